From an optimization exercise on the open Yosys and OpenROAD flow, aimed at small area; shortcuts taken in it are not production practice.
At most, simulation tests tie the RTL to the original design; equivalence was not proved.
Order is by start time. A run may have started before the one above it ended, and the first run may already hold edits.
Not every run is shown, and edits may drop behaviour that the tests do not exercise.
Only the layout flow was run in runs 3 and 7; the RTL was not checked for function there.
Power is estimated from default activity; no workload was simulated.

--- design/flow/constraint.sdc ---
create_clock -name core_clock -period 10.0 [get_ports {clk}]
set_input_delay 2.0000 -clock core_clock [delete_from_list [all_inputs] [get_ports {clk}]]
set_output_delay 2.0000 -clock core_clock [all_outputs]
set_load 0.01 [all_outputs]
--- design/flow/design.v ---
package lock_pkg;
  typedef logic [3:0] digit_t;
  typedef digit_t [4-1:0] code_t;
  typedef digit_t [20-1:0] entry_t;   
  typedef logic [1:0] code_sel_t;
  typedef logic [2:0] tries_t;
  typedef enum logic [3:0] {
    STARTUP,
    LOCKED,
    VALIDATE,
    BEEP,
    PENALTY,
    LOCKOUT,
    UNLOCKED,
    OPEN,
    DEBOUNCE_UNLOCK,
    DEBOUNCE_LOCK
  } lock_state_t;
  typedef enum logic [2:0] {
    TMR_DEBOUNCE,
    TMR_RELOCK,
    TMR_BEEP,
    TMR_PENALTY,
    TMR_LOCKOUT
  } timer_sel_t;
endpackage
`timescale 1ns/1ps
module code_bank (
  input  logic                                   clk,
  input  logic                                   rst,
  input  logic                                   code_wr,
  input  lock_pkg::code_sel_t                    code_sel,
  input  lock_pkg::code_t                        code_value,
  output lock_pkg::code_t [4-1:0]  codes,
  output logic [4-1:0]             code_ok
);
  always_ff @(posedge clk, posedge rst) begin
    if (rst) begin
      code_ok <= '0;
    end
    else if (code_wr) begin
      code_ok[code_sel] <= 1'b1;
    end
  end
  logic [16*4-1:0] code_bits;
  always_ff @(posedge clk) begin
    for (int c = 0; c < 4; c++) begin
      if (code_wr && (code_sel == c[1:0])) begin
        code_bits[16*c +: 16] <= code_value;   
      end
    end
  end
  assign codes = code_bits;
endmodule
`timescale 1ns/1ps
module code_matcher (
  input  logic                                   clk,
  input  logic                                   rst,
  input  logic                                   accept,
  input  lock_pkg::entry_t                       entry,
  input  lock_pkg::code_t [4-1:0]  codes,
  input  logic [4-1:0]             code_ok,
  output logic                                   match_valid,
  output logic                                   match
);
  lock_pkg::entry_t entry_q;
  always_ff @(posedge clk) begin
    if (accept) begin
      entry_q <= entry;
    end
  end
  always_ff @(posedge clk, posedge rst) begin
    if (rst) begin
      match_valid <= 1'b0;
    end
    else begin
      match_valid <= accept;
    end
  end
  logic [4*20-1:0] entry_bits;
  logic [16*4-1:0]   code_bits;
  assign entry_bits = entry_q;
  assign code_bits  = codes;
  always_comb begin
    match = 1'b0;
    for (int c = 0; c < 4; c++) begin
      for (int p = 0; p <= 20 - 4; p++) begin
        if (code_ok[c] && (entry_bits[4*p +: 4*4] == code_bits[16*c +: 16])) begin
          match = 1'b1;
        end
      end
    end
  end
endmodule
`timescale 1ns/1ps
module lock_timer (
  input  logic                  clk,
  input  logic                  rst,
  input  logic                  timer_start,
  input  lock_pkg::timer_sel_t  timer_sel,
  output logic                  expired
);
  logic [8-1:0] len;
  logic [8-1:0] count;
  logic                     running;
  always_comb begin
    case (timer_sel)
      lock_pkg::TMR_DEBOUNCE: len = 8'(8);
      lock_pkg::TMR_RELOCK:   len = 8'(40);
      lock_pkg::TMR_BEEP:     len = 8'(6);
      lock_pkg::TMR_PENALTY:  len = 8'(12);
      default:                len = 8'(60);
    endcase
  end
  assign expired = running && (count == '0);   
  always_ff @(posedge clk, posedge rst) begin
    if (rst) begin
      running <= 1'b0;
      count   <= '0;
    end
    else if (timer_start) begin
      running <= 1'b1;
      count   <= len - 8'(1);   
    end
    else if (running) begin
      if (count == '0) begin
        running <= 1'b0;
      end
      else begin
        count <= count - 8'(1);
      end
    end
  end
endmodule
`timescale 1ns/1ps
module lock_fsm (
  input  logic                  clk,
  input  logic                  rst,
  input  logic                  door_open,
  input  logic                  inside_button,
  input  logic                  entry_valid,
  input  lock_pkg::entry_t      entry,
  input  logic                  match_valid,
  input  logic                  match,
  input  logic                  expired,
  output logic                  accept,
  output logic                  timer_start,
  output lock_pkg::timer_sel_t  timer_sel,
  output logic                  bolt,
  output logic                  beep,
  output logic                  keypad_en,
  output lock_pkg::tries_t      fail_count
);
  lock_pkg::lock_state_t state;
  lock_pkg::lock_state_t state_d;
  lock_pkg::tries_t      fail_d;
  logic                  held;     
  logic                  held_d;
  logic                  key_error;
  logic                  key_confirm;
  logic [4*20-1:0] entry_bits;   
  assign entry_bits = entry;
  assign key_error   = entry_valid && (entry_bits[3:0] == 4'hE);
  assign key_confirm = entry_valid && (entry_bits[3:0] != 4'hE) &&
                       (entry_bits[3:0] != 4'hF);
  always_comb begin
    state_d     = state;
    fail_d      = fail_count;
    held_d      = held;
    accept      = 1'b0;
    timer_start = 1'b0;
    timer_sel   = lock_pkg::TMR_DEBOUNCE;
    case (state)
      lock_pkg::STARTUP: begin
        if (!door_open) state_d = lock_pkg::LOCKED;
      end
      lock_pkg::LOCKED: begin
        if (key_error) begin
          state_d     = lock_pkg::BEEP;
          timer_start = 1'b1;
          timer_sel   = lock_pkg::TMR_BEEP;
        end
        else if (key_confirm) begin
          state_d = lock_pkg::VALIDATE;
          accept  = 1'b1;
        end
        else if (inside_button) begin
          state_d     = lock_pkg::DEBOUNCE_UNLOCK;
          timer_start = 1'b1;
          held_d      = 1'b0;
        end
      end
      lock_pkg::VALIDATE: begin
        if (match_valid && match) begin
          state_d     = lock_pkg::UNLOCKED;
          timer_start = 1'b1;
          timer_sel   = lock_pkg::TMR_RELOCK;
        end
        else if (match_valid) begin
          state_d     = lock_pkg::PENALTY;
          fail_d      = fail_count + lock_pkg::tries_t'(1);
          timer_start = 1'b1;
          timer_sel   = lock_pkg::TMR_PENALTY;
        end
      end
      lock_pkg::BEEP: begin
        if (expired) state_d = lock_pkg::LOCKED;
      end
      lock_pkg::PENALTY: begin
        if (expired && (fail_count >= lock_pkg::tries_t'(5))) begin
          state_d     = lock_pkg::LOCKOUT;
          timer_start = 1'b1;
          timer_sel   = lock_pkg::TMR_LOCKOUT;
        end
        else if (expired) begin
          state_d = lock_pkg::LOCKED;
        end
      end
      lock_pkg::LOCKOUT: begin
        if (expired) begin
          state_d = lock_pkg::LOCKED;
          fail_d  = '0;
        end
      end
      lock_pkg::UNLOCKED: begin
        if (door_open) begin
          state_d = lock_pkg::OPEN;
        end
        else if (inside_button) begin
          state_d     = lock_pkg::DEBOUNCE_LOCK;
          timer_start = 1'b1;
          held_d      = 1'b0;
        end
        else if (expired) begin
          state_d = lock_pkg::LOCKED;   
          fail_d  = '0;
        end
      end
      lock_pkg::OPEN: begin
        if (!door_open) begin
          state_d     = lock_pkg::UNLOCKED;
          timer_start = 1'b1;
          timer_sel   = lock_pkg::TMR_RELOCK;
        end
      end
      lock_pkg::DEBOUNCE_UNLOCK: begin
        if (!inside_button && (held || expired)) begin
          state_d     = lock_pkg::UNLOCKED;
          timer_start = 1'b1;
          timer_sel   = lock_pkg::TMR_RELOCK;
        end
        else if (!inside_button) begin
          state_d = lock_pkg::LOCKED;   
        end
        else if (expired) begin
          held_d = 1'b1;
        end
      end
      lock_pkg::DEBOUNCE_LOCK: begin
        if (!inside_button && (held || expired)) begin
          state_d = lock_pkg::LOCKED;
          fail_d  = '0;
        end
        else if (!inside_button) begin
          state_d     = lock_pkg::UNLOCKED;
          timer_start = 1'b1;
          timer_sel   = lock_pkg::TMR_RELOCK;
        end
        else if (expired) begin
          held_d = 1'b1;
        end
      end
      default: state_d = lock_pkg::STARTUP;
    endcase
  end
  always_ff @(posedge clk, posedge rst) begin
    if (rst) begin
      state      <= lock_pkg::STARTUP;
      fail_count <= '0;
      held       <= 1'b0;
    end
    else begin
      state      <= state_d;
      fail_count <= fail_d;
      held       <= held_d;
    end
  end
  assign bolt = (state == lock_pkg::LOCKED) || (state == lock_pkg::VALIDATE) ||
                (state == lock_pkg::BEEP) || (state == lock_pkg::PENALTY) ||
                (state == lock_pkg::LOCKOUT) || (state == lock_pkg::DEBOUNCE_UNLOCK);
  assign beep      = (state == lock_pkg::BEEP);
  assign keypad_en = (state == lock_pkg::LOCKED);
endmodule
`timescale 1ns/1ps
module lock_top (
  input  logic                 clk,
  input  logic                 rst,
  input  logic                 door_open,
  input  logic                 inside_button,
  input  lock_pkg::entry_t     entry,
  input  logic                 entry_valid,
  input  logic                 code_wr,
  input  lock_pkg::code_sel_t  code_sel,
  input  lock_pkg::code_t      code_value,
  output logic                 bolt,
  output logic                 beep,
  output logic                 keypad_en,
  output lock_pkg::tries_t     fail_count
);
  lock_pkg::code_t [4-1:0] codes;
  logic [4-1:0]            code_ok;
  logic                                  accept;
  logic                                  match_valid;
  logic                                  match;
  logic                                  timer_start;
  lock_pkg::timer_sel_t                  timer_sel;
  logic                                  expired;
  code_bank u_bank (
    .clk        (clk),
    .rst        (rst),
    .code_wr    (code_wr),
    .code_sel   (code_sel),
    .code_value (code_value),
    .codes      (codes),
    .code_ok    (code_ok)
  );
  code_matcher u_matcher (
    .clk         (clk),
    .rst         (rst),
    .accept      (accept),
    .entry       (entry),
    .codes       (codes),
    .code_ok     (code_ok),
    .match_valid (match_valid),
    .match       (match)
  );
  lock_timer u_timer (
    .clk         (clk),
    .rst         (rst),
    .timer_start (timer_start),
    .timer_sel   (timer_sel),
    .expired     (expired)
  );
  lock_fsm u_fsm (
    .clk           (clk),
    .rst           (rst),
    .door_open     (door_open),
    .inside_button (inside_button),
    .entry_valid   (entry_valid),
    .entry         (entry),
    .match_valid   (match_valid),
    .match         (match),
    .expired       (expired),
    .accept        (accept),
    .timer_start   (timer_start),
    .timer_sel     (timer_sel),
    .bolt          (bolt),
    .beep          (beep),
    .keypad_en     (keypad_en),
    .fail_count    (fail_count)
  );
endmodule
--- design/flow/run.sh ---
#!/bin/bash
# synth_recipe.tcl (not shown) runs the flow's synth.tcl, then flattens the netlist and writes it again
# the make line also repeats each setting of config.mk as NAME=value (left out here)
make -C /OpenROAD-flow-scripts/flow DESIGN_CONFIG=/design/flow/config.mk WORK_HOME=/design/flow/orfs CLKGATE_MAP_FILE= SYNTH_SCRIPT=/design/flow/synth_recipe.tcl finish
--- design/flow/config.mk ---
export PLATFORM = sky130hd
export DESIGN_NAME = lock_top
export DESIGN_NICKNAME = lock_top
export VERILOG_FILES = /design/flow/design.v
export SDC_FILE = /design/flow/constraint.sdc
export NUM_CORES = 4
export LEC_CHECK = 0
export CAP_MARGIN = 20
export CORE_MARGIN = 2
export CORE_UTILIZATION = 40
export SLEW_MARGIN = 20
==> results.txt, run 1 <==
CTS root buffer clkbuf_16; Die Ht 227 um; PortBufs 109; worst min-delay path class register to register; Post-Syn Instances 2051; RSZ-0062 raised after global routing no; clock sinks 166; reg-to-reg slack, setup 5.78 ns; Post-Route WL 66400 um; Via density 5.93; core area 49000 um^2; CP Capture Type primary output; Avg WL per Cell 24.9 um; prevailing post-synth register cell edfxtp_1; overflow left after global routing 0; Worst Tran Pin Value 1.23 ns; Std-Cell Rows 81; die area 51400 um^2; gpl congestion 0.887; DIE WIDTH 227 um; CP startpoint kind register; CTS clock-pin slew for the worst setup and hold paths 0.06 ns; DPL Wire Length 43800 um; warnings from Yosys 4; initial antenna violation count 0; largest net degree at the start of global routing 65; GRT Total Usage 0.262; first-pass GRT wire length 101000 um; maximum VDD drop 0.000186 V; Period Utilization, post-route 0.440; hold violation total from the final report 0; final worst path period need 4.40 ns; first-pass detailed-route iteration total 5; number of global-route vias before repair 15649; DRT iter0 DRCs 1908; CP Launch Point u_fsm.state[0]$_DFFE_PP0P_; Max-Cap Viols 0; FF-to-FF End u_timer.count[5]$_DFFE_PP0P_; Fmax 0.227 GHz; CTS-repair resized insts 0; DRC violations left 0; share of layout cells above drive strength 1 0.0653; number of synthesized flops with an enable pin 144; setup TNS 0 ns; Cell variety after synth 58; fin nets 2100; Post-Layout Inst Area 20900 um^2; P_leak 6.14 nW; CTS buffer count 17; most frequent cells in the layout xnor2_1 (838), xor2_1 (260), nand4_1 (229); r2r worst-path depth 12; Async S/R FF share, synth 0.133; final setup fails 0; Arrival @ worst endpoint 2.40 ns; fin util 0.427; R2R Path Start u_bank.code_bits[7]$_DFFE_PP_; Seq/Total Area, Yosys 0.246; mean post-synth cell area 9.68 um^2; skew final 0.0104 ns; Post-Syn Area 19900 um^2; synth-to-layout area growth 5.19%; number of synthesized register bits 166; Vias 15822; CP required 8.00 ns; post-route ant nets 0; Clock Latency Late Sink 0.48 ns; PD cells 150 nW/um^2; outcome finished clean; commonest non-fill, non-tap cell in the layout xnor2_1; Slew Viols, Final 0; IO Count 110; CTS tree built; maximum fanout along the worst path 18; postcts setup bufs 0; Max clock buf depth 2; Fill cells 4688; Relative slew margins 0.180; ANT cells 0; initial core utilization 0.406; kind of critical path register to primary output; Setup crit end keypad_en; H-tree Lvls 4; CTS Hold Bufs 0; DP Area 20200 um^2
==> power breakdown <==
part	leakage (nW)	switching [mW]	total, mW	internal [mW]
clock network	0.271	0.288	0.637	0.350
registers	1.58	0.281	1.15	0.870
logic	4.29	0.685	1.35	0.661
total	6.14	1.25	3.14	1.88
==> worst min-delay path by stage <==
| stage | cells past startpoint | end | start |
|---|---|---|---|
| 6_report | 2 | u_fsm.held$_DFFE_PP0P_ | u_fsm.held$_DFFE_PP0P_ |
| 5_1_grt | 1 | u_bank.code_ok[3]$_DFFE_PP0P_ | u_bank.code_ok[3]$_DFFE_PP0P_ |
| 4_1_cts | 1 | u_bank.code_ok[3]$_DFFE_PP0P_ | u_bank.code_ok[3]$_DFFE_PP0P_ |
| 3_5_place_dp | 1 | u_bank.code_ok[3]$_DFFE_PP0P_ | u_bank.code_ok[3]$_DFFE_PP0P_ |
| 3_3_place_gp | 1 | u_bank.code_ok[3]$_DFFE_PP0P_ | u_bank.code_ok[3]$_DFFE_PP0P_ |
| 2_1_floorplan | 1 | u_bank.code_ok[0]$_DFFE_PP0P_ | u_bank.code_ok[0]$_DFFE_PP0P_ |
==> logic make-up (layout without fill, tap and decap cells) <==
logic type                 Yosys count  after routing  share of synthesized area
and+or+nand+nor                    449            449                      0.137
xor gates and xnor gates          1098           1098                      0.484
DFF                                166            166                      0.246
adders and majority gates            4              4                    0.00252
AOI/OAI and AO/OA                   50             50                     0.0177
buffers and inverters              281            235                      0.111
muxes                                3              3                    0.00164
==> flip-flops by register name, indices dropped and copies added (netlist names), 3 cells and up <==
signal / cells
u_matcher.entry_q: 80
u_bank.code_ok: 4
u_fsm.state: 4
u_fsm.fail_count: 3
u_timer.count: 8
u_bank.code_bits: 64
==> per-layer routing <==
metal / part of all wire / GRT usage / vias up
met1: 0.41 / 0.346 / 7847
met5: 0 / 0 / -
met3: 0.10 / 0.0565 / 210
li1: - / - / 6787
met4: 0.036 / 0.108 / 0
met2: 0.45 / 0.412 / 978
==> worst max-delay path, cell delays in order, from the launching register on <==
cell and delay (ns):
dfrtp_1 0.74, nand2b_1 0.18, or3_1 0.39, inv_2 0.08, clkdlybuf4s50_1 0.52
==> synth_stat cells (11+ instances only) <==
cell type	instances	share of area
xnor2_1	838	0.37
xor2_1	260	0.11
nand4_1	229	0.072
buf_4	156	0.059
edfxtp_1	144	0.22
nor4_1	124	0.039
buf_6	69	0.039
buf_2	33	0.0083
nor2_1	24	0.0045
dfrtp_1	22	0.028
nand2_1	16	0.0030
a21oi_1	13	0.0033
inv_1	11	0.0021
nor3_1	11	0.0028
==> cell type report <==
class	instances	area [um^2]	area share
flip-flops and latches	166	4870	0.233
clock inverters	13	120	0.00575
clock buffers	19	443	0.0212
inverters	12	45.0	0.00216
well taps	664	831	0.0398
repair buffers	191	1780	0.0852
multi-input cells	1604	12800	0.612
==> through the flow <==
step	hold slack [ns]	setup WS [ns]	power, mW	std cells
final	0.538	5.60	3.14	2669
after global placement	0.520	5.62	2.44	2629
after global routing	0.564	5.53	3.30	2669
after floorplan	0.439	3.89	2.20	2051
after CTS	0.540	5.60	3.13	2662
after detailed placement	0.523	5.59	2.48	2630
==> run 2: changes to the inputs <==
==> design/flow/design.v (replaced) <==
package lock_pkg;
  typedef logic [3:0] digit_t;
  typedef digit_t [4-1:0] code_t;
  typedef digit_t [20-1:0] entry_t;   
  typedef logic [1:0] code_sel_t;
  typedef logic [2:0] tries_t;
  typedef enum logic [3:0] {
    STARTUP,
    LOCKED,
    VALIDATE,
    BEEP,
    PENALTY,
    LOCKOUT,
    UNLOCKED,
    OPEN,
    DEBOUNCE_UNLOCK,
    DEBOUNCE_LOCK
  } lock_state_t;
  typedef enum logic [2:0] {
    TMR_DEBOUNCE,
    TMR_RELOCK,
    TMR_BEEP,
    TMR_PENALTY,
    TMR_LOCKOUT
  } timer_sel_t;
endpackage
`timescale 1ns/1ps
module dig_eq (
  input  logic [3:0] e,
  input  logic [3:0] ne,
  input  logic [3:0] c,
  input  logic [3:0] nc,
  output logic       eq
);
  assign eq = &((e | nc) & (ne | c));
endmodule
`timescale 1ns/1ps
module lock_top (
  input  logic                 clk,
  input  logic                 rst,
  input  logic                 door_open,
  input  logic                 inside_button,
  input  logic [79:0] entry,
  input  logic                 entry_valid,
  input  logic                 code_wr,
  input  logic [1:0]         code_sel,
  input  logic [15:0]        code_value,
  output logic                 bolt,
  output logic                 beep,
  output logic                 keypad_en,
  output logic [2:0]         fail_count
);
  localparam logic [3:0] S_STARTUP  = 4'd0;
  localparam logic [3:0] S_LOCKED   = 4'd1;
  localparam logic [3:0] S_VALIDATE = 4'd2;
  localparam logic [3:0] S_BEEP     = 4'd3;
  localparam logic [3:0] S_PENALTY  = 4'd4;
  localparam logic [3:0] S_LOCKOUT  = 4'd5;
  localparam logic [3:0] S_UNLOCKED = 4'd6;
  localparam logic [3:0] S_OPEN     = 4'd7;
  localparam logic [3:0] S_DEB_UNL  = 4'd8;
  localparam logic [3:0] S_DEB_LCK  = 4'd9;
  logic [63:0] code_bits;
  logic [63:0] code_next;
  logic [3:0]  code_ok;
  logic [3:0]  ok_next;
  always_comb begin
    code_next = code_bits;
    ok_next   = code_ok;
    for (int c = 0; c < 4; c++) begin
      if (code_wr && (code_sel == c[1:0])) begin
        code_next[16*c +: 16] = code_value;
        ok_next[c]            = 1'b1;
      end
    end
  end
  always_ff @(posedge clk, posedge rst) begin
    if (rst) code_ok <= '0;
    else     code_ok <= ok_next;
  end
  always_ff @(posedge clk) begin
    code_bits <= code_next;
  end
  logic [79:0] entry_bits;
  logic        match_now;
  logic        match_q;
  assign entry_bits = entry;
  logic [79:0] entry_n;
  logic [63:0] code_n;
  logic        deq [4][4][17];
  logic [3:0]  hit;
  assign entry_n = ~entry_bits;
  assign code_n  = ~code_next;
  for (genvar c = 0; c < 4; c++) begin : g_code
    for (genvar k = 0; k < 4; k++) begin : g_dig
      for (genvar p = 0; p <= 16; p++) begin : g_pos
        dig_eq u_eq (
          .e  (entry_bits[4*(p+k) +: 4]),
          .ne (entry_n[4*(p+k) +: 4]),
          .c  (code_next[16*c+4*k +: 4]),
          .nc (code_n[16*c+4*k +: 4]),
          .eq (deq[c][k][p])
        );
      end
    end
  end
  always_comb begin
    for (int c = 0; c < 4; c++) begin
      hit[c] = 1'b0;
      for (int p = 0; p <= 16; p++) begin
        if (deq[c][0][p] && deq[c][1][p] && deq[c][2][p] && deq[c][3][p]) hit[c] = 1'b1;
      end
    end
    match_now = |(hit & ok_next);
  end
  always_ff @(posedge clk) begin
    match_q <= match_now;
  end
  logic [5:0] tcnt;
  logic [5:0] tlen;
  logic       timer_start;
  logic       expired;
  assign expired = (tcnt == 6'd1);
  always_ff @(posedge clk, posedge rst) begin
    if (rst)                tcnt <= '0;
    else if (timer_start)   tcnt <= tlen;
    else if (tcnt != 6'd0)  tcnt <= tcnt - 6'd1;
  end
  logic [3:0] state, state_d;
  logic [2:0] fail_d;
  logic       held, held_d;
  logic       key_error, key_confirm;
  assign key_error   = entry_valid && (entry_bits[3:0] == 4'hE);
  assign key_confirm = entry_valid && (entry_bits[3:0] != 4'hE) && (entry_bits[3:0] != 4'hF);
  always_comb begin
    state_d     = state;
    fail_d      = fail_count;
    held_d      = held;
    timer_start = 1'b0;
    tlen        = 6'd8;
    case (state)
      S_STARTUP: begin
        if (!door_open) state_d = S_LOCKED;
      end
      S_LOCKED: begin
        if (key_error) begin
          state_d = S_BEEP; timer_start = 1'b1; tlen = 6'd6;
        end
        else if (key_confirm) begin
          state_d = S_VALIDATE;
        end
        else if (inside_button) begin
          state_d = S_DEB_UNL; timer_start = 1'b1; held_d = 1'b0;
        end
      end
      S_VALIDATE: begin
        if (match_q) begin
          state_d = S_UNLOCKED; timer_start = 1'b1; tlen = 6'd40;
        end
        else begin
          state_d = S_PENALTY; fail_d = fail_count + 3'd1;
          timer_start = 1'b1; tlen = 6'd12;
        end
      end
      S_BEEP: begin
        if (expired) state_d = S_LOCKED;
      end
      S_PENALTY: begin
        if (expired && (fail_count >= 3'd5)) begin
          state_d = S_LOCKOUT; timer_start = 1'b1; tlen = 6'd60;
        end
        else if (expired) begin
          state_d = S_LOCKED;
        end
      end
      S_LOCKOUT: begin
        if (expired) begin
          state_d = S_LOCKED; fail_d = '0;
        end
      end
      S_UNLOCKED: begin
        if (door_open) begin
          state_d = S_OPEN;
        end
        else if (inside_button) begin
          state_d = S_DEB_LCK; timer_start = 1'b1; held_d = 1'b0;
        end
        else if (expired) begin
          state_d = S_LOCKED; fail_d = '0;
        end
      end
      S_OPEN: begin
        if (!door_open) begin
          state_d = S_UNLOCKED; timer_start = 1'b1; tlen = 6'd40;
        end
      end
      S_DEB_UNL: begin
        if (!inside_button && (held || expired)) begin
          state_d = S_UNLOCKED; timer_start = 1'b1; tlen = 6'd40;
        end
        else if (!inside_button) begin
          state_d = S_LOCKED;
        end
        else if (expired) begin
          held_d = 1'b1;
        end
      end
      S_DEB_LCK: begin
        if (!inside_button && (held || expired)) begin
          state_d = S_LOCKED; fail_d = '0;
        end
        else if (!inside_button) begin
          state_d = S_UNLOCKED; timer_start = 1'b1; tlen = 6'd40;
        end
        else if (expired) begin
          held_d = 1'b1;
        end
      end
      default: state_d = S_STARTUP;
    endcase
  end
  always_ff @(posedge clk, posedge rst) begin
    if (rst) begin
      state      <= S_STARTUP;
      fail_count <= '0;
      held       <= 1'b0;
    end
    else begin
      state      <= state_d;
      fail_count <= fail_d;
      held       <= held_d;
    end
  end
  assign bolt = (state == S_LOCKED) || (state == S_VALIDATE) || (state == S_BEEP) ||
                (state == S_PENALTY) || (state == S_LOCKOUT) || (state == S_DEB_UNL);
  assign beep      = (state == S_BEEP);
  assign keypad_en = (state == S_LOCKED);
endmodule
--- a/design/flow/config.mk
+++ b/design/flow/config.mk
@@ -9,3 +9,4 @@
 export CORE_MARGIN = 2
 export CORE_UTILIZATION = 40
 export SLEW_MARGIN = 20
+export SYNTH_HIERARCHICAL = 1
==> run 2 against run 1 <==
Synthesized cell count decreased by 7.6%. Routed wire length grew 63%. Sequential share of layout area is 14 points lower. Clock power decreased by 48%. Maximum frequency decreased by 32%. Non-clock buffer count grew 63. Critical path depth up 9. Worst setup slack worse by 2.1 ns. Die area decreased by 26%. Largest cell class unchanged. Largest power group unchanged. Highest routed layer is now met5.
==> results.txt, run 2 <==
largest net degree at the start of global routing 21 (was 65); Worst Tran Pin Value 1.20 ns (was 1.23 ns); synth-to-layout area growth 22.1% (was 5.19%); most frequent cells in the layout o22ai_1 (1089), nor4_2 (272), inv_1 (155) (was xnor2_1 (838), xor2_1 (260), nand4_1 (229)); Yosys top cell area share 0.464 (was 0.370); clock sinks 83 (was 166); postcts setup bufs 0 (unchanged); DRC violations left 0 (unchanged); Via density 9.39 (was 5.93); Largest regs code_bits (64), tcnt (6) (was u_matcher.entry_q (80), u_bank.code_bits (64), u_timer.count (8)); PD cells 182 nW/um^2 (was 150 nW/um^2); P_leak 5.34 nW (was 6.14 nW); setup TNS 0 ns (unchanged); non-filler instance count after layout 2621 (was 2669); share of layout cells above drive strength 1 0.235 (was 0.0653); RSZ-0062 raised after global routing no (unchanged); skew final 0.00721 ns (was 0.0104 ns); prevailing post-synth register cell dfxtp_1 (was edfxtp_1); Slew Viols, Final 0 (unchanged); Fmax 0.155 GHz (was 0.227 GHz); CP Capture Type register (was primary output); DP Area 17600 um^2 (was 20200 um^2); Max clock buf depth 2 (unchanged); post-route ant nets 0 (unchanged); Post-Route WL 108000 um (was 66400 um); CP startpoint kind input port (was register); Seq pwr share 0.150 (was 0.367); Sw Ratio 0.574 (was 0.400); Switching Power 1.87 mW (was 1.25 mW); number of synthesized register bits 83 (was 166); max reg flops 64 (was 80); initial core utilization 0.404 (was 0.406); Pint 1.39 mW (was 1.88 mW); Avg WL per Cell 41.2 um (was 24.9 um); GRT Total Usage 0.541 (was 0.262); initial antenna violation count 1 (was 0); fin nets 2256 (was 2100); DRT iter0 DRCs 5342 (was 1908); gpl congestion 1.07 (was 0.887); Max-Cap Viols 0 (unchanged); Die Ht 196 um (was 227 um); number of global-route vias before repair 23433 (was 15649); Arrival @ worst endpoint 6.72 ns (was 2.40 ns); fin util 0.494 (was 0.427); ANT cells 0 (unchanged); CTS Hold Bufs 0 (unchanged); core area 36300 um^2 (was 49000 um^2); overflow left after global routing 0 (unchanged); Vias 24621 (was 15822); Clock Latency Late Sink 0.36 ns (was 0.48 ns); commonest cells in the netlist o22ai_1 (1089), nor4_2 (272), inv_1 (155) (was xnor2_1 (838), xor2_1 (260), nand4_1 (229)); Period Utilization, post-route 0.646 (was 0.440); final setup fails 0 (unchanged); Async S/R FF share, synth 0.217 (was 0.133); first-pass GRT wire length 158000 um (was 101000 um); die area 38300 um^2 (was 51400 um^2); IO Count 110 (unchanged); Seq/Total Area, Yosys 0.119 (was 0.246); WHS 0.478 ns (was 0.538 ns); CTS clock-pin slew for the worst setup and hold paths 0.07 ns (was 0.06 ns); DIE WIDTH 196 um (was 227 um); Std-Cell Rows 70 (was 81); Cell variety after synth 53 (was 58); Multi-input gate area 12600 um^2 (was 12800 um^2); H-tree Lvls 3 (was 4); maximum fanout along the worst path 18 (unchanged); CTS-repair resized insts 0 (unchanged); PortBufs 109 (unchanged); maximum VDD drop 0.000117 V (was 0.000186 V); Largest Register code_bits (was u_matcher.entry_q); CTS buffer count 9 (was 17); commonest non-fill, non-tap cell in the layout o22ai_1 (was xnor2_1); CP required 10.26 ns (was 8.00 ns); outcome finished clean (unchanged); DPL Wire Length 69100 um (was 43800 um); largest area contributor in the synthesized netlist o22ai_1 (was xnor2_1); CTS tree built (unchanged); worst min-delay path class register to register (unchanged); most common cell in the netlist o22ai_1 (was xnor2_1); Relative slew margins 0.182 (was 0.180); number of synthesized flops with an enable pin 0 (was 144); Post-Syn Instances 1896 (was 2051); warnings from Yosys 8 (was 4); CTS root buffer clkbuf_16 (unchanged); hold violation total from the final report 0 (unchanged); Post-Syn Area 14700 um^2 (was 19900 um^2); Fill cells 3652 (was 4688); synth top area cells o22ai_1 (46%), nor4_2 (23%), dfxtp_1 (8.9%) (was xnor2_1 (37%), edfxtp_1 (22%), xor2_1 (11%)); first-pass detailed-route iteration total 11 (was 5); kind of critical path input port to register (was register to primary output); Storage cell area 1750 um^2 (was 4870 um^2); power share of the clock group 0.101 (was 0.203); Post-Layout Inst Area 17900 um^2 (was 20900 um^2); Logic pwr share 0.749 (was 0.429); mean post-synth cell area 7.75 um^2 (was 9.68 um^2); final worst path period need 6.46 ns (was 4.40 ns); dpl cells 2605 (was 2630)
## run 2: changes by cell type after synthesis, sizes merged, moves of 7 or more
cell,change
xor2,-258
xnor2,-835
o22ai,+1089
inv,+143
nor2b,-7
nor2,-12
buf,-253
nor4,+154
nor3,-9
edfxtp,-144
dfxtp,+65
mux2i,+63
nand4,-143
## run 2: worst paths after layout
| kind | start | end | cells past startpoint | slack, ns |
|---|---|---|---|---|
| hold reg to reg | code_ok[0]$_DFF_PP0_ | code_ok[0]$_DFF_PP0_ | 1 | 0.48 |
| min in group asynchronous | rst | code_ok[0]$_DFF_PP0_ | 2 | 2.11 |
| setup / recovery | code_sel[1] | match_q$_DFF_P_ | 13 | 3.54 |
| hold / removal | code_ok[0]$_DFF_PP0_ | code_ok[0]$_DFF_PP0_ | 1 | 0.48 |
| max in group asynchronous | rst | tcnt[5]$_DFFE_PP0P_ | 2 | 7.34 |
| setup reg to reg | code_bits[27]$_DFF_P_ | match_q$_DFF_P_ | 10 | 6.13 |
## run 2: worst max-delay path, stage by stage
cell             delay (ns)
clkdlybuf4s50_1        0.53
nand3b_1               0.14
buf_4                  0.42
mux2i_2                1.05
inv_1                  0.70
o22ai_1                0.32
nor4_2                 0.08
nand4_1                0.20
nand4_1                0.22
nor4_1                 0.27
nand4_1                0.24
a22o_1                 0.24
a221o_1                0.25
## run 2: stage by stage
stage                     total power, mW  worst slack [ns]
after floorplan                      1.91              4.62
after global placement               2.74              3.46
after detailed placement             2.76              3.46
after CTS                            3.09              3.86
after global routing                 3.34              3.51
final                                3.26              3.54
## run 2: cell type report
cell class,instances,area share
Clock inverter,4,0.00146
Clock buffer,12,0.0137
Sequential cell,83,0.0976
Tap cell,468,0.0326
Timing Repair Buffer,254,0.122
Inverter,155,0.0324
Multi-Input combinational cell,1645,0.701
## run 2: cells by family after synthesis
| family | count (synthesis) | share of synthesized area |
|---|---|---|
| adder cells (fa/ha/maj) | 4 | 0.00341 |
| XOR/XNOR | 5 | 0.00298 |
| multiplexers | 65 | 0.0444 |
| AO/OA/AOI/OAI | 1144 | 0.489 |
| flip-flops | 83 | 0.119 |
| AND/OR/NAND/NOR | 427 | 0.295 |
| buffers and inverters | 168 | 0.0462 |
## run 2: power by group through the flow
| stage | Sequential, mW | Combinational [mW] | Clock [mW] |
|---|---|---|---|
| finish | 0.489 | 2.44 | 0.329 |
| global route | 0.501 | 2.50 | 0.339 |
| CTS | 0.487 | 2.28 | 0.327 |
| detailed placement | 0.494 | 2.27 | 0 |
| global placement | 0.491 | 2.25 | 0 |
| floorplan | 0.454 | 1.46 | 0 |
## run 2: modules after synthesis, one instance, submodules excluded
module / times used / area [um^2] / cells / flip-flops and latches
dig_eq: 272 / 37.5 / 5 / 0
lock_top: 1 / 4480 / 536 / 83
## run 2: layer usage
layer	track usage	routed length, um
met4	0.394	11500
met5	0.0140	80
met3	0.244	18200
met1	0.647	36900
met2	0.761	41400
==> run 3: changes to the inputs <==
--- a/design/flow/design.v
+++ b/design/flow/design.v
@@ -25,14 +25,27 @@
   } timer_sel_t;
 endpackage
 `timescale 1ns/1ps
+module bit_eq (
+  input  logic a,
+  input  logic na,
+  input  logic b,
+  input  logic nb,
+  output logic eq
+);
+  assign eq = ~((a | b) & (na | nb));
+endmodule
 module dig_eq (
   input  logic [3:0] e,
   input  logic [3:0] ne,
   input  logic [3:0] c,
   input  logic [3:0] nc,
-  output logic       eq
+  output logic       ne_out
 );
-  assign eq = &((e | nc) & (ne | c));
+  logic [3:0] beq;
+  for (genvar i = 0; i < 4; i++) begin : g_bit
+    bit_eq u_bit (.a(e[i]), .na(ne[i]), .b(c[i]), .nb(nc[i]), .eq(beq[i]));
+  end
+  assign ne_out = ~&beq;
 endmodule
 `timescale 1ns/1ps
 module lock_top (
@@ -58,8 +71,10 @@
   localparam logic [3:0] S_LOCKOUT  = 4'd5;
   localparam logic [3:0] S_UNLOCKED = 4'd6;
   localparam logic [3:0] S_OPEN     = 4'd7;
-  localparam logic [3:0] S_DEB_UNL  = 4'd8;
-  localparam logic [3:0] S_DEB_LCK  = 4'd9;
+  localparam logic [3:0] S_DU       = 4'd8;
+  localparam logic [3:0] S_DU_HELD  = 4'd9;
+  localparam logic [3:0] S_DL       = 4'd10;
+  localparam logic [3:0] S_DL_HELD  = 4'd11;
   logic [63:0] code_bits;
   logic [63:0] code_next;
   logic [3:0]  code_ok;
@@ -87,7 +102,7 @@
   assign entry_bits = entry;
   logic [79:0] entry_n;
   logic [63:0] code_n;
-  logic        deq [4][4][17];
+  logic        dne [4][4][17];
   logic [3:0]  hit;
   assign entry_n = ~entry_bits;
   assign code_n  = ~code_next;
@@ -99,7 +114,7 @@
           .ne (entry_n[4*(p+k) +: 4]),
           .c  (code_next[16*c+4*k +: 4]),
           .nc (code_n[16*c+4*k +: 4]),
-          .eq (deq[c][k][p])
+          .ne_out (dne[c][k][p])
         );
       end
     end
@@ -108,7 +123,7 @@
     for (int c = 0; c < 4; c++) begin
       hit[c] = 1'b0;
       for (int p = 0; p <= 16; p++) begin
-        if (deq[c][0][p] && deq[c][1][p] && deq[c][2][p] && deq[c][3][p]) hit[c] = 1'b1;
+        if (!(dne[c][0][p] || dne[c][1][p] || dne[c][2][p] || dne[c][3][p])) hit[c] = 1'b1;
       end
     end
     match_now = |(hit & ok_next);
@@ -116,58 +131,62 @@
   always_ff @(posedge clk) begin
     match_q <= match_now;
   end
+  localparam logic [5:0] T_EXP = 6'd1;
+  localparam logic [5:0] T_DEBOUNCE = 6'd31;   
+  localparam logic [5:0] T_RELOCK   = 6'd17;   
+  localparam logic [5:0] T_BEEP     = 6'd62;   
+  localparam logic [5:0] T_PENALTY  = 6'd21;   
+  localparam logic [5:0] T_LOCKOUT  = 6'd16;   
   logic [5:0] tcnt;
   logic [5:0] tlen;
   logic       timer_start;
   logic       expired;
-  assign expired = (tcnt == 6'd1);
+  assign expired = (tcnt == T_EXP);
   always_ff @(posedge clk, posedge rst) begin
-    if (rst)                tcnt <= '0;
-    else if (timer_start)   tcnt <= tlen;
-    else if (tcnt != 6'd0)  tcnt <= tcnt - 6'd1;
+    if (rst)              tcnt <= '0;
+    else if (timer_start) tcnt <= tlen;
+    else                  tcnt <= {tcnt[4:0], tcnt[5] ^ tcnt[4]};   
   end
   logic [3:0] state, state_d;
   logic [2:0] fail_d;
-  logic       held, held_d;
   logic       key_error, key_confirm;
   assign key_error   = entry_valid && (entry_bits[3:0] == 4'hE);
   assign key_confirm = entry_valid && (entry_bits[3:0] != 4'hE) && (entry_bits[3:0] != 4'hF);
   always_comb begin
     state_d     = state;
     fail_d      = fail_count;
-    held_d      = held;
     timer_start = 1'b0;
-    tlen        = 6'd8;
+    tlen        = T_DEBOUNCE;
     case (state)
       S_STARTUP: begin
         if (!door_open) state_d = S_LOCKED;
       end
       S_LOCKED: begin
         if (key_error) begin
-          state_d = S_BEEP; timer_start = 1'b1; tlen = 6'd6;
+          state_d = S_BEEP; timer_start = 1'b1; tlen = T_BEEP;
         end
         else if (key_confirm) begin
           state_d = S_VALIDATE;
         end
         else if (inside_button) begin
-          state_d = S_DEB_UNL; timer_start = 1'b1; held_d = 1'b0;
+          state_d = S_DU; timer_start = 1'b1;
         end
       end
       S_VALIDATE: begin
         if (match_q) begin
-          state_d = S_UNLOCKED; timer_start = 1'b1; tlen = 6'd40;
+          state_d = S_UNLOCKED; timer_start = 1'b1; tlen = T_RELOCK;
         end
         else begin
           state_d = S_PENALTY; fail_d = fail_count + 3'd1;
-          timer_start = 1'b1; tlen = 6'd12;
+          timer_start = 1'b1; tlen = T_PENALTY;
         end
       end
       S_BEEP: begin
         if (expired) state_d = S_LOCKED;
       end
       S_PENALTY: begin
-        if (expired && (fail_count >= 3'd5)) begin
-          state_d = S_LOCKOUT; timer_start = 1'b1; tlen = 6'd60;
+        if (expired && fail_count[2] && fail_count[0]) begin
+          state_d = S_LOCKOUT; timer_start = 1'b1; tlen = T_LOCKOUT;
         end
         else if (expired) begin
           state_d = S_LOCKED;
@@ -183,7 +202,7 @@
           state_d = S_OPEN;
         end
         else if (inside_button) begin
-          state_d = S_DEB_LCK; timer_start = 1'b1; held_d = 1'b0;
+          state_d = S_DL; timer_start = 1'b1;
         end
         else if (expired) begin
           state_d = S_LOCKED; fail_d = '0;
@@ -191,29 +210,39 @@
       end
       S_OPEN: begin
         if (!door_open) begin
-          state_d = S_UNLOCKED; timer_start = 1'b1; tlen = 6'd40;
-        end
-      end
-      S_DEB_UNL: begin
-        if (!inside_button && (held || expired)) begin
-          state_d = S_UNLOCKED; timer_start = 1'b1; tlen = 6'd40;
+          state_d = S_UNLOCKED; timer_start = 1'b1; tlen = T_RELOCK;
+        end
+      end
+      S_DU: begin
+        if (!inside_button && expired) begin
+          state_d = S_UNLOCKED; timer_start = 1'b1; tlen = T_RELOCK;
         end
         else if (!inside_button) begin
           state_d = S_LOCKED;
         end
         else if (expired) begin
-          held_d = 1'b1;
-        end
-      end
-      S_DEB_LCK: begin
-        if (!inside_button && (held || expired)) begin
+          state_d = S_DU_HELD;
+        end
+      end
+      S_DU_HELD: begin
+        if (!inside_button) begin
+          state_d = S_UNLOCKED; timer_start = 1'b1; tlen = T_RELOCK;
+        end
+      end
+      S_DL: begin
+        if (!inside_button && expired) begin
           state_d = S_LOCKED; fail_d = '0;
         end
         else if (!inside_button) begin
-          state_d = S_UNLOCKED; timer_start = 1'b1; tlen = 6'd40;
-        end
-        else if (expired) begin
-          held_d = 1'b1;
+          state_d = S_UNLOCKED; timer_start = 1'b1; tlen = T_RELOCK;
+        end
+        else if (expired) begin
+          state_d = S_DL_HELD;
+        end
+      end
+      S_DL_HELD: begin
+        if (!inside_button) begin
+          state_d = S_LOCKED; fail_d = '0;
         end
       end
       default: state_d = S_STARTUP;
@@ -223,16 +252,15 @@
     if (rst) begin
       state      <= S_STARTUP;
       fail_count <= '0;
-      held       <= 1'b0;
     end
     else begin
       state      <= state_d;
       fail_count <= fail_d;
-      held       <= held_d;
     end
   end
   assign bolt = (state == S_LOCKED) || (state == S_VALIDATE) || (state == S_BEEP) ||
-                (state == S_PENALTY) || (state == S_LOCKOUT) || (state == S_DEB_UNL);
+                (state == S_PENALTY) || (state == S_LOCKOUT) ||
+                (state == S_DU) || (state == S_DU_HELD);
   assign beep      = (state == S_BEEP);
   assign keypad_en = (state == S_LOCKED);
 endmodule
==> design/flow/config.mk (replaced) <==
export PLATFORM = sky130hd
export DESIGN_NAME = lock_top
export DESIGN_NICKNAME = lock_top
export VERILOG_FILES = /design/flow/design.v
export SDC_FILE = /design/flow/constraint.sdc
export NUM_CORES = 4
export LEC_CHECK = 0
export CAP_MARGIN = 0
export CORE_MARGIN = 2
export CORE_UTILIZATION = 70
export CTS_BUF_LIST = sky130_fd_sc_hd__clkbuf_2 sky130_fd_sc_hd__clkbuf_4
export SLEW_MARGIN = 0
export SYNTH_HIERARCHICAL = 1
==> run 3 against run 2 <==
The flow now stops in 5_1_grt. Synthesized area decreased by 12%. Synthesized cell count hardly changed.
==> results.txt, run 3 <==
GRT Total Usage 0.925; DPL Wire Length 52000 um (was 69100 um); Std-Cell Rows 49 (was 70); Cell variety after synth 60 (was 53); Die Ht 140 um (was 196 um); prevailing post-synth register cell dfxtp_1 (unchanged); overflow left after global routing 297; Post-Syn Instances 1895 (was 1896); CTS root buffer clkbuf_4 (was clkbuf_16); CTS buffer count 9 (unchanged); dpl cells 2284 (was 2605); largest net degree at the start of global routing 25; DIE WIDTH 140 um (was 196 um); commonest cells in the netlist o22ai_1 (1092), nand4_1 (280), inv_1 (153) (was o22ai_1 (1089), nor4_2 (272), inv_1 (155)); first error [ERROR GRT-0116] Global routing finished with congestion. Check the congestion regions in the DRC Viewer.; Yosys top cell area share 0.526 (was 0.464); postcts setup bufs 0 (unchanged); gpl congestion 1.33 (was 1.07); most common cell in the netlist o22ai_1 (unchanged); initial core utilization 0.719 (was 0.404); synth top area cells o22ai_1 (53%), nand4_1 (13%), dfxtp_1 (10%) (was o22ai_1 (46%), nor4_2 (23%), dfxtp_1 (8.9%)); Max clock buf depth 2 (unchanged); largest area contributor in the synthesized netlist o22ai_1 (unchanged); Async S/R FF share, synth 0.207 (was 0.217); warnings from Yosys 8 (unchanged); number of global-route vias before repair 26285; PortBufs 109 (unchanged); H-tree Lvls 3 (unchanged); clock sinks 82 (was 83); mean post-synth cell area 6.86 um^2 (was 7.75 um^2); CTS-repair resized insts 0 (unchanged); worst slack, placed 3.85 ns (was 3.46 ns); CTS Hold Bufs 0 (unchanged); Last stage 5_1_grt; first-pass GRT wire length 148000 um; outcome stopped before the end (was finished clean); Post-Syn Area 13000 um^2 (was 14700 um^2); number of synthesized register bits 82 (was 83); Seq/Total Area, Yosys 0.133 (was 0.119); IO Count 110 (unchanged); number of synthesized flops with an enable pin 0 (unchanged)
run 3: cell count changes after synthesis, sizes merged, moves of 4 or more:
cell,change
nor4,-196
nand4,+194
buf,+10
a21oi,-7
o21ai,-7
clkbuf,-6
nand2,-6
o31ai,-5
o41ai,+5
nor2,+4
or3,-4
run 3: power by group through the flow:
stage | clock, mW | combinational [mW] | sequential [mW]
after global placement | 0 | 1.76 | 0.473
after floorplan | 0 | 1.20 | 0.435
after detailed placement | 0 | 1.83 | 0.480
after CTS | 0.232 | 1.85 | 0.478
run 3: cells by family after synthesis:
logic type / Yosys count / share of synthesized area
AOI/OAI and AO/OA: 1140 / 0.555
and+or+nand+nor: 435 / 0.208
muxes: 65 / 0.0504
adders and majority gates: 2 / 0.00192
DFF: 82 / 0.133
xor gates and xnor gates: 1 / 0.000674
buffers and inverters: 170 / 0.0516
run 3: per-module statistics from Yosys (local to each module, per instance):
module / times used / cell area (um^2) / flip-flops and latches / cells inside
bit_eq: 1088 / 6.26 / 0 / 1
dig_eq: 272 / 6.26 / 0 / 1
lock_top: 1 / 4490 / 82 / 535
run 3: metrics by stage:
| step | area (um^2) | power, mW |
|---|---|---|
| after global placement | 15000 | 2.23 |
| after CTS | 15200 | 2.56 |
| after detailed placement | 15000 | 2.31 |
| after floorplan | 13000 | 1.64 |
run 3: worst max path at each step:
stage	startpoint	to	slack, ns	cells after the start
2_1_floorplan	code_sel[1]	match_q$_DFF_P_	5.10	12
3_3_place_gp	code_sel[0]	match_q$_DFF_P_	3.98	12
3_5_place_dp	code_sel[0]	match_q$_DFF_P_	3.85	12
4_1_cts	code_sel[0]	match_q$_DFF_P_	4.28	12
run 3: per-layer routing:
metal	track usage	GRT overflow
met1	0.919	31
met2	1.01	128
met3	0.878	48
met4	0.917	77
met5	0.596	13
==> run 4: changes to the inputs <==
--- a/design/flow/design.v
+++ b/design/flow/design.v
@@ -47,6 +47,14 @@
   end
   assign ne_out = ~&beq;
 endmodule
+module inv_drv #(
+  parameter int W = 1
+) (
+  input  logic [W-1:0] a,
+  output logic [W-1:0] y
+);
+  assign y = ~a;
+endmodule
 `timescale 1ns/1ps
 module lock_top (
   input  logic                 clk,
@@ -63,56 +71,58 @@
   output logic                 keypad_en,
   output logic [2:0]         fail_count
 );
-  localparam logic [3:0] S_STARTUP  = 4'd0;
-  localparam logic [3:0] S_LOCKED   = 4'd1;
-  localparam logic [3:0] S_VALIDATE = 4'd2;
-  localparam logic [3:0] S_BEEP     = 4'd3;
-  localparam logic [3:0] S_PENALTY  = 4'd4;
-  localparam logic [3:0] S_LOCKOUT  = 4'd5;
-  localparam logic [3:0] S_UNLOCKED = 4'd6;
-  localparam logic [3:0] S_OPEN     = 4'd7;
-  localparam logic [3:0] S_DU       = 4'd8;
-  localparam logic [3:0] S_DU_HELD  = 4'd9;
-  localparam logic [3:0] S_DL       = 4'd10;
-  localparam logic [3:0] S_DL_HELD  = 4'd11;
+  localparam logic [3:0] S_STARTUP  = 4'b0000;
+  localparam logic [3:0] S_LOCKED   = 4'b1000;
+  localparam logic [3:0] S_VALIDATE = 4'b1001;
+  localparam logic [3:0] S_BEEP     = 4'b1010;
+  localparam logic [3:0] S_PENALTY  = 4'b1011;
+  localparam logic [3:0] S_LOCKOUT  = 4'b1100;
+  localparam logic [3:0] S_UNLOCKED = 4'b0001;
+  localparam logic [3:0] S_OPEN     = 4'b0010;
+  localparam logic [3:0] S_DU       = 4'b1101;
+  localparam logic [3:0] S_DU_HELD  = 4'b1110;
+  localparam logic [3:0] S_DL       = 4'b0011;
+  localparam logic [3:0] S_DL_HELD  = 4'b0100;
   logic [63:0] code_bits;
   logic [63:0] code_next;
+  logic [63:0] code_next_n;
+  logic [63:0] code_p;        
   logic [3:0]  code_ok;
   logic [3:0]  ok_next;
-  always_comb begin
-    code_next = code_bits;
-    ok_next   = code_ok;
-    for (int c = 0; c < 4; c++) begin
-      if (code_wr && (code_sel == c[1:0])) begin
-        code_next[16*c +: 16] = code_value;
-        ok_next[c]            = 1'b1;
-      end
-    end
+  for (genvar c = 0; c < 4; c++) begin : g_slot
+    logic wr;
+    assign wr                     = code_wr && (code_sel == c);
+    assign code_next[16*c +: 16] = wr ? code_value : code_bits[16*c +: 16];
+    assign ok_next[c]             = wr || code_ok[c];
   end
   always_ff @(posedge clk, posedge rst) begin
     if (rst) code_ok <= '0;
     else     code_ok <= ok_next;
   end
   always_ff @(posedge clk) begin
-    code_bits <= code_next;
+    code_bits <= code_p;
   end
   logic [79:0] entry_bits;
   logic        match_now;
   logic        match_q;
   assign entry_bits = entry;
   logic [79:0] entry_n;
+  logic [79:0] entry_p;
   logic [63:0] code_n;
   logic        dne [4][4][17];
   logic [3:0]  hit;
-  assign entry_n = ~entry_bits;
-  assign code_n  = ~code_next;
+  assign code_next_n = ~code_next;
+  inv_drv #(.W(80)) u_entry_n (.a(entry_bits),  .y(entry_n));
+  inv_drv #(.W(80)) u_entry_p (.a(entry_n),     .y(entry_p));
+  inv_drv #(.W(64)) u_code_p  (.a(code_next_n), .y(code_p));
+  inv_drv #(.W(64)) u_code_n  (.a(code_p),      .y(code_n));
   for (genvar c = 0; c < 4; c++) begin : g_code
     for (genvar k = 0; k < 4; k++) begin : g_dig
       for (genvar p = 0; p <= 16; p++) begin : g_pos
         dig_eq u_eq (
-          .e  (entry_bits[4*(p+k) +: 4]),
+          .e  (entry_p[4*(p+k) +: 4]),
           .ne (entry_n[4*(p+k) +: 4]),
-          .c  (code_next[16*c+4*k +: 4]),
+          .c  (code_p[16*c+4*k +: 4]),
           .nc (code_n[16*c+4*k +: 4]),
           .ne_out (dne[c][k][p])
         );
@@ -258,9 +268,7 @@
       fail_count <= fail_d;
     end
   end
-  assign bolt = (state == S_LOCKED) || (state == S_VALIDATE) || (state == S_BEEP) ||
-                (state == S_PENALTY) || (state == S_LOCKOUT) ||
-                (state == S_DU) || (state == S_DU_HELD);
+  assign bolt = state[3];
   assign beep      = (state == S_BEEP);
   assign keypad_en = (state == S_LOCKED);
 endmodule
==> design/flow/flow/run.sh (new file) <==
#!/bin/bash
# Standard ORFS layout with two changes:
#  - the port buffers start at the smallest buffer, for repair_design to
#    size up only where a load needs it;
#  - after the standard synthesis, the inverters that drive the compare
#    array (nets entry_p/entry_n/code_p/code_n) are given a larger drive
#    strength, so layout need not buffer those wide-fanout nets.
set -euo pipefail
KNOBS=(BUFFER_PORTS_ARGS="-buffer_cell sky130_fd_sc_hd__buf_1")
bash standard.sh "${KNOBS[@]}" synth > orfs_synth.log 2>&1
NET=orfs/results/sky130hd/lock_top/base/1_2_yosys.v
python3 flow/size_drivers.py "$NET" > size_drivers.log 2>&1
bash standard.sh "${KNOBS[@]}" finish > orfs_finish.log 2>&1
==> design/flow/flow/size_drivers.py (new file) <==
"""Give the inverters that drive the compare array's nets a larger size.

Only the drive strength of combinational inverters changes; every
register and every connection stays as synthesis left it.
"""
import re
import sys

SIZE = "sky130_fd_sc_hd__inv_2"
path = sys.argv[1]
text = open(path).read()
pat = re.compile(
    r"sky130_fd_sc_hd__inv_1(\s+\S+\s*\(\s*\.A\([^)]*\)\s*,\s*\.Y\(\\(?:entry_p|entry_n|code_p|code_n)\[\d+\] \)\s*\);)"
)
text, n = pat.subn(SIZE + r"\1", text)
print(f"resized {n} inverters to {SIZE}")
open(path, "w").write(text)
==> design/flow/standard.sh (new file) <==
#!/bin/bash
# synth_recipe.tcl (not shown) runs the flow's synth.tcl, then flattens the netlist and writes it again
# the make line also repeats each setting of config.mk as NAME=value (left out here)
make -C /OpenROAD-flow-scripts/flow DESIGN_CONFIG=/design/flow/config.mk WORK_HOME=/design/flow/orfs CLKGATE_MAP_FILE= SYNTH_SCRIPT=/design/flow/synth_recipe.tcl "${@:-finish}"
==> design/flow/config.mk (replaced) <==
export PLATFORM = sky130hd
export DESIGN_NAME = lock_top
export DESIGN_NICKNAME = lock_top
export VERILOG_FILES = /design/flow/design.v
export SDC_FILE = /design/flow/constraint.sdc
export NUM_CORES = 4
export LEC_CHECK = 0
export CAP_MARGIN = 20
export CELL_PAD_IN_SITES_DETAIL_PLACEMENT = 1
export CELL_PAD_IN_SITES_GLOBAL_PLACEMENT = 1
export CORE_MARGIN = 2
export CORE_UTILIZATION = 28
export CTS_BUF_LIST = sky130_fd_sc_hd__clkbuf_8
export GPL_TIMING_DRIVEN = 0
export PLACE_DENSITY = 0.4
export SLEW_MARGIN = 20
export SYNTH_HIERARCHICAL = 1
removed: design/flow/run.sh
==> run 4 against run 3 <==
The run now finishes clean. Synthesized cell count increased by 7.8%. Synthesized area is 4.0% higher.
==> results.txt, run 4 <==
most frequent cells in the layout o22ai_1 (1092), inv_2 (290), nand4_1 (279); first-pass detailed-route iteration total 12; outcome finished clean (was stopped before the end); most common cell in the netlist o22ai_1 (unchanged); post-route ant nets 0; Cell variety after synth 60 (unchanged); Fill cells 6116; Clock Latency Late Sink 0.38 ns; initial antenna violation count 13; Relative slew margins 0.115; number of synthesized flops with an enable pin 0 (unchanged); CP Capture Type register; Max clock buf depth 2 (unchanged); fin nets 2269; DIE WIDTH 224 um (was 140 um); Vias 25228; reg-to-reg slack, setup 5.66 ns; H-tree Lvls 3 (unchanged); Worst Hold Launch fail_count[2]$_DFFE_PP0P_; synth-to-layout area growth 10.7%; mean post-synth cell area 6.62 um^2 (was 6.86 um^2); area share of fa/ha/maj cells after synthesis 0.00259 (was 0.00192); Switching Power 2.19 mW; GRT Total Usage 0.533; final setup fails 0; RSZ-0062 raised after global routing no; Slew Viols, Final 0; DRT iter0 DRCs 6050; gpl congestion 1.04 (was 1.33); warnings from Yosys 8 (unchanged); hold violation total from the final report 0; post-synthesis xor/xnor area fraction 0.000648 (was 0.000674); DRC violations left 0; CTS-repair resized insts 0 (unchanged); initial core utilization 0.283 (was 0.719); synth top area cells o22ai_1 (51%), nand4_1 (13%), dfxtp_1 (9.6%) (was o22ai_1 (53%), nand4_1 (13%), dfxtp_1 (10%)); prevailing post-synth register cell dfxtp_1 (unchanged); die area 50100 um^2; simple-gate share of the synthesized area 0.198 (was 0.208); commonest non-fill, non-tap cell in the layout o22ai_1; worst min-delay path class register to register; Via density 9.03; Seq/Total Area, Yosys 0.128 (was 0.133); first-pass GRT wire length 189000 um; number of synthesized register bits 82 (unchanged); commonest cells in the netlist o22ai_1 (1092), inv_1 (297), nand4_1 (279) (was o22ai_1 (1092), nand4_1 (280), inv_1 (153)); max reg flops 64; CP startpoint kind input port; PortBufs 109 (unchanged); CTS Hold Bufs 0 (unchanged); share of layout cells above drive strength 1 0.152; Largest regs code_bits (64), tcnt (6); kind of critical path input port to register; Avg WL per Cell 49.6 um; CTS buffer count 9 (unchanged); Largest Register code_bits; CTS tree built; postcts setup bufs 0 (unchanged); Std-Cell Rows 80 (was 49); DPL Wire Length 75500 um (was 52000 um); r2r worst-path depth 10; CP required 10.13 ns; Worst Tran Pin Value 1.32 ns; Logic pwr share 0.781; hold depth 1; Period Utilization, post-route 0.698; FF-to-FF End match_q$_DFF_P_; post-synthesis compound-gate area fraction 0.534 (was 0.555); overflow left after global routing 0; largest net degree at the start of global routing 20; fin util 0.314; IO Count 110 (unchanged); maximum VDD drop 0.0000867 V; P_leak 4.65 nW; final worst path period need 6.98 ns; power share of the clock group 0.084; hold path endpoint fail_count[2]$_DFFE_PP0P_; Die Ht 224 um (was 140 um); CTS root buffer clkbuf_8 (was clkbuf_4); Post-Syn Instances 2043 (was 1895); Yosys top cell area share 0.505 (was 0.526); skew final 0.0231 ns; Max-Cap Viols 0; largest area contributor in the synthesized netlist o22ai_1 (unchanged); Seq pwr share 0.134; clock sinks 82 (unchanged); largest family of logic cells by synthesized area compound AO/OA/AOI/OAI gates (unchanged); Post-Syn Area 13500 um^2 (was 13000 um^2); PD cells 222 nW/um^2; maximum fanout along the worst path 19; Pint 1.13 mW; Post-Route WL 139000 um; mux cell area share after synthesis 0.0489 (was 0.0504); Sw Ratio 0.660; Async S/R FF share, synth 0.207 (unchanged); core area 47700 um^2; setup TNS 0 ns; number of global-route vias before repair 24035; Fmax 0.143 GHz; Arrival @ worst endpoint 7.11 ns; R2R Path Start code_bits[3]$_DFF_P_; CTS clock-pin slew for the worst setup and hold paths 0.07 ns
[run 4: area by class of cell]
class / count / area, um^2 / share of cell area
Tap cell: 615 / 769 / 0.0514
Timing Repair Buffer: 109 / 409 / 0.0273
Sequential cell: 82 / 1730 / 0.115
Inverter: 299 / 1120 / 0.0749
Clock inverter: 6 / 87.6 / 0.00585
Buffer: 16 / 73.8 / 0.00493
Clock buffer: 10 / 138 / 0.00919
Multi-Input combinational cell: 1646 / 10600 / 0.709
Antenna cell: 11 / 27.5 / 0.00184
[run 4: cells by family after synthesis]
group | after synthesis
AOI/OAI and AO/OA | 1148
and+or+nand+nor | 428
buffers and inverters | 315
DFF | 82
muxes | 66
adders and majority gates | 3
xor gates and xnor gates | 1
[run 4: power by group through the flow]
stage / Clock [mW] / Sequential [mW] / Combinational, mW
after floorplan: 0 / 0.446 / 1.29
after global placement: 0 / 0.450 / 2.23
after detailed placement: 0 / 0.454 / 2.28
after CTS: 0.283 / 0.446 / 2.28
after global routing: 0.297 / 0.454 / 2.54
final: 0.280 / 0.446 / 2.60
[run 4: per-layer routing]
| metal | track usage | share of wire | vias to the layer above |
|---|---|---|---|
| li1 | - | - | 9268 |
| met1 | 0.613 | 0.35 | 11918 |
| met2 | 0.702 | 0.37 | 2995 |
| met3 | 0.318 | 0.17 | 1039 |
| met4 | 0.421 | 0.10 | 8 |
| met5 | 0.0186 | 0.0013 | - |
[run 4: per-stage QoR]
stage | hold WS, ns | power, mW | cells | cell area (um^2) | setup WS, ns
detailed placement | 0.512 | 2.73 | 2767 | 14700 | 3.32
floorplan | 0.426 | 1.74 | 2043 | 13500 | 5.51
global placement | 0.498 | 2.68 | 2767 | 14700 | 3.29
CTS | 0.531 | 3.01 | 2783 | 14900 | 3.69
global route | 0.562 | 3.29 | 2785 | 15000 | 3.11
finish | 0.523 | 3.32 | 2794 | 15000 | 3.02
[run 4: critical path: stages]
cell and delay (ns):
buf_1 0.14, nor3b_1 0.19, buf_1 0.47, buf_2 0.46, mux2i_1 0.30, inv_2 0.36, inv_2 0.76, o22ai_1 0.18
nand4_1 0.30, nor4_2 0.18, nor4_1 0.94, nand4_1 0.17, o41ai_1 0.30, nand4_1 0.33
[run 4: worst max path at each step]
| stage | from | to | slack [ns] | cells after the start |
|---|---|---|---|---|
| 4_1_cts | code_wr | match_q$_DFF_P_ | 3.69 | 14 |
| 3_5_place_dp | code_wr | match_q$_DFF_P_ | 3.32 | 14 |
| 2_1_floorplan | code_sel[0] | match_q$_DFF_P_ | 5.51 | 13 |
| 3_3_place_gp | code_wr | match_q$_DFF_P_ | 3.29 | 14 |
| 5_1_grt | code_wr | match_q$_DFF_P_ | 3.11 | 14 |
| 6_report | code_wr | match_q$_DFF_P_ | 3.02 | 14 |
[run 4: per-module statistics from Yosys, one instance, submodules excluded, a selection]
module,copies in the design,flops+latches
lock_top,1,82
bit_eq,1088,0
dig_eq,272,0
==> run 5: changes to the inputs <==
--- a/design/flow/config.mk
+++ b/design/flow/config.mk
@@ -10,7 +10,6 @@
 export CELL_PAD_IN_SITES_GLOBAL_PLACEMENT = 1
 export CORE_MARGIN = 2
 export CORE_UTILIZATION = 28
-export CTS_BUF_LIST = sky130_fd_sc_hd__clkbuf_8
 export GPL_TIMING_DRIVEN = 0
 export PLACE_DENSITY = 0.4
 export SLEW_MARGIN = 20
==> run 5 against run 4 <==
Global-route usage decreased by 0.23 points. Count of clock-buffer cells in the layout increased by 1. Maximum frequency decreased by 0.45%. Still clean. Synthesized area unchanged. Largest cell class unchanged. Design area increased by 0.66%. Worst hold slack about the same. Clock power increased by 31%. Largest power group unchanged. Cell count decreased by 0.29%.
==> results.txt, run 5 <==
largest net degree at the start of global routing 20 (unchanged); CTS tree built (unchanged); DRC violations left 0 (unchanged); CTS clock-pin slew for the worst setup and hold paths 0.05 ns (was 0.07 ns); post-route ant nets 0 (unchanged); die area 50100 um^2 (unchanged); Cell variety after synth 60 (unchanged); CP startpoint kind input port (unchanged); max reg flops 64 (unchanged); DIE WIDTH 224 um (unchanged); Vias 24890 (was 25228); most frequent cells in the layout o22ai_1 (1092), inv_2 (290), nand4_1 (279) (unchanged); largest area contributor in the synthesized netlist o22ai_1 (unchanged); Worst Tran Pin Value 1.37 ns (was 1.32 ns); CTS buffer count 9 (unchanged); CP max stage cell nor4_1 (unchanged); Largest regs code_bits (64), tcnt (6) (unchanged); prevailing post-synth register cell dfxtp_1 (unchanged); Tot Pwr 3.40 mW (was 3.32 mW); dpl cells 2767 (unchanged); CTS Hold Bufs 0 (unchanged); initial core utilization 0.283 (unchanged); Post-Syn Area 13500 um^2 (unchanged); hold depth 1 (unchanged); Post-Route WL 138000 um (was 139000 um); CTS root buffer clkbuf_16 (was clkbuf_8); H-tree Lvls 3 (unchanged); first-pass GRT wire length 189000 um (about the same); CP Cell Sequence buf_1 > nor3b_1 > buf_1 > buf_2 > mux2i_1 > inv_2 > inv_2 > o22ai_1 > nand4_1 > nor4_2 > nor4_1 > nand4_1 > o41ai_1 > nand4_1 (unchanged); Arrival @ worst endpoint 7.13 ns (was 7.11 ns); warnings from Yosys 8 (unchanged); RSZ-0062 raised after global routing no (unchanged); Via density 8.93 (was 9.03); Async S/R FF share, synth 0.207 (unchanged); synth top area cells o22ai_1 (51%), nand4_1 (13%), dfxtp_1 (9.6%) (unchanged); Max-Cap Viols 0 (unchanged); initial antenna violation count 9 (was 13); worst min-delay path class register to register (unchanged); first-pass detailed-route iteration total 16 (was 12); Largest Register code_bits (unchanged); reg-to-reg slack, setup 5.52 ns (was 5.66 ns); most common cell in the netlist o22ai_1 (unchanged); Post-Syn Instances 2043 (unchanged); Max clock buf depth 2 (unchanged); number of synthesized flops with an enable pin 0 (unchanged); skew final 0.0138 ns (was 0.0231 ns); CTS-repair resized insts 0 (unchanged); hold violation total from the final report 0 (unchanged); clock sinks 82 (unchanged); P_leak 4.69 nW (was 4.65 nW); Avg WL per Cell 49.6 um (about the same); overflow left after global routing 0 (unchanged); PD cells 225 nW/um^2 (was 222 nW/um^2); final setup fails 0 (unchanged); number of global-route vias before repair 24085 (was 24035); Period Utilization, post-route 0.701 (was 0.698); synth-to-layout area growth 11.5% (was 10.7%); number of synthesized register bits 82 (unchanged); IO Count 110 (unchanged); Fmax 0.143 GHz (about the same); core area 47700 um^2 (unchanged); Std-Cell Rows 80 (unchanged); gpl congestion 1.04 (unchanged); DPL Wire Length 75500 um (unchanged); Yosys top cell area share 0.505 (unchanged); postcts setup bufs 0 (unchanged); Die Ht 224 um (unchanged); CP Capture Type register (unchanged); crit-path most repeated cell nand4_1 (unchanged); commonest cells in the netlist o22ai_1 (1092), inv_1 (297), nand4_1 (279) (unchanged); setup TNS 0 ns (unchanged); non-filler instance count after layout 2786 (was 2794); slowest cell delay on critical path 1.01 ns (was 0.94 ns); PortBufs 109 (unchanged); GRT Total Usage 0.530 (was 0.533); Slew Viols, Final 0 (unchanged); kind of critical path input port to register (unchanged); mean post-synth cell area 6.62 um^2 (unchanged); share of layout cells above drive strength 1 0.153 (was 0.152); Clock Latency Late Sink 0.35 ns (was 0.38 ns); maximum VDD drop 0.0000985 V (was 0.0000867 V); maximum fanout along the worst path 19 (unchanged); DRT iter0 DRCs 5914 (was 6050); outcome finished clean (unchanged); Seq/Total Area, Yosys 0.128 (unchanged); commonest non-fill, non-tap cell in the layout o22ai_1 (unchanged); final worst path period need 7.01 ns (was 6.98 ns); CP required 10.12 ns (was 10.13 ns); WHS 0.523 ns (about the same); r2r worst-path depth 10 (unchanged); Relative slew margins 0.0769 (was 0.115); fin nets 2270 (was 2269)
run 5: cell count changes in the layout (fill, tap and decap cells not counted), sizes merged:
cell    delta
diode      -9
clkbuf     +2
inv        -1
run 5: layout make-up:
class / instances / area [um^2]
tap: 615 / 769
multi-input combinational: 1646 / 10600
timing repair buffer: 110 / 417
clock buffer: 11 / 243
fill: 6113 / 32700
antenna: 2 / 5.00
sequential: 82 / 1730
buffer: 16 / 73.8
inverter: 299 / 1120
clock inverter: 5 / 83.8
run 5: power breakdown:
part           leakage [nW]  internal [mW]  switching, mW
sequential            0.737          0.406         0.0400
combinational          3.80          0.577           2.01
clock                 0.161          0.227          0.140
total                  4.69           1.21           2.19
run 5: cell families (layout without fill, tap and decap cells):
logic type	count (synthesis)	count (layout)	share of synthesized area
adders and majority gates	3	3	0.00259
other	0	2	0
DFF	82	82	0.128
muxes	66	66	0.0489
and+or+nand+nor	428	428	0.198
xor gates and xnor gates	1	1	0.000648
buffers and inverters	315	441	0.0884
AOI/OAI and AO/OA	1148	1148	0.534
run 5: final timing paths:
| check | start | to |
|---|---|---|
| min reg2reg | fail_count[2]$_DFFE_PP0P_ | fail_count[2]$_DFFE_PP0P_ |
| min in group asynchronous | rst | fail_count[1]$_DFFE_PP0P_ |
| max in group asynchronous | rst | fail_count[0]$_DFFE_PP0P_ |
| max | code_wr | match_q$_DFF_P_ |
| min | fail_count[2]$_DFFE_PP0P_ | fail_count[2]$_DFFE_PP0P_ |
| max reg2reg | code_bits[35]$_DFF_P_ | match_q$_DFF_P_ |
run 5: modules after synthesis, one instance, submodules excluded, excerpt:
module	flip-flops and latches	cells	times used	cell area, um^2
bit_eq	0	1	1088	6.26
dig_eq	0	1	272	6.26
lock_top	82	395	1	3940
run 5: routing by layer:
| layer | GRT usage | routed length [um] | vias to the layer above |
|---|---|---|---|
| met5 | 0.0205 | 345 | - |
| met4 | 0.430 | 13600 | 22 |
| met3 | 0.303 | 23500 | 960 |
| met2 | 0.701 | 52100 | 2850 |
| met1 | 0.613 | 48600 | 11793 |
| li1 | - | - | 9265 |
run 5: critical path, delay by kind of cell:
kind	cells	cell delay, ns
muxes	1	0.29
AOI/OAI and AO/OA	2	0.53
buffers and inverters	5	2.07
and+or+nand+nor	6	2.23
run 5: stage by stage:
stage,instance area (um^2),utilization,setup WS [ns]
after detailed placement,14700,0.308,3.32
after floorplan,13500,-,5.51
after global routing,15100,0.316,3.06
final,15100,0.316,2.99
after CTS,15000,0.315,3.66
after global placement,14700,0.308,3.29
==> run 6: changes to the inputs <==
==> design/flow/flow/run.sh (replaced) <==
#!/bin/bash
# Standard ORFS layout with these changes:
#  - the port buffers start at the smallest buffer, for repair_design to
#    size up only where a load needs it;
#  - after the standard synthesis, flow/size_drivers.py re-sizes cells
#    (drive strength only): the inverters driving the compare array's
#    wide-fanout nets go to size 2, other combinational cells to size 1;
#  - the buffers synthesis left are removed at floorplan.
set -euo pipefail
KNOBS=(BUFFER_PORTS_ARGS="-buffer_cell sky130_fd_sc_hd__buf_1" REMOVE_ABC_BUFFERS=1)
bash standard.sh "${KNOBS[@]}" synth > orfs_synth.log 2>&1
NET=orfs/results/sky130hd/lock_top/base/1_2_yosys.v
python3 flow/size_drivers.py "$NET" "$FLOW_HOME/platforms/sky130hd/lib/sky130_fd_sc_hd__tt_025C_1v80.lib" > size_drivers.log 2>&1
bash standard.sh "${KNOBS[@]}" finish > orfs_finish.log 2>&1
==> design/flow/flow/size_drivers.py (replaced) <==
"""Re-size combinational cells in the standard synthesis netlist.

- The inverters that drive the compare array's nets (entry_p, entry_n,
  code_p, code_n; each has about 17 loads) get size 2, which has the
  same area as size 1, so layout need not buffer those nets.
- Every other combinational cell that synthesis gave a drive strength
  above 1 goes back to size 1, for repair_design to size up again only
  where a load needs it.

Only drive strengths change; every register, every cell's function and
every connection stay as synthesis left them.
"""
import re
import sys

LIB = sys.argv[2]
path = sys.argv[1]
lib = open(LIB).read()
cells = set(re.findall(r'cell\s*\(\s*"?(sky130_fd_sc_hd__\w+?)"?\s*\)', lib))
SEQ = re.compile(r"sky130_fd_sc_hd__(s?e?df|dl|conb|tap|fill|decap|diode|clkdly|dly|probe|lpflow)")

text = open(path).read()
n_down = 0


def down(m):
    global n_down
    name, size = m.group(2), m.group(3)
    cell = f"sky130_fd_sc_hd__{name}_{size}"
    small = f"sky130_fd_sc_hd__{name}_1"
    if int(size) <= 1 or SEQ.match(cell) or small not in cells:
        return m.group(0)
    n_down += 1
    return m.group(1) + small + m.group(4)


text = re.sub(r"(?m)^(\s*)sky130_fd_sc_hd__(\w+?)_(\d+)(\s+\S+\s*\(\s*)$", down, text)

drv = re.compile(
    r"sky130_fd_sc_hd__inv_\d+(\s+\S+\s*\(\s*\.A\([^)]*\)\s*,\s*\.Y\(\\(?:entry_p|entry_n|code_p|code_n)\[\d+\] \)\s*\);)"
)
text, n_drv = drv.subn(r"sky130_fd_sc_hd__inv_2\1", text)

print(f"cells back to size 1: {n_down}; compare-net inverters at size 2: {n_drv}")
open(path, "w").write(text)
--- a/design/flow/config.mk
+++ b/design/flow/config.mk
@@ -10,6 +10,7 @@
 export CELL_PAD_IN_SITES_GLOBAL_PLACEMENT = 1
 export CORE_MARGIN = 2
 export CORE_UTILIZATION = 28
+export CTS_BUF_LIST = sky130_fd_sc_hd__clkbuf_8
 export GPL_TIMING_DRIVEN = 0
 export PLACE_DENSITY = 0.4
 export SLEW_MARGIN = 20
==> run 6 against run 5 <==
Maximum frequency grew 6.5%. Critical path depth shrank 1. Cell count is 0.32% lower. Sequential power rose by 7.2%. Register-to-register slack better by 0.08 ns. Combinational power shrank 2%. Worst setup slack better by 0.43 ns. Sequential share of layout area is 0.17 points higher. Critical path type unchanged. Critical endpoint unchanged.
==> results.txt, run 6 <==
outcome finished clean (unchanged); worst slack, placed 3.60 ns (was 3.32 ns); synth-to-layout area growth 10.4% (was 11.5%); RSZ-0062 raised after global routing no (unchanged); PortBufs 109 (unchanged); Yosys top cell area share 0.505 (unchanged); Worst Tran Pin Value 1.28 ns (was 1.37 ns); CP Capture Type register (unchanged); first-pass detailed-route iteration total 11 (was 16); Arrival @ worst endpoint 6.72 ns (was 7.13 ns); final worst path period need 6.58 ns (was 7.01 ns); Largest Register code_bits (unchanged); CTS-repair resized insts 0 (unchanged); H-tree Lvls 3 (unchanged); number of global-route vias before repair 24052 (was 24085); fin nets 2258 (was 2270); Post-Syn Instances 2043 (unchanged); core area 47500 um^2 (was 47700 um^2); Pint 1.07 mW (was 1.21 mW); setup TNS 0 ns (unchanged); Switching Power 2.17 mW (was 2.19 mW); non-filler instance count after layout 2777 (was 2786); Die Ht 223 um (was 224 um); DRC violations left 0 (unchanged); P_leak 4.60 nW (was 4.69 nW); CTS buffer count 9 (unchanged); power share of the clock group 0.074 (was 0.108); number of synthesized flops with an enable pin 0 (unchanged); maximum VDD drop 0.0000854 V (was 0.0000985 V); skew final 0.0121 ns (was 0.0138 ns); CTS tree built (unchanged); hold violation total from the final report 0 (unchanged); mean post-synth cell area 6.58 um^2 (was 6.62 um^2); largest net degree at the start of global routing 26 (was 20); Max-Cap Viols 0 (unchanged); commonest non-fill, non-tap cell in the layout o22ai_1 (unchanged); clock sinks 82 (unchanged); Logic pwr share 0.779 (was 0.760); Vias 24988 (was 24890); Async S/R FF share, synth 0.207 (unchanged); Cell variety after synth 60 (unchanged); commonest cells in the netlist o22ai_1 (1092), inv_1 (297), nand4_1 (279) (unchanged); post-route ant nets 0 (unchanged); WHS 0.496 ns (was 0.523 ns); synth top area cells o22ai_1 (51%), nand4_1 (13%), dfxtp_1 (9.6%) (unchanged); kind of critical path input port to register (unchanged); GRT Total Usage 0.531 (was 0.530); CP startpoint kind input port (unchanged); warnings from Yosys 8 (unchanged); Fill cells 6063 (was 6113); DPL Wire Length 75300 um (was 75500 um); postcts setup bufs 0 (unchanged); worst min-delay path class register to register (unchanged); CTS Hold Bufs 0 (unchanged); Post-Route WL 139000 um (was 138000 um); initial core utilization 0.283 (about the same); most common cell in the netlist o22ai_1 (unchanged); CTS clock-pin slew for the worst setup and hold paths 0.09 ns (was 0.05 ns); CP required 10.13 ns (was 10.12 ns); CTS root buffer clkbuf_8 (was clkbuf_16); Relative slew margins 0.137 (was 0.0769); gpl congestion 0.993 (was 1.04); fin util 0.312 (was 0.316); final setup fails 0 (unchanged); number of synthesized register bits 82 (unchanged); Period Utilization, post-route 0.658 (was 0.701); prevailing post-synth register cell dfxtp_1 (unchanged); first-pass GRT wire length 189000 um (about the same); Std-Cell Rows 80 (unchanged); Clock Latency Late Sink 0.37 ns (was 0.35 ns); DIE WIDTH 223 um (was 224 um); Post-Syn Area 13500 um^2 (about the same); IO Count 110 (unchanged); overflow left after global routing 0 (unchanged); Slew Viols, Final 0 (unchanged); Yosys chip area 13500 um^2; Largest regs code_bits (64), tcnt (6) (unchanged); DRT iter0 DRCs 6221 (was 5914); max reg flops 64 (unchanged); Max clock buf depth 2 (unchanged); PD cells 218 nW/um^2 (was 225 nW/um^2); Fmax 0.152 GHz (was 0.143 GHz); Sw Ratio 0.670 (was 0.644); maximum fanout along the worst path 19 (unchanged); die area 49800 um^2 (was 50100 um^2); Avg WL per Cell 49.9 um (was 49.6 um); dpl cells 2755 (was 2767); most frequent cells in the layout o22ai_1 (1092), inv_2 (288), nand4_1 (280) (was o22ai_1 (1092), inv_2 (290), nand4_1 (279)); share of layout cells above drive strength 1 0.146 (was 0.153); Seq/Total Area, Yosys 0.128 (unchanged); Seq pwr share 0.147 (was 0.131); largest area contributor in the synthesized netlist o22ai_1 (unchanged); initial antenna violation count 11 (was 9); Via density 9.00 (was 8.93); worst setup margin 3.42 ns (was 2.99 ns)
==> run 6: layout make-up <==
type	count	area, um^2	share of cell area
timing repair buffer	114	452	0.0304
clock inverter	6	55.1	0.00371
sequential	82	1730	0.116
tap	615	769	0.0518
antenna	5	12.5	0.000843
multi-input combinational	1646	10600	0.712
clock buffer	10	138	0.00927
inverter	299	1120	0.0756
==> run 6: cell families after synthesis <==
logic type	count (synthesis)	share of synthesized area
xor+xnor	1	0.000648
simple gates	428	0.198
compound gates	1148	0.534
flops	82	0.128
buf+inv	315	0.0884
fa+ha+maj	3	0.00259
mux	66	0.0489
==> run 6: stage by stage <==
step	instance area [um^2]	power, mW
after global routing	14800	3.21
final	14800	3.24
after global placement	14600	2.66
after floorplan	13400	1.71
after CTS	14800	2.95
after detailed placement	14600	2.71
==> run 6: worst paths after layout <==
kind / from / end / slack, ns / depth (start not counted)
max: code_wr / match_q$_DFF_P_ / 3.42 / 13
min: tcnt[3]$_DFF_PP0_ / tcnt[4]$_DFF_PP0_ / 0.50 / 1
max reg2reg: code_bits[8]$_DFF_P_ / match_q$_DFF_P_ / 5.60 / 10
min reg2reg: tcnt[3]$_DFF_PP0_ / tcnt[4]$_DFF_PP0_ / 0.50 / 1
max in group asynchronous: rst / tcnt[3]$_DFF_PP0_ / 7.88 / 2
min in group asynchronous: rst / code_ok[3]$_DFF_PP0_ / 1.69 / 2
==> run 6: worst max-delay path, stage by stage <==
cell,delay [ns]
buf_1,0.14
nor3b_2,0.49
buf_4,0.30
mux2i_1,0.24
inv_2,0.35
inv_2,0.80
o22ai_1,0.21
nand4_1,0.36
nor4_1,0.21
nor4_1,0.65
nand4_1,0.17
o41ai_1,0.37
nand4_1,0.37
==> run 6: per-module statistics from Yosys (local to each module, per instance), excerpt <==
| module | copies in the design | flops+latches |
|---|---|---|
| lock_top | 1 | 82 |
| bit_eq | 1088 | 0 |
| dig_eq | 272 | 0 |
==> run 6: power by group through the flow <==
stage / registers (mW) / logic, mW / clock network [mW]
4_1_cts: 0.476 / 2.23 / 0.244
2_1_floorplan: 0.464 / 1.25 / 0
3_5_place_dp: 0.484 / 2.23 / 0
6_report: 0.478 / 2.52 / 0.240
3_3_place_gp: 0.481 / 2.18 / 0
5_1_grt: 0.488 / 2.47 / 0.256
==> run 6: layer usage <==
layer,part of all wire,vias to the layer above,GRT usage
li1,-,9236,-
met1,0.35,11834,0.627
met2,0.38,2908,0.710
met3,0.17,996,0.273
met4,0.10,14,0.428
met5,0.0018,-,0.0196
==> run 7: changes to the inputs <==
--- a/design/flow/design.v
+++ b/design/flow/design.v
@@ -107,20 +107,18 @@
   logic        match_q;
   assign entry_bits = entry;
   logic [79:0] entry_n;
-  logic [79:0] entry_p;
   logic [63:0] code_n;
   logic        dne [4][4][17];
   logic [3:0]  hit;
   assign code_next_n = ~code_next;
   inv_drv #(.W(80)) u_entry_n (.a(entry_bits),  .y(entry_n));
-  inv_drv #(.W(80)) u_entry_p (.a(entry_n),     .y(entry_p));
   inv_drv #(.W(64)) u_code_p  (.a(code_next_n), .y(code_p));
   inv_drv #(.W(64)) u_code_n  (.a(code_p),      .y(code_n));
   for (genvar c = 0; c < 4; c++) begin : g_code
     for (genvar k = 0; k < 4; k++) begin : g_dig
       for (genvar p = 0; p <= 16; p++) begin : g_pos
         dig_eq u_eq (
-          .e  (entry_p[4*(p+k) +: 4]),
+          .e  (entry_bits[4*(p+k) +: 4]),
           .ne (entry_n[4*(p+k) +: 4]),
           .c  (code_p[16*c+4*k +: 4]),
           .nc (code_n[16*c+4*k +: 4]),
--- a/design/flow/flow/run.sh
+++ b/design/flow/flow/run.sh
@@ -7,7 +7,7 @@
 #    wide-fanout nets go to size 2, other combinational cells to size 1;
 #  - the buffers synthesis left are removed at floorplan.
 set -euo pipefail
-KNOBS=(BUFFER_PORTS_ARGS="-buffer_cell sky130_fd_sc_hd__buf_1" REMOVE_ABC_BUFFERS=1)
+KNOBS=(BUFFER_PORTS_ARGS="-buffer_cell sky130_fd_sc_hd__buf_2" REMOVE_ABC_BUFFERS=1)
 bash standard.sh "${KNOBS[@]}" synth > orfs_synth.log 2>&1
 NET=orfs/results/sky130hd/lock_top/base/1_2_yosys.v
 python3 flow/size_drivers.py "$NET" "$FLOW_HOME/platforms/sky130hd/lib/sky130_fd_sc_hd__tt_025C_1v80.lib" > size_drivers.log 2>&1
==> run 7 against run 6 <==
Still clean on timing, DRC and antenna. Clock power increased by 13%. Via count decreased by 1.8%. Utilization increased by 0.44 points. Worst hold slack improved by 0.013 ns. Clock skew increased by 0.0014 ns. Worst setup slack got worse by 0.043 ns. Combinational power decreased by 2%. Register-to-register slack about the same. Critical path depth unchanged. Critical endpoint unchanged. Largest cell class unchanged. Largest power group unchanged. Highest routed layer unchanged.
==> results.txt, run 7 <==
hold violation total from the final report 0 (unchanged); Max clock buf depth 2 (unchanged); Die Ht 221 um (was 223 um); Tot Pwr 3.23 mW (was 3.24 mW); reg-to-reg slack, setup 5.61 ns (was 5.60 ns); Vias 24526 (was 24988); CTS tree built (unchanged); most frequent cells in the layout o22ai_1 (1092), nand4_1 (280), inv_2 (208) (was o22ai_1 (1092), inv_2 (288), nand4_1 (280)); Max-Cap Viols 0 (unchanged); final setup fails 0 (unchanged); Slew Viols, Final 0 (unchanged); Largest regs code_bits (64), tcnt (6) (unchanged); post-route ant nets 0 (unchanged); Largest Register code_bits (unchanged); initial core utilization 0.283 (about the same); P_leak 4.58 nW (was 4.60 nW); CTS-repair resized insts 0 (unchanged); largest area contributor in the synthesized netlist o22ai_1 (unchanged); warnings from Yosys 8 (unchanged); DPL Wire Length 75200 um (was 75300 um); CP required 10.15 ns (was 10.13 ns); Avg WL per Cell 50.2 um (was 49.9 um); core area 46500 um^2 (was 47500 um^2); Storage cell area 1730 um^2 (unchanged); Via density 9.13 (was 9.00); Period Utilization, post-route 0.662 (was 0.658); clock sinks 82 (unchanged); number of synthesized register bits 82 (unchanged); Worst Hold Launch tcnt[3]$_DFF_PP0_ (unchanged); CTS buffer count 9 (unchanged); Std-Cell Rows 79 (was 80); Async S/R FF share, synth 0.207 (unchanged); outcome finished clean (unchanged); skew final 0.0135 ns (was 0.0121 ns); CTS root buffer clkbuf_8 (unchanged); Arrival @ worst endpoint 6.78 ns (was 6.72 ns); synth-to-layout area growth 11.9% (was 10.4%); Fmax 0.151 GHz (was 0.152 GHz); DIE WIDTH 221 um (was 223 um); initial antenna violation count 4 (was 11); mean post-synth cell area 6.70 um^2 (was 6.58 um^2); H-tree Lvls 3 (unchanged); Clock Latency Late Sink 0.40 ns (was 0.37 ns); gpl congestion 1.07 (was 0.993); GRT Total Usage 0.533 (was 0.531); commonest cells in the netlist o22ai_1 (1092), nand4_1 (279), inv_1 (217) (was o22ai_1 (1092), inv_1 (297), nand4_1 (279)); share of layout cells above drive strength 1 0.166 (was 0.146); prevailing post-synth register cell dfxtp_1 (unchanged); commonest non-fill, non-tap cell in the layout o22ai_1 (unchanged); worst min-delay path class register to register (unchanged); fin nets 2179 (was 2258); metal2 WL 50000 um (was 52700 um); postcts setup bufs 0 (unchanged); final worst path period need 6.62 ns (was 6.58 ns); Seq/Total Area, Yosys 0.131 (was 0.128); number of synthesized flops with an enable pin 0 (unchanged); number of global-route vias before repair 23376 (was 24052); R2R Path Start code_bits[19]$_DFF_P_ (was code_bits[8]$_DFF_P_); PortBufs 109 (unchanged); maximum VDD drop 0.000131 V (was 0.0000854 V); setup TNS 0 ns (unchanged); DR top layer met5 (unchanged); first-pass detailed-route iteration total 12 (was 11); Yosys top cell area share 0.517 (was 0.505); CP startpoint kind input port (unchanged); most common cell in the netlist o22ai_1 (unchanged); M1 WL 49000 um (was 48600 um); die area 48700 um^2 (was 49800 um^2); first-pass GRT wire length 184000 um (was 189000 um); met3 WL 22900 um (was 23300 um); Fill cells 5917 (was 6063); overflow left after global routing 0 (unchanged); Post-Route WL 135000 um (was 139000 um); Post-Syn Instances 1963 (was 2043); Yosys chip area 13200 um^2 (was 13500 um^2); RSZ-0062 raised after global routing no (unchanged); synth top area cells o22ai_1 (52%), nand4_1 (13%), dfxtp_1 (9.8%) (was o22ai_1 (51%), nand4_1 (13%), dfxtp_1 (9.6%)); CTS Hold Bufs 0 (unchanged); CP Capture Type register (unchanged); CP Launch Point code_sel[1] (was code_wr); Post-Syn Area 13200 um^2 (was 13500 um^2); IO Count 110 (unchanged); Multi-input gate area 10600 um^2 (about the same); Cell variety after synth 60 (unchanged); largest net degree at the start of global routing 26 (unchanged); DRT iter0 DRCs 6374 (was 6221); PD cells 219 nW/um^2 (was 218 nW/um^2); CTS clock-pin slew for the worst setup and hold paths 0.10 ns (was 0.09 ns); Relative slew margins 0.0861 (was 0.137); Worst Tran Pin Value 1.36 ns (was 1.28 ns); DRC violations left 0 (unchanged); max reg flops 64 (unchanged); kind of critical path input port to register (unchanged); maximum fanout along the worst path 19 (unchanged)
## run 7: logic make-up after synthesis
group	Yosys count	synth area share
xor+xnor	1	0.000662
fa+ha+maj	3	0.00265
buf+inv	235	0.0677
mux	66	0.0501
flops	82	0.131
simple gates	428	0.202
compound gates	1148	0.546
## run 7: power by group
part / switching (mW) / total, mW / internal (mW)
registers: 0.0741 / 0.479 / 0.405
logic: 1.91 / 2.48 / 0.568
clock network: 0.146 / 0.272 / 0.126
total: 2.13 / 3.23 / 1.10
## run 7: path summary, 6_finish.rpt
path,to,cells past startpoint
max,match_q$_DFF_P_,13
min,tcnt[4]$_DFF_PP0_,1
max reg2reg,match_q$_DFF_P_,10
min reg2reg,tcnt[4]$_DFF_PP0_,1
max in group asynchronous,tcnt[2]$_DFF_PP0_,2
min in group asynchronous,fail_count[0]$_DFFE_PP0P_,2
## run 7: cell type report
type,count,share of cell area
antenna,2,0.000340
clock buffer,10,0.00936
clock inverter,6,0.00493
inverter,219,0.0559
multi-input combinational,1646,0.719
sequential,82,0.117
tap,607,0.0516
timing repair buffer,115,0.0414
## run 7: Yosys stat by module (local to each module, per instance), excerpt
module    cells  flops+latches  copies in the design
lock_top    395             82                     1
bit_eq        1              0                  1088
dig_eq        1              0                   272
## run 7: per-stage QoR
| stage | hold WS [ns] | util | setup slack (ns) | cells | cell area [um^2] |
|---|---|---|---|---|---|
| 3_5_place_dp | 0.503 | 0.312 | 3.56 | 2669 | 14500 |
| 5_1_grt | 0.541 | 0.317 | 3.53 | 2686 | 14700 |
| 3_3_place_gp | 0.495 | 0.310 | 1.23 | 2663 | 14400 |
| 2_1_floorplan | 0.427 | - | 4.47 | 1947 | 13100 |
| 4_1_cts | 0.523 | 0.316 | 3.97 | 2685 | 14700 |
| 6_report | 0.509 | 0.317 | 3.38 | 2687 | 14700 |
## run 7: layer usage
metal / global-route usage / up-vias
met4: 0.396 / 10
met1: 0.643 / 11675
met2: 0.699 / 2890
li1: - / 9078
met3: 0.288 / 873
met5: 0.0303 / -
## run 7: critical path, stage by stage
cell and delay (ns):
buf_2 0.13, nand3b_1 0.47, buf_6 0.31, mux2i_1 0.17, inv_2 0.34, inv_2 0.79
o22ai_1 0.18, nand4_1 0.27, nor4_1 0.18, nor4_1 1.03, nand4_1 0.17, o41ai_1 0.32
nand4_1 0.38
==> run 8: changes to the inputs <==
--- a/design/flow/design.v
+++ b/design/flow/design.v
@@ -73,16 +73,16 @@
 );
   localparam logic [3:0] S_STARTUP  = 4'b0000;
   localparam logic [3:0] S_LOCKED   = 4'b1000;
-  localparam logic [3:0] S_VALIDATE = 4'b1001;
-  localparam logic [3:0] S_BEEP     = 4'b1010;
+  localparam logic [3:0] S_VALIDATE = 4'b1010;
+  localparam logic [3:0] S_BEEP     = 4'b1001;
   localparam logic [3:0] S_PENALTY  = 4'b1011;
-  localparam logic [3:0] S_LOCKOUT  = 4'b1100;
-  localparam logic [3:0] S_UNLOCKED = 4'b0001;
-  localparam logic [3:0] S_OPEN     = 4'b0010;
-  localparam logic [3:0] S_DU       = 4'b1101;
-  localparam logic [3:0] S_DU_HELD  = 4'b1110;
-  localparam logic [3:0] S_DL       = 4'b0011;
-  localparam logic [3:0] S_DL_HELD  = 4'b0100;
+  localparam logic [3:0] S_LOCKOUT  = 4'b1111;
+  localparam logic [3:0] S_UNLOCKED = 4'b0100;
+  localparam logic [3:0] S_OPEN     = 4'b0110;
+  localparam logic [3:0] S_DU       = 4'b1100;
+  localparam logic [3:0] S_DU_HELD  = 4'b1101;
+  localparam logic [3:0] S_DL       = 4'b0101;
+  localparam logic [3:0] S_DL_HELD  = 4'b0111;
   logic [63:0] code_bits;
   logic [63:0] code_next;
   logic [63:0] code_next_n;
@@ -158,35 +158,35 @@
   logic [3:0] state, state_d;
   logic [2:0] fail_d;
   logic       key_error, key_confirm;
+  logic       start_c;
   assign key_error   = entry_valid && (entry_bits[3:0] == 4'hE);
   assign key_confirm = entry_valid && (entry_bits[3:0] != 4'hE) && (entry_bits[3:0] != 4'hF);
   always_comb begin
-    state_d     = state;
-    fail_d      = fail_count;
-    timer_start = 1'b0;
-    tlen        = T_DEBOUNCE;
+    state_d = state;
+    fail_d  = fail_count;
+    start_c = 1'b0;
     case (state)
       S_STARTUP: begin
         if (!door_open) state_d = S_LOCKED;
       end
       S_LOCKED: begin
         if (key_error) begin
-          state_d = S_BEEP; timer_start = 1'b1; tlen = T_BEEP;
+          state_d = S_BEEP; start_c = 1'b1;
         end
         else if (key_confirm) begin
           state_d = S_VALIDATE;
         end
         else if (inside_button) begin
-          state_d = S_DU; timer_start = 1'b1;
+          state_d = S_DU; start_c = 1'b1;
         end
       end
       S_VALIDATE: begin
         if (match_q) begin
-          state_d = S_UNLOCKED; timer_start = 1'b1; tlen = T_RELOCK;
+          state_d = S_UNLOCKED; start_c = 1'b1;
         end
         else begin
-          state_d = S_PENALTY; fail_d = fail_count + 3'd1;
-          timer_start = 1'b1; tlen = T_PENALTY;
+          state_d = S_PENALTY; start_c = 1'b1;
+          fail_d  = fail_count + 3'd1;
         end
       end
       S_BEEP: begin
@@ -194,7 +194,7 @@
       end
       S_PENALTY: begin
         if (expired && fail_count[2] && fail_count[0]) begin
-          state_d = S_LOCKOUT; timer_start = 1'b1; tlen = T_LOCKOUT;
+          state_d = S_LOCKOUT; start_c = 1'b1;
         end
         else if (expired) begin
           state_d = S_LOCKED;
@@ -210,7 +210,7 @@
           state_d = S_OPEN;
         end
         else if (inside_button) begin
-          state_d = S_DL; timer_start = 1'b1;
+          state_d = S_DL; start_c = 1'b1;
         end
         else if (expired) begin
           state_d = S_LOCKED; fail_d = '0;
@@ -218,12 +218,12 @@
       end
       S_OPEN: begin
         if (!door_open) begin
-          state_d = S_UNLOCKED; timer_start = 1'b1; tlen = T_RELOCK;
+          state_d = S_UNLOCKED; start_c = 1'b1;
         end
       end
       S_DU: begin
         if (!inside_button && expired) begin
-          state_d = S_UNLOCKED; timer_start = 1'b1; tlen = T_RELOCK;
+          state_d = S_UNLOCKED; start_c = 1'b1;
         end
         else if (!inside_button) begin
           state_d = S_LOCKED;
@@ -234,7 +234,7 @@
       end
       S_DU_HELD: begin
         if (!inside_button) begin
-          state_d = S_UNLOCKED; timer_start = 1'b1; tlen = T_RELOCK;
+          state_d = S_UNLOCKED; start_c = 1'b1;
         end
       end
       S_DL: begin
@@ -242,7 +242,7 @@
           state_d = S_LOCKED; fail_d = '0;
         end
         else if (!inside_button) begin
-          state_d = S_UNLOCKED; timer_start = 1'b1; tlen = T_RELOCK;
+          state_d = S_UNLOCKED; start_c = 1'b1;
         end
         else if (expired) begin
           state_d = S_DL_HELD;
@@ -256,6 +256,16 @@
       default: state_d = S_STARTUP;
     endcase
   end
+  always_comb begin
+    case (state_d)
+      S_BEEP:     tlen = T_BEEP;
+      S_PENALTY:  tlen = T_PENALTY;
+      S_LOCKOUT:  tlen = T_LOCKOUT;
+      S_UNLOCKED: tlen = T_RELOCK;
+      default:    tlen = T_DEBOUNCE;
+    endcase
+  end
+  assign timer_start = start_c;
   always_ff @(posedge clk, posedge rst) begin
     if (rst) begin
       state      <= S_STARTUP;
@@ -266,7 +276,7 @@
       fail_count <= fail_d;
     end
   end
-  assign bolt = state[3];
+  assign bolt      = state[3];   
   assign beep      = (state == S_BEEP);
   assign keypad_en = (state == S_LOCKED);
 endmodule
--- a/design/flow/flow/run.sh
+++ b/design/flow/flow/run.sh
@@ -1,7 +1,7 @@
 #!/bin/bash
 # Standard ORFS layout with these changes:
-#  - the port buffers start at the smallest buffer, for repair_design to
-#    size up only where a load needs it;
+#  - the port buffers are buf_2 (the entry bits' port buffers drive the
+#    compare array directly); repair_design sizes up where a load needs it;
 #  - after the standard synthesis, flow/size_drivers.py re-sizes cells
 #    (drive strength only): the inverters driving the compare array's
 #    wide-fanout nets go to size 2, other combinational cells to size 1;
==> run 8 against run 7 <==
Via count fell by 8.5%. Flip-flop and latch count unchanged. Cell count is 1.0% lower. Design area is 1.2% lower. Largest power group unchanged. Clock power decreased by 11%.
==> results.txt, run 8 <==
initial antenna violation count 1 (was 4); Cell variety after synth 50 (was 60); Fill cells 5879 (was 5917); GRT Total Usage 0.414 (was 0.533); mean post-synth cell area 6.73 um^2 (was 6.70 um^2); die area 48200 um^2 (was 48700 um^2); overflow left after global routing 0 (unchanged); outcome finished clean (unchanged); largest family of logic cells by synthesized area compound AO/OA/AOI/OAI gates (unchanged); postcts setup bufs 0 (unchanged); Die Ht 220 um (was 221 um); Post-Syn Instances 1936 (was 1963); crit-path most repeated cell nand4_1 (unchanged); slowest cell delay on critical path 0.80 ns (was 1.03 ns); most common cell in the netlist o22ai_1 (unchanged); clock sinks 82 (unchanged); CP max stage cell o41ai_1 (was nor4_1); core area 46300 um^2 (was 46500 um^2); commonest non-fill, non-tap cell in the layout o22ai_1 (unchanged); DRC violations left 0 (unchanged); r2r worst-path depth 10 (unchanged); maximum fanout along the worst path 19 (unchanged); gpl congestion 0.924 (was 1.07); Buf+Inv Stages, Crit Path 3 (was 4); number of global-route vias before repair 21705 (was 23376); Clock Latency Late Sink 0.36 ns (was 0.40 ns); CTS-repair resized insts 0 (unchanged); mux cell area share after synthesis 0.0523 (was 0.0501); share of layout cells above drive strength 1 0.166 (about the same); warnings from Yosys 8 (unchanged); first-pass GRT wire length 152000 um (was 184000 um); Worst Tran Pin Value 1.02 ns (was 1.36 ns); Logic pwr share 0.733 (was 0.768); synth-to-layout area growth 11.7% (was 11.9%); DIE WIDTH 220 um (was 221 um); CP Cell Sequence buf_2 > nand3_1 > mux2i_1 > inv_2 > inv_2 > o22ai_1 > nand4_1 > nor4_1 > nor4_1 > nand4_1 > o41ai_1 > nand4_1 (was buf_2 > nand3b_1 > buf_6 > mux2i_1 > inv_2 > inv_2 > o22ai_1 > nand4_1 > nor4_1 > nor4_1 > nand4_1 > o41ai_1 > nand4_1); largest area contributor in the synthesized netlist o22ai_1 (unchanged); Largest regs code_bits (64), tcnt (6) (unchanged); Sw Ratio 0.598 (was 0.660); Max-Cap Viols 0 (unchanged); max reg flops 64 (unchanged); Switching Power 1.59 mW (was 2.13 mW); Avg WL per Cell 39.3 um (was 50.2 um); final worst path period need 6.48 ns (was 6.62 ns); IO Count 110 (unchanged); DP Area 14300 um^2 (was 14500 um^2); maximum VDD drop 0.000153 V (was 0.000131 V); CTS tree built (unchanged); Yosys chip area 13100 um^2 (was 13200 um^2); RSZ-0062 raised after global routing no (unchanged); skew final 0.00638 ns (was 0.0135 ns); Async S/R FF share, synth 0.207 (unchanged); worst min-delay path class register to register (unchanged); Period Utilization, post-route 0.648 (was 0.662); hold violation total from the final report 0 (unchanged); post-synthesis xor/xnor area fraction 0 (was 0.000662); Multi-input gate area 10400 um^2 (was 10600 um^2); Pint 1.07 mW (was 1.10 mW); Seq pwr share 0.176 (was 0.148); Worst Hold Launch tcnt[4]$_DFF_PP0_ (was tcnt[3]$_DFF_PP0_); CP required 10.09 ns (was 10.15 ns); DPL Wire Length 72300 um (was 75200 um); fin nets 2153 (was 2179); ANT cells 0 (was 2); synth top area cells o22ai_1 (52%), nand4_1 (13%), dfxtp_1 (10%) (was o22ai_1 (52%), nand4_1 (13%), dfxtp_1 (9.8%)); Post-Layout Inst Area 14500 um^2 (was 14700 um^2); number of synthesized flops with an enable pin 0 (unchanged); H-tree Lvls 3 (unchanged); reg-to-reg slack, setup 5.96 ns (was 5.61 ns); PD cells 183 nW/um^2 (was 219 nW/um^2); CP startpoint kind input port (unchanged); post-route ant nets 0 (unchanged); Fmax 0.154 GHz (was 0.151 GHz); Post-Syn Area 13000 um^2 (was 13200 um^2); R2R Path Start code_bits[52]$_DFF_P_ (was code_bits[19]$_DFF_P_); simple-gate share of the synthesized area 0.199 (was 0.202); Std-Cell Rows 79 (unchanged); CTS clock-pin slew for the worst setup and hold paths 0.08 ns (was 0.10 ns); post-synthesis compound-gate area fraction 0.547 (was 0.546); setup TNS 0 ns (unchanged); prevailing post-synth register cell dfxtp_1 (unchanged); largest net degree at the start of global routing 21 (was 26); initial core utilization 0.281 (was 0.283); Yosys top cell area share 0.523 (was 0.517); Largest Register code_bits (unchanged); Post-Route WL 104000 um (was 135000 um); hold depth 1 (unchanged); CTS Hold Bufs 0 (unchanged); Relative slew margins 0.318 (was 0.0861); PortBufs 109 (unchanged); Storage cell area 1730 um^2 (unchanged); Vias 22450 (was 24526); FF-to-FF End match_q$_DFF_P_ (unchanged); Via density 8.44 (was 9.13); power share of the clock group 0.091 (was 0.084); Slew Viols, Final 0 (unchanged); CTS root buffer clkbuf_8 (unchanged); CP Capture Type register (unchanged); Seq/Total Area, Yosys 0.132 (was 0.131); area share of fa/ha/maj cells after synthesis 0.00191 (was 0.00265); hold path endpoint tcnt[5]$_DFF_PP0_ (was tcnt[4]$_DFF_PP0_); CP delay by family, top simple AND/OR/NAND/NOR gates (unchanged); most frequent cells in the layout o22ai_1 (1092), nand4_1 (280), inv_2 (208) (unchanged); Arrival @ worst endpoint 6.57 ns (was 6.78 ns); kind of critical path input port to register (unchanged); P_leak 4.54 nW (was 4.58 nW); commonest cells in the netlist o22ai_1 (1092), nand4_1 (280), inv_1 (218) (was o22ai_1 (1092), nand4_1 (279), inv_1 (217)); Max clock buf depth 2 (unchanged); CTS buffer count 9 (unchanged); first-pass detailed-route iteration total 6 (was 12); final setup fails 0 (unchanged); DRT iter0 DRCs 3370 (was 6374); number of synthesized register bits 82 (unchanged)
-- run 8: cell count changes after synthesis, sizes merged, moves of 2 or more --
cell   before  now
a21oi      14    7
o21ai      10    4
nand2      11    6
nand3       9    5
nor3b       5    1
buf        10    8
nor2b       3    1
o22a        2    0
o311a       2    0
o31a        2    0
or4b        2    0
-- run 8: worst max path at each step --
| stage | from | cells after the start | endpoint |
|---|---|---|---|
| 2_1_floorplan | code_sel[0] | 11 | match_q$_DFF_P_ |
| 3_3_place_gp | code_sel[0] | 12 | match_q$_DFF_P_ |
| 3_5_place_dp | code_sel[1] | 12 | match_q$_DFF_P_ |
| 4_1_cts | code_sel[1] | 12 | match_q$_DFF_P_ |
| 5_1_grt | code_sel[1] | 12 | match_q$_DFF_P_ |
| 6_report | code_sel[1] | 12 | match_q$_DFF_P_ |
-- run 8: logic make-up (layout without fill, tap and decap cells) --
| kind of cell | count (synthesis) | after routing |
|---|---|---|
| AO/OA/AOI/OAI | 1134 | 1134 |
| AND/OR/NAND/NOR | 417 | 417 |
| buffers and inverters | 233 | 349 |
| flip-flops | 82 | 82 |
| multiplexers | 68 | 68 |
| adder cells (fa/ha/maj) | 2 | 2 |
-- run 8: power by group through the flow --
stage	registers [mW]	logic, mW	clock network (mW)
floorplan	0.458	1.15	0
global placement	0.471	1.79	0
detailed placement	0.475	1.84	0
CTS	0.467	1.84	0.253
global route	0.480	2.02	0.269
finish	0.468	1.95	0.241
-- run 8: per-layer routing --
| metal | up-vias | GRT usage | routed length [um] |
|---|---|---|---|
| li1 | 9010 | - | - |
| met1 | 11071 | 0.527 | 41600 |
| met2 | 1878 | 0.680 | 47300 |
| met3 | 489 | 0.0773 | 10100 |
| met4 | 2 | 0.179 | 5420 |
| met5 | - | 0 | 16 |
-- run 8: stage by stage --
step | hold slack, ns | setup slack (ns) | power, mW | instances | utilization
finish | 0.487 | 3.52 | 2.66 | 2659 | 0.314
global route | 0.526 | 3.49 | 2.77 | 2659 | 0.314
CTS | 0.485 | 3.76 | 2.56 | 2658 | 0.314
detailed placement | 0.460 | 3.38 | 2.31 | 2642 | 0.310
global placement | 0.461 | 1.47 | 2.26 | 2637 | 0.308
floorplan | 0.427 | 4.47 | 1.61 | 1921 | -
-- run 8: per-module statistics from Yosys, one instance, submodules excluded, a selection --
module    cells  cell area [um^2]  flip-flops and latches
bit_eq        1              6.26                       0
lock_top    368              3780                      82
dig_eq        1              6.26                       0
-- run 8: layout make-up --
cell class / instances / share of cell area
clock buffer: 10 / 0.00947
clock inverter: 6 / 0.00396
inverter: 218 / 0.0563
multi-input combinational: 1621 / 0.717
sequential: 82 / 0.119
tap: 607 / 0.0522
timing repair buffer: 115 / 0.0419
==> run 9: changes to the inputs <==
--- a/design/flow/config.mk
+++ b/design/flow/config.mk
@@ -11,6 +11,8 @@
 export CORE_MARGIN = 2
 export CORE_UTILIZATION = 28
 export CTS_BUF_LIST = sky130_fd_sc_hd__clkbuf_8
+export CTS_CLUSTER_DIAMETER = 150
+export CTS_CLUSTER_SIZE = 30
 export GPL_TIMING_DRIVEN = 0
 export PLACE_DENSITY = 0.4
 export SLEW_MARGIN = 20
==> run 9 against run 8 <==
Global-route usage stayed put. Synthesized cell count stayed put. Sequential power hardly changed. First-iteration DRC count stayed put. Worst setup slack stayed put. Non-clock buffer count stayed put. Flip-flop and latch count stayed put. Largest cell class unchanged. Critical path type unchanged.
==> results.txt, run 9 <==
outcome finished clean (unchanged); maximum fanout along the worst path 19 (unchanged); DPL Wire Length 72300 um (unchanged); Post-Syn Area 13000 um^2 (unchanged); prevailing post-synth register cell dfxtp_1 (unchanged); Switching Power 1.59 mW (unchanged); Relative slew margins 0.318 (unchanged); initial antenna violation count 1 (unchanged); CTS tree built (unchanged); CP Capture Type register (unchanged); DRT iter0 DRCs 3370 (unchanged); most frequent cells in the layout o22ai_1 (1092), nand4_1 (280), inv_2 (208) (unchanged); first-pass GRT wire length 152000 um (unchanged); postcts setup bufs 0 (unchanged); largest area contributor in the synthesized netlist o22ai_1 (unchanged); die area 48200 um^2 (unchanged); clock sinks 82 (unchanged); share of layout cells above drive strength 1 0.166 (unchanged); PortBufs 109 (unchanged); Logic pwr share 0.733 (about the same); CP required 10.09 ns (about the same); Clock Latency Late Sink 0.36 ns (about the same); Std-Cell Rows 79 (unchanged); largest net degree at the start of global routing 21 (unchanged); GRT Total Usage 0.414 (unchanged); Post-Syn Instances 1936 (unchanged); max reg flops 64 (unchanged); initial core utilization 0.281 (unchanged); synth-to-layout area growth 11.7% (unchanged); Die Ht 220 um (unchanged); Sw Ratio 0.598 (unchanged); Vias 22450 (unchanged); CTS Hold Bufs 0 (unchanged); worst min-delay path class register to register (unchanged); kind of critical path input port to register (unchanged); final worst path period need 6.48 ns (unchanged); DIE WIDTH 220 um (unchanged); power share of the clock group 0.091 (about the same); Avg WL per Cell 39.3 um (unchanged); Max-Cap Viols 0 (unchanged); Period Utilization, post-route 0.648 (unchanged); Largest regs code_bits (64), tcnt (6) (unchanged); CP startpoint kind input port (unchanged); synth top area cells o22ai_1 (52%), nand4_1 (13%), dfxtp_1 (10%) (unchanged); post-route ant nets 0 (unchanged); worst slack, placed 3.38 ns (unchanged); number of synthesized register bits 82 (unchanged); Post-Route WL 104000 um (unchanged); Max clock buf depth 2 (unchanged); Yosys chip area 13100 um^2 (unchanged); Fmax 0.154 GHz (unchanged); maximum VDD drop 0.000153 V (unchanged); skew final 0.00638 ns (unchanged); Yosys top cell area share 0.523 (unchanged); number of global-route vias before repair 21705 (unchanged); warnings from Yosys 8 (unchanged); Cell variety after synth 50 (unchanged); H-tree Lvls 3 (unchanged); most common cell in the netlist o22ai_1 (unchanged); mean post-synth cell area 6.73 um^2 (unchanged); Async S/R FF share, synth 0.207 (unchanged); gpl congestion 0.924 (unchanged); P_leak 4.54 nW (unchanged); CTS root buffer clkbuf_8 (unchanged); WHS 0.487 ns (unchanged); setup TNS 0 ns (unchanged); Pint 1.07 mW (unchanged); ANT cells 0 (unchanged); PD cells 183 nW/um^2 (unchanged); Worst Tran Pin Value 1.02 ns (unchanged); first-pass detailed-route iteration total 6 (unchanged); Largest Register code_bits (unchanged); Fill cells 5879 (unchanged); commonest non-fill, non-tap cell in the layout o22ai_1 (unchanged); number of synthesized flops with an enable pin 0 (unchanged); hold violation total from the final report 0 (unchanged); Via density 8.44 (unchanged); fin nets 2153 (unchanged); CTS-repair resized insts 0 (unchanged); RSZ-0062 raised after global routing no (unchanged); IO Count 110 (unchanged); Slew Viols, Final 0 (unchanged); commonest cells in the netlist o22ai_1 (1092), nand4_1 (280), inv_1 (218) (unchanged); core area 46300 um^2 (unchanged); CTS clock-pin slew for the worst setup and hold paths 0.08 ns (about the same); Seq/Total Area, Yosys 0.132 (unchanged); Seq pwr share 0.176 (about the same); overflow left after global routing 0 (unchanged); Arrival @ worst endpoint 6.57 ns (about the same); worst setup margin 3.52 ns (unchanged); fin util 0.314 (unchanged); final setup fails 0 (unchanged); CTS buffer count 9 (unchanged); DRC violations left 0 (unchanged)
run 9: cell counts in the layout (fill, tap and decap cells not counted):
No cell type changed its count.
run 9: power groups by stage:
stage                     clock network [mW]  registers, mW  logic (mW)
after floorplan                            0          0.458        1.15
after global placement                     0          0.471        1.79
after detailed placement                   0          0.475        1.84
after CTS                              0.253          0.467        1.84
after global routing                   0.269          0.480        2.02
final                                  0.241          0.468        1.95
run 9: path summary, 6_finish.rpt:
check / start / to / slack [ns] / depth (start not counted)
setup / recovery: code_sel[1] / match_q$_DFF_P_ / 3.52 / 12
hold / removal: tcnt[4]$_DFF_PP0_ / tcnt[5]$_DFF_PP0_ / 0.49 / 1
setup reg to reg: code_bits[52]$_DFF_P_ / match_q$_DFF_P_ / 5.96 / 10
hold reg to reg: tcnt[4]$_DFF_PP0_ / tcnt[5]$_DFF_PP0_ / 0.49 / 1
max in group asynchronous: rst / code_ok[0]$_DFF_PP0_ / 7.55 / 2
min in group asynchronous: rst / code_ok[3]$_DFF_PP0_ / 1.85 / 2
run 9: final cells by class:
type	count	area (um^2)	share of cell area
clock buffers	10	138	0.00947
well taps	607	759	0.0522
repair buffers	115	609	0.0419
clock inverters	6	57.6	0.00396
flip-flops and latches	82	1730	0.119
inverters	218	818	0.0563
multi-input cells	1621	10400	0.717
run 9: stage by stage:
step | instances | area [um^2] | power, mW
after global placement | 2637 | 14300 | 2.26
after floorplan | 1921 | 13000 | 1.61
final | 2659 | 14500 | 2.66
after global routing | 2659 | 14500 | 2.77
after CTS | 2658 | 14500 | 2.56
after detailed placement | 2642 | 14300 | 2.31
run 9: kinds of logic after synthesis:
family,Yosys count,synth area share
compound gates,1134,0.547
simple gates,417,0.199
buf+inv,233,0.0679
flops,82,0.132
mux,68,0.0523
fa+ha+maj,2,0.00191
run 9: modules after synthesis (local to each module, per instance), a selection:
module / cells / copies in the design / area (um^2) / flip-flops and latches
bit_eq: 1 / 1088 / 6.26 / 0
lock_top: 368 / 1 / 3780 / 82
dig_eq: 1 / 272 / 6.26 / 0
run 9: routing by layer:
layer,track usage,routed length (um),vias to the layer above
met5,0,16,-
li1,-,-,9010
met4,0.179,5420,2
met3,0.0773,10100,489
met1,0.527,41600,11071
met2,0.680,47300,1878
run 9: worst max-delay path: stages:
cell	delay, ns
buf_2	0.12
nand3_1	0.71
mux2i_1	0.43
inv_2	0.28
inv_2	0.50
o22ai_1	0.19
nand4_1	0.13
nor4_1	0.08
nor4_1	0.66
nand4_1	0.15
o41ai_1	0.80
nand4_1	0.49
==> run 10: changes to the inputs <==
==> design/flow/flow/run.sh (replaced) <==
#!/bin/bash
# Standard ORFS layout with these changes:
#  - the port buffers are buf_2 for the entry bits (they drive the compare
#    array directly) and buf_1 for the other ports (flow/port_buffers.tcl,
#    after global placement); repair_design sizes up where a load needs it;
#  - after the standard synthesis, flow/size_drivers.py re-sizes cells
#    (drive strength only): the inverters driving the compare array's
#    wide-fanout nets go to size 2, other combinational cells to size 1;
#  - the buffers synthesis left are removed at floorplan.
set -euo pipefail
KNOBS=(BUFFER_PORTS_ARGS="-buffer_cell sky130_fd_sc_hd__buf_2" REMOVE_ABC_BUFFERS=1
       POST_GLOBAL_PLACE_TCL="$PWD/flow/port_buffers.tcl")
bash standard.sh "${KNOBS[@]}" synth > orfs_synth.log 2>&1
NET=orfs/results/sky130hd/lock_top/base/1_2_yosys.v
python3 flow/size_drivers.py "$NET" "$FLOW_HOME/platforms/sky130hd/lib/sky130_fd_sc_hd__tt_025C_1v80.lib" > size_drivers.log 2>&1
bash standard.sh "${KNOBS[@]}" finish > orfs_finish.log 2>&1
==> design/flow/flow/port_buffers.tcl (new file) <==
# After global placement: the port buffers came in as buf_2. Only the entry
# bits' buffers drive the compare array; every other port buffer goes back
# to buf_1. repair_design (the next step) sizes up any that need it.
set block [ord::get_db_block]
set small [get_lib_cell sky130_fd_sc_hd__buf_1]
set n 0
foreach inst [$block getInsts] {
  set name [$inst getName]
  if {![string match "input*" $name] && ![string match "output*" $name]} { continue }
  if {[[$inst getMaster] getName] ne "sky130_fd_sc_hd__buf_2"} { continue }
  set ports {}
  foreach it [$inst getITerms] {
    set net [$it getNet]
    if {$net eq "NULL"} { continue }
    foreach bt [$net getBTerms] { lappend ports [$bt getName] }
  }
  if {[llength $ports] != 1} { continue }
  if {[string match "entry*" [lindex $ports 0]]} { continue }
  replace_cell [get_cells $name] $small
  incr n
}
puts "port buffers back to buf_1: $n"
--- a/design/flow/config.mk
+++ b/design/flow/config.mk
@@ -11,8 +11,6 @@
 export CORE_MARGIN = 2
 export CORE_UTILIZATION = 28
 export CTS_BUF_LIST = sky130_fd_sc_hd__clkbuf_8
-export CTS_CLUSTER_DIAMETER = 150
-export CTS_CLUSTER_SIZE = 30
 export GPL_TIMING_DRIVEN = 0
 export PLACE_DENSITY = 0.4
 export SLEW_MARGIN = 20
==> run 10 against run 9 <==
Clock power is 3% lower. Largest power group unchanged. Non-clock buffer count stayed put. Global-route usage is 0.18 points higher. Register-to-register slack worse by 0.05 ns. Critical endpoint unchanged. Routed wire length is 0.15% higher. Largest cell class unchanged.
==> results.txt, run 10 <==
PD cells 182 nW/um^2 (was 183 nW/um^2); CTS root buffer clkbuf_8 (unchanged); Largest Register code_bits (unchanged); skew final 0.00980 ns (was 0.00638 ns); GRT Total Usage 0.416 (was 0.414); synth-to-layout area growth 11.3% (was 11.7%); reg-to-reg slack, setup 5.91 ns (was 5.96 ns); r2r worst-path depth 10 (unchanged); DRT iter0 DRCs 3567 (was 3370); post-synthesis xor/xnor area fraction 0 (unchanged); DPL Wire Length 72300 um (about the same); fin nets 2153 (unchanged); post-synthesis compound-gate area fraction 0.547 (unchanged); CP required 10.07 ns (was 10.09 ns); Post-Syn Area 13000 um^2 (unchanged); Worst Hold Launch tcnt[4]$_DFF_PP0_ (unchanged); most frequent cells in the layout o22ai_1 (1092), nand4_1 (280), inv_2 (208) (unchanged); largest family of logic cells by synthesized area compound AO/OA/AOI/OAI gates (unchanged); hold violation total from the final report 0 (unchanged); Via density 8.50 (was 8.44); warnings from Yosys 8 (unchanged); most common cell in the netlist o22ai_1 (unchanged); initial core utilization 0.281 (unchanged); Seq/Total Area, Yosys 0.132 (unchanged); Std-Cell Rows 79 (unchanged); P_leak 4.46 nW (was 4.54 nW); Fmax 0.151 GHz (was 0.154 GHz); Max clock buf depth 2 (unchanged); Async S/R FF share, synth 0.207 (unchanged); Tot Pwr 2.65 mW (was 2.66 mW); largest net degree at the start of global routing 21 (unchanged); Period Utilization, post-route 0.663 (was 0.648); CTS buffer count 9 (unchanged); Cell variety after synth 50 (unchanged); Yosys chip area 13100 um^2 (unchanged); kind of critical path input port to register (unchanged); Post-Syn Instances 1936 (unchanged); Max-Cap Viols 0 (unchanged); ANT cells 0 (unchanged); CTS tree built (unchanged); RSZ-0062 raised after global routing no (unchanged); Setup crit end match_q$_DFF_P_ (unchanged); Worst Tran Pin Value 1.04 ns (was 1.02 ns); H-tree Lvls 3 (unchanged); worst min-delay path class register to register (unchanged); max reg flops 64 (unchanged); maximum VDD drop 0.000142 V (was 0.000153 V); CP startpoint kind input port (unchanged); CP Launch Point code_sel[0] (was code_sel[1]); initial antenna violation count 0 (was 1); WHS 0.490 ns (was 0.487 ns); postcts setup bufs 0 (unchanged); first-pass GRT wire length 153000 um (was 152000 um); IO Count 110 (unchanged); mean post-synth cell area 6.73 um^2 (unchanged); area share of fa/ha/maj cells after synthesis 0.00191 (unchanged); simple-gate share of the synthesized area 0.199 (unchanged); share of layout cells above drive strength 1 0.152 (was 0.166); number of synthesized flops with an enable pin 0 (unchanged); maximum fanout along the worst path 19 (unchanged); first-pass detailed-route iteration total 8 (was 6); commonest cells in the netlist o22ai_1 (1092), nand4_1 (280), inv_1 (218) (unchanged); R2R Path Start code_bits[54]$_DFF_P_ (was code_bits[52]$_DFF_P_); final setup fails 0 (unchanged); prevailing post-synth register cell dfxtp_1 (unchanged); Yosys top cell area share 0.523 (unchanged); synth top area cells o22ai_1 (52%), nand4_1 (13%), dfxtp_1 (10%) (unchanged); core area 46300 um^2 (unchanged); commonest non-fill, non-tap cell in the layout o22ai_1 (unchanged); post-route ant nets 0 (unchanged); Vias 22607 (was 22450); Post-Route WL 105000 um (was 104000 um); overflow left after global routing 0 (unchanged); number of synthesized register bits 82 (unchanged); PortBufs 109 (unchanged); Avg WL per Cell 39.3 um (about the same); final worst path period need 6.63 ns (was 6.48 ns); CTS Hold Bufs 0 (unchanged); CP Capture Type register (unchanged); fin util 0.313 (was 0.314); largest area contributor in the synthesized netlist o22ai_1 (unchanged); Slew Viols, Final 0 (unchanged); Relative slew margins 0.303 (was 0.318); FF-to-FF End match_q$_DFF_P_ (unchanged); setup TNS 0 ns (unchanged); number of global-route vias before repair 21897 (was 21705); CTS clock-pin slew for the worst setup and hold paths 0.09 ns (was 0.08 ns); outcome finished clean (unchanged); Clock Latency Late Sink 0.36 ns (about the same); mux cell area share after synthesis 0.0523 (unchanged); die area 48200 um^2 (unchanged); Die Ht 220 um (unchanged); Largest regs code_bits (64), tcnt (6) (unchanged); DIE WIDTH 220 um (unchanged); CTS-repair resized insts 0 (unchanged); clock sinks 82 (unchanged); Arrival @ worst endpoint 6.70 ns (was 6.57 ns); DRC violations left 0 (unchanged); Fill cells 5902 (was 5879)
## run 10: cell count changes in the layout (fill, tap and decap cells not counted)
cell      change
clkinv_4      +1
buf_2        -28
clkbuf_8      -1
inv_4         -1
inv_1         +1
buf_1        +28
## run 10: metal layers
layer	part of all wire	global-route usage	vias to the layer above
met5	0	0	-
met4	0.053	0.189	0
met3	0.096	0.0719	514
met2	0.45	0.677	1922
met1	0.40	0.534	11171
li1	-	-	9000
## run 10: power by group
group	internal (mW)	leakage, nW	switching, mW
Sequential	0.405	0.737	0.0634
Clock	0.113	0.102	0.121
Combinational	0.540	3.62	1.40
Total	1.06	4.46	1.59
## run 10: worst min-delay path by stage
stage / endpoint / slack [ns] / cells after the start
3_5_place_dp: tcnt[4]$_DFF_PP0_ / 0.46 / 1
5_1_grt: tcnt[5]$_DFF_PP0_ / 0.52 / 1
2_1_floorplan: code_ok[0]$_DFF_PP0_ / 0.43 / 1
3_3_place_gp: tcnt[4]$_DFF_PP0_ / 0.46 / 1
6_report: tcnt[5]$_DFF_PP0_ / 0.49 / 1
4_1_cts: tcnt[4]$_DFF_PP0_ / 0.48 / 1
## run 10: area by class of cell
cell class / instances / area, um^2 / share of cell area
Sequential cell: 82 / 1730 / 0.119
Clock buffer: 9 / 124 / 0.00854
Inverter: 218 / 818 / 0.0564
Tap cell: 607 / 759 / 0.0524
Timing Repair Buffer: 115 / 574 / 0.0396
Clock inverter: 7 / 63.8 / 0.00440
Multi-Input combinational cell: 1621 / 10400 / 0.719
## run 10: cells by family after synthesis
group | Yosys count
compound gates | 1134
simple gates | 417
buf+inv | 233
flops | 82
mux | 68
fa+ha+maj | 2
## run 10: worst max-delay path: stages
cell	delay (ns)
buf_1	0.16
nand3_1	0.75
mux2i_1	0.44
inv_2	0.31
inv_2	0.50
o22ai_1	0.17
nand4_1	0.12
nor4_1	0.08
nor4_1	0.67
nand4_1	0.15
o41ai_1	0.81
nand4_1	0.51
## run 10: Yosys stat by module, one instance, submodules excluded, a selection
| module | cell area (um^2) | copies in the design |
|---|---|---|
| bit_eq | 6.26 | 1088 |
| lock_top | 3780 | 1 |
| dig_eq | 6.26 | 272 |
## run 10: per-stage QoR
stage | area, um^2 | setup WS (ns) | instances
final | 14500 | 3.37 | 2659
after global routing | 14500 | 3.34 | 2659
after CTS | 14500 | 3.68 | 2658
after detailed placement | 14300 | 3.30 | 2642
after global placement | 14300 | 1.47 | 2637
after floorplan | 13000 | 4.47 | 1921
==> run 11: changes to the inputs <==
--- a/design/flow/flow/run.sh
+++ b/design/flow/flow/run.sh
@@ -6,10 +6,12 @@
 #  - after the standard synthesis, flow/size_drivers.py re-sizes cells
 #    (drive strength only): the inverters driving the compare array's
 #    wide-fanout nets go to size 2, other combinational cells to size 1;
-#  - the buffers synthesis left are removed at floorplan.
+#  - the buffers synthesis left are removed at floorplan;
+#  - clock tree synthesis as ORFS runs it, but without dummy loads.
 set -euo pipefail
 KNOBS=(BUFFER_PORTS_ARGS="-buffer_cell sky130_fd_sc_hd__buf_2" REMOVE_ABC_BUFFERS=1
-       POST_GLOBAL_PLACE_TCL="$PWD/flow/port_buffers.tcl")
+       POST_GLOBAL_PLACE_TCL="$PWD/flow/port_buffers.tcl"
+       CTS_ARGS="-sink_clustering_enable -repair_clock_nets -buf_list sky130_fd_sc_hd__clkbuf_8 -dont_use_dummy_load")
 bash standard.sh "${KNOBS[@]}" synth > orfs_synth.log 2>&1
 NET=orfs/results/sky130hd/lock_top/base/1_2_yosys.v
 python3 flow/size_drivers.py "$NET" "$FLOW_HOME/platforms/sky130hd/lib/sky130_fd_sc_hd__tt_025C_1v80.lib" > size_drivers.log 2>&1
==> run 11 against run 10 <==
Cell count decreased by 0.26%. Critical path depth unchanged. Clock power decreased by about 20%. First-iteration DRC count decreased by 2.0%. Synthesized area unchanged. Routed wire length decreased by 0.32%. Critical endpoint unchanged. Non-clock buffer count unchanged. Highest routed layer is now met5. Critical path type unchanged.
==> results.txt, run 11 <==
prevailing post-synth register cell dfxtp_1 (unchanged); P_leak 4.42 nW (was 4.46 nW); post-synthesis compound-gate area fraction 0.547 (unchanged); Worst Tran Pin Value 1.02 ns (was 1.04 ns); RSZ-0062 raised after global routing no (unchanged); DPL Wire Length 72300 um (unchanged); GRT Total Usage 0.414 (was 0.416); largest family of logic cells by synthesized area compound AO/OA/AOI/OAI gates (unchanged); Yosys chip area 13100 um^2 (unchanged); PD cells 180 nW/um^2 (was 182 nW/um^2); DRC violations left 0 (unchanged); Period Utilization, post-route 0.653 (was 0.663); r2r worst-path depth 10 (unchanged); overflow left after global routing 0 (unchanged); most frequent cells in the layout o22ai_1 (1092), nand4_1 (280), inv_2 (208) (unchanged); Post-Route WL 104000 um (was 105000 um); largest net degree at the start of global routing 21 (unchanged); first-pass detailed-route iteration total 6 (was 8); Sw Ratio 0.605 (was 0.600); CP Cell Sequence buf_1 > nand3_1 > mux2i_1 > inv_2 > inv_2 > o22ai_1 > nand4_1 > nor4_1 > nor4_1 > nand4_1 > o41ai_1 > nand4_1 (unchanged); kind of critical path input port to register (unchanged); CTS-repair resized insts 0 (unchanged); CP Capture Type register (unchanged); DRT iter0 DRCs 3494 (was 3567); number of synthesized flops with an enable pin 0 (unchanged); CP max stage cell o41ai_1 (unchanged); slowest cell delay on critical path 0.75 ns (was 0.81 ns); Largest Register code_bits (unchanged); fin util 0.312 (was 0.313); Logic pwr share 0.748 (was 0.734); Switching Power 1.57 mW (was 1.59 mW); hold violation total from the final report 0 (unchanged); Clock Latency Late Sink 0.37 ns (was 0.36 ns); Relative slew margins 0.317 (was 0.303); Fill cells 5891 (was 5902); met1 Track Usage GR 0.532 (was 0.534); CTS Hold Bufs 0 (unchanged); CTS clock-pin slew for the worst setup and hold paths 0.08 ns (was 0.09 ns); Worst Hold Launch tcnt[4]$_DFF_PP0_ (unchanged); commonest non-fill, non-tap cell in the layout o22ai_1 (unchanged); Storage cell area 1730 um^2 (unchanged); core area 46300 um^2 (unchanged); skew final 0.0236 ns (was 0.00980 ns); Die Ht 220 um (unchanged); post-route ant nets 0 (unchanged); CP startpoint kind input port (unchanged); crit-path most repeated cell nand4_1 (unchanged); outcome finished clean (unchanged); fin nets 2153 (unchanged); setup TNS 0 ns (unchanged); IO Count 110 (unchanged); Arrival @ worst endpoint 6.60 ns (was 6.70 ns); number of synthesized register bits 82 (unchanged); max reg flops 64 (unchanged); Post-Syn Area 13000 um^2 (unchanged); FF-to-FF End match_q$_DFF_P_ (unchanged); number of global-route vias before repair 21879 (was 21897); synth top area cells o22ai_1 (52%), nand4_1 (13%), dfxtp_1 (10%) (unchanged); mux cell area share after synthesis 0.0523 (unchanged); simple-gate share of the synthesized area 0.199 (unchanged); power share of the clock group 0.072 (was 0.089); worst setup margin 3.47 ns (was 3.37 ns); first-pass GRT wire length 153000 um (about the same); share of layout cells above drive strength 1 0.150 (was 0.152); busiest metal layer after global routing met2 (unchanged); Cell variety after synth 50 (unchanged); clock sinks 82 (unchanged); Fmax 0.153 GHz (was 0.151 GHz); synth-to-layout area growth 10.8% (was 11.3%); CP required 10.07 ns (about the same); hold path endpoint tcnt[5]$_DFF_PP0_ (unchanged); Post-Syn Instances 1936 (unchanged); Async S/R FF share, synth 0.207 (unchanged); Tot Pwr 2.60 mW (was 2.65 mW); WHS 0.490 ns (about the same); CTS root buffer clkbuf_8 (unchanged); commonest cells in the netlist o22ai_1 (1092), nand4_1 (280), inv_1 (218) (unchanged); postcts setup bufs 0 (unchanged); Pint 1.03 mW (was 1.06 mW); CP delay by family, top simple AND/OR/NAND/NOR gates (unchanged); Yosys top cell area share 0.523 (unchanged); hold depth 1 (unchanged); initial core utilization 0.281 (unchanged); mean post-synth cell area 6.73 um^2 (unchanged); Via density 8.51 (was 8.50); warnings from Yosys 8 (unchanged); reg-to-reg slack, setup 5.98 ns (was 5.91 ns); ANT cells 0 (unchanged); final worst path period need 6.53 ns (was 6.63 ns); worst slack, placed 3.30 ns (unchanged); Multi-input gate area 10400 um^2 (unchanged); Seq/Total Area, Yosys 0.132 (unchanged); CTS tree built (unchanged); initial antenna violation count 1 (was 0); Slew Viols, Final 0 (unchanged); DIE WIDTH 220 um (unchanged); R2R Path Start code_bits[55]$_DFF_P_ (was code_bits[54]$_DFF_P_); met2 Resource Use GR 0.673 (was 0.677); die area 48200 um^2 (unchanged); most common cell in the netlist o22ai_1 (unchanged); Buf+Inv Stages, Crit Path 3 (unchanged); area share of fa/ha/maj cells after synthesis 0.00191 (unchanged); Max clock buf depth 2 (unchanged); maximum fanout along the worst path 19 (unchanged); maximum VDD drop 0.000128 V (was 0.000142 V); Avg WL per Cell 39.3 um (about the same); Seq pwr share 0.180 (was 0.177); final setup fails 0 (unchanged); post-synthesis xor/xnor area fraction 0 (unchanged); largest area contributor in the synthesized netlist o22ai_1 (unchanged); H-tree Lvls 3 (unchanged); Largest regs code_bits (64), tcnt (6) (unchanged); CTS buffer count 9 (unchanged); worst min-delay path class register to register (unchanged); PortBufs 109 (unchanged); Max-Cap Viols 0 (unchanged); met3 usage 0.0714 (was 0.0719); Vias 22566 (was 22607); Std-Cell Rows 79 (unchanged)
==> run 11: changes by cell type in the layout (fill, tap and decap cells not counted), sizes merged <==
cell	previous run	this run
clkinv	3	0
bufinv	1	0
clkinvlp	1	0
inv	220	218
==> run 11: logic make-up after synthesis <==
| group | count (synthesis) |
|---|---|
| fa+ha+maj | 2 |
| mux | 68 |
| buf+inv | 233 |
| flops | 82 |
| simple gates | 417 |
| compound gates | 1134 |
==> run 11: worst reg2reg max path, cell delays in order (launching register included) <==
cell	delay, ns
dfxtp_1	0.31
mux2i_1	0.16
inv_2	0.29
inv_2	0.51
o22ai_1	0.18
nand4_1	0.13
nor4_1	0.08
nor4_1	0.68
nand4_1	0.15
o41ai_1	0.75
nand4_1	0.48
==> run 11: power by group through the flow <==
stage          sequential [mW]  combinational (mW)  clock (mW)
2_1_floorplan            0.458                1.15           0
3_3_place_gp             0.471                1.79           0
3_5_place_dp             0.475                1.83           0
4_1_cts                  0.467                1.84       0.198
5_1_grt                  0.479                2.02       0.212
6_report                 0.468                1.94       0.187
==> run 11: routing by layer <==
layer | routed length, um | vias to the layer above
met3 | 9970 | 508
li1 | - | 8997
met2 | 47200 | 1946
met5 | 18 | -
met4 | 5480 | 2
met1 | 41600 | 11113
==> run 11: layout make-up <==
| class | count | area share |
|---|---|---|
| multi-input combinational | 1621 | 0.723 |
| clock buffer | 9 | 0.00858 |
| sequential | 82 | 0.120 |
| timing repair buffer | 115 | 0.0398 |
| inverter | 218 | 0.0567 |
| tap | 607 | 0.0526 |
==> run 11: worst max-delay path by stage <==
stage | slack, ns | from | cells after the start | end
4_1_cts | 3.67 | code_sel[0] | 12 | match_q$_DFF_P_
3_3_place_gp | 1.47 | code_sel[0] | 12 | match_q$_DFF_P_
3_5_place_dp | 3.30 | code_sel[0] | 12 | match_q$_DFF_P_
5_1_grt | 3.29 | code_sel[1] | 12 | match_q$_DFF_P_
6_report | 3.47 | code_sel[1] | 12 | match_q$_DFF_P_
2_1_floorplan | 4.47 | code_sel[0] | 11 | match_q$_DFF_P_
==> run 11: per-stage QoR <==
stage,cell area (um^2),cells
final,14400,2652
after global routing,14400,2652
after CTS,14400,2651
after detailed placement,14300,2642
after global placement,14300,2637
after floorplan,13000,1921
==> run 11: per-module statistics from Yosys (local to each module, per instance), excerpt <==
module	cells	flip-flops and latches	area, um^2
lock_top	368	82	3780
bit_eq	1	0	6.26
dig_eq	1	0	6.26
==> run 12: changes to the inputs <==
--- a/design/flow/flow/run.sh
+++ b/design/flow/flow/run.sh
@@ -11,7 +11,7 @@
 set -euo pipefail
 KNOBS=(BUFFER_PORTS_ARGS="-buffer_cell sky130_fd_sc_hd__buf_2" REMOVE_ABC_BUFFERS=1
        POST_GLOBAL_PLACE_TCL="$PWD/flow/port_buffers.tcl"
-       CTS_ARGS="-sink_clustering_enable -repair_clock_nets -buf_list sky130_fd_sc_hd__clkbuf_8 -dont_use_dummy_load")
+       CTS_ARGS="-sink_clustering_enable -repair_clock_nets -buf_list {sky130_fd_sc_hd__clkbuf_4 sky130_fd_sc_hd__clkbuf_8} -dont_use_dummy_load")
 bash standard.sh "${KNOBS[@]}" synth > orfs_synth.log 2>&1
 NET=orfs/results/sky130hd/lock_top/base/1_2_yosys.v
 python3 flow/size_drivers.py "$NET" "$FLOW_HOME/platforms/sky130hd/lib/sky130_fd_sc_hd__tt_025C_1v80.lib" > size_drivers.log 2>&1
--- a/design/flow/flow/port_buffers.tcl
+++ b/design/flow/flow/port_buffers.tcl
@@ -1,6 +1,7 @@
 # After global placement: the port buffers came in as buf_2. Only the entry
-# bits' buffers drive the compare array; every other port buffer goes back
-# to buf_1. repair_design (the next step) sizes up any that need it.
+# bits' buffers drive the compare array, the bits of digits 2 to 17 with 12
+# or 16 compare inputs each; every other port buffer goes back to buf_1.
+# repair_design (the next step) sizes up any that need it.
 set block [ord::get_db_block]
 set small [get_lib_cell sky130_fd_sc_hd__buf_1]
 set n 0
@@ -15,7 +16,10 @@
     foreach bt [$net getBTerms] { lappend ports [$bt getName] }
   }
   if {[llength $ports] != 1} { continue }
-  if {[string match "entry*" [lindex $ports 0]]} { continue }
+  if {[regexp {^entry\[(\d+)\]$} [lindex $ports 0] -> bit]} {
+    set digit [expr {$bit / 4}]
+    if {$digit >= 2 && $digit <= 17} { continue }
+  }
   replace_cell [get_cells $name] $small
   incr n
 }
==> run 12 against run 11 <==
Count of clock-buffer cells in the layout stayed put. Maximum frequency is 1.3% lower. Power hardly changed. Critical path type unchanged. Critical endpoint unchanged. Largest cell class unchanged. Largest power group unchanged.
==> results.txt, run 12 <==
outcome finished clean (unchanged); IO Count 110 (unchanged); Vias 22527 (was 22566); H-tree Lvls 3 (unchanged); Period Utilization, post-route 0.662 (was 0.653); number of synthesized register bits 82 (unchanged); Avg WL per Cell 39.3 um (about the same); Max-Cap Viols 0 (unchanged); Largest Register code_bits (unchanged); commonest non-fill, non-tap cell in the layout o22ai_1 (unchanged); setup TNS 0 ns (unchanged); PD cells 180 nW/um^2 (about the same); initial core utilization 0.281 (unchanged); CTS root buffer clkbuf_8 (unchanged); Clock Latency Late Sink 0.37 ns (about the same); first-pass detailed-route iteration total 9 (was 6); DIE WIDTH 220 um (unchanged); CTS Hold Bufs 0 (unchanged); CTS buffer count 9 (unchanged); number of synthesized flops with an enable pin 0 (unchanged); CP Launch Point code_sel[1] (unchanged); Arrival @ worst endpoint 6.69 ns (was 6.60 ns); warnings from Yosys 8 (unchanged); number of global-route vias before repair 21867 (was 21879); worst min-delay path class register to register (unchanged); maximum fanout along the worst path 19 (unchanged); most frequent cells in the layout o22ai_1 (1092), nand4_1 (280), inv_2 (208) (unchanged); slowest cell delay on critical path 0.78 ns (was 0.75 ns); Async S/R FF share, synth 0.207 (unchanged); Post-Syn Area 13000 um^2 (unchanged); P_leak 4.37 nW (was 4.42 nW); Yosys top cell area share 0.523 (unchanged); hold violation total from the final report 0 (unchanged); CP Cell Sequence buf_1 > nand3_1 > mux2i_1 > inv_2 > inv_2 > o22ai_1 > nand4_1 > nor4_1 > nor4_1 > nand4_1 > o41ai_1 > nand4_1 (unchanged); Worst Tran Pin Value 1.02 ns (about the same); share of layout cells above drive strength 1 0.141 (was 0.150); Setup crit end match_q$_DFF_P_ (unchanged); core area 46300 um^2 (unchanged); die area 48200 um^2 (unchanged); synth top area cells o22ai_1 (52%), nand4_1 (13%), dfxtp_1 (10%) (unchanged); CP max stage cell o41ai_1 (unchanged); overflow left after global routing 0 (unchanged); Post-Route WL 104000 um (about the same); largest area contributor in the synthesized netlist o22ai_1 (unchanged); dpl cells 2642 (unchanged); FF-to-FF End match_q$_DFF_P_ (unchanged); most common cell in the netlist o22ai_1 (unchanged); CTS-repair resized insts 0 (unchanged); maximum VDD drop 0.000140 V (was 0.000128 V); Cell variety after synth 50 (unchanged); initial antenna violation count 1 (unchanged); Seq/Total Area, Yosys 0.132 (unchanged); first-pass GRT wire length 152000 um (was 153000 um); Yosys chip area 13100 um^2 (unchanged); largest net degree at the start of global routing 21 (unchanged); GRT Total Usage 0.414 (unchanged); PortBufs 109 (unchanged); DPL Wire Length 72400 um (was 72300 um); skew final 0.0180 ns (was 0.0236 ns); CP startpoint kind input port (unchanged); CP delay by family, top simple AND/OR/NAND/NOR gates (unchanged); Tot Pwr 2.60 mW (about the same); Max clock buf depth 2 (unchanged); commonest cells in the netlist o22ai_1 (1092), nand4_1 (280), inv_1 (218) (unchanged); max reg flops 64 (unchanged); DRC violations left 0 (unchanged); Die Ht 220 um (unchanged); Std-Cell Rows 79 (unchanged); DRT iter0 DRCs 3447 (was 3494); final worst path period need 6.62 ns (was 6.53 ns); postcts setup bufs 0 (unchanged); CP Capture Type register (unchanged); CTS tree built (unchanged); RSZ-0062 raised after global routing no (unchanged); ANT cells 0 (unchanged); Fmax 0.151 GHz (was 0.153 GHz); WP depth 12 (unchanged); Via density 8.49 (was 8.51); synth-to-layout area growth 10.7% (was 10.8%); Post-Syn Instances 1936 (unchanged); R2R Path Start code_bits[52]$_DFF_P_ (was code_bits[55]$_DFF_P_); Worst Hold Launch tcnt[4]$_DFF_PP0_ (unchanged); kind of critical path input port to register (unchanged); Largest regs code_bits (64), tcnt (6) (unchanged); prevailing post-synth register cell dfxtp_1 (unchanged); reg-to-reg slack, setup 5.90 ns (was 5.98 ns); r2r worst-path depth 10 (unchanged); Relative slew margins 0.317 (about the same); crit-path most repeated cell nand4_1 (unchanged); clock sinks 82 (unchanged); CP required 10.07 ns (about the same); Buf+Inv Stages, Crit Path 3 (unchanged); final setup fails 0 (unchanged); mean post-synth cell area 6.73 um^2 (unchanged); CTS clock-pin slew for the worst setup and hold paths 0.08 ns (about the same); Slew Viols, Final 0 (unchanged); post-route ant nets 0 (unchanged); non-filler instance count after layout 2652 (unchanged); fin nets 2153 (unchanged)
==> run 12: changes by cell type in the layout (fill, tap and decap cells not counted) <==
cell	previous run	this run
buf_1	28	45
buf_2	81	64
==> run 12: stage by stage <==
step	hold slack [ns]	worst slack (ns)	utilization	instance area, um^2
6_report	0.484	3.38	0.312	14400
5_1_grt	0.522	3.33	0.312	14400
3_3_place_gp	0.461	1.47	0.308	14300
2_1_floorplan	0.427	4.47	-	13000
4_1_cts	0.488	3.64	0.311	14400
3_5_place_dp	0.464	3.27	0.308	14300
==> run 12: layer usage <==
metal / GRT usage / wire length, um / vias up
li1: - / - / 8994
met1: 0.526 / 41300 / 11117
met2: 0.677 / 47300 / 1927
met3: 0.0773 / 10300 / 489
met4: 0.192 / 5390 / 0
met5: 0 / 0 / -
==> run 12: kinds of logic after synthesis <==
kind of cell | after synthesis | share of synthesized area
AOI/OAI and AO/OA | 1134 | 0.547
and+or+nand+nor | 417 | 0.199
buffers and inverters | 233 | 0.0679
DFF | 82 | 0.132
muxes | 68 | 0.0523
adders and majority gates | 2 | 0.00191
==> run 12: worst min-delay path by stage <==
stage / to / slack (ns) / depth (start not counted)
4_1_cts: tcnt[4]$_DFF_PP0_ / 0.49 / 1
6_report: tcnt[5]$_DFF_PP0_ / 0.48 / 1
3_5_place_dp: tcnt[4]$_DFF_PP0_ / 0.46 / 1
2_1_floorplan: code_ok[0]$_DFF_PP0_ / 0.43 / 1
3_3_place_gp: tcnt[4]$_DFF_PP0_ / 0.46 / 1
5_1_grt: tcnt[4]$_DFF_PP0_ / 0.52 / 1
==> run 12: modules after synthesis, one instance, submodules excluded, a selection <==
module	cells	flip-flops and latches
dig_eq	1	0
lock_top	368	82
bit_eq	1	0
==> run 12: where the power goes <==
part	leakage, nW	switching [mW]	internal (mW)
Clock	0.0647	0.109	0.0805
Combinational	3.57	1.40	0.539
Sequential	0.737	0.0630	0.405
==> run 12: cell type report <==
cell class              instances  area [um^2]
clock buffers                   9          124
repair buffers                115          553
multi-input cells            1621        10400
flip-flops and latches         82         1730
inverters                     218          818
fillers                      5918        31800
well taps                     607          759
==> run 13: changes to the inputs <==
--- a/design/flow/design.v
+++ b/design/flow/design.v
@@ -83,46 +83,63 @@
   localparam logic [3:0] S_DU_HELD  = 4'b1101;
   localparam logic [3:0] S_DL       = 4'b0101;
   localparam logic [3:0] S_DL_HELD  = 4'b0111;
+  logic [3:0] state, state_d;
+  logic sel;   
+  assign sel = (state == S_VALIDATE);
   logic [63:0] code_bits;
   logic [63:0] code_next;
-  logic [63:0] code_next_n;
+  logic [63:0] code_op;       
+  logic [63:0] code_op_n;
   logic [63:0] code_p;        
+  logic [63:0] code_n;
   logic [3:0]  code_ok;
   logic [3:0]  ok_next;
+  logic [3:0]  ok_op;
   for (genvar c = 0; c < 4; c++) begin : g_slot
     logic wr;
     assign wr                     = code_wr && (code_sel == c);
     assign code_next[16*c +: 16] = wr ? code_value : code_bits[16*c +: 16];
     assign ok_next[c]             = wr || code_ok[c];
+    assign code_op[16*c +: 16]   = (wr && !sel) ? code_value : code_bits[16*c +: 16];
+    assign ok_op[c]               = sel ? code_ok[c] : ok_next[c];
   end
   always_ff @(posedge clk, posedge rst) begin
     if (rst) code_ok <= '0;
     else     code_ok <= ok_next;
   end
   always_ff @(posedge clk) begin
-    code_bits <= code_p;
+    code_bits <= code_next;
   end
   logic [79:0] entry_bits;
+  logic [47:0] entry_hi_q;    
+  logic [47:0] ent_op;        
+  logic [47:0] ent_op_n;
+  logic [47:0] ent_p;         
+  logic [47:0] ent_n;
   logic        match_now;
-  logic        match_q;
+  logic        match_q;       
   assign entry_bits = entry;
-  logic [79:0] entry_n;
-  logic [63:0] code_n;
-  logic        dne [4][4][17];
+  always_ff @(posedge clk) begin
+    entry_hi_q <= entry_bits[79:32];
+  end
+  assign ent_op    = sel ? entry_hi_q : entry_bits[47:0];
+  assign ent_op_n  = ~ent_op;
+  assign code_op_n = ~code_op;
+  inv_drv #(.W(48)) u_ent_p  (.a(ent_op_n),  .y(ent_p));
+  inv_drv #(.W(48)) u_ent_n  (.a(ent_p),     .y(ent_n));
+  inv_drv #(.W(64)) u_code_p (.a(code_op_n), .y(code_p));
+  inv_drv #(.W(64)) u_code_n (.a(code_p),    .y(code_n));
+  logic        dne [4][4][9];
   logic [3:0]  hit;
-  assign code_next_n = ~code_next;
-  inv_drv #(.W(80)) u_entry_n (.a(entry_bits),  .y(entry_n));
-  inv_drv #(.W(64)) u_code_p  (.a(code_next_n), .y(code_p));
-  inv_drv #(.W(64)) u_code_n  (.a(code_p),      .y(code_n));
   for (genvar c = 0; c < 4; c++) begin : g_code
     for (genvar k = 0; k < 4; k++) begin : g_dig
-      for (genvar p = 0; p <= 16; p++) begin : g_pos
+      for (genvar j = 0; j <= 8; j++) begin : g_pos
         dig_eq u_eq (
-          .e  (entry_bits[4*(p+k) +: 4]),
-          .ne (entry_n[4*(p+k) +: 4]),
+          .e  (ent_p[4*(j+k) +: 4]),
+          .ne (ent_n[4*(j+k) +: 4]),
           .c  (code_p[16*c+4*k +: 4]),
           .nc (code_n[16*c+4*k +: 4]),
-          .ne_out (dne[c][k][p])
+          .ne_out (dne[c][k][j])
         );
       end
     end
@@ -130,11 +147,11 @@
   always_comb begin
     for (int c = 0; c < 4; c++) begin
       hit[c] = 1'b0;
-      for (int p = 0; p <= 16; p++) begin
-        if (!(dne[c][0][p] || dne[c][1][p] || dne[c][2][p] || dne[c][3][p])) hit[c] = 1'b1;
-      end
-    end
-    match_now = |(hit & ok_next);
+      for (int j = 0; j <= 8; j++) begin
+        if (!(dne[c][0][j] || dne[c][1][j] || dne[c][2][j] || dne[c][3][j])) hit[c] = 1'b1;
+      end
+    end
+    match_now = |(hit & ok_op);
   end
   always_ff @(posedge clk) begin
     match_q <= match_now;
@@ -155,7 +172,6 @@
     else if (timer_start) tcnt <= tlen;
     else                  tcnt <= {tcnt[4:0], tcnt[5] ^ tcnt[4]};   
   end
-  logic [3:0] state, state_d;
   logic [2:0] fail_d;
   logic       key_error, key_confirm;
   logic       start_c;
@@ -181,7 +197,7 @@
         end
       end
       S_VALIDATE: begin
-        if (match_q) begin
+        if (match_q || match_now) begin
           state_d = S_UNLOCKED; start_c = 1'b1;
         end
         else begin
==> design/flow/flow/run.sh (replaced) <==
#!/bin/bash
# Standard ORFS layout with these changes:
#  - the port buffers start at the smallest buffer, for repair_design to
#    size up only where a load needs it;
#  - after the standard synthesis, flow/size_drivers.py re-sizes cells
#    (drive strength only): the inverters driving the compare array's
#    wide-fanout nets go to size 2, other combinational cells to size 1;
#  - the buffers synthesis left are removed at floorplan;
#  - clock tree synthesis as ORFS runs it, but without dummy loads.
set -euo pipefail
KNOBS=(BUFFER_PORTS_ARGS="-buffer_cell sky130_fd_sc_hd__buf_1" REMOVE_ABC_BUFFERS=1
       CTS_ARGS="-sink_clustering_enable -repair_clock_nets -buf_list sky130_fd_sc_hd__clkbuf_8 -dont_use_dummy_load")
bash standard.sh "${KNOBS[@]}" synth > orfs_synth.log 2>&1
NET=orfs/results/sky130hd/lock_top/base/1_2_yosys.v
python3 flow/size_drivers.py "$NET" "$FLOW_HOME/platforms/sky130hd/lib/sky130_fd_sc_hd__tt_025C_1v80.lib" > size_drivers.log 2>&1
bash standard.sh "${KNOBS[@]}" finish > orfs_finish.log 2>&1
--- a/design/flow/flow/size_drivers.py
+++ b/design/flow/flow/size_drivers.py
@@ -1,7 +1,7 @@
 """Re-size combinational cells in the standard synthesis netlist.
 
-- The inverters that drive the compare array's nets (entry_p, entry_n,
-  code_p, code_n; each has about 17 loads) get size 2, which has the
+- The inverters that drive the compare array's nets (ent_p, ent_n,
+  code_p, code_n; each has up to 16 loads) get size 2, which has the
   same area as size 1, so layout need not buffer those nets.
 - Every other combinational cell that synthesis gave a drive strength
   above 1 goes back to size 1, for repair_design to size up again only
@@ -37,7 +37,7 @@
 text = re.sub(r"(?m)^(\s*)sky130_fd_sc_hd__(\w+?)_(\d+)(\s+\S+\s*\(\s*)$", down, text)
 
 drv = re.compile(
-    r"sky130_fd_sc_hd__inv_\d+(\s+\S+\s*\(\s*\.A\([^)]*\)\s*,\s*\.Y\(\\(?:entry_p|entry_n|code_p|code_n)\[\d+\] \)\s*\);)"
+    r"sky130_fd_sc_hd__inv_\d+(\s+\S+\s*\(\s*\.A\([^)]*\)\s*,\s*\.Y\(\\(?:ent_p|ent_n|code_p|code_n)\[\d+\] \)\s*\);)"
 )
 text, n_drv = drv.subn(r"sky130_fd_sc_hd__inv_2\1", text)
 
removed: design/flow/flow/port_buffers.tcl
==> run 13 against run 12 <==
Die area fell by 15%. Critical endpoint is now fail_count[1]$_DFFE_PP0P_. Cell count fell by 24%. Clock skew rose by 0.0069 ns. Utilization rose by 0.86 points.
==> results.txt, run 13 <==
maximum VDD drop 0.000110 V (was 0.000140 V); crit-path most repeated cell nor4_1 (was nand4_1); CP Cell Sequence buf_1 > nor3b_2 > buf_4 > buf_4 > o21ai_2 > buf_6 > mux2i_1 > inv_2 > inv_2 > o22ai_1 > nand4_1 > nor4_1 > nor4_1 > a32oi_1 > nor4_1 > nand3b_1 > a21oi_1 > mux2_1 (was buf_1 > nand3_1 > mux2i_1 > inv_2 > inv_2 > o22ai_1 > nand4_1 > nor4_1 > nor4_1 > nand4_1 > o41ai_1 > nand4_1); Yosys chip area 11100 um^2 (was 13100 um^2); clock sinks 130 (was 82); first-pass detailed-route iteration total 6 (was 9); mean post-synth cell area 7.96 um^2 (was 6.73 um^2); Arrival @ worst endpoint 7.73 ns (was 6.69 ns); CTS buffer count 17 (was 9); non-filler instance count after layout 2022 (was 2652); fin nets 1612 (was 2153); Multi-input gate area 6750 um^2 (was 10400 um^2); setup TNS 0 ns (unchanged); overflow left after global routing 0 (unchanged); warnings from Yosys 8 (unchanged); number of synthesized flops with an enable pin 64 (was 0); Largest Register code_bits (unchanged); initial core utilization 0.284 (was 0.281); DPL Wire Length 49800 um (was 72400 um); Fill cells 4717 (was 5918); PortBufs 109 (unchanged); H-tree Lvls 4 (was 3); Worst Hold Launch code_ok[0]$_DFF_PP0_ (was tcnt[4]$_DFF_PP0_); R2R Path Start state[3]$_DFF_PP0_ (was code_bits[52]$_DFF_P_); PD cells 225 nW/um^2 (was 180 nW/um^2); Clock Latency Late Sink 0.52 ns (was 0.37 ns); Avg WL per Cell 39.3 um (about the same); Die Ht 202 um (was 220 um); Std-Cell Rows 72 (was 79); CTS root buffer clkbuf_8 (unchanged); Worst Tran Pin Value 0.855 ns (was 1.02 ns); commonest non-fill, non-tap cell in the layout o22ai_1 (unchanged); worst min-delay path class register to register (unchanged); most common cell in the netlist o22ai_1 (unchanged); Storage cell area 3330 um^2 (was 1730 um^2); dpl cells 2005 (was 2642); Yosys top cell area share 0.327 (was 0.523); synth-to-layout area growth 12.8% (was 10.7%); synth top area cells o22ai_1 (33%), edfxtp_1 (17%), mux2i_1 (10%) (was o22ai_1 (52%), nand4_1 (13%), dfxtp_1 (10%)); Seq/Total Area, Yosys 0.301 (was 0.132); P_leak 4.10 nW (was 4.37 nW); initial antenna violation count 0 (was 1); prevailing post-synth register cell edfxtp_1 (was dfxtp_1); reg-to-reg slack, setup 3.11 ns (was 5.90 ns); CTS clock-pin slew for the worst setup and hold paths 0.08 ns (about the same); hold violation total from the final report 0 (unchanged); maximum fanout along the worst path 11 (was 19); largest area contributor in the synthesized netlist o22ai_1 (unchanged); largest net degree at the start of global routing 20 (was 21); Slew Viols, Final 0 (unchanged); hold depth 1 (unchanged); RSZ-0062 raised after global routing no (unchanged); DP Area 12200 um^2 (was 14300 um^2); CTS Hold Bufs 0 (unchanged); CP startpoint kind input port (unchanged); CTS-repair resized insts 0 (unchanged); CP Launch Point code_sel[0] (was code_sel[1]); most frequent cells in the layout o22ai_1 (579), inv_2 (224), nand4_1 (144) (was o22ai_1 (1092), nand4_1 (280), inv_2 (208)); die area 40900 um^2 (was 48200 um^2); number of synthesized register bits 130 (was 82); r2r worst-path depth 17 (was 10); Max-Cap Viols 0 (unchanged); final setup fails 0 (unchanged); IO Count 110 (unchanged); DIE WIDTH 202 um (was 220 um); Tot Pwr 2.79 mW (was 2.60 mW); Cell variety after synth 62 (was 50); DRT iter0 DRCs 2665 (was 3447); Relative slew margins 0.416 (was 0.317); Period Utilization, post-route 0.735 (was 0.662); Post-Layout Inst Area 12400 um^2 (was 14400 um^2); gpl congestion 0.918; DRC violations left 0 (unchanged); GRT Total Usage 0.378 (was 0.414); Largest regs code_bits (64), entry_hi_q (48), tcnt (6) (was code_bits (64), tcnt (6)); Via density 7.49 (was 8.49); slowest cell delay on critical path 0.74 ns (was 0.78 ns); number of global-route vias before repair 14769 (was 21867); Fmax 0.136 GHz (was 0.151 GHz); CP max stage cell nor4_1 (was o41ai_1); kind of critical path input port to register (unchanged); postcts setup bufs 0 (unchanged); CP required 10.39 ns (was 10.07 ns); max reg flops 64 (unchanged); commonest cells in the netlist o22ai_1 (579), inv_1 (235), nand4_1 (144) (was o22ai_1 (1092), nand4_1 (280), inv_1 (218)); FF-to-FF End fail_count[1]$_DFFE_PP0P_ (was match_q$_DFF_P_); CTS tree built (unchanged); Post-Syn Instances 1381 (was 1936); ANT cells 0 (unchanged); core area 38700 um^2 (was 46300 um^2); Post-Syn Area 11000 um^2 (was 13000 um^2); final worst path period need 7.35 ns (was 6.62 ns); Post-Route WL 79500 um (was 104000 um); first-pass GRT wire length 110000 um (was 152000 um); skew final 0.0249 ns (was 0.0180 ns); outcome finished clean (unchanged); post-route ant nets 0 (unchanged); Max clock buf depth 2 (unchanged); CP Capture Type register (unchanged); Async S/R FF share, synth 0.131 (was 0.207); share of layout cells above drive strength 1 0.174 (was 0.141); Vias 15148 (was 22527); hold path endpoint code_ok[0]$_DFF_PP0_ (was tcnt[5]$_DFF_PP0_)
==> run 13: cell count changes in the layout (fill, tap and decap cells not counted), sizes merged, moves of 16 or more <==
| cell | before | now |
|---|---|---|
| inv | 218 | 236 |
| mux2i | 66 | 113 |
| dfxtp | 65 | 49 |
| nor4 | 81 | 35 |
| edfxtp | 0 | 64 |
| o22ai | 1092 | 579 |
| nand4 | 280 | 144 |
==> run 13: kinds of logic (layout without fill, tap and decap cells) <==
family,count (synthesis),in the layout,share of synthesized area
AOI/OAI and AO/OA,634,634,0.365
adders and majority gates,2,2,0.00226
buffers and inverters,253,376,0.0865
DFF,130,130,0.301
muxes,114,114,0.103
and+or+nand+nor,248,248,0.142
==> run 13: how the worst max path moves through the flow <==
stage / end / slack, ns
detailed placement: fail_count[1]$_DFFE_PP0P_ / 2.32
finish: fail_count[1]$_DFFE_PP0P_ / 2.65
floorplan: fail_count[1]$_DFFE_PP0P_ / -4.15
global route: fail_count[1]$_DFFE_PP0P_ / 2.42
CTS: fail_count[1]$_DFFE_PP0P_ / 2.88
global placement: fail_count[1]$_DFFE_PP0P_ / -12.37
==> run 13: per-stage QoR <==
step,worst slack [ns],hold slack (ns),utilization
6_report,2.65,0.473,0.320
5_1_grt,2.42,0.506,0.320
4_1_cts,2.88,0.479,0.320
3_5_place_dp,2.32,0.459,0.314
3_3_place_gp,-12.37,0.444,0.309
2_1_floorplan,-4.15,0.426,-
==> run 13: critical path, delay by kind of cell <==
family,cells,cell delay [ns]
AOI/OAI and AO/OA,4,0.89
buffers and inverters,6,1.31
muxes,2,0.93
and+or+nand+nor,6,2.59
==> run 13: metal layers <==
| metal | part of all wire | up-vias | routed length [um] | global-route usage |
|---|---|---|---|---|
| li1 | - | 6030 | - | - |
| met1 | 0.41 | 7407 | 32700 | 0.509 |
| met2 | 0.40 | 1358 | 31800 | 0.522 |
| met3 | 0.13 | 353 | 10300 | 0.133 |
| met4 | 0.059 | 0 | 4710 | 0.205 |
| met5 | 0 | - | 0 | 0 |
==> run 13: report_power, final <==
group | total (mW) | switching (mW) | internal [mW]
clock network | 0.363 | 0.214 | 0.149
registers | 0.657 | 0.0476 | 0.609
logic | 1.77 | 1.32 | 0.447
==> run 13: final cells by class <==
cell class | instances | share of cell area
multi-input combinational | 998 | 0.544
sequential | 130 | 0.268
tap | 518 | 0.0523
timing repair buffer | 123 | 0.0448
inverter | 236 | 0.0714
clock buffer | 17 | 0.0189
==> run 13: modules after synthesis (local to each module, per instance), a selection <==
module | flip-flops and latches | cells inside | times used | area (um^2)
bit_eq | 0 | 1 | 576 | 6.26
dig_eq | 0 | 1 | 144 | 6.26
lock_top | 130 | 437 | 1 | 5720
==> run 14: changes to the inputs <==
--- a/design/flow/design.v
+++ b/design/flow/design.v
@@ -111,7 +111,7 @@
     code_bits <= code_next;
   end
   logic [79:0] entry_bits;
-  logic [47:0] entry_hi_q;    
+  logic [43:0] entry_hi_q;    
   logic [47:0] ent_op;        
   logic [47:0] ent_op_n;
   logic [47:0] ent_p;         
@@ -120,15 +120,15 @@
   logic        match_q;       
   assign entry_bits = entry;
   always_ff @(posedge clk) begin
-    entry_hi_q <= entry_bits[79:32];
-  end
-  assign ent_op    = sel ? entry_hi_q : entry_bits[47:0];
+    entry_hi_q <= entry_bits[79:36];
+  end
+  assign ent_op    = {entry_bits[47:44], sel ? entry_hi_q : entry_bits[43:0]};
   assign ent_op_n  = ~ent_op;
   assign code_op_n = ~code_op;
   inv_drv #(.W(48)) u_ent_p  (.a(ent_op_n),  .y(ent_p));
   inv_drv #(.W(48)) u_ent_n  (.a(ent_p),     .y(ent_n));
   inv_drv #(.W(64)) u_code_p (.a(code_op_n), .y(code_p));
-  inv_drv #(.W(64)) u_code_n (.a(code_p),    .y(code_n));
+  assign code_n = code_op_n;
   logic        dne [4][4][9];
   logic [3:0]  hit;
   for (genvar c = 0; c < 4; c++) begin : g_code
@@ -148,7 +148,8 @@
     for (int c = 0; c < 4; c++) begin
       hit[c] = 1'b0;
       for (int j = 0; j <= 8; j++) begin
-        if (!(dne[c][0][j] || dne[c][1][j] || dne[c][2][j] || dne[c][3][j])) hit[c] = 1'b1;
+        if (!(dne[c][0][j] || dne[c][1][j] || dne[c][2][j] || dne[c][3][j]) && (j < 8 || !sel))
+          hit[c] = 1'b1;
       end
     end
     match_now = |(hit & ok_op);
--- a/design/flow/flow/size_drivers.py
+++ b/design/flow/flow/size_drivers.py
@@ -1,7 +1,7 @@
 """Re-size combinational cells in the standard synthesis netlist.
 
 - The inverters that drive the compare array's nets (ent_p, ent_n,
-  code_p, code_n; each has up to 16 loads) get size 2, which has the
+  code_p; each has up to 16 loads) get size 2, which has the
   same area as size 1, so layout need not buffer those nets.
 - Every other combinational cell that synthesis gave a drive strength
   above 1 goes back to size 1, for repair_design to size up again only
@@ -37,7 +37,7 @@
 text = re.sub(r"(?m)^(\s*)sky130_fd_sc_hd__(\w+?)_(\d+)(\s+\S+\s*\(\s*)$", down, text)
 
 drv = re.compile(
-    r"sky130_fd_sc_hd__inv_\d+(\s+\S+\s*\(\s*\.A\([^)]*\)\s*,\s*\.Y\(\\(?:ent_p|ent_n|code_p|code_n)\[\d+\] \)\s*\);)"
+    r"sky130_fd_sc_hd__inv_\d+(\s+\S+\s*\(\s*\.A\([^)]*\)\s*,\s*\.Y\(\\(?:ent_p|ent_n|code_p)\[\d+\] \)\s*\);)"
 )
 text, n_drv = drv.subn(r"sky130_fd_sc_hd__inv_2\1", text)
 
==> run 14 against run 13 <==
Worst hold slack lost 0.0054 ns. Count of clock-buffer cells in the layout is the same. Routed wire length shrank 1.9%. Register-to-register slack gained 0.55 ns. Sequential power shrank 1%. Critical endpoint unchanged. Largest power group unchanged.
==> results.txt, run 14 <==
outcome finished clean (unchanged); Relative slew margins 0.184 (was 0.416); largest area contributor in the synthesized netlist o22ai_1 (unchanged); first-pass detailed-route iteration total 6 (unchanged); post-route ant nets 0 (unchanged); DPL Wire Length 47500 um (was 49800 um); worst min-delay path class register to register (unchanged); worst slack, placed 2.88 ns (was 2.32 ns); postcts setup bufs 0 (unchanged); initial core utilization 0.284 (about the same); Worst Tran Pin Value 1.19 ns (was 0.855 ns); share of layout cells above drive strength 1 0.147 (was 0.174); final worst path period need 6.72 ns (was 7.35 ns); mean post-synth cell area 8.05 um^2 (was 7.96 um^2); GRT Total Usage 0.387 (was 0.378); number of synthesized flops with an enable pin 64 (unchanged); PortBufs 109 (unchanged); CTS tree built (unchanged); Die Ht 199 um (was 202 um); slowest cell delay on critical path 0.93 ns (was 0.74 ns); commonest cells in the netlist o22ai_1 (577), inv_1 (175), nand4_1 (144) (was o22ai_1 (579), inv_1 (235), nand4_1 (144)); final setup fails 0 (unchanged); Async S/R FF share, synth 0.135 (was 0.131); Slew Viols, Final 0 (unchanged); skew final 0.0165 ns (was 0.0249 ns); Yosys chip area 10700 um^2 (was 11100 um^2); Buf+Inv Stages, Crit Path 3 (was 6); reg-to-reg slack, setup 3.66 ns (was 3.11 ns); CTS clock-pin slew for the worst setup and hold paths 0.07 ns (was 0.08 ns); Max clock buf depth 2 (unchanged); Largest Register code_bits (unchanged); clock sinks 126 (was 130); PD cells 208 nW/um^2 (was 225 nW/um^2); Fill cells 4577 (was 4717); die area 39700 um^2 (was 40900 um^2); Via density 7.52 (was 7.49); CTS-repair resized insts 0 (unchanged); DIE WIDTH 199 um (was 202 um); H-tree Lvls 4 (unchanged); first-pass GRT wire length 107000 um (was 110000 um); CTS buffer count 17 (unchanged); hold violation total from the final report 0 (unchanged); overflow left after global routing 0 (unchanged); Std-Cell Rows 71 (was 72); CTS Hold Bufs 0 (unchanged); maximum fanout along the worst path 10 (was 11); Arrival @ worst endpoint 7.15 ns (was 7.73 ns); IO Count 110 (unchanged); Cell variety after synth 57 (was 62); warnings from Yosys 8 (unchanged); CP Capture Type register (unchanged); number of synthesized register bits 126 (was 130); core area 37600 um^2 (was 38700 um^2); Seq/Total Area, Yosys 0.303 (was 0.301); kind of critical path input port to register (unchanged); most frequent cells in the layout o22ai_1 (577), inv_2 (160), nand4_1 (144) (was o22ai_1 (579), inv_2 (224), nand4_1 (144)); DRT iter0 DRCs 2441 (was 2665); maximum VDD drop 0.0000982 V (was 0.000110 V); Fmax 0.149 GHz (was 0.136 GHz); CP delay by family, top simple AND/OR/NAND/NOR gates (unchanged); initial antenna violation count 1 (was 0); Largest regs code_bits (64), entry_hi_q (44), tcnt (6) (was code_bits (64), entry_hi_q (48), tcnt (6)); Max-Cap Viols 0 (unchanged); CP max stage cell mux2i_1 (was nor4_1); Post-Route WL 78000 um (was 79500 um); Post-Syn Area 10700 um^2 (was 11000 um^2); largest net degree at the start of global routing 27 (was 20); max reg flops 64 (unchanged); fin nets 1548 (was 1612); Multi-input gate area 6800 um^2 (was 6750 um^2); CTS root buffer clkbuf_8 (unchanged); synth-to-layout area growth 13.3% (was 12.8%); Avg WL per Cell 40.0 um (was 39.3 um); commonest non-fill, non-tap cell in the layout o22ai_1 (unchanged); synth top area cells o22ai_1 (34%), edfxtp_1 (18%), mux2i_1 (10%) (was o22ai_1 (33%), edfxtp_1 (17%), mux2i_1 (10%)); RSZ-0062 raised after global routing no (unchanged); Vias 14663 (was 15148); P_leak 4.01 nW (was 4.10 nW); Yosys top cell area share 0.336 (was 0.327); Storage cell area 3250 um^2 (was 3330 um^2); number of global-route vias before repair 14175 (was 14769); Period Utilization, post-route 0.672 (was 0.735); Post-Syn Instances 1325 (was 1381); prevailing post-synth register cell edfxtp_1 (unchanged); gpl congestion 0.949 (was 0.918); CP Cell Sequence buf_1 > nand2_1 > nor3_2 > buf_4 > buf_4 > mux2i_1 > o22ai_1 > nand4_1 > nor4_1 > or4_1 > o32a_1 > nor4_2 > and2b_1 > o21a_1 > mux2i_1 (was buf_1 > nor3b_2 > buf_4 > buf_4 > o21ai_2 > buf_6 > mux2i_1 > inv_2 > inv_2 > o22ai_1 > nand4_1 > nor4_1 > nor4_1 > a32oi_1 > nor4_1 > nand3b_1 > a21oi_1 > mux2_1); worst setup margin 3.28 ns (was 2.65 ns); most common cell in the netlist o22ai_1 (unchanged); fin util 0.322 (was 0.320); CP startpoint kind input port (unchanged); CP required 10.43 ns (was 10.39 ns); ANT cells 0 (unchanged); DRC violations left 0 (unchanged); Clock Latency Late Sink 0.50 ns (was 0.52 ns)
[run 14: cell types whose count changed in the layout (fill, tap and decap cells not counted), sizes merged, moves of 4 or more]
cell | before | now
nand2 | 9 | 15
a31oi | 5 | 9
or4 | 7 | 3
or3 | 4 | 0
buf | 123 | 117
inv | 236 | 175
dfxtp | 49 | 45
nor4 | 35 | 45
[run 14: worst paths after layout]
| kind | from | end | cells after the start |
|---|---|---|---|
| max | code_sel[1] | fail_count[1]$_DFFE_PP0P_ | 15 |
| min | code_ok[0]$_DFF_PP0_ | code_ok[0]$_DFF_PP0_ | 1 |
| max reg2reg | state[0]$_DFF_PP0_ | fail_count[1]$_DFFE_PP0P_ | 14 |
| min reg2reg | code_ok[0]$_DFF_PP0_ | code_ok[0]$_DFF_PP0_ | 1 |
| max in group asynchronous | rst | state[3]$_DFF_PP0_ | 2 |
| min in group asynchronous | rst | code_ok[2]$_DFF_PP0_ | 2 |
[run 14: stage by stage]
stage / cells / power (mW) / hold WS, ns / TNS [ns] / area (um^2)
finish: 1951 / 2.52 / 0.468 / 0 / 12100
global route: 1951 / 2.58 / 0.488 / 0 / 12100
CTS: 1950 / 2.43 / 0.470 / 0 / 12100
detailed placement: 1933 / 2.07 / 0.453 / 0 / 11800
global placement: 1925 / 2.06 / 0.447 / -20.92 / 11600
floorplan: 1305 / 1.47 / 0.426 / 0 / 10600
[run 14: Yosys stat by module, one instance, submodules excluded, excerpt]
module / times used / cell area (um^2) / cells inside / flops+latches
bit_eq: 576 / 6.26 / 1 / 0
dig_eq: 144 / 6.26 / 1 / 0
lock_top: 1 / 5630 / 445 / 126
[run 14: final cells by class]
class,count,area share
clock buffer,17,0.0194
inverter,176,0.0546
multi-input combinational,1003,0.562
sequential,126,0.269
tap,511,0.0529
timing repair buffer,118,0.0424
[run 14: cells by family (layout without fill, tap and decap cells)]
kind of cell	Yosys count	after routing	synth area share
buffers and inverters	196	311	0.0702
AOI/OAI and AO/OA	628	628	0.368
muxes	111	111	0.104
and+or+nand+nor	262	262	0.153
adders and majority gates	2	2	0.00233
DFF	126	126	0.303
[run 14: metal layers]
metal  track usage  up-vias  share of wire
met5             0        -        0.00023
met4         0.247        2          0.068
met3         0.141      316           0.13
met2         0.538     1248           0.40
met1         0.502     7186           0.40
li1              -     5911              -
[run 14: worst reg2reg max path: stages, from the launching register on]
cell and delay, ns:
dfrtp_1 0.74, and4bb_1 0.51, nor3_2 0.66, buf_4 0.32, buf_4 0.23, mux2i_1 0.93, o22ai_1 0.22, nand4_1 0.23
nor4_1 0.08, or4_1 0.53, o32a_1 0.39, nor4_2 0.77, and2b_1 0.26, o21a_1 0.19, mux2i_1 0.19
[run 14: where the power goes]
group / switching, mW / internal, mW / total, mW
logic: 1.12 / 0.393 / 1.52
clock network: 0.203 / 0.149 / 0.352
registers: 0.0564 / 0.593 / 0.649
==> run 15: changes to the inputs <==
--- a/design/flow/flow/run.sh
+++ b/design/flow/flow/run.sh
@@ -9,7 +9,7 @@
 #  - clock tree synthesis as ORFS runs it, but without dummy loads.
 set -euo pipefail
 KNOBS=(BUFFER_PORTS_ARGS="-buffer_cell sky130_fd_sc_hd__buf_1" REMOVE_ABC_BUFFERS=1
-       CTS_ARGS="-sink_clustering_enable -repair_clock_nets -buf_list sky130_fd_sc_hd__clkbuf_8 -dont_use_dummy_load")
+       CTS_ARGS="-sink_clustering_enable -repair_clock_nets -buf_list sky130_fd_sc_hd__clkbuf_8 -sink_clustering_size 25 -sink_clustering_max_diameter 150 -dont_use_dummy_load")
 bash standard.sh "${KNOBS[@]}" synth > orfs_synth.log 2>&1
 NET=orfs/results/sky130hd/lock_top/base/1_2_yosys.v
 python3 flow/size_drivers.py "$NET" "$FLOW_HOME/platforms/sky130hd/lib/sky130_fd_sc_hd__tt_025C_1v80.lib" > size_drivers.log 2>&1
==> run 15 against run 14 <==
Still clean. Sequential power hardly changed. Global-route usage stayed put. Maximum frequency stayed put. Routed wire length stayed put. Flip-flop and latch count stayed put. Critical path depth stayed put. Critical endpoint unchanged.
==> results.txt, run 15 <==
Post-Route WL 78000 um (unchanged); non-filler instance count after layout 1951 (unchanged); max reg flops 64 (unchanged); Yosys top cell area share 0.336 (unchanged); Async S/R FF share, synth 0.135 (unchanged); setup TNS 0 ns (unchanged); Largest Register code_bits (unchanged); synth top area cells o22ai_1 (34%), edfxtp_1 (18%), mux2i_1 (10%) (unchanged); CTS Hold Bufs 0 (unchanged); Avg WL per Cell 40.0 um (unchanged); Vias 14663 (unchanged); PD cells 208 nW/um^2 (unchanged); synth-to-layout area growth 13.3% (unchanged); prevailing post-synth register cell edfxtp_1 (unchanged); first-pass detailed-route iteration total 6 (unchanged); CTS-repair resized insts 0 (unchanged); Clock Latency Late Sink 0.50 ns (about the same); final worst path period need 6.72 ns (unchanged); largest area contributor in the synthesized netlist o22ai_1 (unchanged); Seq/Total Area, Yosys 0.303 (unchanged); Std-Cell Rows 71 (unchanged); fin nets 1548 (unchanged); kind of critical path input port to register (unchanged); CP required 10.43 ns (about the same); GRT Total Usage 0.387 (unchanged); first-pass GRT wire length 107000 um (unchanged); ANT cells 0 (unchanged); worst setup margin 3.28 ns (unchanged); Max-Cap Viols 0 (unchanged); Largest regs code_bits (64), entry_hi_q (44), tcnt (6) (unchanged); Relative slew margins 0.184 (unchanged); Worst Tran Pin Value 1.19 ns (unchanged); DRT iter0 DRCs 2441 (unchanged); initial core utilization 0.284 (unchanged); Sw Ratio 0.549 (unchanged); Seq pwr share 0.258 (about the same); Post-Syn Area 10700 um^2 (unchanged); RSZ-0062 raised after global routing no (unchanged); outcome finished clean (unchanged); number of synthesized register bits 126 (unchanged); Fmax 0.149 GHz (unchanged); Die Ht 199 um (unchanged); slowest cell delay on critical path 0.93 ns (about the same); IO Count 110 (unchanged); mean post-synth cell area 8.05 um^2 (unchanged); share of layout cells above drive strength 1 0.147 (unchanged); power share of the clock group 0.140 (about the same); largest net degree at the start of global routing 27 (unchanged); Pint 1.13 mW (unchanged); initial antenna violation count 1 (unchanged); DPL Wire Length 47500 um (unchanged); clock sinks 126 (unchanged); CTS root buffer clkbuf_8 (unchanged); postcts setup bufs 0 (unchanged); commonest non-fill, non-tap cell in the layout o22ai_1 (unchanged); CP Cell Sequence buf_1 > nand2_1 > nor3_2 > buf_4 > buf_4 > mux2i_1 > o22ai_1 > nand4_1 > nor4_1 > or4_1 > o32a_1 > nor4_2 > and2b_1 > o21a_1 > mux2i_1 (unchanged); Slew Viols, Final 0 (unchanged); CTS clock-pin slew for the worst setup and hold paths 0.07 ns (about the same); overflow left after global routing 0 (unchanged); Yosys chip area 10700 um^2 (unchanged); CP startpoint kind input port (unchanged); Max clock buf depth 2 (unchanged); most frequent cells in the layout o22ai_1 (577), inv_2 (160), nand4_1 (144) (unchanged); fin util 0.322 (unchanged); worst slack, placed 2.88 ns (unchanged); Cell variety after synth 57 (unchanged); maximum fanout along the worst path 10 (unchanged); Via density 7.52 (unchanged); H-tree Lvls 4 (unchanged); PortBufs 109 (unchanged); maximum VDD drop 0.0000982 V (unchanged); DIE WIDTH 199 um (unchanged); core area 37600 um^2 (unchanged); number of global-route vias before repair 14175 (unchanged); CTS buffer count 17 (unchanged); Period Utilization, post-route 0.672 (unchanged); CP delay by family, top simple AND/OR/NAND/NOR gates (unchanged); most common cell in the netlist o22ai_1 (unchanged); post-route ant nets 0 (unchanged); commonest cells in the netlist o22ai_1 (577), inv_1 (175), nand4_1 (144) (unchanged); worst min-delay path class register to register (unchanged); CP max stage cell mux2i_1 (unchanged); gpl congestion 0.949 (unchanged); Post-Syn Instances 1325 (unchanged); P_leak 4.01 nW (unchanged); warnings from Yosys 8 (unchanged); skew final 0.0165 ns (unchanged); DRC violations left 0 (unchanged); Switching Power 1.38 mW (unchanged); hold violation total from the final report 0 (unchanged); CP Capture Type register (unchanged); CTS tree built (unchanged); Buf+Inv Stages, Crit Path 3 (unchanged); Arrival @ worst endpoint 7.15 ns (about the same); die area 39700 um^2 (unchanged); final setup fails 0 (unchanged); number of synthesized flops with an enable pin 64 (unchanged); dpl cells 1933 (unchanged); Logic pwr share 0.602 (about the same)
[run 15: cell counts after synthesis]
No cell type changed its count.
[run 15: cell type report]
class	instances	area, um^2
Fill cell	4577	25500
Multi-Input combinational cell	1003	6800
Sequential cell	126	3250
Inverter	176	661
Tap cell	511	639
Timing Repair Buffer	118	513
Clock buffer	17	234
[run 15: final timing paths]
| path | start | end | slack, ns | cells past startpoint |
|---|---|---|---|---|
| worst max-delay path | code_sel[1] | fail_count[1]$_DFFE_PP0P_ | 3.28 | 15 |
| worst min-delay path | code_ok[0]$_DFF_PP0_ | code_ok[0]$_DFF_PP0_ | 0.47 | 1 |
| worst max register to register | state[0]$_DFF_PP0_ | fail_count[1]$_DFFE_PP0P_ | 3.66 | 14 |
| worst min register to register | code_ok[0]$_DFF_PP0_ | code_ok[0]$_DFF_PP0_ | 0.47 | 1 |
| max in group asynchronous | rst | state[3]$_DFF_PP0_ | 7.92 | 2 |
| min in group asynchronous | rst | code_ok[2]$_DFF_PP0_ | 1.59 | 2 |
[run 15: stage by stage]
stage / power (mW) / hold slack, ns / instance area, um^2
5_1_grt: 2.58 / 0.488 / 12100
3_3_place_gp: 2.06 / 0.447 / 11600
4_1_cts: 2.43 / 0.470 / 12100
2_1_floorplan: 1.47 / 0.426 / 10600
3_5_place_dp: 2.07 / 0.453 / 11800
6_report: 2.52 / 0.468 / 12100
[run 15: per-layer routing]
layer | GRT usage | wire (um) | vias up
met1 | 0.502 | 31300 | 7186
met2 | 0.538 | 31400 | 1248
met5 | 0 | 18 | -
li1 | - | - | 5911
met3 | 0.141 | 9970 | 316
met4 | 0.247 | 5270 | 2
[run 15: kinds of logic after synthesis]
| family | share of synthesized area |
|---|---|
| AOI/OAI and AO/OA | 0.368 |
| and+or+nand+nor | 0.153 |
| buffers and inverters | 0.0702 |
| DFF | 0.303 |
| muxes | 0.104 |
| adders and majority gates | 0.00233 |
[run 15: power by group through the flow]
stage	Sequential [mW]	Combinational, mW	Clock, mW
2_1_floorplan	0.643	0.831	0
3_3_place_gp	0.657	1.40	0
3_5_place_dp	0.660	1.41	0
4_1_cts	0.648	1.41	0.370
5_1_grt	0.658	1.54	0.384
6_report	0.649	1.52	0.352
[run 15: Yosys stat by module, one instance, submodules excluded, a selection]
module | copies in the design | area (um^2)
dig_eq | 144 | 6.26
lock_top | 1 | 5630
bit_eq | 576 | 6.26
==> run 16: changes to the inputs <==
--- a/design/flow/flow/run.sh
+++ b/design/flow/flow/run.sh
@@ -9,7 +9,7 @@
 #  - clock tree synthesis as ORFS runs it, but without dummy loads.
 set -euo pipefail
 KNOBS=(BUFFER_PORTS_ARGS="-buffer_cell sky130_fd_sc_hd__buf_1" REMOVE_ABC_BUFFERS=1
-       CTS_ARGS="-sink_clustering_enable -repair_clock_nets -buf_list sky130_fd_sc_hd__clkbuf_8 -sink_clustering_size 25 -sink_clustering_max_diameter 150 -dont_use_dummy_load")
+       CTS_ARGS="-sink_clustering_enable -repair_clock_nets -buf_list sky130_fd_sc_hd__clkbuf_4 -dont_use_dummy_load")
 bash standard.sh "${KNOBS[@]}" synth > orfs_synth.log 2>&1
 NET=orfs/results/sky130hd/lock_top/base/1_2_yosys.v
 python3 flow/size_drivers.py "$NET" "$FLOW_HOME/platforms/sky130hd/lib/sky130_fd_sc_hd__tt_025C_1v80.lib" > size_drivers.log 2>&1
==> run 16 against run 15 <==
Sequential share of layout area is 0.23 points higher. Still clean on timing, DRC and antenna. Flip-flop and latch count unchanged. Global-route usage is essentially flat. Synthesized area stayed put. Clock power decreased by 23%. Design area decreased by 0.86%. Critical path depth stayed put. Register-to-register slack improved by 0.02 ns. Sequential power is essentially flat. Worst setup slack improved by 0.17 ns. Utilization is 0.28 points lower.
==> results.txt, run 16 <==
slowest cell delay on critical path 0.95 ns (was 0.93 ns); hold violation total from the final report 0 (unchanged); DIE WIDTH 199 um (unchanged); CP required 10.58 ns (was 10.43 ns); worst slack, placed 2.88 ns (unchanged); Post-Route WL 78300 um (was 78000 um); synth-to-layout area growth 12.4% (was 13.3%); largest area contributor in the synthesized netlist o22ai_1 (unchanged); CP delay by family, top simple AND/OR/NAND/NOR gates (unchanged); dpl cells 1933 (unchanged); Async S/R FF share, synth 0.135 (unchanged); fin util 0.319 (was 0.322); Relative slew margins 0.188 (was 0.184); Post-Syn Instances 1325 (unchanged); overflow left after global routing 0 (unchanged); Clock Latency Late Sink 0.65 ns (was 0.50 ns); outcome finished clean (unchanged); CTS Hold Bufs 0 (unchanged); maximum VDD drop 0.0000951 V (was 0.0000982 V); Arrival @ worst endpoint 7.13 ns (was 7.15 ns); non-filler instance count after layout 1952 (was 1951); DP Area 11800 um^2 (unchanged); CP Cell Sequence buf_1 > nand2_1 > nor3_2 > buf_4 > buf_4 > mux2i_1 > o22ai_1 > nand4_1 > nor4_1 > or4_1 > o32a_1 > nor4_2 > and2b_1 > o21a_1 > mux2i_1 (unchanged); worst setup margin 3.45 ns (was 3.28 ns); Largest Register code_bits (unchanged); DPL Wire Length 47500 um (unchanged); Largest regs code_bits (64), entry_hi_q (44), tcnt (6) (unchanged); first-pass GRT wire length 107000 um (about the same); core area 37600 um^2 (unchanged); Seq/Total Area, Yosys 0.303 (unchanged); Std-Cell Rows 71 (unchanged); commonest cells in the netlist o22ai_1 (577), inv_1 (175), nand4_1 (144) (unchanged); Slew Viols, Final 0 (unchanged); Max-Cap Viols 0 (unchanged); CP max stage cell mux2i_1 (unchanged); P_leak 3.97 nW (was 4.01 nW); RSZ-0062 raised after global routing no (unchanged); fin nets 1548 (unchanged); most common cell in the netlist o22ai_1 (unchanged); die area 39700 um^2 (unchanged); prevailing post-synth register cell edfxtp_1 (unchanged); Buf+Inv Stages, Crit Path 3 (unchanged); Period Utilization, post-route 0.655 (was 0.672); Avg WL per Cell 40.1 um (was 40.0 um); PD cells 203 nW/um^2 (was 208 nW/um^2); initial antenna violation count 2 (was 1); Yosys chip area 10700 um^2 (unchanged); clock sinks 126 (unchanged); number of synthesized register bits 126 (unchanged); Fmax 0.153 GHz (was 0.149 GHz); post-route ant nets 0 (unchanged); first-pass detailed-route iteration total 8 (was 6); Post-Syn Area 10700 um^2 (unchanged); CTS tree built (unchanged); CTS buffer count 17 (unchanged); worst min-delay path class register to register (unchanged); PortBufs 109 (unchanged); synth top area cells o22ai_1 (34%), edfxtp_1 (18%), mux2i_1 (10%) (unchanged); DRC violations left 0 (unchanged); GRT Total Usage 0.388 (was 0.387); final setup fails 0 (unchanged); mean post-synth cell area 8.05 um^2 (unchanged); Tot Pwr 2.44 mW (was 2.52 mW); max reg flops 64 (unchanged); setup TNS 0 ns (unchanged); Max clock buf depth 2 (unchanged); most frequent cells in the layout o22ai_1 (577), inv_2 (160), nand4_1 (144) (unchanged); DRT iter0 DRCs 2546 (was 2441); largest net degree at the start of global routing 27 (unchanged); final worst path period need 6.55 ns (was 6.72 ns); Worst Tran Pin Value 1.18 ns (was 1.19 ns); CP startpoint kind input port (unchanged); Die Ht 199 um (unchanged); gpl congestion 0.949 (unchanged); postcts setup bufs 0 (unchanged); Vias 14798 (was 14663); maximum fanout along the worst path 10 (unchanged); Cell variety after synth 57 (unchanged); number of global-route vias before repair 14197 (was 14175); warnings from Yosys 8 (unchanged); number of synthesized flops with an enable pin 64 (unchanged); WHS 0.475 ns (was 0.468 ns); Post-Layout Inst Area 12000 um^2 (was 12100 um^2); skew final 0.0199 ns (was 0.0165 ns); CTS-repair resized insts 0 (unchanged); Via density 7.58 (was 7.52); initial core utilization 0.284 (unchanged); CP Capture Type register (unchanged); CTS root buffer clkbuf_4 (was clkbuf_8); H-tree Lvls 4 (unchanged); share of layout cells above drive strength 1 0.147 (unchanged); CTS clock-pin slew for the worst setup and hold paths 0.10 ns (was 0.07 ns); IO Count 110 (unchanged); kind of critical path input port to register (unchanged); Yosys top cell area share 0.336 (unchanged); commonest non-fill, non-tap cell in the layout o22ai_1 (unchanged)
run 16: area by class of cell:
cell class	instances	area [um^2]
Multi-Input combinational cell	1003	6800
Antenna cell	1	2.50
Inverter	176	661
Fill cell	4593	25600
Tap cell	511	639
Timing Repair Buffer	118	513
Sequential cell	126	3250
Clock buffer	17	128
run 16: power breakdown:
part           internal (mW)  switching [mW]
Sequential             0.592          0.0561
Clock                 0.0774           0.194
Combinational          0.393            1.12
run 16: per-module statistics from Yosys, one instance, submodules excluded, a selection:
module / area [um^2] / flip-flops and latches / cells
lock_top: 5630 / 126 / 445
bit_eq: 6.26 / 0 / 1
dig_eq: 6.26 / 0 / 1
run 16: path summary, 6_finish.rpt:
kind | start | end | slack, ns | depth (start not counted)
worst min register to register | code_ok[0]$_DFF_PP0_ | code_ok[0]$_DFF_PP0_ | 0.48 | 1
max in group asynchronous | rst | state[0]$_DFF_PP0_ | 8.08 | 2
worst max register to register | state[0]$_DFF_PP0_ | fail_count[1]$_DFFE_PP0P_ | 3.68 | 14
min in group asynchronous | rst | code_ok[2]$_DFF_PP0_ | 1.43 | 2
worst max-delay path | code_sel[1] | fail_count[1]$_DFFE_PP0P_ | 3.45 | 15
worst min-delay path | code_ok[0]$_DFF_PP0_ | code_ok[0]$_DFF_PP0_ | 0.48 | 1
run 16: layer usage:
| layer | share of wire | track usage | vias to the layer above |
|---|---|---|---|
| li1 | - | - | 5920 |
| met1 | 0.40 | 0.506 | 7263 |
| met2 | 0.40 | 0.537 | 1273 |
| met3 | 0.13 | 0.134 | 340 |
| met4 | 0.068 | 0.253 | 2 |
| met5 | 0.00023 | 0 | - |
run 16: logic make-up after synthesis:
group	count (synthesis)	share of synthesized area
flops	126	0.303
fa+ha+maj	2	0.00233
buf+inv	196	0.0702
mux	111	0.104
simple gates	262	0.153
compound gates	628	0.368
run 16: worst register-to-register path, cell delays in order (launching register included):
cell and delay, ns:
dfrtp_1 0.75, and4bb_1 0.50, nor3_2 0.62, buf_4 0.31, buf_4 0.23, mux2i_1 0.96, o22ai_1 0.22, nand4_1 0.23
nor4_1 0.08, or4_1 0.53, o32a_1 0.39, nor4_2 0.80, and2b_1 0.27, o21a_1 0.19, mux2i_1 0.19
==> run 17: changes to the inputs <==
--- a/design/flow/flow/run.sh
+++ b/design/flow/flow/run.sh
@@ -6,7 +6,8 @@
 #    (drive strength only): the inverters driving the compare array's
 #    wide-fanout nets go to size 2, other combinational cells to size 1;
 #  - the buffers synthesis left are removed at floorplan;
-#  - clock tree synthesis as ORFS runs it, but without dummy loads.
+#  - clock tree synthesis as ORFS runs it, with clkbuf_4 buffers and
+#    without dummy loads.
 set -euo pipefail
 KNOBS=(BUFFER_PORTS_ARGS="-buffer_cell sky130_fd_sc_hd__buf_1" REMOVE_ABC_BUFFERS=1
        CTS_ARGS="-sink_clustering_enable -repair_clock_nets -buf_list sky130_fd_sc_hd__clkbuf_4 -dont_use_dummy_load")
--- a/design/flow/config.mk
+++ b/design/flow/config.mk
@@ -10,7 +10,7 @@
 export CELL_PAD_IN_SITES_GLOBAL_PLACEMENT = 1
 export CORE_MARGIN = 2
 export CORE_UTILIZATION = 28
-export CTS_BUF_LIST = sky130_fd_sc_hd__clkbuf_8
+export CTS_BUF_LIST = sky130_fd_sc_hd__clkbuf_4
 export GPL_TIMING_DRIVEN = 0
 export PLACE_DENSITY = 0.4
 export SLEW_MARGIN = 20
==> run 17 against run 16 <==
Still clean on timing, DRC and antenna. Worst hold slack stayed put. Power stayed put. Critical path depth stayed put. Critical path type unchanged.
==> results.txt, run 17 <==
outcome finished clean (unchanged); final worst path period need 6.55 ns (unchanged); Logic pwr share 0.622 (about the same); PortBufs 109 (unchanged); Cell variety after synth 57 (unchanged); DRT iter0 DRCs 2546 (unchanged); Yosys chip area 10700 um^2 (unchanged); Largest regs code_bits (64), entry_hi_q (44), tcnt (6) (unchanged); Async S/R FF share, synth 0.135 (unchanged); share of layout cells above drive strength 1 0.147 (unchanged); Arrival @ worst endpoint 7.13 ns (about the same); DPL Wire Length 47500 um (unchanged); Multi-input gate area 6800 um^2 (unchanged); CTS buffer count 17 (unchanged); Avg WL per Cell 40.1 um (unchanged); number of synthesized register bits 126 (unchanged); gpl congestion 0.949 (unchanged); synth top area cells o22ai_1 (34%), edfxtp_1 (18%), mux2i_1 (10%) (unchanged); Fill cells 4593 (unchanged); largest net degree at the start of global routing 27 (unchanged); mean post-synth cell area 8.05 um^2 (unchanged); Seq/Total Area, Yosys 0.303 (unchanged); commonest non-fill, non-tap cell in the layout o22ai_1 (unchanged); Switching Power 1.37 mW (unchanged); Max clock buf depth 2 (unchanged); Max-Cap Viols 0 (unchanged); clock sinks 126 (unchanged); met3 usage 0.134 (unchanged); power share of the clock group 0.112 (about the same); area share of fa/ha/maj cells after synthesis 0.00233 (unchanged); GRT Total Usage 0.388 (unchanged); hold violation total from the final report 0 (unchanged); initial core utilization 0.284 (unchanged); PD cells 203 nW/um^2 (unchanged); Relative slew margins 0.188 (unchanged); CP Capture Type register (unchanged); CTS clock-pin slew for the worst setup and hold paths 0.10 ns (about the same); mux cell area share after synthesis 0.104 (unchanged); prevailing post-synth register cell edfxtp_1 (unchanged); Clock Latency Late Sink 0.65 ns (about the same); first-pass detailed-route iteration total 8 (unchanged); busiest metal layer after global routing met2 (unchanged); Die Ht 199 um (unchanged); CTS root buffer clkbuf_4 (unchanged); largest family of logic cells by synthesized area compound AO/OA/AOI/OAI gates (unchanged); fin util 0.319 (unchanged); worst min-delay path class register to register (unchanged); maximum fanout along the worst path 10 (unchanged); met1 Track Usage GR 0.506 (unchanged); Slew Viols, Final 0 (unchanged); Std-Cell Rows 71 (unchanged); Seq pwr share 0.266 (about the same); Storage cell area 3250 um^2 (unchanged); P_leak 3.97 nW (unchanged); DIE WIDTH 199 um (unchanged); setup TNS 0 ns (unchanged); post-synthesis compound-gate area fraction 0.368 (unchanged); max reg flops 64 (unchanged); Sw Ratio 0.564 (unchanged); CP required 10.58 ns (about the same); initial antenna violation count 2 (unchanged); skew final 0.0199 ns (unchanged); fin nets 1548 (unchanged); CP startpoint kind input port (unchanged); Via density 7.58 (unchanged); CTS-repair resized insts 0 (unchanged); core area 37600 um^2 (unchanged); Post-Syn Instances 1325 (unchanged); RSZ-0062 raised after global routing no (unchanged); number of global-route vias before repair 14197 (unchanged); postcts setup bufs 0 (unchanged); Post-Layout Inst Area 12000 um^2 (unchanged); kind of critical path input port to register (unchanged); Post-Route WL 78300 um (unchanged); CTS tree built (unchanged); Fmax 0.153 GHz (unchanged); post-synthesis xor/xnor area fraction 0 (unchanged); synth-to-layout area growth 12.4% (unchanged); Pint 1.06 mW (unchanged); met2 Resource Use GR 0.537 (unchanged); DP Area 11800 um^2 (unchanged); final setup fails 0 (unchanged); most common cell in the netlist o22ai_1 (unchanged); most frequent cells in the layout o22ai_1 (577), inv_2 (160), nand4_1 (144) (unchanged); post-route ant nets 0 (unchanged); Vias 14798 (unchanged); CTS Hold Bufs 0 (unchanged); warnings from Yosys 8 (unchanged); Yosys top cell area share 0.336 (unchanged); Period Utilization, post-route 0.655 (unchanged); die area 39700 um^2 (unchanged); Post-Syn Area 10700 um^2 (unchanged); H-tree Lvls 4 (unchanged); simple-gate share of the synthesized area 0.153 (unchanged); Tot Pwr 2.44 mW (unchanged); dpl cells 1933 (unchanged); number of synthesized flops with an enable pin 64 (unchanged); overflow left after global routing 0 (unchanged); IO Count 110 (unchanged); maximum VDD drop 0.0000951 V (unchanged); non-filler instance count after layout 1952 (unchanged); first-pass GRT wire length 107000 um (unchanged); DRC violations left 0 (unchanged); Worst Tran Pin Value 1.18 ns (unchanged); largest area contributor in the synthesized netlist o22ai_1 (unchanged); Largest Register code_bits (unchanged); commonest cells in the netlist o22ai_1 (577), inv_1 (175), nand4_1 (144) (unchanged)
## run 17: final cells by class
cell class | instances | share of cell area
Multi-Input combinational cell | 1003 | 0.567
Sequential cell | 126 | 0.271
Inverter | 176 | 0.0551
Tap cell | 511 | 0.0533
Timing Repair Buffer | 118 | 0.0428
Clock buffer | 17 | 0.0106
Antenna cell | 1 | 0.000209
## run 17: power by group through the flow
stage          Combinational [mW]  Clock (mW)  Sequential, mW
2_1_floorplan               0.831           0           0.643
3_3_place_gp                 1.40           0           0.657
3_5_place_dp                 1.41           0           0.660
4_1_cts                      1.41       0.290           0.648
5_1_grt                      1.54       0.302           0.657
6_report                     1.52       0.272           0.648
## run 17: metrics by stage
step           hold WS, ns  setup slack, ns
6_report             0.475             3.45
3_5_place_dp         0.453             2.88
3_3_place_gp         0.447            -2.11
4_1_cts              0.478             3.60
2_1_floorplan        0.426             3.13
5_1_grt              0.496             3.29
## run 17: cells by family (layout without fill, tap and decap cells)
group / after synthesis / in the layout
compound gates: 628 / 628
simple gates: 262 / 262
buf+inv: 196 / 311
flops: 126 / 126
mux: 111 / 111
fa+ha+maj: 2 / 2
other cells: 0 / 1
## run 17: final timing paths
kind	startpoint	endpoint	slack, ns	cells after the start
setup / recovery	code_sel[1]	fail_count[1]$_DFFE_PP0P_	3.45	15
hold / removal	code_ok[0]$_DFF_PP0_	code_ok[0]$_DFF_PP0_	0.48	1
setup reg to reg	state[0]$_DFF_PP0_	fail_count[1]$_DFFE_PP0P_	3.68	14
hold reg to reg	code_ok[0]$_DFF_PP0_	code_ok[0]$_DFF_PP0_	0.48	1
max in group asynchronous	rst	state[0]$_DFF_PP0_	8.08	2
min in group asynchronous	rst	code_ok[2]$_DFF_PP0_	1.43	2
## run 17: routing by layer
layer,vias to the layer above,routed length [um]
met5,-,18
met4,2,5320
met3,340,9910
met2,1273,31600
met1,7263,31400
li1,5920,-
## run 17: Yosys stat by module (local to each module, per instance), a selection
module | cells inside | flip-flops and latches | area [um^2]
dig_eq | 1 | 0 | 6.26
bit_eq | 1 | 0 | 6.26
lock_top | 445 | 126 | 5630
## run 17: critical path, stage by stage
cell     delay (ns)
buf_1          0.15
nand2_1        0.12
nor3_2         0.49
buf_4          0.31
buf_4          0.22
mux2i_1        0.95
o22ai_1        0.21
nand4_1        0.23
nor4_1         0.08
or4_1          0.53
o32a_1         0.39
nor4_2         0.80
and2b_1        0.26
o21a_1         0.19
mux2i_1        0.19
==> run 18: changes to the inputs <==
--- a/design/flow/flow/run.sh
+++ b/design/flow/flow/run.sh
@@ -10,7 +10,7 @@
 #    without dummy loads.
 set -euo pipefail
 KNOBS=(BUFFER_PORTS_ARGS="-buffer_cell sky130_fd_sc_hd__buf_1" REMOVE_ABC_BUFFERS=1
-       CTS_ARGS="-sink_clustering_enable -repair_clock_nets -buf_list sky130_fd_sc_hd__clkbuf_4 -dont_use_dummy_load")
+       CTS_ARGS="-sink_clustering_enable -repair_clock_nets -root_buf sky130_fd_sc_hd__clkbuf_8 -buf_list sky130_fd_sc_hd__clkbuf_4 -dont_use_dummy_load")
 bash standard.sh "${KNOBS[@]}" synth > orfs_synth.log 2>&1
 NET=orfs/results/sky130hd/lock_top/base/1_2_yosys.v
 python3 flow/size_drivers.py "$NET" "$FLOW_HOME/platforms/sky130hd/lib/sky130_fd_sc_hd__tt_025C_1v80.lib" > size_drivers.log 2>&1
==> run 18 against run 17 <==
Worst hold slack got worse by 0.00081 ns. Utilization about the same. Sequential share of layout area about the same. Count of clock-buffer cells in the layout unchanged. Maximum frequency decreased by 2.2%. Power increased by 0.20%. Routed wire length decreased by 0.13%. Critical path type unchanged. Highest routed layer unchanged.
==> results.txt, run 18 <==
outcome finished clean (unchanged); initial core utilization 0.284 (unchanged); Arrival @ worst endpoint 7.12 ns (was 7.13 ns); reg-to-reg slack, setup 3.69 ns (was 3.68 ns); number of synthesized register bits 126 (unchanged); Post-Syn Instances 1325 (unchanged); synth top area cells o22ai_1 (34%), edfxtp_1 (18%), mux2i_1 (10%) (unchanged); post-route ant nets 0 (unchanged); fin nets 1548 (unchanged); Avg WL per Cell 40.1 um (about the same); gpl congestion 0.949 (unchanged); Fmax 0.149 GHz (was 0.153 GHz); Std-Cell Rows 71 (unchanged); CTS Hold Bufs 0 (unchanged); core area 37600 um^2 (unchanged); final setup fails 0 (unchanged); PortBufs 109 (unchanged); ANT cells 0 (was 1); prevailing post-synth register cell edfxtp_1 (unchanged); commonest non-fill, non-tap cell in the layout o22ai_1 (unchanged); Yosys chip area 10700 um^2 (unchanged); Worst Tran Pin Value 1.18 ns (about the same); hold path endpoint code_ok[0]$_DFF_PP0_ (unchanged); max reg flops 64 (unchanged); final worst path period need 6.70 ns (was 6.55 ns); Largest Register code_bits (unchanged); slowest cell delay on critical path 0.95 ns (about the same); CTS root buffer clkbuf_8 (was clkbuf_4); CTS clock-pin slew for the worst setup and hold paths 0.10 ns (about the same); Async S/R FF share, synth 0.135 (unchanged); most frequent cells in the layout o22ai_1 (577), inv_2 (160), nand4_1 (144) (unchanged); Seq/Total Area, Yosys 0.303 (unchanged); WHS 0.475 ns (about the same); CTS tree built (unchanged); GRT Total Usage 0.388 (unchanged); share of layout cells above drive strength 1 0.147 (unchanged); hold depth 1 (unchanged); Max clock buf depth 2 (unchanged); Post-Syn Area 10700 um^2 (unchanged); maximum VDD drop 0.0000953 V (was 0.0000951 V); Yosys top cell area share 0.336 (unchanged); CP delay by family, top simple AND/OR/NAND/NOR gates (unchanged); WP depth 15 (unchanged); hold violation total from the final report 0 (unchanged); r2r worst-path depth 14 (unchanged); Die Ht 199 um (unchanged); Worst Hold Launch code_ok[0]$_DFF_PP0_ (unchanged); warnings from Yosys 8 (unchanged); Cell variety after synth 57 (unchanged); CP Cell Sequence buf_1 > nand2_1 > nor3_2 > buf_4 > buf_4 > mux2i_1 > o22ai_1 > nand4_1 > nor4_1 > or4_1 > o32a_1 > nor4_2 > and2b_1 > o21a_1 > mux2i_1 (unchanged); first-pass GRT wire length 107000 um (unchanged); commonest cells in the netlist o22ai_1 (577), inv_1 (175), nand4_1 (144) (unchanged); largest net degree at the start of global routing 27 (unchanged); CP required 10.42 ns (was 10.58 ns); H-tree Lvls 4 (unchanged); clock sinks 126 (unchanged); Vias 14773 (was 14798); overflow left after global routing 0 (unchanged); DRT iter0 DRCs 2363 (was 2546); RSZ-0062 raised after global routing no (unchanged); initial antenna violation count 1 (was 2); DRC violations left 0 (unchanged); CP Capture Type register (unchanged); FF-to-FF End fail_count[1]$_DFFE_PP0P_ (unchanged); synth-to-layout area growth 12.4% (about the same); CTS buffer count 17 (unchanged); Max-Cap Viols 0 (unchanged); worst slack, placed 2.88 ns (unchanged); maximum fanout along the worst path 10 (unchanged); worst min-delay path class register to register (unchanged); postcts setup bufs 0 (unchanged); kind of critical path input port to register (unchanged); R2R Path Start state[0]$_DFF_PP0_ (unchanged); DIE WIDTH 199 um (unchanged); Slew Viols, Final 0 (unchanged); Post-Route WL 78200 um (was 78300 um); CP max stage cell mux2i_1 (unchanged); Period Utilization, post-route 0.670 (was 0.655); Tot Pwr 2.44 mW (about the same); Buf+Inv Stages, Crit Path 3 (unchanged); skew final 0.0225 ns (was 0.0199 ns); Fill cells 4591 (was 4593); PD cells 204 nW/um^2 (was 203 nW/um^2); number of global-route vias before repair 14197 (unchanged); die area 39700 um^2 (unchanged); CTS-repair resized insts 0 (unchanged); Relative slew margins 0.190 (was 0.188); worst setup margin 3.30 ns (was 3.45 ns); CP startpoint kind input port (unchanged); Via density 7.57 (was 7.58); P_leak 3.97 nW (about the same); Clock Latency Late Sink 0.49 ns (was 0.65 ns); number of synthesized flops with an enable pin 64 (unchanged); mean post-synth cell area 8.05 um^2 (unchanged); most common cell in the netlist o22ai_1 (unchanged); first-pass detailed-route iteration total 5 (was 8); DPL Wire Length 47500 um (unchanged); largest area contributor in the synthesized netlist o22ai_1 (unchanged); Largest regs code_bits (64), entry_hi_q (44), tcnt (6) (unchanged); IO Count 110 (unchanged)
==> run 18: cell counts after synthesis <==
Identical to the previous run, type by type.
==> run 18: layout make-up <==
type | instances | area (um^2) | share of cell area
well taps | 511 | 639 | 0.0533
multi-input cells | 1003 | 6800 | 0.567
repair buffers | 118 | 513 | 0.0428
flip-flops and latches | 126 | 3250 | 0.271
inverters | 176 | 661 | 0.0551
clock buffers | 17 | 134 | 0.0112
==> run 18: routing by layer <==
layer / track usage / up-vias / share of wire
met4: 0.253 / 2 / 0.068
met3: 0.134 / 331 / 0.13
met1: 0.506 / 7235 / 0.40
met5: 0 / - / 0.00023
li1: - / 5915 / -
met2: 0.537 / 1290 / 0.40
==> run 18: power breakdown <==
part	leakage (nW)	internal [mW]	switching [mW]
logic	2.74	0.393	1.12
clock network	0.0808	0.0828	0.193
registers	1.15	0.592	0.0565
==> run 18: modules after synthesis (local to each module, per instance), a selection <==
module	copies in the design	cells inside	cell area, um^2
lock_top	1	445	5630
dig_eq	144	1	6.26
bit_eq	576	1	6.26
==> run 18: how the worst max path moves through the flow <==
| stage | start | endpoint | slack, ns |
|---|---|---|---|
| after floorplan | code_sel[1] | fail_count[1]$_DFFE_PP0P_ | 3.13 |
| after global placement | code_wr | fail_count[1]$_DFFE_PP0P_ | -2.11 |
| after detailed placement | code_sel[1] | fail_count[1]$_DFFE_PP0P_ | 2.88 |
| after CTS | code_sel[1] | fail_count[1]$_DFFE_PP0P_ | 3.43 |
| after global routing | code_sel[1] | fail_count[1]$_DFFE_PP0P_ | 3.12 |
| final | code_sel[1] | fail_count[1]$_DFFE_PP0P_ | 3.30 |
==> run 18: kinds of logic after synthesis <==
family                     after synthesis  synth area share
AOI/OAI and AO/OA                      628             0.368
and+or+nand+nor                        262             0.153
adders and majority gates                2           0.00233
muxes                                  111             0.104
DFF                                    126             0.303
buffers and inverters                  196            0.0702
==> run 18: per-stage QoR <==
step	setup TNS, ns	cells	cell area (um^2)	util
global route	0	1951	12000	0.319
global placement	-20.92	1925	11600	0.310
CTS	0	1950	12000	0.318
finish	0	1951	12000	0.319
detailed placement	0	1933	11800	0.315
floorplan	0	1305	10600	-
==> run 18: worst reg2reg max path: stages (launching register included) <==
cell and delay [ns]:
dfrtp_1 0.75, and4bb_1 0.50, nor3_2 0.63, buf_4 0.31, buf_4 0.23, mux2i_1 0.95, o22ai_1 0.21, nand4_1 0.23
nor4_1 0.08, or4_1 0.53, o32a_1 0.38, nor4_2 0.78, and2b_1 0.27, o21a_1 0.19, mux2i_1 0.19

[afterwards: timing with drivers on the ports]
How much do the figures lean on ideal ports? The routed layouts below were timed once more, with nothing changed but the port constraints. Step 1 (the two cells are an assumption about what drives the block):
set clk [get_ports {clk}]
set_driving_cell -lib_cell sky130_fd_sc_hd__clkbuf_16 $clk
set_driving_cell -lib_cell sky130_fd_sc_hd__buf_2 [delete_from_list [all_inputs] $clk]
Step 2, shift: input delay + t, output delay - t, t = (earliest + latest rising clock arrival at the registers) / 2. This alone moves slack from input paths to output paths. Three values: ideal ports, drivers, drivers and shift; two values: the first two.
| run | shift t [ns] | setup slack, ns | clock arrival spread, ns | worst slew at a driven data input, ns | cell pins on the clock port's net |
|---|---|---|---|---|---|
| run 1 | 0.530 | 5.603 / 5.547 / 5.582 | 0.016 / 0.015 | 0.07 | 1 |
| run 2 | 0.409 | 3.540 / 3.557 / 3.148 | 0.010 / 0.010 | 0.05 | 1 |
| run 4 | 0.408 | 3.020 / 3.043 / 2.634 | 0.023 / 0.023 | 0.04 | 1 |
| run 5 | 0.392 | 2.988 / 3.016 / 2.625 | 0.015 / 0.015 | 0.04 | 1 |
| run 6 | 0.406 | 3.419 / 3.437 / 3.031 | 0.017 / 0.017 | 0.04 | 1 |
| run 7 | 0.440 | 3.375 / 3.397 / 2.958 | 0.015 / 0.015 | 0.04 | 1 |
| run 8 | 0.400 | 3.518 / 3.536 / 3.136 | 0.011 / 0.010 | 0.05 | 1 |
| run 9 | 0.400 | 3.518 / 3.536 / 3.136 | 0.011 / 0.010 | 0.05 | 1 |
| run 10 | 0.397 | 3.371 / 3.387 / 2.990 | 0.013 / 0.013 | 0.05 | 1 |
| run 11 | 0.394 | 3.470 / 3.485 / 3.090 | 0.025 / 0.025 | 0.04 | 1 |
| run 12 | 0.395 | 3.382 / 3.399 / 3.005 | 0.019 / 0.019 | 0.05 | 1 |
| run 13 | 0.555 | 2.655 / 2.688 / 2.133 | 0.036 / 0.036 | 0.05 | 1 |
| run 14 | 0.544 | 3.281 / 3.311 / 2.767 | 0.019 / 0.019 | 0.06 | 1 |
| run 15 | 0.544 | 3.281 / 3.311 / 2.767 | 0.019 / 0.019 | 0.06 | 1 |
| run 16 | 0.689 | 3.450 / 3.477 / 2.789 | 0.027 / 0.027 | 0.06 | 1 |
| run 17 | 0.689 | 3.450 / 3.477 / 2.789 | 0.027 / 0.027 | 0.06 | 1 |
| run 18 | 0.532 | 3.302 / 3.334 / 2.801 | 0.027 / 0.027 | 0.06 | 1 |
After both steps setup and hold are still met in every run listed.
